Source: an optimization exercise on an open RTL-to-GDS flow (aim: small area and a short achievable clock period). Production flows keep margins and buffers that such runs may drop. Where RTL was checked, it was by simulation tests only, not by an equivalence proof against the original. Runs are listed by start time; runs that overlapped did not see each other's results, and the first one shown may already differ from the original design. Some runs may be left out. An edit can pass the tests and still lose a function that they never use. Function not checked in runs 6 to 8: the RTL went through the layout flow alone. The clock cells of runs 8 to 18 come from the design's own scripts or RTL, not from TritonCTS. The clock input has no modelled driver; a real chip could not lean on it and would need a root buffer or a full tree. Power figures rest on the tool's default switching activity, not on a simulated workload.

$ cat flow/design.v
package ctrlPkg;
  typedef enum logic [4:0] {
    opNop = 5'h00, opLdr = 5'h01, opStr = 5'h02, opLpt = 5'h03,
    opSpt = 5'h04, opCmp = 5'h05, opAdd = 5'h06, opSub = 5'h07,
    opMul = 5'h08, opAnd = 5'h0B, opOr  = 5'h0C, opXor = 5'h0D,
    opNot = 5'h0E, opLsl = 5'h0F, opLsr = 5'h10,
    opJmp = 5'h14, opJsr = 5'h15, opRts = 5'h16,
    opJoc = 5'h17, opJsc = 5'h18, opRsc = 5'h19
  } opcode_t;
  typedef enum logic [6:0] {
    aluIdle       = 7'h00,
    aluPass       = 7'h40,
    aluCompare    = 7'h60,
    aluAddSub     = 7'h41,
    aluMul        = 7'h42,
    aluLogic      = 7'h44,
    aluShiftLeft  = 7'h48,
    aluShiftRight = 7'h50
  } aluFunc_t;
  typedef enum logic [3:0] {
    busIdle      = 4'h0,
    busAlu       = 4'h1,
    busRam       = 4'h2,
    busDataRom   = 4'h3,
    busGpu       = 4'h4,
    busImmediate = 4'h6
  } busSource_t;
  typedef enum logic [1:0] {pcAdvance, pcJump, pcCall, pcReturn} pcAction_t;
  typedef enum logic {stFetch, stExecute} fetchState_t;
endpackage
`timescale 1ns/10ps
module returnStack (
  input  logic                    CLK,
  input  logic                    arstN,
  input  logic                    push,
  input  logic                    pop,
  input  logic [16-1:0] pushValue,
  output logic [16-1:0] top
);
  localparam int Depth = 1 << 8;
  logic [16-1:0]     entries [Depth];
  logic [8-1:0] stackPtr;
  logic [8-1:0] belowPtr;
  assign belowPtr = stackPtr - 1'b1;
  assign top = entries[belowPtr];
  always_ff @(posedge CLK or negedge arstN)
  begin
    if (!arstN)
      stackPtr <= '0;
    else if (push)
      stackPtr <= stackPtr + 1'b1;
    else if (pop)
      stackPtr <= belowPtr;
  end
  always_ff @(posedge CLK)
  begin
    if (push)
      entries[stackPtr] <= pushValue;
  end
endmodule
`timescale 1ns/10ps
module fetchSequencer (
  input  logic                    CLK,
  input  logic                    arstN,
  input  ctrlPkg::pcAction_t      pcAction,
  input  logic [16-1:0] branchTarget,
  output logic                    execute,
  output logic [16-1:0] progRomAdd
);
  ctrlPkg::fetchState_t             state;
  logic [16-1:0] pc;
  logic [16-1:0] pcPlusOne;
  logic [16-1:0] nextPc;
  logic [16-1:0] stackTop;
  logic                    push;
  logic                    pop;
  always_ff @(posedge CLK or negedge arstN)
  begin
    if (!arstN)
      state <= ctrlPkg::stFetch;
    else if (state == ctrlPkg::stFetch)
      state <= ctrlPkg::stExecute;
    else
      state <= ctrlPkg::stFetch;
  end
  assign execute = (state == ctrlPkg::stExecute);
  assign pcPlusOne = pc + 1'b1;
  assign push = execute && (pcAction == ctrlPkg::pcCall);
  assign pop = execute && (pcAction == ctrlPkg::pcReturn);
  always_comb
  begin
    case (pcAction)
      ctrlPkg::pcJump:   nextPc = branchTarget;
      ctrlPkg::pcCall:   nextPc = branchTarget;
      ctrlPkg::pcReturn: nextPc = stackTop;
      default:  nextPc = pcPlusOne;
    endcase
  end
  always_ff @(posedge CLK or negedge arstN)
  begin
    if (!arstN)
      pc <= '0;
    else if (execute)
      pc <= nextPc;
  end
  assign progRomAdd = pc;
  returnStack retStack (
    .CLK       (CLK),
    .arstN     (arstN),
    .push      (push),
    .pop       (pop),
    .pushValue (pcPlusOne),
    .top       (stackTop)
  );
endmodule
`timescale 1ns/10ps
module instructionDecoder (
  input  logic                       CLK,
  input  logic                       arstN,
  input  logic                       execute,
  input  logic [32-1:0]    controlWord,
  input  logic [6-1:0]  aluStatus,
  output logic [3-1:0] operand1,
  output logic [3-1:0] operand2,
  output logic [3-1:0] results,
  output ctrlPkg::aluFunc_t          aluOperation,
  output logic [3:0]                 aluParams,
  output ctrlPkg::busSource_t        busState,
  output logic                       aluReadBus,
  output logic                       ramWrite,
  output logic                       gpuWrite,
  output logic [16-1:0]    dout,
  output ctrlPkg::pcAction_t         pcAction,
  output logic [16-1:0]    branchTarget,
  output logic                       ramLoad,
  output logic                       romLoad,
  output logic                       gpuLoad,
  output logic                       fromPointer,
  output logic [16-1:0]    immediate
);
  logic [1:0]                 variant;
  ctrlPkg::opcode_t                    opcode;
  logic [3-1:0] op1Field;
  logic [3-1:0] op2Field;
  logic [3-1:0] resultField;
  logic [6-1:0]  condMask;
  logic [16-1:0]    immField;
  logic                       taken;
  ctrlPkg::aluFunc_t                   aluSel;
  logic [3:0]                 paramSel;
  ctrlPkg::pcAction_t                  action;
  logic                       ramSel;
  logic                       romSel;
  logic                       gpuSel;
  logic [3-1:0] nxtOperand1;
  logic [3-1:0] nxtOperand2;
  logic [3-1:0] nxtResults;
  ctrlPkg::aluFunc_t                   nxtAluOp;
  logic [3:0]                 nxtParams;
  ctrlPkg::busSource_t                 nxtBus;
  logic                       nxtReadBus;
  logic                       nxtRamWrite;
  logic                       nxtGpuWrite;
  logic [16-1:0]    nxtDout;
  assign variant = controlWord[1:0];
  assign opcode = ctrlPkg::opcode_t'(controlWord[6:2]);
  assign op1Field = controlWord[9:7];
  assign op2Field = controlWord[12:10];
  assign resultField = controlWord[15:13];
  assign condMask = controlWord[12:7];
  assign immField = controlWord[31:16];
  assign taken = |(condMask & aluStatus);
  always_comb
  begin
    paramSel = 4'd0;
    case (opcode)
      ctrlPkg::opCmp:   aluSel = ctrlPkg::aluCompare;
      ctrlPkg::opAdd:   aluSel = ctrlPkg::aluAddSub;
      ctrlPkg::opSub:
      begin
        aluSel = ctrlPkg::aluAddSub;
        paramSel = 4'd1;
      end
      ctrlPkg::opMul:   aluSel = ctrlPkg::aluMul;
      ctrlPkg::opAnd:   aluSel = ctrlPkg::aluLogic;
      ctrlPkg::opOr:
      begin
        aluSel = ctrlPkg::aluLogic;
        paramSel = 4'd1;
      end
      ctrlPkg::opXor:
      begin
        aluSel = ctrlPkg::aluLogic;
        paramSel = 4'd2;
      end
      ctrlPkg::opNot:
      begin
        aluSel = ctrlPkg::aluLogic;
        paramSel = 4'd3;
      end
      ctrlPkg::opLsl:   aluSel = ctrlPkg::aluShiftLeft;
      ctrlPkg::opLsr:   aluSel = ctrlPkg::aluShiftRight;
      default: aluSel = ctrlPkg::aluIdle;
    endcase
  end
  always_comb
  begin
    nxtOperand1 = operand1;
    nxtOperand2 = operand2;
    nxtResults = results;
    nxtAluOp = ctrlPkg::aluIdle;
    nxtParams = aluParams;
    nxtBus = ctrlPkg::busIdle;
    nxtReadBus = 1'b0;
    nxtRamWrite = 1'b0;
    nxtGpuWrite = 1'b0;
    nxtDout = dout;
    action = ctrlPkg::pcAdvance;
    ramSel = 1'b0;
    romSel = 1'b0;
    gpuSel = 1'b0;
    fromPointer = 1'b0;
    case (opcode)
      ctrlPkg::opLdr, ctrlPkg::opLpt:
      begin
        nxtResults = resultField;
        nxtAluOp = ctrlPkg::aluPass;
        nxtReadBus = 1'b1;
        fromPointer = (opcode == ctrlPkg::opLpt);
        case (variant)
          2'd0:
          begin
            nxtBus = ctrlPkg::busRam;
            ramSel = 1'b1;
          end
          2'd1:
          begin
            nxtBus = ctrlPkg::busDataRom;
            romSel = 1'b1;
          end
          2'd2:
          begin
            nxtBus = ctrlPkg::busGpu;
            gpuSel = 1'b1;
          end
          default:
          begin
            if (opcode == ctrlPkg::opLdr)
            begin
              nxtBus = ctrlPkg::busImmediate;
              nxtDout = immField;
            end
          end
        endcase
      end
      ctrlPkg::opStr:
      begin
        nxtOperand1 = op1Field;
        nxtBus = ctrlPkg::busAlu;
        ramSel = (variant == 2'd0);
        gpuSel = (variant == 2'd2);
        nxtRamWrite = (variant == 2'd0);
        nxtGpuWrite = (variant == 2'd2);
      end
      ctrlPkg::opSpt:
      begin
        nxtOperand1 = op1Field;
        nxtBus = variant[1] ? ctrlPkg::busImmediate : ctrlPkg::busAlu;
        nxtDout = immField;
        fromPointer = 1'b1;
        ramSel = !variant[0];
        gpuSel = variant[0];
        nxtRamWrite = !variant[0];
        nxtGpuWrite = variant[0];
      end
      ctrlPkg::opCmp, ctrlPkg::opAdd, ctrlPkg::opSub, ctrlPkg::opMul, ctrlPkg::opAnd, ctrlPkg::opOr, ctrlPkg::opXor, ctrlPkg::opNot, ctrlPkg::opLsl, ctrlPkg::opLsr:
      begin
        nxtOperand1 = op1Field;
        nxtAluOp = aluSel;
        nxtParams = paramSel;
        if (opcode != ctrlPkg::opCmp)
          nxtResults = resultField;
        case (variant)
          2'd0:
          begin
            nxtReadBus = 1'b1;
            nxtBus = ctrlPkg::busRam;
            ramSel = 1'b1;
          end
          2'd1:    nxtOperand2 = op2Field;
          2'd2:
          begin
            nxtReadBus = 1'b1;
            nxtBus = ctrlPkg::busGpu;
            gpuSel = 1'b1;
          end
          default:
          begin
            nxtReadBus = 1'b1;
            nxtBus = ctrlPkg::busImmediate;
            nxtDout = immField;
          end
        endcase
      end
      ctrlPkg::opJmp:   action = ctrlPkg::pcJump;
      ctrlPkg::opJsr:   action = ctrlPkg::pcCall;
      ctrlPkg::opRts:   action = ctrlPkg::pcReturn;
      ctrlPkg::opJoc:   action = taken ? ctrlPkg::pcJump : ctrlPkg::pcAdvance;
      ctrlPkg::opJsc:   action = taken ? ctrlPkg::pcCall : ctrlPkg::pcAdvance;
      ctrlPkg::opRsc:   action = taken ? ctrlPkg::pcReturn : ctrlPkg::pcAdvance;
      default: ;
    endcase
  end
  assign pcAction = execute ? action : ctrlPkg::pcAdvance;
  assign branchTarget = immField;
  assign immediate = immField;
  assign ramLoad = execute && ramSel;
  assign romLoad = execute && romSel;
  assign gpuLoad = execute && gpuSel;
  always_ff @(posedge CLK or negedge arstN)
  begin
    if (!arstN)
    begin
      operand1 <= '0;
      operand2 <= '0;
      results <= '0;
      aluOperation <= ctrlPkg::aluIdle;
      aluParams <= '0;
      busState <= ctrlPkg::busIdle;
      aluReadBus <= 1'b0;
      ramWrite <= 1'b0;
      gpuWrite <= 1'b0;
      dout <= '0;
    end
    else if (execute)
    begin
      operand1 <= nxtOperand1;
      operand2 <= nxtOperand2;
      results <= nxtResults;
      aluOperation <= nxtAluOp;
      aluParams <= nxtParams;
      busState <= nxtBus;
      aluReadBus <= nxtReadBus;
      ramWrite <= nxtRamWrite;
      gpuWrite <= nxtGpuWrite;
      dout <= nxtDout;
    end
    else
    begin
      ramWrite <= 1'b0;
      gpuWrite <= 1'b0;
    end
  end
endmodule
`timescale 1ns/10ps
module addressPointers (
  input  logic                    CLK,
  input  logic                    arstN,
  input  logic                    ramLoad,
  input  logic                    romLoad,
  input  logic                    gpuLoad,
  input  logic                    fromPointer,
  input  logic [16-1:0] immediate,
  input  logic [16-1:0] freg,
  input  logic [16-1:0] greg,
  input  logic [16-1:0] hreg,
  output logic [16-1:0] ramAdd,
  output logic [16-1:0] dataRomAdd,
  output logic [16-1:0] gpuAdd
);
  logic [2:0]              loadVec;
  logic [16-1:0] ptrSrc [3];
  logic [16-1:0] ptrReg [3];
  assign loadVec = {gpuLoad, romLoad, ramLoad};
  assign ptrSrc[0] = freg;
  assign ptrSrc[1] = greg;
  assign ptrSrc[2] = hreg;
  for (genvar i = 0; i < 3; i++)
  begin : gPtr
    always_ff @(posedge CLK or negedge arstN)
    begin
      if (!arstN)
        ptrReg[i] <= '0;
      else if (loadVec[i])
        ptrReg[i] <= fromPointer ? ptrSrc[i] : immediate;
    end
  end
  assign ramAdd = ptrReg[0];
  assign dataRomAdd = ptrReg[1];
  assign gpuAdd = ptrReg[2];
endmodule
`timescale 1ns/10ps
module controlTop (
  input  logic                       CLK,
  input  logic                       arstN,
  input  logic [32-1:0]    controlWord,
  input  logic [6-1:0]  aluStatus,
  input  logic [16-1:0]    freg,
  input  logic [16-1:0]    greg,
  input  logic [16-1:0]    hreg,
  output logic [16-1:0]    progRomAdd,
  output logic [16-1:0]    ramAdd,
  output logic [16-1:0]    dataRomAdd,
  output logic [16-1:0]    gpuAdd,
  output logic [3-1:0] operand1,
  output logic [3-1:0] operand2,
  output logic [3-1:0] results,
  output ctrlPkg::aluFunc_t          aluOperation,
  output logic [3:0]                 aluParams,
  output ctrlPkg::busSource_t        busState,
  output logic                       aluReadBus,
  output logic                       ramWrite,
  output logic                       gpuWrite,
  output logic [16-1:0]    dout
);
  logic                    execute;
  ctrlPkg::pcAction_t               pcAction;
  logic [16-1:0] branchTarget;
  logic                    ramLoad;
  logic                    romLoad;
  logic                    gpuLoad;
  logic                    fromPointer;
  logic [16-1:0] immediate;
  fetchSequencer fetchSeq (
    .CLK          (CLK),
    .arstN        (arstN),
    .pcAction     (pcAction),
    .branchTarget (branchTarget),
    .execute      (execute),
    .progRomAdd   (progRomAdd)
  );
  instructionDecoder decoder (
    .CLK          (CLK),
    .arstN        (arstN),
    .execute      (execute),
    .controlWord  (controlWord),
    .aluStatus    (aluStatus),
    .operand1     (operand1),
    .operand2     (operand2),
    .results      (results),
    .aluOperation (aluOperation),
    .aluParams    (aluParams),
    .busState     (busState),
    .aluReadBus   (aluReadBus),
    .ramWrite     (ramWrite),
    .gpuWrite     (gpuWrite),
    .dout         (dout),
    .pcAction     (pcAction),
    .branchTarget (branchTarget),
    .ramLoad      (ramLoad),
    .romLoad      (romLoad),
    .gpuLoad      (gpuLoad),
    .fromPointer  (fromPointer),
    .immediate    (immediate)
  );
  addressPointers pointers (
    .CLK         (CLK),
    .arstN       (arstN),
    .ramLoad     (ramLoad),
    .romLoad     (romLoad),
    .gpuLoad     (gpuLoad),
    .fromPointer (fromPointer),
    .immediate   (immediate),
    .freg        (freg),
    .greg        (greg),
    .hreg        (hreg),
    .ramAdd      (ramAdd),
    .dataRomAdd  (dataRomAdd),
    .gpuAdd      (gpuAdd)
  );
endmodule
$ cat flow/run.sh
#!/bin/bash
# synth_recipe.tcl (not shown) runs the flow's synth.tcl, then flattens the netlist and writes it again
# the make line also repeats each setting of config.mk as NAME=value (left out here)
make -C /OpenROAD-flow-scripts/flow DESIGN_CONFIG=/design/flow/config.mk WORK_HOME=/design/flow/orfs CLKGATE_MAP_FILE= SYNTH_SCRIPT=/design/flow/synth_recipe.tcl finish
$ cat flow/config.mk
export PLATFORM = sky130hd
export DESIGN_NAME = controlTop
export DESIGN_NICKNAME = controlTop
export VERILOG_FILES = /design/flow/design.v
export SDC_FILE = /design/flow/constraint.sdc
export NUM_CORES = 4
export LEC_CHECK = 0
export CAP_MARGIN = 20
export CORE_MARGIN = 2
export CORE_UTILIZATION = 40
export PLACE_DENSITY = 0.6
export SLEW_MARGIN = 20
$ cat flow/constraint.sdc
create_clock -name core_clock -period 5.0 [get_ports {CLK}]
set_input_delay 1.0000 -clock core_clock [delete_from_list [all_inputs] [get_ports {CLK}]]
set_output_delay 1.0000 -clock core_clock [all_outputs]
set_load 0.01 [all_outputs]
==> flow_metrics.tcl, run 1 <==
set metrics [dict create \
    outcome "no timing/DRC/antenna violations" \
    die_x_microns 643 \
    cp_max_fo 28 \
    numCtsBuffers 414 \
    slew-limit-headroom 0.199 \
    cts_tree "done" \
    grt_pass1_vias 79140 \
    mostFrequentLayoutCells "edfxtp_1, mux4_2, clkbuf_16" \
    worst_ep_arrival_time_ps 5390 \
    drt-pass1-iter-count 6 \
    cts_hold_buf 1 \
    wl_per_cell_microns 32.8 \
    cap_violations 0 \
    synth-seq-cells 4209 \
    grt_pass1_wl_microns 629000 \
    synthCells 7166 \
    worstPathCellList "buf_12, buf_12, buf_4, mux4_2, mux2i_1, mux2i_1, buf_4, a22oi_1, a31oi_1, or4_1, a22oi_1, o221ai_1" \
    area_growth_pct 17.5 \
    hp-class "flip-flop to flip-flop" \
    synthFlopType "edfxtp_1" \
    cts_buffer_depth 4 \
    drive_above_1_share 0.319 \
    power.density_nw_per_um2 663 \
    ant_nets 0 \
    wl_microns 450000 \
    m1WireLength_microns 180000 \
    startpoint "fetchSeq.retStack.stackPtr[0]" \
    insertion_delay_ps 980 \
    antenna_found_initial 14 \
    criticalPathCategory "flip-flop to flip-flop" \
    min_period_ps 4560 \
    p_leak_nw 59.8 \
    wl_met2_microns 215000 \
    row_count 234 \
    hold_violations 0 \
    syn_area_sq_um 163000 \
    critical_path_required_ps 5830 \
    fp.coreArea_sq_um 406000 \
    finalInstanceArea_sq_um 192000 \
    synth_top_area_frac 0.753 \
    synth-edff-count 4096 \
    synth_warnings 6 \
    rsz0062_at_grt "false" \
    yosys-top-cells-area "edfxtp_1, mux4_2, dfrtp_1" \
    grt_max_degree 177 \
    clock_sinks 4209 \
    peakVddDrop_uv 1180 \
    r2r-start "fetchSeq.retStack.stackPtr[0]" \
    cp.buffers_inverters 4 \
    met3WireLength_microns 39900 \
    die_area_sq_um 413000 \
    dieHeight_microns 643 \
    startpoint_type "flip-flop" \
    async_reset_ff_frac 0.0268 \
    instances_no_fill 13724 \
    rr_worst_depth 12 \
    cts_max_level 5 \
    setup_violations 0 \
    dr.first_iter.drc_count 10897 \
    vias_per_cell 5.81 \
    root_buffer "clkbuf_16" \
    slew_violations 0 \
    worstMarginPinSlew_ps 1200 \
    post-place-cells 12953 \
    skew_ps 90.7 \
    hold_slack_ps 474 \
    hp-start "decoder.busState[1]" \
    initial_core_util 0.402 \
    max_freq_ghz 0.219 \
    drc 0 \
    synth_cell_types 73 \
    placement.io_buffers 191 \
    max_stage_delay_ps 610 \
    syn_area_per_cell_sq_um 22.8 \
    path_clk_slew_ps 70 \
    end_kind "flip-flop" \
    hold_depth 1 \
    num_vias 79745 \
    place_congestion 0.904 \
    cts_resized 0 \
    fin_crit_sh 0.911 \
    slowest_stage "dfrtp_4" \
    placed_area_sq_um 178000 \
    track_usage 0.214 \
    final_util 0.472 \
    layout.nets 8050 \
    layout_commonest_cell "edfxtp_1" \
    postCtsSetupBuffers 0 \
    yosysSeqAreaShare 0.771 \
    whs_endpoint "decoder.busState[1]" \
    cpLargestDelayFamily "buffers and inverters" \
    grt_overflow 0 \
    regToRegSetupSlack_ps 440 \
    yosysTopAreaCell "edfxtp_1" \
    r2r-end "fetchSeq.pc[0]" \
    dp_hpwl_microns 281000 \
    routed.top_layer "met5" \
    ios 195 \
]
metal layers:
metal / global-route usage / vias to the layer above
met3: 0.0405 / 642
li1: - / 31939
met4: 0.0670 / 6
met2: 0.342 / 3929
met1: 0.300 / 43229
met5: 0.00358 / -
where the power goes:
part	total, mW	internal (mW)	switching (mW)
combinational	50.8	18.4	32.4
clock	30.9	17.5	13.3
sequential	45.5	45.1	0.480
total	127	81.0	46.3
how the worst max path moves through the flow:
stage	end	slack, ps	cells past startpoint
floorplan	fetchSeq.retStack.entries[0][11]	-1220	5
global placement	fetchSeq.pc[15]	-120	10
detailed placement	fetchSeq.retStack.entries[219][14]	170	15
CTS	fetchSeq.pc[0]	440	12
global route	fetchSeq.pc[0]	300	12
finish	fetchSeq.pc[0]	440	12
sequential cells by signal (all words and copies together) (netlist names):
| signal | count |
|---|---|
| decoder.aluOperation | 7 |
| decoder.aluParams | 2 |
| decoder.aluReadBus | 1 |
| decoder.busState | 3 |
| decoder.dout | 16 |
| decoder.gpuWrite | 1 |
| decoder.operand1 | 3 |
| decoder.operand2 | 3 |
| decoder.ramWrite | 1 |
| decoder.results | 3 |
| fetchSeq.pc | 16 |
| fetchSeq.retStack.entries | 4096 |
| fetchSeq.retStack.stackPtr | 8 |
| fetchSeq.state | 1 |
| pointers.ptrReg | 48 |
kinds of logic (layout without fill, tap and decap cells):
group	after synthesis	after routing	synth area share
adders and majority gates	18	18	0.00138
other	1	12	0.0000230
and+or+nand+nor	805	805	0.0212
DFF	4209	4209	0.771
buffers and inverters	443	1562	0.0138
muxes	1350	1350	0.179
AOI/OAI and AO/OA	310	310	0.0118
xor gates and xnor gates	30	30	0.00170
cell usage after synthesis, drive strengths merged (22+ instances only):
cell type  instances
and3              32
a21oi            140
mux2              30
nor3              23
inv               29
mux2i             61
o21ai             22
buf              222
edfxtp          4096
mux4            1259
nand3            103
dfrtp            113
a31oi             34
clkbuf           190
nand2            230
nor2             359
cell type report:
cell class / count / area (sq um)
clock buffer: 497 / 10800
clock inverter: 262 / 2610
timing repair buffer: 772 / 9800
multi-input combinational: 2516 / 35900
tap: 5428 / 6790
sequential: 4209 / 126000
fill: 32804 / 214000
inverter: 31 / 139
antenna: 9 / 22.5
through the flow:
step | power (mW) | TNS (ps) | setup slack (ps)
2_1_floorplan | 74.6 | -2527100 | -1220
3_3_place_gp | 96.5 | -118 | -118
3_5_place_dp | 97.1 | 0 | 169
4_1_cts | 128 | 0 | 445
5_1_grt | 131 | 0 | 302
6_report | 127 | 0 | 443
worst register-to-register path, cell delays in order, from the launching register on:
cell and delay (ps):
dfrtp_4 610, buf_12 320, buf_12 330, buf_4 450, mux4_2 620, mux2i_1 280
mux2i_1 140, buf_4 180, a22oi_1 390, a31oi_1 260, or4_1 540, a22oi_1 160
o221ai_1 130
==> inputs of run 2 (changes only) <==
--- a/flow/design.v
+++ b/flow/design.v
@@ -32,31 +32,56 @@
 module returnStack (
   input  logic                    CLK,
   input  logic                    arstN,
+  input  logic                    execute,
   input  logic                    push,
   input  logic                    pop,
   input  logic [16-1:0] pushValue,
   output logic [16-1:0] top
 );
   localparam int Depth = 1 << 8;
-  logic [16-1:0]     entries [Depth];
-  logic [8-1:0] stackPtr;
-  logic [8-1:0] belowPtr;
-  assign belowPtr = stackPtr - 1'b1;
-  assign top = entries[belowPtr];
+  localparam int W = 16;
+  logic [Depth*W-1:0] ring;
+  logic [Depth*W-1:0] ringNext;
+  logic topOdd;
+  logic upN;
+  logic dnN;
+  logic rotUp;
+  assign top = topOdd ? ~ring[W +: W] : ring[0 +: W];
+  always_comb
+  begin
+    if (execute)
+      rotUp = pop | (!push & topOdd);
+    else
+      rotUp = !topOdd;
+  end
   always_ff @(posedge CLK or negedge arstN)
   begin
     if (!arstN)
-      stackPtr <= '0;
-    else if (push)
-      stackPtr <= stackPtr + 1'b1;
-    else if (pop)
-      stackPtr <= belowPtr;
+    begin
+      topOdd <= 1'b0;
+      upN <= 1'b0;
+      dnN <= 1'b1;
+    end
+    else
+    begin
+      if (execute)
+        topOdd <= topOdd ^ (push | pop);
+      upN <= !rotUp;
+      dnN <= rotUp;
+    end
   end
-  always_ff @(posedge CLK)
+  always_comb
   begin
-    if (push)
-      entries[stackPtr] <= pushValue;
+    for (int i = 0; i < Depth; i++)
+      ringNext[i*W +: W] = ~((ring[((i + Depth - 1) % Depth)*W +: W] | {W{upN}}) &
+                             (ring[((i + 1) % Depth)*W +: W] | {W{dnN}}));
+    if (push && topOdd)
+      ringNext[1*W +: W] = ~pushValue;
+    if (push && !topOdd)
+      ringNext[2*W +: W] = pushValue;
   end
+  always_ff @(posedge CLK)
+    ring <= ringNext;
 endmodule
 `timescale 1ns/10ps
 module fetchSequencer (
@@ -107,6 +132,7 @@
   returnStack retStack (
     .CLK       (CLK),
     .arstN     (arstN),
+    .execute   (execute),
     .push      (push),
     .pop       (pop),
     .pushValue (pcPlusOne),
==> run 2 against run 1 <==
Total power shrank 3.2%. Critical path depth is 11 lower. Global-route usage down 6.9 points.
==> flow_metrics.tcl, run 2 <==
set metrics [dict create \
    synth_cell_types 58 \
    area_growth_pct 15.8 \
    drive_above_1_share 0.0864 \
    hp-class "input port to async pin" \
    startpoint_type "flip-flop" \
    postCtsSetupBuffers 0 \
    cts_resized 0 \
    worstMarginPinSlew_ps 1130 \
    numCtsBuffers 405 \
    fin_crit_sh 0.636 \
    mostFrequentLayoutCells "o22ai_1, dfxtp_1, clkbuf_16" \
    post-place-cells 13036 \
    yosysTopAreaCell "dfxtp_1" \
    slowest_stage "clkdlybuf4s50_1" \
    power.density_nw_per_um2 907 \
    hold_slack_ps 263 \
    rsz0062_at_grt "false" \
    drt-pass1-iter-count 8 \
    max_flop_register "fetchSeq.retStack.ring" \
    vias_per_cell 5.44 \
    max_stage_delay_ps 710 \
    grt_pass1_vias 73828 \
    antenna_found_initial 4 \
    outcome "no timing/DRC/antenna violations" \
    die_area_sq_um 298000 \
    ys_top_cells_by_count "o22ai_1, dfxtp_1, clkbuf_1, nand2_1, dfrtp_1" \
    layout.nets 9646 \
    place_congestion 0.827 \
    p_leak_nw 51.0 \
    hold_violations 0 \
    cts_max_level 5 \
    grt_max_degree 278 \
    setup_violations 0 \
    path_clk_slew_ps 60 \
    dr.first_iter.drc_count 4584 \
    max_freq_ghz 0.314 \
    root_buffer "clkbuf_16" \
    criticalPathCategory "flip-flop to output port" \
    peakVddDrop_uv 615 \
    slew_violations 0 \
    insertion_delay_ps 920 \
    synthCells 9766 \
    layout_commonest_cell "o22ai_1" \
    async_reset_ff_frac 0.0257 \
    ant_nets 0 \
    critical_path_required_ps 4000 \
    placement.io_buffers 191 \
    synth-seq-cells 4204 \
    drc 0 \
    layout_top_registers "fetchSeq.retStack.ring (4096), pointers.ptrReg (48)" \
    worstPathCellList "clkdlybuf4s50_1" \
    cpLargestDelayFamily "buffers and inverters" \
    instances_no_fill 13765 \
    finalInstanceArea_sq_um 136000 \
    finalPower_mw 123 \
    track_usage 0.145 \
    die_x_microns 545 \
    synth_top_area_frac 0.699 \
    yosysSeqAreaShare 0.722 \
    worst_ep_arrival_time_ps 2180 \
    clock_sinks 4204 \
    syn_area_sq_um 117000 \
    wl_microns 227000 \
    skew_ps 61.6 \
    synth.most_common_cell "o22ai_1" \
    slew-limit-headroom 0.244 \
    cts_tree "done" \
    cts_buffer_depth 4 \
    syn_area_per_cell_sq_um 12.0 \
    synth-edff-count 0 \
    cts_hold_buf 0 \
    largest_reg_flops 4096 \
    synth_warnings 6 \
    cp.buffers_inverters 1 \
    grt_overflow 0 \
    placed_area_sq_um 122000 \
    end_kind "output port" \
    synthFlopType "dfxtp_1" \
    dieHeight_microns 545 \
    initial_core_util 0.403 \
    wl_per_cell_microns 16.5 \
    ios 195 \
    cap_violations 0 \
    row_count 198 \
    cp_max_fo 6 \
    finalSetupTns_ps 0 \
    grt_pass1_wl_microns 377000 \
    num_vias 74900 \
    fp.coreArea_sq_um 291000 \
    min_period_ps 3180 \
    dp_hpwl_microns 134000 \
    yosys-top-cells-area "dfxtp_1, o22ai_1, clkbuf_1" \
]
==> run 2: worst paths after layout <==
kind                                               from                           end  depth (start not counted)  slack (ps)
max                                      fetchSeq.pc[3]                 progRomAdd[3]                          1        1820
min                                               arstN           decoder.operand1[1]                          1         260
max reg2reg                       fetchSeq.retStack.dnN  fetchSeq.retStack.ring[3012]                          2        2290
min reg2reg                fetchSeq.retStack.ring[3756]  fetchSeq.retStack.ring[3740]                          1         400
max in group asynchronous                         arstN                fetchSeq.pc[4]                          2        3730
min in group core_clock    fetchSeq.retStack.ring[3756]  fetchSeq.retStack.ring[3740]                          1         400
==> run 2: cell type report <==
type                    instances  area (sq um)
diodes                          1          2.50
multi-input cells            4590         28900
clock buffers                 617         12300
well taps                    3900          4880
flip-flops and latches       4204         84700
inverters                      18          67.6
clock inverters               110          1430
fillers                     26024        156000
repair buffers                325          3570
==> run 2: per-stage QoR <==
step	util	setup slack [ps]
CTS	0.466	1710
global route	0.466	1730
finish	0.466	1820
detailed placement	0.419	923
global placement	0.419	840
floorplan	-	1710
==> run 2: cell families after synthesis <==
| kind of cell | Yosys count | share of synthesized area |
|---|---|---|
| AND/OR/NAND/NOR | 236 | 0.00850 |
| buffers and inverters | 974 | 0.0318 |
| flip-flops | 4204 | 0.722 |
| AO/OA/AOI/OAI | 4243 | 0.227 |
| adder cells (fa/ha/maj) | 14 | 0.00149 |
| multiplexers | 79 | 0.00791 |
| XOR/XNOR | 15 | 0.00112 |
| other | 1 | 0.0000320 |
==> run 2: power by group <==
part	total, mW	switching (mW)	internal (mW)
logic	29.2	15.6	13.6
clock network	30.6	12.4	18.2
registers	63.4	10.7	52.7
total	123	38.7	84.5
==> run 2: layer usage <==
| layer | vias up | GRT usage | wire length [microns] |
|---|---|---|---|
| met5 | - | 0 | 0 |
| met4 | 0 | 0.0420 | 4830 |
| met3 | 366 | 0.0203 | 6410 |
| met2 | 838 | 0.233 | 105000 |
| met1 | 36314 | 0.204 | 111000 |
| li1 | 37382 | - | - |
==> inputs of run 3 (changes only) <==
--- a/flow/config.mk
+++ b/flow/config.mk
@@ -7,6 +7,8 @@
 export LEC_CHECK = 0
 export CAP_MARGIN = 20
 export CORE_MARGIN = 2
-export CORE_UTILIZATION = 40
-export PLACE_DENSITY = 0.6
+export CORE_UTILIZATION = 65
+export CTS_CLUSTER_DIAMETER = 60
+export CTS_CLUSTER_SIZE = 30
+export PLACE_DENSITY = 0.75
 export SLEW_MARGIN = 20
==> run 3 against run 2 <==
Clock power shrank 39%. Worst setup slack lost 2.1 ps. Register-to-register slack improved by 100 ps. Synthesized cell count is the same. Sequential power is essentially flat. Design area shrank 6.9%. Critical path type is now input port to flip-flop. Critical endpoint is now pointers.ptrReg[0][0]. Largest cell class unchanged. Largest power group unchanged.
==> flow_metrics.tcl, run 3 <==
set metrics [dict create \
    startpoint_type "input port" \
    hold_slack_ps 117 \
    ys_top_cells_by_count "o22ai_1, dfxtp_1, clkbuf_1, nand2_1, dfrtp_1" \
    mostFrequentLayoutCells "o22ai_1, dfxtp_1, clkbuf_16" \
    register_area_sq_um 84700 \
    grt_pass1_wl_microns 347000 \
    area_growth_pct 7.76 \
    cts_hold_buf 0 \
    die_x_microns 429 \
    grt_pass1_vias 69661 \
    async_reset_ff_frac 0.0257 \
    postCtsSetupBuffers 0 \
    synth.most_common_cell "o22ai_1" \
    worstMarginPinSlew_ps 1140 \
    fill_cells 12462 \
    synth_cell_types 58 \
    met3WireLength_microns 5390 \
    cts_buffer_depth 3 \
    row_count 155 \
    grt_overflow 0 \
    syn_area_sq_um 117000 \
    die_area_sq_um 184000 \
    cp_max_fo 16 \
    slew-limit-headroom 0.239 \
    synth-seq-cells 4204 \
    setup_violations 0 \
    multi_input_area_sq_um 28900 \
    cap_violations 0 \
    num_vias 73148 \
    outcome "no timing/DRC/antenna violations" \
    layout.nets 9410 \
    syn_area_per_cell_sq_um 12.0 \
    yosysTopAreaCell "dfxtp_1" \
    place_congestion 0.858 \
    drt-pass1-iter-count 6 \
    drive_above_1_share 0.0535 \
    track_usage 0.216 \
    peakVddDrop_uv 626 \
    p_leak_nw 47.2 \
    dr.first_iter.drc_count 5030 \
    cts_max_level 4 \
    max_freq_ghz 0.314 \
    insertion_delay_ps 850 \
    wl_microns 206000 \
    ios 195 \
    synthCells 9766 \
    finalPower_mw 111 \
    rsz0062_at_grt "false" \
    end_kind "flip-flop" \
    ant_nets 0 \
    dp_hpwl_microns 124000 \
    power.density_nw_per_um2 879 \
    worst_ep_arrival_time_ps 3900 \
    largest_reg_flops 4096 \
    min_period_ps 3180 \
    initial_core_util 0.656 \
    root_buffer "clkbuf_16" \
    hold_violations 0 \
    grt_max_degree 284 \
    drc 0 \
    synth_warnings 6 \
    max_flop_register "fetchSeq.retStack.ring" \
    synth_top_area_frac 0.699 \
    synthFlopType "dfxtp_1" \
    slew_violations 0 \
    cts_tree "done" \
    layout_commonest_cell "o22ai_1" \
    criticalPathCategory "input port to flip-flop" \
    critical_path_required_ps 5720 \
    fp.coreArea_sq_um 179000 \
    antenna_found_initial 3 \
    skew_ps 28.8 \
    dieHeight_microns 429 \
    hp-class "input port to async pin" \
    path_clk_slew_ps 90 \
    placement.io_buffers 191 \
    yosysSeqAreaShare 0.722 \
    fin_crit_sh 0.637 \
    wl_per_cell_microns 17.5 \
    finalSetupTns_ps 0 \
    clock_sinks 4204 \
    m1WireLength_microns 99100 \
    routed.top_layer "met4" \
    wl_met2_microns 98000 \
    yosys-top-cells-area "dfxtp_1, o22ai_1, clkbuf_1" \
    vias_per_cell 6.21 \
    synth-edff-count 0 \
    numCtsBuffers 185 \
    cts_resized 0 \
    layout_top_registers "fetchSeq.retStack.ring (4096), pointers.ptrReg (48)" \
]
==> run 3: cell counts after synthesis <==
Identical to the previous run, type by type.
==> run 3: metrics by stage <==
stage / setup WS, ps / cells / instance area, sq um / util
CTS: 1900 / 11785 / 126000 / 0.707
global route: 1690 / 11788 / 126000 / 0.707
floorplan: 1710 / 9768 / 117000 / -
finish: 1820 / 11788 / 126000 / 0.707
detailed placement: 999 / 11475 / 120000 / 0.671
global placement: 1010 / 11473 / 120000 / 0.671
==> run 3: report_power, final <==
part | internal [mW] | total [mW] | switching (mW)
Clock | 8.18 | 18.6 | 10.4
Sequential | 52.6 | 63.2 | 10.6
Combinational | 13.5 | 29.2 | 15.7
Total | 74.3 | 111 | 36.8
==> run 3: kinds of logic after synthesis <==
group,Yosys count,synth area share
DFF,4204,0.722
other,1,0.0000320
and+or+nand+nor,236,0.00850
buffers and inverters,974,0.0318
AOI/OAI and AO/OA,4243,0.227
adders and majority gates,14,0.00149
xor gates and xnor gates,15,0.00112
muxes,79,0.00791
==> run 3: cell type report <==
class,instances,share of cell area
antenna,2,0.0000396
clock buffer,210,0.0398
clock inverter,100,0.0105
inverter,18,0.000535
multi-input combinational,4590,0.228
sequential,4204,0.670
tap,2355,0.0233
timing repair buffer,309,0.0271
==> run 3: per-layer routing <==
layer | track usage | up-vias
li1 | - | 36729
met1 | 0.312 | 35277
met2 | 0.349 | 889
met3 | 0.0264 | 253
met4 | 0.0524 | 0
met5 | 0 | -
==> run 3: final timing paths <==
kind	to	start	slack (ps)	cells after the start
max in group asynchronous	pointers.ptrReg[2][4]	arstN	3890	2
max	pointers.ptrReg[0][0]	controlWord[2]	1820	8
min reg2reg	fetchSeq.retStack.ring[2375]	fetchSeq.retStack.ring[2359]	430	1
min	decoder.results[2]	arstN	120	1
max reg2reg	fetchSeq.retStack.ring[21]	fetchSeq.state	2390	7
min in group core_clock	fetchSeq.retStack.ring[2375]	fetchSeq.retStack.ring[2359]	430	1
==> run 3: critical path, cell delays in order <==
cell and delay (ps):
clkdlybuf4s50_1 560, inv_1 110, ha_1 360, a2111o_1 490
nand3b_2 120, o211ai_4 140, o221ai_4 680, mux2_2 420
==> inputs of run 4 (changes only) <==
--- a/flow/config.mk
+++ b/flow/config.mk
@@ -11,4 +11,5 @@
 export CTS_CLUSTER_DIAMETER = 60
 export CTS_CLUSTER_SIZE = 30
 export PLACE_DENSITY = 0.75
+export SETUP_SLACK_MARGIN = 2.7
 export SLEW_MARGIN = 20
==> run 4 against run 3 <==
Clock power is essentially flat. Global-route usage increased by 2.1 points. Non-clock buffer count increased by 130. Core utilization rose by 0.80 points. Routed wire length rose by 9.8%. Final cell count increased by 1.1%. Critical endpoint is now progRomAdd[12]. Highest routed layer unchanged.
==> flow_metrics.tcl, run 4 <==
set metrics [dict create \
    setup_violations 0 \
    row_count 155 \
    met1_usage 0.316 \
    root_buffer "clkbuf_16" \
    die_x_microns 429 \
    layout.nets 9540 \
    yosysTopAreaCell "dfxtp_1" \
    criticalPathCategory "flip-flop to output port" \
    regToRegSetupSlack_ps 2810 \
    grt_pass1_vias 72869 \
    skew_ps 40.2 \
    area_growth_pct 8.98 \
    final_util 0.715 \
    yosys-top-cells-area "dfxtp_1, o22ai_1, clkbuf_1" \
    power.density_nw_per_um2 881 \
    peakVddDrop_uv 660 \
    outcome "no timing/DRC/antenna violations" \
    syn_area_per_cell_sq_um 12.0 \
    fill_cells 12225 \
    largest_reg_flops 4096 \
    rr_worst_depth 8 \
    wl_per_cell_microns 19.0 \
    initial_core_util 0.656 \
    synthFlopType "dfxtp_1" \
    synth_top_area_frac 0.699 \
    setup_slack_ps 2510 \
    vias_per_cell 6.27 \
    synth.most_common_cell "o22ai_1" \
    cp.buffers_inverters 1 \
    cpLargestDelayFamily "flip-flops" \
    worstMarginPinSlew_ps 1080 \
    startpoint_type "flip-flop" \
    rsz0062_at_grt "true" \
    instances_no_fill 11919 \
    track_usage 0.237 \
    synth-edff-count 0 \
    synth_warnings 6 \
    p_leak_nw 48.3 \
    cts_tree "done" \
    dp_hpwl_microns 138000 \
    place_congestion 0.853 \
    async_reset_ff_frac 0.0257 \
    insertion_delay_ps 860 \
    end_kind "output port" \
    yosysSeqAreaShare 0.722 \
    slowest_stage "dfrtp_2" \
    busiest_layer "met2" \
    cp_max_fo 5 \
    synth_cell_types 58 \
    clock_sinks 4204 \
    max_flop_register "fetchSeq.retStack.ring" \
    grt_max_degree 247 \
    max_stage_delay_ps 480 \
    finalSetupTns_ps 0 \
    syn_area_sq_um 117000 \
    worst_ep_arrival_time_ps 1490 \
    hold_violations 0 \
    slew-limit-headroom 0.278 \
    antenna_found_initial 0 \
    finalPower_mw 113 \
    ios 195 \
    layout_top_registers "fetchSeq.retStack.ring (4096), pointers.ptrReg (48)" \
    drc 0 \
    finalInstanceArea_sq_um 128000 \
    hold_slack_ps 213 \
    path_depth 1 \
    ant_nets 0 \
    synth-seq-cells 4204 \
    ys_top_cells_by_count "o22ai_1, dfxtp_1, clkbuf_1, nand2_1, dfrtp_1" \
    slew_violations 0 \
    synthCells 9766 \
    cts_buffer_depth 3 \
    dr.first_iter.drc_count 5265 \
    die_area_sq_um 184000 \
    place_ws_ps 787 \
    hp-class "input port to async pin" \
    cts_max_level 4 \
    drt-pass1-iter-count 5 \
    numCtsBuffers 184 \
    max_freq_ghz 0.401 \
    placement.io_buffers 191 \
    worstPathCellList "buf_6" \
    min_period_ps 2490 \
    drive_above_1_share 0.0846 \
    met3_usage 0.0280 \
    fin_crit_sh 0.499 \
    grt_util_met2 0.412 \
    grt_overflow 0 \
    wl_microns 227000 \
    grt_pass1_wl_microns 373000 \
    post-place-cells 11498 \
    mostFrequentLayoutCells "o22ai_1, dfxtp_1, clkbuf_16" \
    critical_path_required_ps 4000 \
    num_vias 74675 \
    placed_area_sq_um 121000 \
    dieHeight_microns 429 \
    fp.coreArea_sq_um 179000 \
    path_clk_slew_ps 110 \
    cap_violations 0 \
]
-- run 4: cells by family (layout without fill, tap and decap cells) --
logic type / after synthesis / in the layout / synth area share
AO/OA/AOI/OAI: 4243 / 4243 / 0.227
flip-flops: 4204 / 4204 / 0.722
buffers and inverters: 974 / 768 / 0.0318
AND/OR/NAND/NOR: 236 / 237 / 0.00850
multiplexers: 79 / 79 / 0.00791
XOR/XNOR: 15 / 15 / 0.00112
adder cells (fa/ha/maj): 14 / 14 / 0.00149
other: 1 / 4 / 0.0000320
-- run 4: layout make-up --
class	instances	area (sq um)	share of cell area
Tap cell	2355	2950	0.0231
Timing Repair Buffer	439	4500	0.0352
Clock buffer	211	4910	0.0384
Sequential cell	4204	84700	0.663
Antenna cell	1	2.50	0.0000196
Multi-Input combinational cell	4591	29300	0.229
Clock inverter	100	1330	0.0104
Inverter	18	85.1	0.000666
-- run 4: repair_timing --
item	in CTS	in global routing
setup buffers	70	36
pin swaps	13	13
hold buffers	0	0
endpoints found under the setup margin	2200	739
cloned	3	0
resized for setup	581	34
-- run 4: worst paths after layout --
kind | start | endpoint
setup / recovery | fetchSeq.pc[12] | progRomAdd[12]
min in group core_clock | fetchSeq.retStack.ring[3329] | fetchSeq.retStack.ring[3313]
setup reg to reg | fetchSeq.state | fetchSeq.retStack.ring[43]
hold reg to reg | fetchSeq.retStack.ring[3329] | fetchSeq.retStack.ring[3313]
max in group asynchronous | arstN | fetchSeq.pc[8]
hold / removal | arstN | decoder.dout[12]
-- run 4: power by group --
| part | switching (mW) | internal (mW) |
|---|---|---|
| combinational | 16.5 | 14.0 |
| clock | 10.5 | 8.02 |
| sequential | 11.0 | 52.6 |
-- run 4: metal layers --
metal / vias up / part of all wire
li1: 37035 / -
met1: 36391 / 0.45
met2: 949 / 0.50
met3: 300 / 0.026
met4: 0 / 0.021
met5: - / 0
==> inputs of run 5 (changes only) <==
--- a/flow/config.mk
+++ b/flow/config.mk
@@ -7,9 +7,9 @@
 export LEC_CHECK = 0
 export CAP_MARGIN = 20
 export CORE_MARGIN = 2
-export CORE_UTILIZATION = 65
+export CORE_UTILIZATION = 80
 export CTS_CLUSTER_DIAMETER = 60
 export CTS_CLUSTER_SIZE = 30
-export PLACE_DENSITY = 0.75
-export SETUP_SLACK_MARGIN = 2.7
+export PLACE_DENSITY = 0.88
+export SETUP_SLACK_MARGIN = 2.8
 export SLEW_MARGIN = 20
==> run 5 against run 4 <==
Hold slack better by 31 ps. Routed wire length is 0.15% higher. Fmax is 3.6% higher. Core utilization increased by 15 points. Total power fell by 0.34%. Sequential power is essentially flat. Design area down 0.99%. Flip-flop and latch count is the same. Sequential share of layout area is 0.66 points higher. Non-clock buffer count did not move. Register-to-register slack is essentially flat. Highest routed layer is now met5.
==> flow_metrics.tcl, run 5 <==
set metrics [dict create \
    ios 195 \
    end_kind "output port" \
    cts_max_level 4 \
    cts_hold_buf 0 \
    min_period_ps 2410 \
    synth_cell_types 58 \
    rsz0062_at_grt "true" \
    seqPwrFrac 0.568 \
    synth-seq-cells 4204 \
    clock_sinks 4204 \
    dr.first_iter.drc_count 6291 \
    finalSetupTns_ps 0 \
    clock_power_share 0.154 \
    multi_input_area_sq_um 29400 \
    max_freq_ghz 0.415 \
    num_vias 76024 \
    syn_area_sq_um 117000 \
    synthFlopType "dfxtp_1" \
    skew_ps 62.6 \
    grt_overflow 0 \
    async_reset_ff_frac 0.0257 \
    yosysTopAreaCell "dfxtp_1" \
    insertion_delay_ps 820 \
    slowest_stage "dfrtp_2" \
    max_stage_delay_ps 460 \
    place_congestion 0.828 \
    post-place-cells 11026 \
    instances_no_fill 11428 \
    mostFrequentLayoutCells "o22ai_1, dfxtp_1, clkbuf_16" \
    dieHeight_microns 387 \
    hp-class "input port to async pin" \
    register_area_sq_um 84700 \
    grt_max_degree 276 \
    yosys-top-cells-area "dfxtp_1, o22ai_1, clkbuf_1" \
    max_flop_register "fetchSeq.retStack.ring" \
    p_leak_nw 48.0 \
    synth.most_common_cell "o22ai_1" \
    worstPathCellList "buf_6" \
    fill_cells 6742 \
    numCtsBuffers 174 \
    synth-xor-area-share 0.00112 \
    fin_crit_sh 0.482 \
    synth-edff-count 0 \
    track_usage 0.291 \
    area_growth_pct 7.90 \
    root_buffer "clkbuf_16" \
    drc 0 \
    grt_pass1_vias 72805 \
    swShare 0.340 \
    hold_slack_ps 244 \
    grt_pass1_wl_microns 372000 \
    slew_violations 0 \
    layout.nets 9530 \
    startpoint_type "flip-flop" \
    syn_area_per_cell_sq_um 12.0 \
    worst_ep_arrival_time_ps 1410 \
    cts_tree "done" \
    synth_warnings 6 \
    peakVddDrop_uv 841 \
    drive_above_1_share 0.0802 \
    cap_violations 0 \
    row_count 140 \
    muxShareOfSynthArea 0.00791 \
    dp_hpwl_microns 124000 \
    combPwrFrac 0.278 \
    slew-limit-headroom 0.216 \
    antenna_found_initial 3 \
    cts_buffer_depth 3 \
    worstMarginPinSlew_ps 1180 \
    synthCells 9766 \
    power.density_nw_per_um2 887 \
    cp.buffers_inverters 1 \
    synthAdderAreaFrac 0.00149 \
    criticalPathCategory "flip-flop to output port" \
    setup_violations 0 \
    critical_path_required_ps 4000 \
    cp_max_fo 4 \
    outcome "no timing/DRC/antenna violations" \
    hold_violations 0 \
    largest_reg_flops 4096 \
    path_clk_slew_ps 100 \
    ys_top_cells_by_count "o22ai_1, dfxtp_1, clkbuf_1, nand2_1, dfrtp_1" \
    synthSimpleGateAreaFrac 0.00850 \
    drt-pass1-iter-count 8 \
    vias_per_cell 6.65 \
    die_x_microns 387 \
    cpLargestDelayFamily "flip-flops" \
    fp.coreArea_sq_um 146000 \
    wl_microns 227000 \
    yosysSeqAreaShare 0.722 \
    synth_top_area_frac 0.699 \
    synth_comb_area_leader "compound AO/OA/AOI/OAI gates" \
    ant_nets 0 \
    placement.io_buffers 191 \
    initial_core_util 0.806 \
    synth_compound_area_frac 0.227 \
    layout_top_registers "fetchSeq.retStack.ring (4096), pointers.ptrReg (48)" \
    wl_per_cell_microns 19.9 \
    p_sw_mw 38.1 \
    die_area_sq_um 150000 \
    p_int_mw 74.1 \
]
## run 5: kinds of logic (layout without fill, tap and decap cells)
family / Yosys count / in the layout
adders and majority gates: 14 / 14
xor gates and xnor gates: 15 / 15
muxes: 79 / 79
and+or+nand+nor: 236 / 237
other: 1 / 5
AOI/OAI and AO/OA: 4243 / 4243
DFF: 4204 / 4204
buffers and inverters: 974 / 714
## run 5: final cells by class
| cell class | instances | share of cell area |
|---|---|---|
| diodes | 2 | 0.0000396 |
| clock buffers | 202 | 0.0371 |
| clock inverters | 55 | 0.00622 |
| inverters | 18 | 0.000732 |
| multi-input cells | 4591 | 0.232 |
| flip-flops and latches | 4204 | 0.670 |
| well taps | 1917 | 0.0190 |
| repair buffers | 439 | 0.0353 |
## run 5: per-stage QoR
stage | util | power (mW) | setup WS, ps | area [sq um]
floorplan | - | 84.4 | 2130 | 118000
global placement | 0.822 | 89.6 | 1000 | 120000
detailed placement | 0.822 | 93.0 | 968 | 120000
CTS | 0.866 | 112 | 2530 | 126000
global route | 0.869 | 118 | 2530 | 127000
finish | 0.869 | 112 | 2590 | 127000
## run 5: per-layer routing
metal / part of all wire / GRT usage / vias up
li1: - / - / 36936
met1: 0.44 / 0.408 / 36912
met2: 0.49 / 0.477 / 1777
met3: 0.041 / 0.0383 / 397
met4: 0.026 / 0.0876 / 2
met5: 0.000035 / 0 / -
## run 5: worst reg2reg max path: stages (launching register included)
cell and delay [ps]:
dfrtp_2 420, buf_4 200, ha_2 250, nand4_1 160
nor2_1 180, nand2_1 90, xor2_1 550, o221ai_1 230
## run 5: final timing paths
kind	start	end	slack, ps	cells past startpoint
min in group core_clock	fetchSeq.retStack.ring[867]	fetchSeq.retStack.ring[851]	430	1
max	fetchSeq.pc[9]	progRomAdd[9]	2590	1
min	arstN	decoder.operand2[2]	240	1
max reg2reg	fetchSeq.pc[0]	fetchSeq.pc[14]	2810	7
min reg2reg	fetchSeq.retStack.ring[867]	fetchSeq.retStack.ring[851]	430	1
max in group asynchronous	arstN	pointers.ptrReg[0][14]	3780	2
## run 5: power by group through the flow
stage	clock, mW	combinational (mW)	sequential, mW
CTS	17.5	30.5	63.6
finish	17.3	31.2	63.7
floorplan	0	24.3	60.2
global route	18.7	34.3	65.5
global placement	0	26.7	62.9
detailed placement	0	29.1	63.8
## run 5: timing repair
action,4_1_cts,5_1_grt
endpoints found under the hold margin,0,0
setup buffers,100,37
cloned,5,1
gates resized for setup,586,65
endpoints found under the setup margin,3841,964
pin swaps,15,15
==> inputs of run 6 (changes only) <==
--- a/flow/design.v
+++ b/flow/design.v
@@ -38,50 +38,104 @@
   input  logic [16-1:0] pushValue,
   output logic [16-1:0] top
 );
-  localparam int Depth = 1 << 8;
+  localparam int Loops = (1 << 8) / 2;
   localparam int W = 16;
-  logic [Depth*W-1:0] ring;
-  logic [Depth*W-1:0] ringNext;
-  logic topOdd;
-  logic upN;
-  logic dnN;
-  logic rotUp;
-  assign top = topOdd ? ~ring[W +: W] : ring[0 +: W];
+  logic [Loops*W-1:0] regA;
+  logic [Loops*W-1:0] regB;
+  logic [Loops*W-1:0] nextA;
+  logic [Loops*W-1:0] nextB;
+  logic       ptrOdd;
+  logic       posA;
+  logic [1:0] posB;
+  logic       phase;
+  logic       upN;
+  logic       dnN;
+  logic       rotUp;
+  logic       moveA;     
+  logic       moveAUp;
+  logic [1:0] posBNext;
+  logic       aSum;      
+  logic [W-1:0] topA;
+  logic [W-1:0] topB;
+  assign moveA = ptrOdd ? push : pop;
+  assign moveAUp = ptrOdd;
+  always_comb
+  begin
+    case (posB)
+      2'd0:    topB = regB[0*W +: W];
+      2'd1:    topB = regB[1*W +: W];
+      default: topB = regB[2*W +: W];
+    endcase
+    topA = posA ? regA[1*W +: W] : regA[0*W +: W];
+  end
+  assign top = (ptrOdd ? topA : topB) ^ {W{phase}};
+  always_comb
+  begin
+    posBNext = posB;
+    if (!ptrOdd && push)
+      posBNext = posB + 2'd1;
+    if (ptrOdd && pop)
+      posBNext = posB - 2'd1;
+  end
+  assign aSum = moveA ? moveAUp : posA;
   always_comb
   begin
     if (execute)
-      rotUp = pop | (!push & topOdd);
+      rotUp = !aSum;
     else
-      rotUp = !topOdd;
+      rotUp = ptrOdd ? (posB != 2'd2) : (posB == 2'd0);
   end
   always_ff @(posedge CLK or negedge arstN)
   begin
     if (!arstN)
     begin
-      topOdd <= 1'b0;
+      ptrOdd <= 1'b0;
+      posA <= 1'b0;
+      posB <= 2'd0;
+      phase <= 1'b0;
       upN <= 1'b0;
       dnN <= 1'b1;
     end
     else
     begin
       if (execute)
-        topOdd <= topOdd ^ (push | pop);
+      begin
+        ptrOdd <= ptrOdd ^ (push | pop);
+        posA <= moveA ? posA : !posA;
+        posB <= upN ? posBNext - 2'd1 : posBNext + 2'd1;
+        phase <= !phase;
+      end
       upN <= !rotUp;
       dnN <= rotUp;
     end
   end
   always_comb
   begin
-    for (int i = 0; i < Depth; i++)
-      ringNext[i*W +: W] = ~((ring[((i + Depth - 1) % Depth)*W +: W] | {W{upN}}) &
-                             (ring[((i + 1) % Depth)*W +: W] | {W{dnN}}));
-    if (push && topOdd)
-      ringNext[1*W +: W] = ~pushValue;
-    if (push && !topOdd)
-      ringNext[2*W +: W] = pushValue;
+    for (int k = 0; k < Loops; k++)
+    begin
+      nextA[k*W +: W] = ~((regB[((k + Loops - 1) % Loops)*W +: W] | {W{upN}}) &
+                          (regB[((k + 1) % Loops)*W +: W] | {W{dnN}}));
+      nextB[k*W +: W] = regA[k*W +: W];
+    end
+    if (push && !ptrOdd && !posA)
+      nextB[0*W +: W] = pushValue ^ {W{phase}};
+    if (push && !ptrOdd && posA)
+      nextB[1*W +: W] = pushValue ^ {W{phase}};
+    if (push && ptrOdd)
+    begin
+      case ({posB, !upN})
+        {2'd1, 1'b0}: nextA[0*W +: W] = ~pushValue ^ {W{phase}};
+        {2'd0, 1'b1},
+        {2'd2, 1'b0}: nextA[1*W +: W] = ~pushValue ^ {W{phase}};
+        default:      nextA[2*W +: W] = ~pushValue ^ {W{phase}};
+      endcase
+    end
   end
   always_ff @(posedge CLK)
-    ring <= ringNext;
+  begin
+    regA <= nextA;
+    regB <= nextB;
+  end
 endmodule
 `timescale 1ns/10ps
 module fetchSequencer (
@@ -109,7 +163,6 @@
       state <= ctrlPkg::stFetch;
   end
   assign execute = (state == ctrlPkg::stExecute);
-  assign pcPlusOne = pc + 1'b1;
   assign push = execute && (pcAction == ctrlPkg::pcCall);
   assign pop = execute && (pcAction == ctrlPkg::pcReturn);
   always_comb
@@ -124,9 +177,15 @@
   always_ff @(posedge CLK or negedge arstN)
   begin
     if (!arstN)
+    begin
       pc <= '0;
+      pcPlusOne <= 16'(1);
+    end
     else if (execute)
+    begin
       pc <= nextPc;
+      pcPlusOne <= nextPc + 1'b1;
+    end
   end
   assign progRomAdd = pc;
   returnStack retStack (
==> flow/config.mk (replaced) <==
export PLATFORM = sky130hd
export DESIGN_NAME = controlTop
export DESIGN_NICKNAME = controlTop
export VERILOG_FILES = /design/flow/design.v
export SDC_FILE = /design/flow/constraint.sdc
export NUM_CORES = 4
export LEC_CHECK = 0
export CAP_MARGIN = 20
export CORE_MARGIN = 2
export CORE_UTILIZATION = 85
export CTS_CLUSTER_DIAMETER = 45
export CTS_CLUSTER_SIZE = 36
export PLACE_DENSITY = 0.92
export SETUP_SLACK_MARGIN = 2.9
export SLEW_MARGIN = 20
==> run 6 against run 5 <==
The flow now stops in detailed placement. Synthesized cell count down 22%. Synthesized area down 11%.
==> flow_metrics.tcl, run 6 <==
set metrics [dict create \
    synth.most_common_cell "dfxtp_1" \
    synthCells 7601 \
    initial_core_util 0.859 \
    die_x_microns 355 \
    syn_area_sq_um 105000 \
    placement.io_buffers 191 \
    synth-seq-cells 4224 \
    outcome "aborted with a tool error" \
    row_count 128 \
    yosysSeqAreaShare 0.812 \
    ys_top_cells_by_count "dfxtp_1, o22ai_1, clkbuf_1, a21oi_1, nor2_1" \
    synth_warnings 6 \
    synth_top_area_frac 0.781 \
    synth_cell_types 64 \
    dieHeight_microns 355 \
    stop_stage "detailed placement" \
    synth-edff-count 0 \
    syn_area_per_cell_sq_um 13.8 \
    ios 195 \
    async_reset_ff_frac 0.0303 \
    place_congestion 0.904 \
    yosys-top-cells-area "dfxtp_1, o22ai_1, dfrtp_1" \
    synthFlopType "dfxtp_1" \
    yosysTopAreaCell "dfxtp_1" \
    stop_error "Error: detail_place.tcl, 38 bad optional access" \
]
==> run 6: logic make-up after synthesis <==
kind of cell,synth area share
AOI/OAI and AO/OA,0.140
other,0.0000357
DFF,0.812
muxes,0.00657
buffers and inverters,0.0203
adders and majority gates,0.00203
xor gates and xnor gates,0.00459
and+or+nand+nor,0.0150
==> run 6: how the worst min path moves through the flow <==
stage                                             to                    startpoint
after global placement   fetchSeq.retStack.regB[557]   fetchSeq.retStack.regA[557]
after floorplan         fetchSeq.retStack.regB[1000]  fetchSeq.retStack.regA[1000]
==> run 6: power by group through the flow <==
stage                   clock network (mW)  registers, mW  logic [mW]
after floorplan                          0           57.5        13.3
after global placement                   0           60.6        15.6
==> run 6: metrics by stage <==
stage	hold WS [ps]	power, mW	setup WS (ps)	cell area (sq um)	instances
after floorplan	310	70.8	1220	105000	7603
after global placement	310	76.2	123	108000	8973
==> inputs of run 7 (changes only) <==
--- a/flow/design.v
+++ b/flow/design.v
@@ -38,61 +38,91 @@
   input  logic [16-1:0] pushValue,
   output logic [16-1:0] top
 );
-  localparam int Loops = (1 << 8) / 2;
+  localparam int Lanes = 4;
+  localparam int LaneBits = $clog2(Lanes);
+  localparam int Loops = (1 << 8) / Lanes;
   localparam int W = 16;
-  logic [Loops*W-1:0] regA;
-  logic [Loops*W-1:0] regB;
-  logic [Loops*W-1:0] nextA;
-  logic [Loops*W-1:0] nextB;
-  logic       ptrOdd;
-  logic       posA;
-  logic [1:0] posB;
-  logic       phase;
-  logic       upN;
-  logic       dnN;
-  logic       rotUp;
-  logic       moveA;     
-  logic       moveAUp;
-  logic [1:0] posBNext;
-  logic       aSum;      
-  logic [W-1:0] topA;
-  logic [W-1:0] topB;
-  assign moveA = ptrOdd ? push : pop;
-  assign moveAUp = ptrOdd;
+  localparam int Taps = 3;
+  logic [Lanes*Loops*W-1:0] cells;
+  logic [Lanes*Loops*W-1:0] cellsNext;
+  logic [LaneBits-1:0] ptrLo;       
+  logic [LaneBits-1:0] turn;        
+  logic [2*Lanes-1:0]  setPos;      
+  logic [2*Lanes-1:0]  setPosNext;
+  logic [Lanes-1:0]    setInv;      
+  logic                upN;
+  logic                dnN;
+  logic                rotUp;
+  logic [LaneBits-1:0] setRd;       
+  logic [LaneBits-1:0] setWr;       
+  logic [LaneBits-1:0] setE;        
+  logic [LaneBits-1:0] setF;        
+  logic [LaneBits-1:0] laneRd;
+  logic [LaneBits-1:0] laneWr;
+  logic [1:0]          posRd;
+  logic [1:0]          posWr;
+  logic [1:0]          posWrMoved;
+  logic                upE;         
+  logic                upF;         
+  logic                upNextE;     
+  logic [W-1:0]        wrData;
+  function automatic logic [1:0] posOf(input logic [2*Lanes-1:0] p,
+                                       input logic [LaneBits-1:0] s);
+    posOf = p[2*s +: 2];
+  endfunction
+  function automatic logic moveUp(input logic [1:0] pos,
+                                  input logic [LaneBits-1:0] ptr,
+                                  input logic [LaneBits-1:0] s);
+    logic [LaneBits-1:0] d;
+    d = ptr - s;
+    moveUp = (2'(pos) + 2'(d >= LaneBits'(Lanes / 2))) <= 2'd1;
+  endfunction
+  assign setRd = ptrLo - 1'b1;
+  assign setWr = ptrLo;
+  assign setE = LaneBits'(Lanes - 1) - turn;
+  assign setF = LaneBits'(Lanes - 2) - turn;
+  assign laneRd = setRd + turn;
+  assign laneWr = setWr + turn;
+  assign posRd = posOf(setPos, setRd);
+  assign posWr = posOf(setPos, setWr);
+  assign upE = !upN;
+  assign upF = moveUp(posOf(setPos, setF), ptrLo, setF);
+  assign upNextE = moveUp(posOf(setPos, setE), ptrLo, setE);
+  assign posWrMoved = upE ? posWr + 2'd1 : posWr - 2'd1;
+  assign wrData = pushValue ^ {W{setInv[setWr] ^ (setWr == setE)}};
   always_comb
   begin
-    case (posB)
-      2'd0:    topB = regB[0*W +: W];
-      2'd1:    topB = regB[1*W +: W];
-      default: topB = regB[2*W +: W];
-    endcase
-    topA = posA ? regA[1*W +: W] : regA[0*W +: W];
+    top = '0;
+    for (int j = 0; j < Lanes; j++)
+      for (int k = 0; k < Taps; k++)
+        if (laneRd == LaneBits'(j) && posRd == 2'(k))
+          top = cells[((j*Loops)+k)*W +: W];
+    top = top ^ {W{setInv[setRd]}};
   end
-  assign top = (ptrOdd ? topA : topB) ^ {W{phase}};
+  assign rotUp = execute ? upF : upNextE;
   always_comb
   begin
-    posBNext = posB;
-    if (!ptrOdd && push)
-      posBNext = posB + 2'd1;
-    if (ptrOdd && pop)
-      posBNext = posB - 2'd1;
-  end
-  assign aSum = moveA ? moveAUp : posA;
-  always_comb
-  begin
-    if (execute)
-      rotUp = !aSum;
-    else
-      rotUp = ptrOdd ? (posB != 2'd2) : (posB == 2'd0);
+    for (int s = 0; s < Lanes; s++)
+    begin
+      setPosNext[2*s +: 2] = setPos[2*s +: 2];
+      if (LaneBits'(s) == setE)
+        setPosNext[2*s +: 2] = upE ? setPosNext[2*s +: 2] + 2'd1 : setPosNext[2*s +: 2] - 2'd1;
+      if (LaneBits'(s) == setF)
+        setPosNext[2*s +: 2] = upF ? setPosNext[2*s +: 2] + 2'd1 : setPosNext[2*s +: 2] - 2'd1;
+      if (push && LaneBits'(s) == LaneBits'(ptrLo + 1'b1))
+        setPosNext[2*s +: 2] = setPosNext[2*s +: 2] + 2'd1;
+      if (pop && LaneBits'(s) == ptrLo)
+        setPosNext[2*s +: 2] = setPosNext[2*s +: 2] - 2'd1;
+    end
   end
   always_ff @(posedge CLK or negedge arstN)
   begin
     if (!arstN)
     begin
-      ptrOdd <= 1'b0;
-      posA <= 1'b0;
-      posB <= 2'd0;
-      phase <= 1'b0;
+      ptrLo <= '0;
+      turn <= '0;
+      setPos <= '0;
+      setInv <= '0;
       upN <= 1'b0;
       dnN <= 1'b1;
     end
@@ -100,10 +130,11 @@
     begin
       if (execute)
       begin
-        ptrOdd <= ptrOdd ^ (push | pop);
-        posA <= moveA ? posA : !posA;
-        posB <= upN ? posBNext - 2'd1 : posBNext + 2'd1;
-        phase <= !phase;
+        ptrLo <= ptrLo + LaneBits'(push) - LaneBits'(pop);
+        turn <= turn + LaneBits'(2);
+        setPos <= setPosNext;
+        setInv[setE] <= !setInv[setE];
+        setInv[setF] <= !setInv[setF];
       end
       upN <= !rotUp;
       dnN <= rotUp;
@@ -113,29 +144,26 @@
   begin
     for (int k = 0; k < Loops; k++)
     begin
-      nextA[k*W +: W] = ~((regB[((k + Loops - 1) % Loops)*W +: W] | {W{upN}}) &
-                          (regB[((k + 1) % Loops)*W +: W] | {W{dnN}}));
-      nextB[k*W +: W] = regA[k*W +: W];
+      cellsNext[k*W +: W] =
+        ~((cells[(((Lanes-1)*Loops)+((k + Loops - 1) % Loops))*W +: W] | {W{upN}}) &
+          (cells[(((Lanes-1)*Loops)+((k + 1) % Loops))*W +: W] | {W{dnN}}));
+      for (int j = 1; j < Lanes; j++)
+        cellsNext[((j*Loops)+k)*W +: W] = cells[(((j-1)*Loops)+k)*W +: W];
     end
-    if (push && !ptrOdd && !posA)
-      nextB[0*W +: W] = pushValue ^ {W{phase}};
-    if (push && !ptrOdd && posA)
-      nextB[1*W +: W] = pushValue ^ {W{phase}};
-    if (push && ptrOdd)
+    if (push)
     begin
-      case ({posB, !upN})
-        {2'd1, 1'b0}: nextA[0*W +: W] = ~pushValue ^ {W{phase}};
-        {2'd0, 1'b1},
-        {2'd2, 1'b0}: nextA[1*W +: W] = ~pushValue ^ {W{phase}};
-        default:      nextA[2*W +: W] = ~pushValue ^ {W{phase}};
-      endcase
+      for (int k = 0; k < Taps; k++)
+      begin
+        for (int j = 1; j < Lanes; j++)
+          if (laneWr == LaneBits'(j - 1) && posWr == 2'(k))
+            cellsNext[((j*Loops)+k)*W +: W] = wrData;
+        if (laneWr == LaneBits'(Lanes - 1) && posWrMoved == 2'(k))
+          cellsNext[k*W +: W] = wrData;
+      end
     end
   end
   always_ff @(posedge CLK)
-  begin
-    regA <= nextA;
-    regB <= nextB;
-  end
+    cells <= cellsNext;
 endmodule
 `timescale 1ns/10ps
 module fetchSequencer (
==> flow/config.mk (replaced) <==
export PLATFORM = sky130hd
export DESIGN_NAME = controlTop
export DESIGN_NICKNAME = controlTop
export VERILOG_FILES = /design/flow/design.v
export SDC_FILE = /design/flow/constraint.sdc
export NUM_CORES = 4
export LEC_CHECK = 0
export CAP_MARGIN = 20
export CORE_MARGIN = 2
export CORE_UTILIZATION = 70
export CTS_CLUSTER_DIAMETER = 60
export CTS_CLUSTER_SIZE = 30
export PLACE_DENSITY = 0.8
export SETUP_SLACK_MARGIN = 2.8
export SLEW_MARGIN = 20
==> run 7 against run 6 <==
Synthesized area decreased by 3.1%. The run now finishes clean. Synthesized cell count decreased by 8.0%.
==> flow_metrics.tcl, run 7 <==
set metrics [dict create \
    outcome "no timing/DRC/antenna violations" \
    yosysSeqAreaShare 0.840 \
    setup_violations 0 \
    root_buffer "clkbuf_16" \
    hold_slack_ps 72.3 \
    drive_above_1_share 0.178 \
    rr_worst_depth 15 \
    startpoint "fetchSeq.retStack.ptrLo[0]" \
    row_count 139 \
    track_usage 0.276 \
    rsz0062_at_grt "true" \
    cts_tree "done" \
    antenna_found_initial 3 \
    finalSetupTns_ps 0 \
    syn_area_per_cell_sq_um 14.5 \
    dieHeight_microns 385 \
    layout.nets 7540 \
    ant_nets 0 \
    dp_hpwl_microns 110000 \
    critical_path_required_ps 5720 \
    layout_top_registers "fetchSeq.retStack.cells (4096), pointers.ptrReg (48)" \
    slew_violations 0 \
    cap_violations 0 \
    path_clk_slew_ps 90 \
    r2r-end "fetchSeq.pcPlusOne[15]" \
    vias_per_cell 5.80 \
    worstMarginPinSlew_ps 958 \
    min_period_ps 4430 \
    ios 195 \
    insertion_delay_ps 860 \
    largest_reg_flops 4096 \
    hp-class "input port to async pin" \
    synth_top_area_frac 0.806 \
    r2r-start "fetchSeq.retStack.ptrLo[0]" \
    cts_buffer_depth 3 \
    synth_warnings 6 \
    fp.coreArea_sq_um 144000 \
    mostFrequentLayoutCells "dfxtp_1, o22ai_1, buf_4" \
    ys_top_cells_by_count "dfxtp_1, o22ai_1, clkbuf_1, nand2_1, o21ai_0" \
    grt_pass1_vias 54852 \
    yosysTopAreaCell "dfxtp_1" \
    crit_end "fetchSeq.pcPlusOne[15]" \
    hold_violations 0 \
    synth-edff-count 0 \
    grt_max_degree 190 \
    startpoint_type "flip-flop" \
    synthFlopType "dfxtp_1" \
    dr.first_iter.drc_count 5100 \
    drc 0 \
    slew-limit-headroom 0.362 \
    criticalPathCategory "flip-flop to flip-flop" \
    worst_ep_arrival_time_ps 5140 \
    wl_per_cell_microns 23.1 \
    synthCells 6990 \
    num_vias 54556 \
    wl_microns 218000 \
    synth_cell_types 109 \
    clock_sinks 4234 \
    skew_ps 45.9 \
    placement.io_buffers 191 \
    fill_cells 6948 \
    end_kind "flip-flop" \
    die_area_sq_um 148000 \
    max_freq_ghz 0.226 \
    cp_max_fo 6 \
    grt_pass1_wl_microns 318000 \
    syn_area_sq_um 102000 \
    grt_overflow 0 \
    cts_max_level 4 \
    regToRegSetupSlack_ps 570 \
    finalInstanceArea_sq_um 118000 \
    place_congestion 0.978 \
    initial_core_util 0.707 \
    p_leak_nw 48.2 \
    fin_crit_sh 0.885 \
    layout_commonest_cell "dfxtp_1" \
    synth-seq-cells 4234 \
    drt-pass1-iter-count 9 \
    yosys-top-cells-area "dfxtp_1, o22ai_1, dfrtp_1" \
    power.density_nw_per_um2 824 \
    area_growth_pct 15.9 \
    async_reset_ff_frac 0.0326 \
    max_flop_register "fetchSeq.retStack.cells" \
    placed_area_sq_um 106000 \
    die_x_microns 385 \
    peakVddDrop_uv 563 \
    numCtsBuffers 178 \
    synth.most_common_cell "dfxtp_1" \
]
==> run 7: cell count changes after synthesis, moves of 16 or more <==
cell      change
mux2i_1      +19
o22a_1       +37
o21ai_0     +179
nand2_1     +166
nor2_1       -22
and2_1       +16
o22ai_1    -1046
clkbuf_1    -153
==> run 7: timing repair <==
action,CTS,global route
setup buffers,131,107
endpoints found under the setup margin,1135,569
hold buffers,0,0
resized for setup,1068,351
pin swaps,168,126
gates cloned,32,12
==> run 7: power breakdown <==
| part | switching [mW] | internal, mW | total (mW) |
|---|---|---|---|
| Combinational | 11.1 | 8.69 | 19.8 |
| Clock | 10.2 | 7.18 | 17.4 |
| Sequential | 8.00 | 51.8 | 59.8 |
==> run 7: cell families (layout without fill, tap and decap cells) <==
logic type	count (synthesis)	count (layout)	share of synthesized area
XOR/XNOR	58	58	0.00507
other	1	4	0.0000369
AND/OR/NAND/NOR	555	555	0.0256
adder cells (fa/ha/maj)	27	27	0.00330
AO/OA/AOI/OAI	1614	1614	0.0992
multiplexers	91	92	0.0103
buffers and inverters	410	919	0.0162
flip-flops	4234	4234	0.840
==> run 7: worst min path at each step <==
stage / end
6_report: decoder.aluParams[1]
5_1_grt: decoder.aluParams[1]
4_1_cts: decoder.aluParams[1]
3_5_place_dp: fetchSeq.retStack.cells[1588]
3_3_place_gp: fetchSeq.retStack.cells[3502]
2_1_floorplan: fetchSeq.retStack.cells[1072]
==> run 7: critical path, stage by stage, from the launching register on <==
cell and delay, ps:
dfrtp_2 480, clkinv_8 70, ha_4 350, mux4_2 350
buf_12 170, buf_16 130, buf_4 150, nor2_1 500
a222oi_1 280, o221ai_1 360, buf_4 230, mux2i_4 290
o21ai_4 140, or2_4 270, o31a_1 290, a211o_1 220
==> run 7: per-stage QoR <==
| stage | std cells | utilization | setup slack, ps | power [mW] |
|---|---|---|---|---|
| 2_1_floorplan | 6992 | - | 774 | 66.9 |
| 3_3_place_gp | 8867 | 0.740 | -88.5 | 73.0 |
| 3_5_place_dp | 8867 | 0.740 | -133 | 74.5 |
| 4_1_cts | 9286 | 0.801 | 920 | 94.7 |
| 5_1_grt | 9405 | 0.819 | 721 | 101 |
| 6_report | 9406 | 0.819 | 574 | 97.1 |
==> run 7: final cells by class <==
cell class,instances,area (sq um),area share
Timing Repair Buffer,629,6730,0.0571
Antenna cell,1,2.50,0.0000212
Clock inverter,62,928,0.00788
Multi-Input combinational cell,2349,17500,0.149
Clock buffer,194,4630,0.0393
Tap cell,1903,2380,0.0202
Timing Repair inverter,1,5.00,0.0000425
Inverter,33,164,0.00139
Sequential cell,4234,85500,0.725
==> run 7: layer usage <==
| metal | global-route usage | part of all wire | vias to the layer above |
|---|---|---|---|
| met5 | 0 | 0.00026 | - |
| met4 | 0.109 | 0.051 | 2 |
| li1 | - | - | 24942 |
| met3 | 0.0527 | 0.071 | 836 |
| met1 | 0.376 | 0.42 | 26671 |
| met2 | 0.441 | 0.46 | 2105 |
==> inputs of run 8 (changes only) <==
--- a/flow/design.v
+++ b/flow/design.v
@@ -49,6 +49,9 @@
   logic [LaneBits-1:0] turn;        
   logic [2*Lanes-1:0]  setPos;      
   logic [2*Lanes-1:0]  setPosNext;
+  logic [2*Lanes-1:0]  setPosKeep;
+  logic [2*Lanes-1:0]  setPosPush;
+  logic [2*Lanes-1:0]  setPosPop;
   logic [Lanes-1:0]    setInv;      
   logic                upN;
   logic                dnN;
@@ -66,6 +69,10 @@
   logic                upF;         
   logic                upNextE;     
   logic [W-1:0]        wrData;
+  logic [Lanes*Taps-1:0] rdSel;
+  logic [Lanes*Taps-1:0] wrSel;
+  logic                rdInv;
+  logic                wrInv;
   function automatic logic [1:0] posOf(input logic [2*Lanes-1:0] p,
                                        input logic [LaneBits-1:0] s);
     posOf = p[2*s +: 2];
@@ -88,32 +95,54 @@
   assign upE = !upN;
   assign upF = moveUp(posOf(setPos, setF), ptrLo, setF);
   assign upNextE = moveUp(posOf(setPos, setE), ptrLo, setE);
-  assign posWrMoved = upE ? posWr + 2'd1 : posWr - 2'd1;
-  assign wrData = pushValue ^ {W{setInv[setWr] ^ (setWr == setE)}};
+  assign posWrMoved = upNextE ? posWr + 2'd1 : posWr - 2'd1;
+  assign wrData = pushValue ^ {W{wrInv}};
+  always_ff @(posedge CLK)
+  begin
+    for (int j = 0; j < Lanes; j++)
+      for (int k = 0; k < Taps; k++)
+      begin
+        rdSel[j*Taps+k] <= laneRd == LaneBits'(j) && posRd == 2'(k);
+        if (j == 0)
+          wrSel[j*Taps+k] <= laneWr == LaneBits'(Lanes - 1) && posWrMoved == 2'(k);
+        else
+          wrSel[j*Taps+k] <= laneWr == LaneBits'(j - 1) && posWr == 2'(k);
+      end
+    rdInv <= setInv[setRd];
+    wrInv <= setInv[setWr] ^ (setWr == setE);
+  end
   always_comb
   begin
     top = '0;
     for (int j = 0; j < Lanes; j++)
       for (int k = 0; k < Taps; k++)
-        if (laneRd == LaneBits'(j) && posRd == 2'(k))
-          top = cells[((j*Loops)+k)*W +: W];
-    top = top ^ {W{setInv[setRd]}};
+        if (rdSel[j*Taps+k])
+          top = top | cells[((j*Loops)+k)*W +: W];
+    top = top ^ {W{rdInv}};
   end
   assign rotUp = execute ? upF : upNextE;
   always_comb
   begin
     for (int s = 0; s < Lanes; s++)
     begin
-      setPosNext[2*s +: 2] = setPos[2*s +: 2];
+      setPosKeep[2*s +: 2] = setPos[2*s +: 2];
       if (LaneBits'(s) == setE)
-        setPosNext[2*s +: 2] = upE ? setPosNext[2*s +: 2] + 2'd1 : setPosNext[2*s +: 2] - 2'd1;
+        setPosKeep[2*s +: 2] = upE ? setPosKeep[2*s +: 2] + 2'd1 : setPosKeep[2*s +: 2] - 2'd1;
       if (LaneBits'(s) == setF)
-        setPosNext[2*s +: 2] = upF ? setPosNext[2*s +: 2] + 2'd1 : setPosNext[2*s +: 2] - 2'd1;
-      if (push && LaneBits'(s) == LaneBits'(ptrLo + 1'b1))
-        setPosNext[2*s +: 2] = setPosNext[2*s +: 2] + 2'd1;
-      if (pop && LaneBits'(s) == ptrLo)
-        setPosNext[2*s +: 2] = setPosNext[2*s +: 2] - 2'd1;
+        setPosKeep[2*s +: 2] = upF ? setPosKeep[2*s +: 2] + 2'd1 : setPosKeep[2*s +: 2] - 2'd1;
+      setPosPush[2*s +: 2] = setPosKeep[2*s +: 2];
+      setPosPop[2*s +: 2] = setPosKeep[2*s +: 2];
+      if (LaneBits'(s) == LaneBits'(ptrLo + 1'b1))
+        setPosPush[2*s +: 2] = setPosKeep[2*s +: 2] + 2'd1;
+      if (LaneBits'(s) == ptrLo)
+        setPosPop[2*s +: 2] = setPosKeep[2*s +: 2] - 2'd1;
     end
+    if (push)
+      setPosNext = setPosPush;
+    else if (pop)
+      setPosNext = setPosPop;
+    else
+      setPosNext = setPosKeep;
   end
   always_ff @(posedge CLK or negedge arstN)
   begin
@@ -130,7 +159,10 @@
     begin
       if (execute)
       begin
-        ptrLo <= ptrLo + LaneBits'(push) - LaneBits'(pop);
+        if (push)
+          ptrLo <= ptrLo + 1'b1;
+        else if (pop)
+          ptrLo <= ptrLo - 1'b1;
         turn <= turn + LaneBits'(2);
         setPos <= setPosNext;
         setInv[setE] <= !setInv[setE];
@@ -152,14 +184,10 @@
     end
     if (push)
     begin
-      for (int k = 0; k < Taps; k++)
-      begin
-        for (int j = 1; j < Lanes; j++)
-          if (laneWr == LaneBits'(j - 1) && posWr == 2'(k))
+      for (int j = 0; j < Lanes; j++)
+        for (int k = 0; k < Taps; k++)
+          if (wrSel[j*Taps+k])
             cellsNext[((j*Loops)+k)*W +: W] = wrData;
-        if (laneWr == LaneBits'(Lanes - 1) && posWrMoved == 2'(k))
-          cellsNext[k*W +: W] = wrData;
-      end
     end
   end
   always_ff @(posedge CLK)
@@ -169,7 +197,9 @@
 module fetchSequencer (
   input  logic                    CLK,
   input  logic                    arstN,
-  input  ctrlPkg::pcAction_t      pcAction,
+  input  logic                    doJump,
+  input  logic                    doCall,
+  input  logic                    doReturn,
   input  logic [16-1:0] branchTarget,
   output logic                    execute,
   output logic [16-1:0] progRomAdd
@@ -191,29 +221,24 @@
       state <= ctrlPkg::stFetch;
   end
   assign execute = (state == ctrlPkg::stExecute);
-  assign push = execute && (pcAction == ctrlPkg::pcCall);
-  assign pop = execute && (pcAction == ctrlPkg::pcReturn);
+  assign pcPlusOne = pc + 1'b1;
+  assign push = doCall;
+  assign pop = doReturn;
   always_comb
   begin
-    case (pcAction)
-      ctrlPkg::pcJump:   nextPc = branchTarget;
-      ctrlPkg::pcCall:   nextPc = branchTarget;
-      ctrlPkg::pcReturn: nextPc = stackTop;
-      default:  nextPc = pcPlusOne;
-    endcase
+    if (doJump || doCall)
+      nextPc = branchTarget;
+    else if (doReturn)
+      nextPc = stackTop;
+    else
+      nextPc = pcPlusOne;
   end
   always_ff @(posedge CLK or negedge arstN)
   begin
     if (!arstN)
-    begin
       pc <= '0;
-      pcPlusOne <= 16'(1);
-    end
     else if (execute)
-    begin
       pc <= nextPc;
-      pcPlusOne <= nextPc + 1'b1;
-    end
   end
   assign progRomAdd = pc;
   returnStack retStack (
@@ -243,7 +268,9 @@
   output logic                       ramWrite,
   output logic                       gpuWrite,
   output logic [16-1:0]    dout,
-  output ctrlPkg::pcAction_t         pcAction,
+  output logic                       doJump,
+  output logic                       doCall,
+  output logic                       doReturn,
   output logic [16-1:0]    branchTarget,
   output logic                       ramLoad,
   output logic                       romLoad,
@@ -252,179 +279,86 @@
   output logic [16-1:0]    immediate
 );
   logic [1:0]                 variant;
-  ctrlPkg::opcode_t                    opcode;
+  logic [4:0]                 opcode;
   logic [3-1:0] op1Field;
   logic [3-1:0] op2Field;
   logic [3-1:0] resultField;
   logic [6-1:0]  condMask;
   logic [16-1:0]    immField;
-  logic                       taken;
-  ctrlPkg::aluFunc_t                   aluSel;
-  logic [3:0]                 paramSel;
-  ctrlPkg::pcAction_t                  action;
-  logic                       ramSel;
-  logic                       romSel;
-  logic                       gpuSel;
-  logic [3-1:0] nxtOperand1;
-  logic [3-1:0] nxtOperand2;
-  logic [3-1:0] nxtResults;
-  ctrlPkg::aluFunc_t                   nxtAluOp;
-  logic [3:0]                 nxtParams;
-  ctrlPkg::busSource_t                 nxtBus;
-  logic                       nxtReadBus;
-  logic                       nxtRamWrite;
-  logic                       nxtGpuWrite;
-  logic [16-1:0]    nxtDout;
   assign variant = controlWord[1:0];
-  assign opcode = ctrlPkg::opcode_t'(controlWord[6:2]);
+  assign opcode = controlWord[6:2];
   assign op1Field = controlWord[9:7];
   assign op2Field = controlWord[12:10];
   assign resultField = controlWord[15:13];
   assign condMask = controlWord[12:7];
   assign immField = controlWord[31:16];
+  logic taken;
+  logic isLdr, isStr, isLpt, isSpt, isCmp, isAdd, isSub, isMul;
+  logic isAnd, isOr, isXor, isNot, isLsl, isLsr;
+  logic isLoad;    
+  logic isAlu;     
+  logic v0, v1, v2, v3;
   assign taken = |(condMask & aluStatus);
-  always_comb
-  begin
-    paramSel = 4'd0;
-    case (opcode)
-      ctrlPkg::opCmp:   aluSel = ctrlPkg::aluCompare;
-      ctrlPkg::opAdd:   aluSel = ctrlPkg::aluAddSub;
-      ctrlPkg::opSub:
-      begin
-        aluSel = ctrlPkg::aluAddSub;
-        paramSel = 4'd1;
-      end
-      ctrlPkg::opMul:   aluSel = ctrlPkg::aluMul;
-      ctrlPkg::opAnd:   aluSel = ctrlPkg::aluLogic;
-      ctrlPkg::opOr:
-      begin
-        aluSel = ctrlPkg::aluLogic;
-        paramSel = 4'd1;
-      end
-      ctrlPkg::opXor:
-      begin
-        aluSel = ctrlPkg::aluLogic;
-        paramSel = 4'd2;
-      end
-      ctrlPkg::opNot:
-      begin
-        aluSel = ctrlPkg::aluLogic;
-        paramSel = 4'd3;
-      end
-      ctrlPkg::opLsl:   aluSel = ctrlPkg::aluShiftLeft;
-      ctrlPkg::opLsr:   aluSel = ctrlPkg::aluShiftRight;
-      default: aluSel = ctrlPkg::aluIdle;
-    endcase
-  end
-  always_comb
-  begin
-    nxtOperand1 = operand1;
-    nxtOperand2 = operand2;
-    nxtResults = results;
-    nxtAluOp = ctrlPkg::aluIdle;
-    nxtParams = aluParams;
-    nxtBus = ctrlPkg::busIdle;
-    nxtReadBus = 1'b0;
-    nxtRamWrite = 1'b0;
-    nxtGpuWrite = 1'b0;
-    nxtDout = dout;
-    action = ctrlPkg::pcAdvance;
-    ramSel = 1'b0;
-    romSel = 1'b0;
-    gpuSel = 1'b0;
-    fromPointer = 1'b0;
-    case (opcode)
-      ctrlPkg::opLdr, ctrlPkg::opLpt:
-      begin
-        nxtResults = resultField;
-        nxtAluOp = ctrlPkg::aluPass;
-        nxtReadBus = 1'b1;
-        fromPointer = (opcode == ctrlPkg::opLpt);
-        case (variant)
-          2'd0:
-          begin
-            nxtBus = ctrlPkg::busRam;
-            ramSel = 1'b1;
-          end
-          2'd1:
-          begin
-            nxtBus = ctrlPkg::busDataRom;
-            romSel = 1'b1;
-          end
-          2'd2:
-          begin
-            nxtBus = ctrlPkg::busGpu;
-            gpuSel = 1'b1;
-          end
-          default:
-          begin
-            if (opcode == ctrlPkg::opLdr)
-            begin
-              nxtBus = ctrlPkg::busImmediate;
-              nxtDout = immField;
-            end
-          end
-        endcase
-      end
-      ctrlPkg::opStr:
-      begin
-        nxtOperand1 = op1Field;
-        nxtBus = ctrlPkg::busAlu;
-        ramSel = (variant == 2'd0);
-        gpuSel = (variant == 2'd2);
-        nxtRamWrite = (variant == 2'd0);
-        nxtGpuWrite = (variant == 2'd2);
-      end
-      ctrlPkg::opSpt:
-      begin
-        nxtOperand1 = op1Field;
-        nxtBus = variant[1] ? ctrlPkg::busImmediate : ctrlPkg::busAlu;
-        nxtDout = immField;
-        fromPointer = 1'b1;
-        ramSel = !variant[0];
-        gpuSel = variant[0];
-        nxtRamWrite = !variant[0];
-        nxtGpuWrite = variant[0];
-      end
-      ctrlPkg::opCmp, ctrlPkg::opAdd, ctrlPkg::opSub, ctrlPkg::opMul, ctrlPkg::opAnd, ctrlPkg::opOr, ctrlPkg::opXor, ctrlPkg::opNot, ctrlPkg::opLsl, ctrlPkg::opLsr:
-      begin
-        nxtOperand1 = op1Field;
-        nxtAluOp = aluSel;
-        nxtParams = paramSel;
-        if (opcode != ctrlPkg::opCmp)
-          nxtResults = resultField;
-        case (variant)
-          2'd0:
-          begin
-            nxtReadBus = 1'b1;
-            nxtBus = ctrlPkg::busRam;
-            ramSel = 1'b1;
-          end
-          2'd1:    nxtOperand2 = op2Field;
-          2'd2:
-          begin
-            nxtReadBus = 1'b1;
-            nxtBus = ctrlPkg::busGpu;
-            gpuSel = 1'b1;
-          end
-          default:
-          begin
-            nxtReadBus = 1'b1;
-            nxtBus = ctrlPkg::busImmediate;
-            nxtDout = immField;
-          end
-        endcase
-      end
-      ctrlPkg::opJmp:   action = ctrlPkg::pcJump;
-      ctrlPkg::opJsr:   action = ctrlPkg::pcCall;
-      ctrlPkg::opRts:   action = ctrlPkg::pcReturn;
-      ctrlPkg::opJoc:   action = taken ? ctrlPkg::pcJump : ctrlPkg::pcAdvance;
-      ctrlPkg::opJsc:   action = taken ? ctrlPkg::pcCall : ctrlPkg::pcAdvance;
-      ctrlPkg::opRsc:   action = taken ? ctrlPkg::pcReturn : ctrlPkg::pcAdvance;
-      default: ;
-    endcase
-  end
-  assign pcAction = execute ? action : ctrlPkg::pcAdvance;
+  assign isLdr = opcode == ctrlPkg::opLdr;
+  assign isStr = opcode == ctrlPkg::opStr;
+  assign isLpt = opcode == ctrlPkg::opLpt;
+  assign isSpt = opcode == ctrlPkg::opSpt;
+  assign isCmp = opcode == ctrlPkg::opCmp;
+  assign isAdd = opcode == ctrlPkg::opAdd;
+  assign isSub = opcode == ctrlPkg::opSub;
+  assign isMul = opcode == ctrlPkg::opMul;
+  assign isAnd = opcode == ctrlPkg::opAnd;
+  assign isOr = opcode == ctrlPkg::opOr;
+  assign isXor = opcode == ctrlPkg::opXor;
+  assign isNot = opcode == ctrlPkg::opNot;
+  assign isLsl = opcode == ctrlPkg::opLsl;
+  assign isLsr = opcode == ctrlPkg::opLsr;
+  assign isLoad = isLdr | isLpt;
+  assign isAlu = isCmp | isAdd | isSub | isMul | isAnd | isOr | isXor | isNot | isLsl | isLsr;
+  assign v0 = variant == 2'd0;
+  assign v1 = variant == 2'd1;
+  assign v2 = variant == 2'd2;
+  assign v3 = variant == 2'd3;
+  logic loadOperand1;
+  logic loadOperand2;
+  logic loadResults;
+  logic loadParams;
+  logic loadDout;
+  logic ramSel;
+  logic romSel;
+  logic gpuSel;
+  assign loadOperand1 = isStr | isSpt | isAlu;
+  assign loadOperand2 = isAlu & v1;
+  assign loadResults = isLoad | (isAlu & !isCmp);
+  assign loadParams = isAlu;
+  assign loadDout = (isLdr & v3) | isSpt | (isAlu & v3);
+  assign ramSel = ((isLoad | isStr | isAlu) & v0) | (isSpt & !variant[0]);
+  assign romSel = isLoad & v1;
+  assign gpuSel = ((isLoad | isStr | isAlu) & v2) | (isSpt & variant[0]);
+  assign fromPointer = isLpt | isSpt;
+  logic [6:0] nxtAluOp;
+  logic [3:0] nxtParams;
+  logic [3:0] nxtBus;
+  logic       busSelRam, busSelRom, busSelGpu, busSelImm, busSelAlu;
+  logic       nxtReadBus;
+  logic       nxtRamWrite;
+  logic       nxtGpuWrite;
+  assign nxtAluOp = {isLoad | isAlu, isCmp, isLsr, isLsl,
+                     isAnd | isOr | isXor | isNot, isMul, isAdd | isSub};
+  assign nxtParams = {2'b00, isXor | isNot, isSub | isOr | isNot};
+  assign busSelRam = (isLoad | isAlu) & v0;
+  assign busSelRom = isLoad & v1;
+  assign busSelGpu = (isLoad | isAlu) & v2;
+  assign busSelImm = (isLdr & v3) | (isSpt & variant[1]) | (isAlu & v3);
+  assign busSelAlu = isStr | (isSpt & !variant[1]);
+  assign nxtBus = {1'b0, busSelGpu | busSelImm, busSelRam | busSelRom | busSelImm,
+                   busSelRom | busSelAlu};
+  assign nxtReadBus = isLoad | (isAlu & !v1);
+  assign nxtRamWrite = (isStr & v0) | (isSpt & !variant[0]);
+  assign nxtGpuWrite = (isStr & v2) | (isSpt & variant[0]);
+  assign doJump = execute && ((opcode == ctrlPkg::opJmp) || ((opcode == ctrlPkg::opJoc) && taken));
+  assign doCall = execute && ((opcode == ctrlPkg::opJsr) || ((opcode == ctrlPkg::opJsc) && taken));
+  assign doReturn = execute && ((opcode == ctrlPkg::opRts) || ((opcode == ctrlPkg::opRsc) && taken));
   assign branchTarget = immField;
   assign immediate = immField;
   assign ramLoad = execute && ramSel;
@@ -447,16 +381,21 @@
     end
     else if (execute)
     begin
-      operand1 <= nxtOperand1;
-      operand2 <= nxtOperand2;
-      results <= nxtResults;
-      aluOperation <= nxtAluOp;
-      aluParams <= nxtParams;
-      busState <= nxtBus;
+      if (loadOperand1)
+        operand1 <= op1Field;
+      if (loadOperand2)
+        operand2 <= op2Field;
+      if (loadResults)
+        results <= resultField;
+      aluOperation <= ctrlPkg::aluFunc_t'(nxtAluOp);
+      if (loadParams)
+        aluParams <= nxtParams;
+      busState <= ctrlPkg::busSource_t'(nxtBus);
       aluReadBus <= nxtReadBus;
       ramWrite <= nxtRamWrite;
       gpuWrite <= nxtGpuWrite;
-      dout <= nxtDout;
+      if (loadDout)
+        dout <= immField;
     end
     else
     begin
@@ -527,7 +466,9 @@
   output logic [16-1:0]    dout
 );
   logic                    execute;
-  ctrlPkg::pcAction_t               pcAction;
+  logic                    doJump;
+  logic                    doCall;
+  logic                    doReturn;
   logic [16-1:0] branchTarget;
   logic                    ramLoad;
   logic                    romLoad;
@@ -537,7 +478,9 @@
   fetchSequencer fetchSeq (
     .CLK          (CLK),
     .arstN        (arstN),
-    .pcAction     (pcAction),
+    .doJump       (doJump),
+    .doCall       (doCall),
+    .doReturn     (doReturn),
     .branchTarget (branchTarget),
     .execute      (execute),
     .progRomAdd   (progRomAdd)
@@ -558,7 +501,9 @@
     .ramWrite     (ramWrite),
     .gpuWrite     (gpuWrite),
     .dout         (dout),
-    .pcAction     (pcAction),
+    .doJump       (doJump),
+    .doCall       (doCall),
+    .doReturn     (doReturn),
     .branchTarget (branchTarget),
     .ramLoad      (ramLoad),
     .romLoad      (romLoad),
==> flow/flow/run.sh (new file) <==
#!/bin/bash
# The standard layout (bash standard.sh), with the clock tree built by
# flow/clock_tree.tcl instead of TritonCTS. Each tool's full output is in
# orfs/logs/; this script's own output is in run_flow.log.
set -euo pipefail
here="$(pwd)"
export PRE_CTS_TCL="$here/flow/cts_hook.tcl"
export MIDS_PER_ROOT=8
export LEAF_SINKS=28
bash standard.sh PRE_CTS_TCL="$PRE_CTS_TCL" finish 2>&1 | tee "$here/run_flow.log"
==> flow/flow/clock_tree.tcl (new file) <==
# Three-level clock tree: the clock port drives four root buffers, each
# root drives the mid buffers of its quarter of the die, each mid buffer
# the leaf buffers of its part of that quarter, each leaf drives
# a compact cluster of about LEAF_SINKS flip-flop clock pins. Clusters are
# made by recursive bisection of the sink positions, so all leaves carry
# the same number of sinks and all buffers above them the same fanout.

proc ct_centroid {pts} {
  set sx 0.0
  set sy 0.0
  foreach p $pts {
    set sx [expr {$sx + [lindex $p 1]}]
    set sy [expr {$sy + [lindex $p 2]}]
  }
  set n [llength $pts]
  return [list [expr {int($sx / $n)}] [expr {int($sy / $n)}]]
}

# split pts (list of {iterm x y}) into n groups of equal size
proc ct_bisect {pts n} {
  if {$n <= 1} {
    return [list $pts]
  }
  set xs [lmap p $pts {lindex $p 1}]
  set ys [lmap p $pts {lindex $p 2}]
  set w [expr {[tcl::mathfunc::max {*}$xs] - [tcl::mathfunc::min {*}$xs]}]
  set h [expr {[tcl::mathfunc::max {*}$ys] - [tcl::mathfunc::min {*}$ys]}]
  set idx [expr {$w >= $h ? 1 : 2}]
  set sorted [lsort -integer -index $idx $pts]
  set n1 [expr {$n / 2}]
  set cut [expr {int(round([llength $pts] * double($n1) / $n))}]
  set a [lrange $sorted 0 [expr {$cut - 1}]]
  set b [lrange $sorted $cut end]
  return [concat [ct_bisect $a $n1] [ct_bisect $b [expr {$n - $n1}]]]
}

proc ct_make_buffer {block master name x y} {
  set inst [odb::dbInst_create $block $master $name]
  set w [$master getWidth]
  set h [$master getHeight]
  $inst setLocation [expr {$x - $w / 2}] [expr {$y - $h / 2}]
  $inst setPlacementStatus PLACED
  return $inst
}

proc ct_out_iterm {inst} {
  foreach it [$inst getITerms] {
    if {[$it isOutputSignal]} {
      return $it
    }
  }
  error "no output on [$inst getName]"
}

proc ct_in_iterm {inst} {
  foreach it [$inst getITerms] {
    if {[$it isInputSignal]} {
      return $it
    }
  }
  error "no input on [$inst getName]"
}

proc build_two_level_clock_tree {args} {
  set clk_port CLK
  set leaf_sinks 28
  set n_roots 4
  set n_mids 4
  if {[info exists ::env(MIDS_PER_ROOT)]} {
    set n_mids $::env(MIDS_PER_ROOT)
  }
  if {[info exists ::env(LEAF_SINKS)]} {
    set leaf_sinks $::env(LEAF_SINKS)
  }
  set block [ord::get_db_block]
  set db [ord::get_db]
  set master [$db findMaster sky130_fd_sc_hd__clkbuf_16]
  set clk_net [$block findNet $clk_port]

  set pts {}
  foreach it [$clk_net getITerms] {
    set inst [$it getInst]
    set bb [$inst getBBox]
    set x [expr {([$bb xMin] + [$bb xMax]) / 2}]
    set y [expr {([$bb yMin] + [$bb yMax]) / 2}]
    lappend pts [list $it $x $y]
  }
  set n_sinks [llength $pts]
  set n_leaves [expr {int(ceil(double($n_sinks) / $leaf_sinks))}]

  set n_groups [expr {$n_roots * $n_mids}]
  set n_leaves [expr {(($n_leaves + $n_groups - 1) / $n_groups) * $n_groups}]
  set per_mid [expr {$n_leaves / $n_groups}]
  puts "clock tree: $n_sinks sinks, $n_roots roots, $n_groups mid buffers, $n_leaves leaf buffers"
  set l 0
  set m 0
  set r 0
  foreach q [ct_bisect $pts $n_roots] {
    set mids {}
    set mid_pos {}
    foreach mg [ct_bisect $q $n_mids] {
      set leaves {}
      set leaf_pos {}
      foreach g [ct_bisect $mg $per_mid] {
        lassign [ct_centroid $g] x y
        set leaf [ct_make_buffer $block $master "clkbuf_leaf_${l}_$clk_port" $x $y]
        set net [odb::dbNet_create $block "clknet_leaf_${l}_$clk_port"]
        $net setSigType CLOCK
        foreach p $g {
          set it [lindex $p 0]
          $it disconnect
          $it connect $net
        }
        [ct_out_iterm $leaf] connect $net
        lappend leaves $leaf
        lappend leaf_pos [list $leaf $x $y]
        incr l
      }
      lassign [ct_centroid $leaf_pos] x y
      set mid [ct_make_buffer $block $master "clkbuf_mid_${m}_$clk_port" $x $y]
      set mnet [odb::dbNet_create $block "clknet_mid_${m}_$clk_port"]
      $mnet setSigType CLOCK
      foreach leaf $leaves {
        [ct_in_iterm $leaf] connect $mnet
      }
      [ct_out_iterm $mid] connect $mnet
      lappend mids $mid
      lappend mid_pos [list $mid $x $y]
      incr m
    }
    lassign [ct_centroid $mid_pos] x y
    set root [ct_make_buffer $block $master "clkbuf_root_${r}_$clk_port" $x $y]
    set rnet [odb::dbNet_create $block "clknet_root_${r}_$clk_port"]
    $rnet setSigType CLOCK
    foreach mid $mids {
      [ct_in_iterm $mid] connect $rnet
    }
    [ct_out_iterm $root] connect $rnet
    [ct_in_iterm $root] connect $clk_net
    incr r
  }
  set_propagated_clock [all_clocks]
}
==> flow/flow/cts_hook.tcl (new file) <==
# Sourced by ORFS's cts.tcl before it runs clock_tree_synthesis: replace
# that command with the tree builder of clock_tree.tcl. The rest of the
# CTS step (legalisation, timing repair) runs as in the standard flow.
source [file join [file dirname [info script]] clock_tree.tcl]
rename clock_tree_synthesis ""
proc clock_tree_synthesis {args} {
  build_two_level_clock_tree
}
==> flow/standard.sh (new file) <==
#!/bin/bash
# synth_recipe.tcl (not shown) runs the flow's synth.tcl, then flattens the netlist and writes it again
# the make line also repeats each setting of config.mk as NAME=value (left out here)
make -C /OpenROAD-flow-scripts/flow DESIGN_CONFIG=/design/flow/config.mk WORK_HOME=/design/flow/orfs CLKGATE_MAP_FILE= SYNTH_SCRIPT=/design/flow/synth_recipe.tcl "${@:-finish}"
--- a/flow/config.mk
+++ b/flow/config.mk
@@ -7,9 +7,7 @@
 export LEC_CHECK = 0
 export CAP_MARGIN = 20
 export CORE_MARGIN = 2
-export CORE_UTILIZATION = 70
-export CTS_CLUSTER_DIAMETER = 60
-export CTS_CLUSTER_SIZE = 30
-export PLACE_DENSITY = 0.8
+export CORE_UTILIZATION = 65
+export PLACE_DENSITY = 0.7
 export SETUP_SLACK_MARGIN = 2.8
 export SLEW_MARGIN = 20
removed: flow/run.sh
==> run 8 against run 7 <==
Worst setup slack better by 1900 ps. Core utilization shrank 8.2 points. Clock power down 6%. Routed wire length decreased by 13%. Flip-flop and latch count is 10 higher. Critical path depth decreased by 4. Register-to-register slack better by 2100 ps. Critical endpoint is now pointers.ptrReg[0][11].
==> flow_metrics.tcl, run 8 <==
set metrics [dict create \
    p_leak_nw 45.7 \
    worstMarginPinSlew_ps 1230 \
    slew_violations 0 \
    startpoint "controlWord[5]" \
    cts_hold_buf 0 \
    initial_core_util 0.654 \
    peakVddDrop_uv 530 \
    end_kind "flip-flop" \
    dieHeight_microns 397 \
    die_x_microns 397 \
    area_growth_pct 12.8 \
    register_area_sq_um 85600 \
    ys_top_cells_by_count "dfxtp_1, o22ai_1, clkbuf_1, o21ai_0, nand2_1" \
    fp.coreArea_sq_um 154000 \
    layout_commonest_cell "dfxtp_1" \
    p_int_mw 64.6 \
    max_freq_ghz 0.395 \
    mostFrequentLayoutCells "dfxtp_1, o22ai_1, clkbuf_16" \
    max_flop_register "fetchSeq.retStack.cells" \
    layout_top_registers "fetchSeq.retStack.cells (4096), pointers.ptrReg (48)" \
    fill_cells 9443 \
    row_count 144 \
    dp_hpwl_microns 103000 \
    hold_violations 0 \
    critical_path_required_ps 5520 \
    synth.most_common_cell "dfxtp_1" \
    finalInstanceArea_sq_um 113000 \
    yosysTopAreaCell "dfxtp_1" \
    combPwrFrac 0.147 \
    antenna_found_initial 2 \
    drt-pass1-iter-count 6 \
    grt_pass1_wl_microns 281000 \
    wl_microns 190000 \
    track_usage 0.223 \
    syn_area_per_cell_sq_um 14.9 \
    setup_violations 0 \
    synth_warnings 6 \
    criticalPathCategory "input port to flip-flop" \
    power.density_nw_per_um2 784 \
    fin_crit_sh 0.507 \
    worst_ep_arrival_time_ps 3050 \
    clock_power_share 0.184 \
    place_congestion 0.863 \
    swShare 0.272 \
    grt_pass1_vias 48866 \
    path_clk_slew_ps 100 \
    cap_violations 0 \
    syn_area_sq_um 100000 \
    synth-edff-count 0 \
    yosys-top-cells-area "dfxtp_1, o22ai_1, dfrtp_1" \
    layout.nets 7125 \
    async_reset_ff_frac 0.0287 \
    cp_max_fo 8 \
    synth_top_area_frac 0.822 \
    vias_per_cell 5.57 \
    yosysSeqAreaShare 0.852 \
    num_vias 50461 \
    final_util 0.737 \
    grt_max_degree 196 \
    wl_per_cell_microns 21.0 \
    finalSetupTns_ps 0 \
    synth_cell_types 74 \
    skew_ps 60.3 \
    p_sw_mw 24.1 \
    die_area_sq_um 158000 \
    insertion_delay_ps 630 \
    outcome "no timing/DRC/antenna violations" \
    hold_slack_ps 305 \
    drc 0 \
    placed_area_sq_um 104000 \
    multi_input_area_sq_um 15100 \
    diodes 0 \
    drive_above_1_share 0.133 \
    r2r-start "fetchSeq.retStack.rdSel[0]" \
    largest_reg_flops 4096 \
    min_period_ps 2530 \
    synthCells 6730 \
    hp-start "fetchSeq.retStack.cells[2025]" \
    dr.first_iter.drc_count 4798 \
    synth-seq-cells 4244 \
    seqPwrFrac 0.669 \
    startpoint_type "input port" \
    ant_nets 0 \
    rsz0062_at_grt "true" \
    placement.io_buffers 191 \
    synthFlopType "dfxtp_1" \
    slew-limit-headroom 0.180 \
    hp-class "flip-flop to flip-flop" \
    grt_overflow 0 \
    ios 195 \
]
-- run 8: cell types whose count changed in the layout (fill, tap and decap cells not counted), sizes merged, moves of 21 or more --
cell	change
buf	-188
nor2	-80
nand2	-53
o21ai	-50
a21oi	-45
a221oi	+44
a22o	+43
o22a	-37
a31oi	+29
clkinv	-27
dfxtp	+26
inv	-24
xor2	+22
mux2i	-21
-- run 8: logic make-up after synthesis --
kind of cell	Yosys count	share of synthesized area
AOI/OAI and AO/OA	1553	0.0973
xor gates and xnor gates	67	0.00584
adders and majority gates	14	0.00174
buffers and inverters	408	0.0170
DFF	4244	0.852
muxes	77	0.00907
other	1	0.0000373
and+or+nand+nor	366	0.0170
-- run 8: path summary, 6_finish.rpt --
kind	endpoint	slack (ps)	depth (start not counted)
worst max-delay path	pointers.ptrReg[0][11]	2470	11
worst min-delay path	fetchSeq.retStack.cells[3049]	310	0
worst max register to register	fetchSeq.pc[8]	2700	5
worst min register to register	fetchSeq.retStack.cells[3049]	310	0
max in group asynchronous	fetchSeq.pc[12]	3460	2
min in group asynchronous	decoder.dout[8]	380	1
-- run 8: layer usage --
layer / GRT usage / up-vias / part of all wire
met5: 0 / - / 0.0013
met4: 0.0553 / 4 / 0.032
met2: 0.326 / 1624 / 0.42
met3: 0.0404 / 480 / 0.080
met1: 0.345 / 24651 / 0.47
li1: - / 23702 / -
-- run 8: power by group through the flow --
| stage | sequential (mW) | clock [mW] | combinational (mW) |
|---|---|---|---|
| after floorplan | 56.3 | 0 | 8.88 |
| after global placement | 59.3 | 0 | 11.2 |
| after detailed placement | 59.9 | 0 | 11.5 |
| after CTS | 59.4 | 16.6 | 12.3 |
| after global routing | 61.1 | 17.8 | 14.2 |
| final | 59.4 | 16.3 | 13.1 |
-- run 8: worst max-delay path, stage by stage --
cell and delay, ps:
buf_6 100, buf_6 120, nand2_1 170, o21ai_0 190, a221o_2 490, buf_6 140, nand2b_4 130, a21oi_4 150
buf_6 120, buf_12 170, mux2i_4 240
-- run 8: what timing repair did --
action                     4_1_cts  5_1_grt
pin swaps                       29       55
gates resized for setup        724      278
setup endpoints to repair      896      393
gates cloned                    25       22
setup buffers                  145       45
-- run 8: stage by stage --
stage | total power, mW | std cells | setup WS (ps)
floorplan | 65.1 | 6732 | 2310
finish | 88.8 | 9065 | 2470
detailed placement | 71.4 | 8632 | 1020
CTS | 88.3 | 8998 | 2590
global placement | 70.5 | 8632 | 1020
global route | 93.1 | 9065 | 2450
-- run 8: area by class of cell --
cell class,instances,share of cell area
timing repair buffer,452,0.0441
inverter,33,0.00113
buffer,196,0.0433
sequential,4244,0.756
multi-input combinational,2096,0.133
tap,2044,0.0226
==> inputs of run 9 (changes only) <==
--- a/flow/design.v
+++ b/flow/design.v
@@ -39,7 +39,7 @@
   output logic [16-1:0] top
 );
   localparam int Lanes = 4;
-  localparam int LaneBits = $clog2(Lanes);
+  localparam int LaneBits = 2;      
   localparam int Loops = (1 << 8) / Lanes;
   localparam int W = 16;
   localparam int Taps = 3;
==> run 9 against run 8 <==
Worst setup slack stayed put. Clock skew unchanged. Synthesized cell count stayed put. Combinational power about the same. Register-to-register slack about the same. Design area stayed put. Synthesized area did not move. Largest power group unchanged.
==> flow_metrics.tcl, run 9 <==
set metrics [dict create \
    async_reset_ff_frac 0.0287 \
    place_congestion 0.863 \
    synth.most_common_cell "dfxtp_1" \
    area_growth_pct 12.8 \
    cts_hold_buf 0 \
    synth_top_area_frac 0.822 \
    combPwrFrac 0.147 \
    placement.io_buffers 191 \
    r2r-end "fetchSeq.pc[8]" \
    min_period_ps 2530 \
    row_count 144 \
    hold_depth 0 \
    skew_ps 60.3 \
    finalPower_mw 88.8 \
    die_x_microns 397 \
    ant_nets 0 \
    worstMarginPinSlew_ps 1230 \
    fp.coreArea_sq_um 154000 \
    initial_core_util 0.654 \
    place_ws_ps 1020 \
    criticalPathCategory "input port to flip-flop" \
    p_int_mw 64.6 \
    track_usage 0.223 \
    rr_worst_depth 5 \
    yosysSeqAreaShare 0.852 \
    clock_power_share 0.184 \
    drt-pass1-iter-count 6 \
    max_freq_ghz 0.395 \
    syn_area_per_cell_sq_um 14.9 \
    cp_max_fo 8 \
    dp_hpwl_microns 103000 \
    worst_ep_arrival_time_ps 3050 \
    rsz0062_at_grt "true" \
    layout_commonest_cell "dfxtp_1" \
    post-place-cells 8632 \
    critical_path_required_ps 5520 \
    slew_violations 0 \
    ios 195 \
    yosysTopAreaCell "dfxtp_1" \
    met1_usage 0.345 \
    synth-seq-cells 4244 \
    max_flop_register "fetchSeq.retStack.cells" \
    cap_violations 0 \
    syn_area_sq_um 100000 \
    synthFlopType "dfxtp_1" \
    wl_per_cell_microns 21.0 \
    grt_util_met2 0.326 \
    insertion_delay_ps 630 \
    peakVddDrop_uv 530 \
    ys_top_cells_by_count "dfxtp_1, o22ai_1, clkbuf_1, o21ai_0, nand2_1" \
    drc 0 \
    wl_microns 190000 \
    p_leak_nw 45.7 \
    r2r-start "fetchSeq.retStack.rdSel[0]" \
    synth_warnings 6 \
    instances_no_fill 9065 \
    p_sw_mw 24.1 \
    startpoint_type "input port" \
    setup_violations 0 \
    num_vias 50461 \
    antenna_found_initial 2 \
    hp-class "flip-flop to flip-flop" \
    layout.nets 7125 \
    regToRegSetupSlack_ps 2700 \
    end_kind "flip-flop" \
    synthCells 6730 \
    vias_per_cell 5.57 \
    mostFrequentLayoutCells "dfxtp_1, o22ai_1, clkbuf_16" \
    seqPwrFrac 0.669 \
    met3_usage 0.0404 \
    hold_violations 0 \
    path_clk_slew_ps 100 \
    drive_above_1_share 0.133 \
    busiest_layer "met1" \
    grt_max_degree 196 \
    swShare 0.272 \
    largest_reg_flops 4096 \
    layout_top_registers "fetchSeq.retStack.cells (4096), pointers.ptrReg (48)" \
    hp-start "fetchSeq.retStack.cells[2025]" \
    whs_endpoint "fetchSeq.retStack.cells[3049]" \
    grt_pass1_vias 48866 \
    diodes 0 \
    die_area_sq_um 158000 \
    synth-edff-count 0 \
    slew-limit-headroom 0.180 \
    grt_pass1_wl_microns 281000 \
    dieHeight_microns 397 \
    dr.first_iter.drc_count 4798 \
    setup_slack_ps 2470 \
    synth_cell_types 74 \
    fin_crit_sh 0.507 \
    grt_overflow 0 \
    power.density_nw_per_um2 784 \
    finalSetupTns_ps 0 \
    outcome "no timing/DRC/antenna violations" \
    yosys-top-cells-area "dfxtp_1, o22ai_1, dfrtp_1" \
]
run 9: area by class of cell:
cell class                 count  area [sq um]
timing repair buffer         452          5000
inverter                      33           128
sequential                  4244         85600
multi-input combinational   2096         15100
tap                         2044          2560
fill                        9443         40400
buffer                       196          4900
run 9: repair_timing:
| item | CTS | global route |
|---|---|---|
| endpoints found under the setup margin | 896 | 393 |
| resized for setup | 724 | 278 |
| hold endpoints to repair | 0 | 0 |
| gates cloned | 25 | 22 |
| setup buffers | 145 | 45 |
| pin swaps | 29 | 55 |
run 9: power groups by stage:
stage / registers [mW] / clock network [mW] / logic (mW)
after detailed placement: 59.9 / 0 / 11.5
final: 59.4 / 16.3 / 13.1
after global routing: 61.1 / 17.8 / 14.2
after global placement: 59.3 / 0 / 11.2
after CTS: 59.4 / 16.6 / 12.3
after floorplan: 56.3 / 0 / 8.88
run 9: worst max-delay path, stage by stage:
cell and delay, ps:
buf_6 100, buf_6 120, nand2_1 170, o21ai_0 190
a221o_2 490, buf_6 140, nand2b_4 130, a21oi_4 150
buf_6 120, buf_12 170, mux2i_4 240
run 9: worst max-delay path by stage:
stage | start | slack (ps) | to
floorplan | controlWord[2] | 2310 | pointers.ptrReg[0][10]
global placement | controlWord[5] | 1020 | fetchSeq.retStack.cells[2092]
detailed placement | controlWord[5] | 1020 | fetchSeq.retStack.cells[2092]
CTS | controlWord[2] | 2590 | pointers.ptrReg[0][15]
global route | controlWord[5] | 2450 | pointers.ptrReg[0][11]
finish | controlWord[5] | 2470 | pointers.ptrReg[0][11]
run 9: logic make-up (layout without fill, tap and decap cells):
kind of cell	count (synthesis)	count (layout)	share of synthesized area
AOI/OAI and AO/OA	1553	1553	0.0973
xor gates and xnor gates	67	67	0.00584
adders and majority gates	14	14	0.00174
buffers and inverters	408	681	0.0170
DFF	4244	4244	0.852
muxes	77	77	0.00907
other	1	3	0.0000373
and+or+nand+nor	366	382	0.0170
run 9: routing by layer:
metal | share of wire | wire [microns]
met3 | 0.080 | 15200
met5 | 0.0013 | 238
met2 | 0.42 | 79300
met1 | 0.47 | 89500
met4 | 0.032 | 6130
run 9: per-stage QoR:
stage	hold slack [ps]	area [sq um]	utilization
CTS	303	111000	0.725
finish	305	113000	0.737
detailed placement	312	104000	0.678
floorplan	310	101000	-
global placement	310	104000	0.678
global route	326	113000	0.737
==> inputs of run 10 (changes only) <==
--- a/flow/config.mk
+++ b/flow/config.mk
@@ -9,5 +9,5 @@
 export CORE_MARGIN = 2
 export CORE_UTILIZATION = 65
 export PLACE_DENSITY = 0.7
-export SETUP_SLACK_MARGIN = 2.8
+export SETUP_SLACK_MARGIN = 2.6
 export SLEW_MARGIN = 20
==> run 10 against run 9 <==
Still clean. Sequential power is essentially flat. Via count fell by 2.6%. Fmax increased by 3.8%. Combinational power down 8%. Synthesized area unchanged. Clock skew about the same. Die area stayed put. Critical path depth fell by 1. Register-to-register slack lost 70 ps. Worst setup slack improved by 93 ps. Largest cell class unchanged. Largest power group unchanged.
==> flow_metrics.tcl, run 10 <==
set metrics [dict create \
    outcome "no timing/DRC/antenna violations" \
    cp_max_fo 5 \
    async_reset_ff_frac 0.0287 \
    insertion_delay_ps 630 \
    track_usage 0.222 \
    worst_ep_arrival_time_ps 2940 \
    setup_violations 0 \
    place_congestion 0.855 \
    layout.nets 6996 \
    hold_violations 0 \
    power.density_nw_per_um2 791 \
    post-place-cells 8639 \
    wl_per_cell_microns 20.3 \
    placed_area_sq_um 104000 \
    grt_overflow 0 \
    synth_top_area_frac 0.822 \
    ant_nets 0 \
    synth_warnings 6 \
    startpoint_type "input port" \
    swShare 0.268 \
    max_flop_register "fetchSeq.retStack.cells" \
    dr.first_iter.drc_count 3734 \
    yosys-top-cells-area "dfxtp_1, o22ai_1, dfrtp_1" \
    yosysSeqAreaShare 0.852 \
    register_area_sq_um 85600 \
    synth_cell_types 74 \
    vias_per_cell 5.50 \
    criticalPathCategory "input port to flip-flop" \
    num_vias 49145 \
    synth-edff-count 0 \
    hold_slack_ps 305 \
    finalInstanceArea_sq_um 111000 \
    wl_microns 181000 \
    seqPwrFrac 0.676 \
    area_growth_pct 10.4 \
    r2r-start "fetchSeq.state" \
    cap_violations 0 \
    dieHeight_microns 397 \
    finalSetupTns_ps 0 \
    clock_power_share 0.186 \
    min_period_ps 2440 \
    row_count 144 \
    drt-pass1-iter-count 7 \
    finalPower_mw 87.7 \
    final_util 0.721 \
    layout_top_registers "fetchSeq.retStack.cells (4096), pointers.ptrReg (48)" \
    grt_max_degree 204 \
    synth-seq-cells 4244 \
    placement.io_buffers 191 \
    synthFlopType "dfxtp_1" \
    combPwrFrac 0.138 \
    end_kind "flip-flop" \
    yosysTopAreaCell "dfxtp_1" \
    p_sw_mw 23.5 \
    slew-limit-headroom 0.171 \
    cts_hold_buf 0 \
    multi_input_area_sq_um 14100 \
    dp_hpwl_microns 104000 \
    die_x_microns 397 \
    largest_reg_flops 4096 \
    synth.most_common_cell "dfxtp_1" \
    mostFrequentLayoutCells "dfxtp_1, o22ai_1, clkbuf_16" \
    drive_above_1_share 0.0820 \
    antenna_found_initial 14 \
    rsz0062_at_grt "true" \
    critical_path_required_ps 5500 \
    skew_ps 60.1 \
    slew_violations 0 \
    syn_area_per_cell_sq_um 14.9 \
    hp-start "fetchSeq.retStack.cells[2004]" \
    place_ws_ps 774 \
    initial_core_util 0.654 \
    die_area_sq_um 158000 \
    fp.coreArea_sq_um 154000 \
    setup_slack_ps 2560 \
    layout_commonest_cell "dfxtp_1" \
    worstMarginPinSlew_ps 1240 \
    synthCells 6730 \
    fin_crit_sh 0.488 \
    path_clk_slew_ps 100 \
    p_int_mw 64.1 \
    startpoint "controlWord[4]" \
    ios 195 \
    syn_area_sq_um 100000 \
    instances_no_fill 8939 \
    p_leak_nw 44.9 \
    peakVddDrop_uv 523 \
    hp-class "flip-flop to flip-flop" \
    grt_pass1_vias 49078 \
    max_freq_ghz 0.410 \
    grt_pass1_wl_microns 280000 \
    fill_cells 9956 \
    drc 0 \
    ys_top_cells_by_count "dfxtp_1, o22ai_1, clkbuf_1, o21ai_0, nand2_1" \
]
run 10: power by group through the flow:
stage / Sequential (mW) / Combinational, mW / Clock [mW]
6_report: 59.3 / 12.1 / 16.3
5_1_grt: 61.0 / 13.3 / 17.8
4_1_cts: 59.5 / 11.9 / 16.6
3_5_place_dp: 59.9 / 11.5 / 0
3_3_place_gp: 59.3 / 11.1 / 0
2_1_floorplan: 56.3 / 8.83 / 0
run 10: timing repair:
| action | 4_1_cts | 5_1_grt |
|---|---|---|
| gates resized for setup | 312 | 70 |
| setup buffers | 60 | 15 |
| endpoints found under the setup margin | 585 | 198 |
| gates cloned | 23 | 3 |
| pin swaps | 24 | 16 |
| endpoints found under the hold margin | 0 | 0 |
run 10: cells by family (layout without fill, tap and decap cells):
kind of cell,Yosys count,in the layout,share of synthesized area
flip-flops,4244,4244,0.852
AO/OA/AOI/OAI,1553,1553,0.0973
buffers and inverters,408,555,0.0170
AND/OR/NAND/NOR,366,379,0.0170
multiplexers,77,77,0.00907
XOR/XNOR,67,67,0.00584
adder cells (fa/ha/maj),14,14,0.00174
other,1,6,0.0000373
run 10: path summary, 6_finish.rpt:
kind | slack, ps | endpoint | cells past startpoint
setup reg to reg | 2630 | fetchSeq.retStack.setPos[6] | 8
max in group asynchronous | 3540 | fetchSeq.pc[8] | 2
hold / removal | 310 | fetchSeq.retStack.cells[3028] | 0
min in group asynchronous | 400 | fetchSeq.pc[3] | 1
hold reg to reg | 310 | fetchSeq.retStack.cells[3028] | 0
setup / recovery | 2560 | fetchSeq.retStack.cells[3119] | 10
run 10: layout make-up:
| cell class | instances | share of cell area |
|---|---|---|
| Buffer | 196 | 0.0442 |
| Inverter | 33 | 0.00115 |
| Tap cell | 2044 | 0.0231 |
| Multi-Input combinational cell | 2093 | 0.127 |
| Antenna cell | 3 | 0.0000677 |
| Timing Repair Buffer | 326 | 0.0321 |
| Sequential cell | 4244 | 0.772 |
run 10: critical path, stage by stage:
cell and delay, ps:
buf_8 100, buf_8 110, or3b_4 400, a211oi_4 250, buf_12 150, and2_4 210, buf_12 160, nand2_8 90
buf_12 170, mux2_4 290
run 10: layer usage:
layer / part of all wire / up-vias / global-route usage
met2: 0.42 / 1356 / 0.325
met5: 0.000066 / - / 0
met1: 0.47 / 23996 / 0.340
met4: 0.030 / 2 / 0.0637
li1: - / 23432 / -
met3: 0.077 / 359 / 0.0398
==> inputs of run 11 (changes only) <==
--- a/flow/design.v
+++ b/flow/design.v
@@ -299,22 +299,33 @@
   logic isAlu;     
   logic v0, v1, v2, v3;
   assign taken = |(condMask & aluStatus);
-  assign isLdr = opcode == ctrlPkg::opLdr;
-  assign isStr = opcode == ctrlPkg::opStr;
-  assign isLpt = opcode == ctrlPkg::opLpt;
-  assign isSpt = opcode == ctrlPkg::opSpt;
-  assign isCmp = opcode == ctrlPkg::opCmp;
-  assign isAdd = opcode == ctrlPkg::opAdd;
-  assign isSub = opcode == ctrlPkg::opSub;
-  assign isMul = opcode == ctrlPkg::opMul;
-  assign isAnd = opcode == ctrlPkg::opAnd;
-  assign isOr = opcode == ctrlPkg::opOr;
-  assign isXor = opcode == ctrlPkg::opXor;
-  assign isNot = opcode == ctrlPkg::opNot;
-  assign isLsl = opcode == ctrlPkg::opLsl;
-  assign isLsr = opcode == ctrlPkg::opLsr;
-  assign isLoad = isLdr | isLpt;
-  assign isAlu = isCmp | isAdd | isSub | isMul | isAnd | isOr | isXor | isNot | isLsl | isLsr;
+  logic [3:0] opHi;
+  logic [7:0] opLo;
+  always_comb
+  begin
+    for (int i = 0; i < 4; i++)
+      opHi[i] = opcode[4:3] == 2'(i);
+    for (int i = 0; i < 8; i++)
+      opLo[i] = opcode[2:0] == 3'(i);
+  end
+  assign isLdr = opHi[0] & opLo[1];    
+  assign isStr = opHi[0] & opLo[2];    
+  assign isLpt = opHi[0] & opLo[3];    
+  assign isSpt = opHi[0] & opLo[4];    
+  assign isCmp = opHi[0] & opLo[5];    
+  assign isAdd = opHi[0] & opLo[6];    
+  assign isSub = opHi[0] & opLo[7];    
+  assign isMul = opHi[1] & opLo[0];    
+  assign isAnd = opHi[1] & opLo[3];    
+  assign isOr = opHi[1] & opLo[4];     
+  assign isXor = opHi[1] & opLo[5];    
+  assign isNot = opHi[1] & opLo[6];    
+  assign isLsl = opHi[1] & opLo[7];    
+  assign isLsr = opHi[2] & opLo[0];    
+  assign isLoad = opHi[0] & (opLo[1] | opLo[3]);
+  assign isAlu = (opHi[0] & (opLo[5] | opLo[6] | opLo[7])) |
+                 (opHi[1] & (opLo[0] | opLo[3] | opLo[4] | opLo[5] | opLo[6] | opLo[7])) |
+                 (opHi[2] & opLo[0]);
   assign v0 = variant == 2'd0;
   assign v1 = variant == 2'd1;
   assign v2 = variant == 2'd2;
@@ -356,9 +367,9 @@
   assign nxtReadBus = isLoad | (isAlu & !v1);
   assign nxtRamWrite = (isStr & v0) | (isSpt & !variant[0]);
   assign nxtGpuWrite = (isStr & v2) | (isSpt & variant[0]);
-  assign doJump = execute && ((opcode == ctrlPkg::opJmp) || ((opcode == ctrlPkg::opJoc) && taken));
-  assign doCall = execute && ((opcode == ctrlPkg::opJsr) || ((opcode == ctrlPkg::opJsc) && taken));
-  assign doReturn = execute && ((opcode == ctrlPkg::opRts) || ((opcode == ctrlPkg::opRsc) && taken));
+  assign doJump = execute && ((opHi[2] & opLo[4]) || ((opHi[2] & opLo[7]) && taken));
+  assign doCall = execute && ((opHi[2] & opLo[5]) || ((opHi[3] & opLo[0]) && taken));
+  assign doReturn = execute && ((opHi[2] & opLo[6]) || ((opHi[3] & opLo[1]) && taken));
   assign branchTarget = immField;
   assign immediate = immField;
   assign ramLoad = execute && ramSel;
==> run 11 against run 10 <==
Combinational power barely moved. Die area fell by 0.59%. Total power fell by 0.48%. Synthesized area fell by 0.59%. Global-route usage fell by 1.1 points. Core utilization fell by 0.21 points. First-iteration DRC count fell by 1.8%. Routed wire length fell by 5.5%. Design area fell by 1.2%. Sequential power barely moved.
==> flow_metrics.tcl, run 11 <==
set metrics [dict create \
    critical_path_required_ps 4000 \
    outcome "no timing/DRC/antenna violations" \
    drt-pass1-iter-count 6 \
    cp_max_fo 4 \
    row_count 143 \
    synth-edff-count 0 \
    layout_commonest_cell "dfxtp_1" \
    finalInstanceArea_sq_um 109000 \
    synth_cell_types 64 \
    slew_violations 0 \
    insertion_delay_ps 620 \
    dr.first_iter.drc_count 3667 \
    ios 195 \
    path_clk_slew_ps 100 \
    finalSetupTns_ps 0 \
    criticalPathCategory "flip-flop to output port" \
    cp.buffers_inverters 1 \
    worstMarginPinSlew_ps 1210 \
    max_freq_ghz 0.417 \
    dp_hpwl_microns 100000 \
    fill_cells 9807 \
    yosys-top-cells-area "dfxtp_1, o22ai_1, dfrtp_1" \
    initial_core_util 0.656 \
    wl_microns 171000 \
    register_area_sq_um 85600 \
    dieHeight_microns 396 \
    synth_top_area_frac 0.826 \
    fin_crit_sh 0.479 \
    largest_reg_flops 4096 \
    layout_top_registers "fetchSeq.retStack.cells (4096), pointers.ptrReg (48)" \
    setup_violations 0 \
    track_usage 0.210 \
    num_vias 47916 \
    antenna_found_initial 10 \
    mostFrequentLayoutCells "dfxtp_1, o22ai_1, nand2_1, clkbuf_16, o21ai_0" \
    skew_ps 54.0 \
    slew-limit-headroom 0.193 \
    place_congestion 0.860 \
    synth.most_common_cell "dfxtp_1" \
    synthCells 6718 \
    max_flop_register "fetchSeq.retStack.cells" \
    rsz0062_at_grt "true" \
    grt_pass1_wl_microns 267000 \
    drive_above_1_share 0.0645 \
    async_reset_ff_frac 0.0287 \
    multi_input_area_sq_um 13500 \
    synth_warnings 6 \
    power.density_nw_per_um2 797 \
    placed_area_sq_um 104000 \
    die_x_microns 396 \
    worst_ep_arrival_time_ps 1400 \
    hold_violations 0 \
    drc 0 \
    die_area_sq_um 157000 \
    grt_pass1_vias 47484 \
    grt_overflow 0 \
    ys_top_cells_by_count "dfxtp_1, o22ai_1, clkbuf_1, nand2_1, o21ai_0" \
    peakVddDrop_uv 539 \
    wl_per_cell_microns 19.3 \
    synthFlopType "dfxtp_1" \
    startpoint_type "flip-flop" \
    p_leak_nw 44.5 \
    slowest_stage "dfrtp_1" \
    vias_per_cell 5.40 \
    ant_nets 0 \
    syn_area_per_cell_sq_um 14.9 \
    yosysSeqAreaShare 0.857 \
    hp-class "flip-flop to flip-flop" \
    grt_max_degree 214 \
    yosysTopAreaCell "dfxtp_1" \
    syn_area_sq_um 99900 \
    fp.coreArea_sq_um 152000 \
    area_growth_pct 9.65 \
    layout.nets 6940 \
    synth-seq-cells 4244 \
    min_period_ps 2400 \
    cpLargestDelayFamily "flip-flops" \
    end_kind "output port" \
    worstPathCellList "buf_2" \
    max_stage_delay_ps 500 \
    cap_violations 0 \
    placement.io_buffers 191 \
]
==> run 11: per-stage QoR <==
stage | hold WS, ps | std cells | setup slack [ps] | util | total power, mW
detailed placement | 312 | 8622 | 856 | 0.680 | 71.2
CTS | 306 | 8851 | 2610 | 0.716 | 87.5
finish | 295 | 8867 | 2600 | 0.719 | 87.2
global placement | 310 | 8622 | 959 | 0.680 | 70.2
global route | 322 | 8866 | 2560 | 0.719 | 91.9
floorplan | 310 | 6720 | 2500 | - | 65.0
==> run 11: repair_timing <==
item	in CTS	in global routing
hold buffers	0	0
resized for setup	274	80
setup buffers	27	10
pin swaps	19	13
setup endpoints to repair	411	406
cloned	6	5
==> run 11: kinds of logic (layout without fill, tap and decap cells) <==
| logic type | after synthesis | count (layout) | share of synthesized area |
|---|---|---|---|
| AOI/OAI and AO/OA | 1520 | 1523 | 0.0949 |
| xor gates and xnor gates | 73 | 73 | 0.00640 |
| adders and majority gates | 14 | 14 | 0.00175 |
| buffers and inverters | 381 | 493 | 0.0156 |
| DFF | 4244 | 4244 | 0.857 |
| muxes | 40 | 40 | 0.00512 |
| other | 1 | 4 | 0.0000376 |
| and+or+nand+nor | 445 | 446 | 0.0192 |
==> run 11: layout make-up <==
| class | count | area share |
|---|---|---|
| Multi-Input combinational cell | 2099 | 0.123 |
| Timing Repair Buffer | 279 | 0.0267 |
| Sequential cell | 4244 | 0.782 |
| Antenna cell | 1 | 0.0000229 |
| Inverter | 18 | 0.000617 |
| Tap cell | 2030 | 0.0232 |
| Buffer | 196 | 0.0448 |
==> run 11: path summary, 6_finish.rpt <==
path | from | end | slack, ps | cells past startpoint
setup / recovery | fetchSeq.pc[14] | progRomAdd[14] | 2600 | 1
hold / removal | fetchSeq.retStack.cells[448] | fetchSeq.retStack.cells[1472] | 300 | 0
setup reg to reg | fetchSeq.retStack.rdSel[11] | fetchSeq.pc[7] | 2700 | 6
hold reg to reg | fetchSeq.retStack.cells[448] | fetchSeq.retStack.cells[1472] | 300 | 0
max in group asynchronous | arstN | pointers.ptrReg[1][15] | 3640 | 2
min in group asynchronous | arstN | decoder.operand1[0] | 350 | 1
==> run 11: per-layer routing <==
layer,routed length [microns],global-route usage,vias to the layer above
li1,-,-,23164
met4,4400,0.0522,2
met1,84700,0.329,23339
met3,10900,0.0388,290
met5,13,0,-
met2,71400,0.304,1121
==> run 11: report_power, final <==
part	switching [mW]	internal [mW]	total [mW]
Combinational	6.84	4.96	11.8
Sequential	7.23	51.9	59.2
Clock	9.19	7.07	16.3
Total	23.3	64.0	87.2
==> inputs of run 12 (changes only) <==
--- a/flow/design.v
+++ b/flow/design.v
@@ -197,9 +197,13 @@
 module fetchSequencer (
   input  logic                    CLK,
   input  logic                    arstN,
-  input  logic                    doJump,
   input  logic                    doCall,
   input  logic                    doReturn,
+  input  logic                    branchAlways,
+  input  logic                    branchIfTaken,
+  input  logic                    returnAlways,
+  input  logic                    returnIfTaken,
+  input  logic                    taken,
   input  logic [16-1:0] branchTarget,
   output logic                    execute,
   output logic [16-1:0] progRomAdd
@@ -224,14 +228,23 @@
   assign pcPlusOne = pc + 1'b1;
   assign push = doCall;
   assign pop = doReturn;
+  logic [16-1:0] pcIfTaken;
+  logic [16-1:0] pcIfNotTaken;
   always_comb
   begin
-    if (doJump || doCall)
-      nextPc = branchTarget;
-    else if (doReturn)
-      nextPc = stackTop;
+    if (branchAlways || branchIfTaken)
+      pcIfTaken = branchTarget;
+    else if (returnAlways || returnIfTaken)
+      pcIfTaken = stackTop;
     else
-      nextPc = pcPlusOne;
+      pcIfTaken = pcPlusOne;
+    if (branchAlways)
+      pcIfNotTaken = branchTarget;
+    else if (returnAlways)
+      pcIfNotTaken = stackTop;
+    else
+      pcIfNotTaken = pcPlusOne;
+    nextPc = taken ? pcIfTaken : pcIfNotTaken;
   end
   always_ff @(posedge CLK or negedge arstN)
   begin
@@ -268,9 +281,13 @@
   output logic                       ramWrite,
   output logic                       gpuWrite,
   output logic [16-1:0]    dout,
-  output logic                       doJump,
   output logic                       doCall,
   output logic                       doReturn,
+  output logic                       branchAlways,
+  output logic                       branchIfTaken,
+  output logic                       returnAlways,
+  output logic                       returnIfTaken,
+  output logic                       taken,
   output logic [16-1:0]    branchTarget,
   output logic                       ramLoad,
   output logic                       romLoad,
@@ -292,7 +309,6 @@
   assign resultField = controlWord[15:13];
   assign condMask = controlWord[12:7];
   assign immField = controlWord[31:16];
-  logic taken;
   logic isLdr, isStr, isLpt, isSpt, isCmp, isAdd, isSub, isMul;
   logic isAnd, isOr, isXor, isNot, isLsl, isLsr;
   logic isLoad;    
@@ -367,7 +383,10 @@
   assign nxtReadBus = isLoad | (isAlu & !v1);
   assign nxtRamWrite = (isStr & v0) | (isSpt & !variant[0]);
   assign nxtGpuWrite = (isStr & v2) | (isSpt & variant[0]);
-  assign doJump = execute && ((opHi[2] & opLo[4]) || ((opHi[2] & opLo[7]) && taken));
+  assign branchAlways = opHi[2] & (opLo[4] | opLo[5]);
+  assign branchIfTaken = (opHi[2] & opLo[7]) | (opHi[3] & opLo[0]);
+  assign returnAlways = opHi[2] & opLo[6];
+  assign returnIfTaken = opHi[3] & opLo[1];
   assign doCall = execute && ((opHi[2] & opLo[5]) || ((opHi[3] & opLo[0]) && taken));
   assign doReturn = execute && ((opHi[2] & opLo[6]) || ((opHi[3] & opLo[1]) && taken));
   assign branchTarget = immField;
@@ -477,7 +496,11 @@
   output logic [16-1:0]    dout
 );
   logic                    execute;
-  logic                    doJump;
+  logic                    branchAlways;
+  logic                    branchIfTaken;
+  logic                    returnAlways;
+  logic                    returnIfTaken;
+  logic                    taken;
   logic                    doCall;
   logic                    doReturn;
   logic [16-1:0] branchTarget;
@@ -489,7 +512,11 @@
   fetchSequencer fetchSeq (
     .CLK          (CLK),
     .arstN        (arstN),
-    .doJump       (doJump),
+    .branchAlways (branchAlways),
+    .branchIfTaken(branchIfTaken),
+    .returnAlways (returnAlways),
+    .returnIfTaken(returnIfTaken),
+    .taken        (taken),
     .doCall       (doCall),
     .doReturn     (doReturn),
     .branchTarget (branchTarget),
@@ -512,7 +539,11 @@
     .ramWrite     (ramWrite),
     .gpuWrite     (gpuWrite),
     .dout         (dout),
-    .doJump       (doJump),
+    .branchAlways (branchAlways),
+    .branchIfTaken(branchIfTaken),
+    .returnAlways (returnAlways),
+    .returnIfTaken(returnIfTaken),
+    .taken        (taken),
     .doCall       (doCall),
     .doReturn     (doReturn),
     .branchTarget (branchTarget),
==> run 12 against run 11 <==
Still clean. Total power increased by 0.43%. Core utilization decreased by 0.39 points. Combinational power about the same. Synthesized area increased by 0.86%. Design area increased by 0.63%. Critical path type is now input port to flip-flop. Critical endpoint is now fetchSeq.pc[13]. Highest routed layer unchanged.
==> flow_metrics.tcl, run 12 <==
set metrics [dict create \
    outcome "no timing/DRC/antenna violations" \
    fp.coreArea_sq_um 154000 \
    yosysTopAreaCell "dfxtp_1" \
    register_area_sq_um 85600 \
    routed.top_layer "met5" \
    drt-pass1-iter-count 6 \
    skew_ps 38.2 \
    synth_warnings 6 \
    mostFrequentLayoutCells "dfxtp_1, o22ai_1, nand2_1" \
    m1WireLength_microns 83500 \
    slew-limit-headroom 0.209 \
    finalPower_mw 87.6 \
    synth_cell_types 75 \
    wl_met2_microns 74900 \
    syn_area_per_cell_sq_um 14.7 \
    insertion_delay_ps 610 \
    hp-class "flip-flop to flip-flop" \
    vias_per_cell 5.47 \
    diodes 0 \
    synth-edff-count 0 \
    worstMarginPinSlew_ps 1190 \
    criticalPathCategory "input port to flip-flop" \
    cp_max_fo 8 \
    yosysSeqAreaShare 0.850 \
    dr.first_iter.drc_count 3814 \
    die_area_sq_um 158000 \
    largest_reg_flops 4096 \
    ant_nets 0 \
    finalSetupTns_ps 0 \
    placement.io_buffers 191 \
    cap_violations 0 \
    end_kind "flip-flop" \
    area_growth_pct 9.40 \
    worst_ep_arrival_time_ps 2920 \
    grt_overflow 0 \
    fin_crit_sh 0.485 \
    place_congestion 0.886 \
    critical_path_required_ps 5500 \
    rsz0062_at_grt "false" \
    grt_pass1_vias 48869 \
    max_flop_register "fetchSeq.retStack.cells" \
    initial_core_util 0.654 \
    startpoint_type "input port" \
    fill_cells 10061 \
    antenna_found_initial 8 \
    syn_area_sq_um 101000 \
    layout_commonest_cell "dfxtp_1" \
    ios 195 \
    max_freq_ghz 0.412 \
    drive_above_1_share 0.0680 \
    setup_violations 0 \
    synth-seq-cells 4244 \
    met3WireLength_microns 14600 \
    multi_input_area_sq_um 14200 \
    track_usage 0.219 \
    row_count 144 \
    peakVddDrop_uv 593 \
    dp_hpwl_microns 105000 \
    min_period_ps 2430 \
    layout.nets 7056 \
    num_vias 49247 \
    die_x_microns 398 \
    synthFlopType "dfxtp_1" \
    synth.most_common_cell "dfxtp_1" \
    wl_microns 180000 \
    grt_pass1_wl_microns 278000 \
    power.density_nw_per_um2 795 \
    layout_top_registers "fetchSeq.retStack.cells (4096), pointers.ptrReg (48)" \
    async_reset_ff_frac 0.0287 \
    synth_top_area_frac 0.819 \
    slew_violations 0 \
    dieHeight_microns 398 \
    yosys-top-cells-area "dfxtp_1, o22ai_1, dfrtp_1" \
    wl_per_cell_microns 20.1 \
    drc 0 \
    hold_slack_ps 295 \
    p_leak_nw 44.6 \
    synthCells 6836 \
    grt_max_degree 229 \
    hold_violations 0 \
    path_clk_slew_ps 110 \
    ys_top_cells_by_count "dfxtp_1, o22ai_1, clkbuf_1, nand2_1, o21ai_1" \
]
[run 12: logic make-up (layout without fill, tap and decap cells)]
kind of cell    Yosys count  count (layout)  synth area share
xor+xnor                 72              72           0.00626
fa+ha+maj                14              14           0.00174
compound gates         1626            1626             0.101
other cells               1               3         0.0000372
mux                      47              47           0.00576
flops                  4244            4244             0.850
buf+inv                 397             500            0.0165
simple gates            435             446            0.0194
[run 12: repair_timing]
action                                  CTS  global route
gates cloned                             12             3
resized for setup                       307            71
hold buffers                              0             0
pin swaps                                13            15
endpoints found under the setup margin  421           165
setup buffers                            27            20
[run 12: path summary, 6_finish.rpt]
path                                              from                             to  slack [ps]  depth (start not counted)
setup / recovery                       controlWord[29]                fetchSeq.pc[13]        2570                          7
hold / removal             fetchSeq.retStack.cells[64]  fetchSeq.retStack.cells[1088]         300                          0
setup reg to reg            fetchSeq.retStack.rdSel[9]                fetchSeq.pc[10]        2590                          6
hold reg to reg            fetchSeq.retStack.cells[64]  fetchSeq.retStack.cells[1088]         300                          0
max in group asynchronous                        arstN         pointers.ptrReg[0][12]        3640                          2
min in group asynchronous                        arstN               decoder.dout[15]         330                          1
[run 12: metal layers]
layer	vias up	GRT usage
met5	-	0
met4	6	0.0777
met3	384	0.0498
met2	1399	0.319
met1	23753	0.325
li1	23705	-
[run 12: critical path: stages]
cell and delay, ps:
clkdlybuf4s50_1 730, o211a_1 360, o21ai_1 330, nor2_1 80
a21oi_1 140, o211ai_1 90, o211a_1 170
[run 12: power by group]
group,switching [mW],leakage (nW),internal (mW),total [mW]
clock,9.20,2.42,7.07,16.3
sequential,7.35,36.3,52.0,59.3
combinational,7.00,5.91,5.02,12.0
total,23.6,44.6,64.1,87.6
[run 12: through the flow]
step                      worst slack [ps]  instances  area [sq um]   util
after floorplan                       2440       6838        101000      -
after global placement                1030       8738        104000  0.676
after detailed placement               907       8738        104000  0.676
after CTS                             2560       8973        110000  0.712
after global routing                  2590       8996        110000  0.715
final                                 2570       8996        110000  0.715
[run 12: cell type report]
type,count,area share
Inverter,21,0.000750
Tap cell,2044,0.0232
Sequential cell,4244,0.777
Timing Repair Buffer,283,0.0254
Multi-Input combinational cell,2208,0.129
Buffer,196,0.0445
==> inputs of run 13 (changes only) <==
==> flow/design.v: back to that of run 11 <==
==> flow/flow/run.sh (replaced) <==
#!/bin/bash
# The standard layout (bash standard.sh), with the clock tree built by
# flow/clock_tree.tcl instead of TritonCTS, ports buffered with buf_4 and
# no delay cells used as buffers after placement. Each tool's full output
# is in orfs/logs/; this script's own output is in run_flow.log.
set -euo pipefail
here="$(pwd)"
export PRE_CTS_TCL="$here/flow/cts_hook.tcl"
export PRE_RESIZE_TCL="$here/flow/dont_use_delay.tcl"
export PRE_GLOBAL_ROUTE_TCL="$here/flow/dont_use_delay.tcl"
export BUFFER_PORTS_ARGS="-buffer_cell sky130_fd_sc_hd__buf_4"
export MIDS_PER_ROOT=8
export LEAF_SINKS=28
bash standard.sh PRE_CTS_TCL="$PRE_CTS_TCL" PRE_RESIZE_TCL="$PRE_RESIZE_TCL" \
  PRE_GLOBAL_ROUTE_TCL="$PRE_GLOBAL_ROUTE_TCL" BUFFER_PORTS_ARGS="$BUFFER_PORTS_ARGS" \
  finish 2>&1 | tee "$here/run_flow.log"
==> flow/flow/cts_hook.tcl (replaced) <==
# Sourced by ORFS's cts.tcl before it runs clock_tree_synthesis: replace
# that command with the tree builder of clock_tree.tcl. The rest of the
# CTS step (legalisation, timing repair) runs as in the standard flow.
source [file join [file dirname [info script]] dont_use_delay.tcl]
source [file join [file dirname [info script]] clock_tree.tcl]
rename clock_tree_synthesis ""
proc clock_tree_synthesis {args} {
  build_two_level_clock_tree
}
==> flow/flow/dont_use_delay.tcl (new file) <==
# Keep the resizer from using delay cells as buffers in this step (they
# are slow and only meant for hold fixing, which this design does not need).
set_dont_use [get_lib_cells {sky130_fd_sc_hd__clkdlybuf4s* sky130_fd_sc_hd__dlygate4sd* sky130_fd_sc_hd__dlymetal6s*}]
==> run 13 against run 12 <==
Hold slack gained 10 ps. Register-to-register slack better by 110 ps. Fmax about the same. Global-route usage down 0.82 points. Critical path depth increased by 2. Via count fell by 2.8%. Largest cell class unchanged. Flip-flop and latch count is the same. Routed wire length shrank 5.0%. Total power is 0.47% lower. Final cell count decreased by 1.6%. Synthesized area is 0.86% lower. Clock power hardly changed.
==> flow_metrics.tcl, run 13 <==
set metrics [dict create \
    slew-limit-headroom 0.236 \
    hp-class "flip-flop to flip-flop" \
    busiest_layer "met1" \
    slew_violations 0 \
    max_freq_ghz 0.412 \
    syn_area_sq_um 99900 \
    grt_overflow 0 \
    wl_per_cell_microns 19.4 \
    met3_usage 0.0342 \
    criticalPathCategory "input port to flip-flop" \
    worstMarginPinSlew_ps 1150 \
    finalInstanceArea_sq_um 109000 \
    synthCells 6718 \
    outcome "no timing/DRC/antenna violations" \
    wl_microns 171000 \
    ys_top_cells_by_count "dfxtp_1, o22ai_1, clkbuf_1, nand2_1, o21ai_0" \
    vias_per_cell 5.41 \
    cap_violations 0 \
    rsz0062_at_grt "false" \
    synth.most_common_cell "dfxtp_1" \
    num_vias 47884 \
    setup_slack_ps 2570 \
    fin_crit_sh 0.485 \
    r2r-start "fetchSeq.retStack.dnN" \
    peakVddDrop_uv 517 \
    ios 195 \
    ant_nets 0 \
    area_growth_pct 8.74 \
    layout.nets 6920 \
    skew_ps 39.2 \
    cts_hold_buf 0 \
    place_congestion 0.821 \
    yosysTopAreaCell "dfxtp_1" \
    dp_hpwl_microns 101000 \
    grt_pass1_wl_microns 267000 \
    setup_violations 0 \
    initial_core_util 0.656 \
    end_kind "flip-flop" \
    row_count 143 \
    largest_reg_flops 4096 \
    min_period_ps 2430 \
    layout_top_registers "fetchSeq.retStack.cells (4096), pointers.ptrReg (48)" \
    placed_area_sq_um 103000 \
    synthFlopType "dfxtp_1" \
    track_usage 0.211 \
    antenna_found_initial 8 \
    worst_ep_arrival_time_ps 2920 \
    grt_max_degree 204 \
    insertion_delay_ps 600 \
    critical_path_required_ps 5500 \
    dieHeight_microns 396 \
    hp-start "fetchSeq.retStack.cells[1130]" \
    path_clk_slew_ps 100 \
    synth_warnings 6 \
    startpoint_type "input port" \
    placement.io_buffers 191 \
    grt_pass1_vias 47191 \
    startpoint "aluStatus[5]" \
    finalPower_mw 87.2 \
    hold_violations 0 \
    fp.coreArea_sq_um 152000 \
    yosys-top-cells-area "dfxtp_1, o22ai_1, dfrtp_1" \
    fill_cells 9852 \
    die_area_sq_um 157000 \
    syn_area_per_cell_sq_um 14.9 \
    synth_cell_types 64 \
    met1_usage 0.327 \
    max_flop_register "fetchSeq.retStack.cells" \
    p_leak_nw 44.2 \
    yosysSeqAreaShare 0.857 \
    async_reset_ff_frac 0.0287 \
    grt_util_met2 0.312 \
    drive_above_1_share 0.0822 \
    cp_max_fo 5 \
    drc 0 \
    final_util 0.713 \
    die_x_microns 396 \
    finalSetupTns_ps 0 \
    place_ws_ps 1490 \
    power.density_nw_per_um2 803 \
    dr.first_iter.drc_count 3746 \
    mostFrequentLayoutCells "dfxtp_1, o22ai_1, buf_4" \
    synth-seq-cells 4244 \
    layout_commonest_cell "dfxtp_1" \
    synth_top_area_frac 0.826 \
    drt-pass1-iter-count 6 \
    synth-edff-count 0 \
]
[run 13: changes by cell type after synthesis, moves of 14 or more]
cell / change
o21ai_0: +113
a31oi_1: -53
clkbuf_1: +14
o21ai_1: -146
nand2_1: -21
o2bb2ai_1: +14
buf_2: -23
nor2_1: +63
[run 13: timing repair]
| action | 4_1_cts | 5_1_grt |
|---|---|---|
| setup buffers | 13 | 15 |
| cloned | 2 | 2 |
| pin swaps | 4 | 6 |
| gates resized for setup | 49 | 26 |
| endpoints found under the setup margin | 321 | 239 |
[run 13: kinds of logic (layout without fill, tap and decap cells)]
group                      after synthesis  in the layout  synth area share
DFF                                   4244           4244             0.857
AOI/OAI and AO/OA                     1520           1524            0.0949
and+or+nand+nor                        445            445            0.0192
buffers and inverters                  381            473            0.0156
xor gates and xnor gates                73             73           0.00640
muxes                                   40             40           0.00512
adders and majority gates               14             14           0.00175
other                                    1              9         0.0000376
[run 13: path summary, 6_finish.rpt]
check	cells past startpoint	endpoint	slack [ps]
max	9	fetchSeq.pc[7]	2570
min	0	fetchSeq.retStack.cells[2154]	310
max reg2reg	2	fetchSeq.retStack.cells[489]	2700
min reg2reg	0	fetchSeq.retStack.cells[2154]	310
max in group asynchronous	2	pointers.ptrReg[1][7]	3590
min in group asynchronous	1	decoder.operand1[0]	420
[run 13: power by group]
| part | switching (mW) | internal [mW] |
|---|---|---|
| clock network | 9.17 | 7.07 |
| registers | 7.28 | 51.9 |
| logic | 6.77 | 4.97 |
| total | 23.2 | 64.0 |
[run 13: per-stage QoR]
stage / hold slack [ps] / std cells
floorplan: 310 / 6720
global placement: 310 / 8618
detailed placement: 312 / 8618
CTS: 312 / 8829
global route: 313 / 8846
finish: 306 / 8852
[run 13: final cells by class]
cell class / count / area (sq um) / area share
timing repair buffer: 259 / 2220 / 0.0205
antenna: 6 / 15.0 / 0.000138
multi-input combinational: 2099 / 13200 / 0.122
sequential: 4244 / 85600 / 0.788
tap: 2030 / 2540 / 0.0234
inverter: 18 / 67.6 / 0.000622
buffer: 196 / 4900 / 0.0452
[run 13: worst max-delay path: stages]
cell and delay [ps]:
buf_4 110, a22oi_2 410, a311oi_4 160, or2_4 330, buf_1 180, or2_4 290, buf_2 130, a211oi_1 200
o2bb2ai_1 100
[run 13: per-layer routing]
metal	wire length, microns	share of wire
met2	72400	0.42
met4	4630	0.027
met1	83500	0.49
met5	0	0
met3	10800	0.063
==> inputs of run 14 (changes only) <==
==> flow/design.v: back to that of run 12 <==
==> run 14 against run 13 <==
Via count up 2.7%. Register-to-register slack worse by 30 ps. Global-route usage up 0.56 points. Synthesized cell count grew 1.8%. Sequential share of layout area fell by 0.56 points. Critical path depth shrank 8. Critical path type is now flip-flop to output port. Largest power group unchanged.
==> flow_metrics.tcl, run 14 <==
set metrics [dict create \
    rsz0062_at_grt "true" \
    ys_top_cells_by_count "dfxtp_1, o22ai_1, clkbuf_1, nand2_1, o21ai_1" \
    combPwrFrac 0.137 \
    grt_max_degree 190 \
    syn_area_per_cell_sq_um 14.7 \
    async_reset_ff_frac 0.0287 \
    p_sw_mw 23.5 \
    yosysTopAreaCell "dfxtp_1" \
    ant_nets 0 \
    yosysSeqAreaShare 0.850 \
    synth_cell_types 75 \
    grt_pass1_wl_microns 274000 \
    wl_microns 178000 \
    layout_top_registers "fetchSeq.retStack.cells (4096), pointers.ptrReg (48)" \
    setup_slack_ps 2610 \
    swShare 0.268 \
    worst_ep_arrival_time_ps 1390 \
    synthCells 6836 \
    initial_core_util 0.654 \
    instances_no_fill 8969 \
    slew-limit-headroom 0.326 \
    max_flop_register "fetchSeq.retStack.cells" \
    grt_pass1_vias 47941 \
    drc 0 \
    cp_max_fo 5 \
    setup_violations 0 \
    worstPathCellList "buf_4" \
    path_depth 1 \
    critical_path_required_ps 4000 \
    path_clk_slew_ps 100 \
    synth.most_common_cell "dfxtp_1" \
    hold_violations 0 \
    startpoint_type "flip-flop" \
    place_ws_ps 1240 \
    grt_overflow 0 \
    worstMarginPinSlew_ps 1010 \
    num_vias 49192 \
    cpLargestDelayFamily "flip-flops" \
    placed_area_sq_um 104000 \
    finalSetupTns_ps 0 \
    die_area_sq_um 158000 \
    syn_area_sq_um 101000 \
    vias_per_cell 5.48 \
    slowest_stage "dfrtp_1" \
    wl_per_cell_microns 19.9 \
    place_congestion 0.860 \
    min_period_ps 2390 \
    seqPwrFrac 0.676 \
    skew_ps 44.5 \
    track_usage 0.217 \
    largest_reg_flops 4096 \
    ios 195 \
    hp-class "flip-flop to flip-flop" \
    power.density_nw_per_um2 800 \
    synth-edff-count 0 \
    rr_worst_depth 8 \
    synthFlopType "dfxtp_1" \
    end_kind "output port" \
    synth_top_area_frac 0.819 \
    layout.nets 7026 \
    criticalPathCategory "flip-flop to output port" \
    hold_depth 0 \
    slew_violations 0 \
    row_count 144 \
    post-place-cells 8734 \
    mostFrequentLayoutCells "dfxtp_1, o22ai_1, nand2_1" \
    fin_crit_sh 0.479 \
    insertion_delay_ps 610 \
    fp.coreArea_sq_um 154000 \
    die_x_microns 398 \
    p_int_mw 64.0 \
    cap_violations 0 \
    synth-seq-cells 4244 \
    peakVddDrop_uv 652 \
    cp.buffers_inverters 1 \
    antenna_found_initial 6 \
    layout_commonest_cell "dfxtp_1" \
    dieHeight_microns 398 \
    yosys-top-cells-area "dfxtp_1, o22ai_1, dfrtp_1" \
    placement.io_buffers 191 \
    max_stage_delay_ps 510 \
    drt-pass1-iter-count 6 \
    clock_power_share 0.186 \
    drive_above_1_share 0.0825 \
    outcome "no timing/DRC/antenna violations" \
    p_leak_nw 44.4 \
    dp_hpwl_microns 105000 \
    finalInstanceArea_sq_um 109000 \
    max_freq_ghz 0.418 \
    dr.first_iter.drc_count 3748 \
    area_growth_pct 8.62 \
    synth_warnings 6 \
]
run 14: changes by cell type after synthesis, sizes merged, moves of 9 or more:
| cell | delta |
|---|---|
| nor2 | -62 |
| a31oi | +53 |
| o21ai | +33 |
| nand2 | +31 |
| buf | +28 |
| clkbuf | -15 |
| o2bb2ai | -15 |
| a21oi | +10 |
| xor2 | -9 |
run 14: final timing paths:
kind	startpoint	end	slack, ps
setup / recovery	fetchSeq.pc[13]	progRomAdd[13]	2610
hold / removal	fetchSeq.retStack.cells[2047]	fetchSeq.retStack.cells[3071]	300
setup reg to reg	fetchSeq.pc[0]	fetchSeq.retStack.cells[30]	2670
hold reg to reg	fetchSeq.retStack.cells[2047]	fetchSeq.retStack.cells[3071]	300
max in group asynchronous	arstN	pointers.ptrReg[2][11]	3560
min in group asynchronous	arstN	decoder.dout[5]	430
run 14: final cells by class:
type,instances,area [sq um]
flip-flops and latches,4244,85600
fillers,10126,44700
multi-input cells,2200,14000
plain buffers,196,4900
well taps,2044,2560
repair buffers,261,2220
inverters,21,78.8
diodes,3,7.51
run 14: kinds of logic (layout without fill, tap and decap cells):
logic type / Yosys count / in the layout / share of synthesized area
DFF: 4244 / 4244 / 0.850
AOI/OAI and AO/OA: 1626 / 1628 / 0.101
and+or+nand+nor: 435 / 436 / 0.0194
buffers and inverters: 397 / 478 / 0.0165
xor gates and xnor gates: 72 / 72 / 0.00626
muxes: 47 / 47 / 0.00576
adders and majority gates: 14 / 14 / 0.00174
other: 1 / 6 / 0.0000372
run 14: per-layer routing:
metal  up-vias  GRT usage  routed length (microns)
met4         2     0.0614                     5720
met5         -          0                       13
met3       361     0.0462                    13300
met1     23829      0.328                    84800
li1      23643          -                        -
met2      1357      0.317                    74600
run 14: timing repair:
item | CTS | global route
setup endpoints to repair | 409 | 217
hold buffers | 0 | 0
setup buffers | 15 | 17
gates cloned | 3 | 1
pin swaps | 7 | 4
resized for setup | 59 | 37
run 14: through the flow:
step	power, mW	hold WS, ps	util
floorplan	65.1	310	-
global placement	70.4	310	0.673
detailed placement	71.3	312	0.673
CTS	87.9	307	0.708
global route	92.0	311	0.710
finish	87.5	300	0.710
run 14: worst reg2reg max path, stage by stage, from the launching register on:
cell	delay, ps
dfrtp_2	510
ha_1	250
nand3_1	170
nor2_4	240
nand3_1	210
xor2_4	340
xor2_4	210
buf_6	150
a31oi_1	100
run 14: power groups by stage:
stage                     Clock, mW  Combinational [mW]  Sequential [mW]
after CTS                      16.6                11.8             59.4
after global placement            0                11.1             59.3
after global routing           17.8                13.2             61.0
final                          16.3                12.0             59.2
after floorplan                   0                8.74             56.4
after detailed placement          0                11.4             59.9
==> inputs of run 15 (changes only) <==
--- a/flow/config.mk
+++ b/flow/config.mk
@@ -9,5 +9,5 @@
 export CORE_MARGIN = 2
 export CORE_UTILIZATION = 65
 export PLACE_DENSITY = 0.7
-export SETUP_SLACK_MARGIN = 2.6
+export SETUP_SLACK_MARGIN = 2.7
 export SLEW_MARGIN = 20
==> run 15 against run 14 <==
Still clean on timing, DRC and antenna. Total power increased by 0.31%. Worst setup slack improved by 80 ps. Clock skew increased by 16 ps. Via count down 0.38%. Critical path depth rose by 8. Clock power hardly changed. Sequential share of layout area down 0.40 points. Global-route usage shrank 0.20 points. Flip-flop and latch count unchanged. Sequential power is essentially flat. Routed wire length is 1.7% lower. Largest cell class unchanged.
==> flow_metrics.tcl, run 15 <==
set metrics [dict create \
    max_stage_delay_ps 430 \
    die_x_microns 398 \
    ant_nets 0 \
    peakVddDrop_uv 599 \
    p_sw_mw 23.5 \
    yosys-top-cells-area "dfxtp_1, o22ai_1, dfrtp_1" \
    layout_commonest_cell "dfxtp_1" \
    synth_top_area_frac 0.819 \
    place_ws_ps 1430 \
    finalSetupTns_ps 0 \
    finalInstanceArea_sq_um 110000 \
    hp-class "flip-flop to flip-flop" \
    path_clk_slew_ps 110 \
    slew-limit-headroom 0.276 \
    grt_overflow 0 \
    grt_pass1_wl_microns 272000 \
    combPwrFrac 0.141 \
    synthCells 6836 \
    slowest_stage "o21ai_4" \
    grt_max_degree 172 \
    final_util 0.714 \
    grt_util_met2 0.311 \
    wl_microns 175000 \
    dieHeight_microns 398 \
    seqPwrFrac 0.674 \
    swShare 0.268 \
    startpoint_type "input port" \
    async_reset_ff_frac 0.0287 \
    synth.most_common_cell "dfxtp_1" \
    synth_cell_types 75 \
    syn_area_per_cell_sq_um 14.7 \
    num_vias 49005 \
    place_congestion 0.930 \
    syn_area_sq_um 101000 \
    cts_hold_buf 0 \
    hold_slack_ps 276 \
    cap_violations 0 \
    p_leak_nw 44.5 \
    worst_ep_arrival_time_ps 2870 \
    track_usage 0.215 \
    drt-pass1-iter-count 7 \
    met3_usage 0.0517 \
    cpLargestDelayFamily "compound AO/OA/AOI/OAI gates" \
    dp_hpwl_microns 105000 \
    dr.first_iter.drc_count 3983 \
    setup_slack_ps 2690 \
    skew_ps 60.5 \
    worstMarginPinSlew_ps 1090 \
    insertion_delay_ps 620 \
    layout.nets 7063 \
    critical_path_required_ps 5550 \
    worstPathCellList "buf_4, and4bb_2, o21ai_4, a21oi_4, buf_2, nand2_1, nor3_2, o311ai_2, xnor2_1" \
    initial_core_util 0.654 \
    synth_warnings 6 \
    end_kind "flip-flop" \
    hold_violations 0 \
    fp.coreArea_sq_um 154000 \
    power.density_nw_per_um2 798 \
    fin_crit_sh 0.463 \
    cp.buffers_inverters 2 \
    slew_violations 0 \
    min_period_ps 2310 \
    antenna_found_initial 7 \
    criticalPathCategory "input port to flip-flop" \
    yosysSeqAreaShare 0.850 \
    clock_power_share 0.185 \
    synthFlopType "dfxtp_1" \
    synth-seq-cells 4244 \
    p_int_mw 64.3 \
    drive_above_1_share 0.0970 \
    yosysTopAreaCell "dfxtp_1" \
    met1_usage 0.325 \
    setup_violations 0 \
    max_flop_register "fetchSeq.retStack.cells" \
    busiest_layer "met1" \
    drc 0 \
    mostFrequentLayoutCells "dfxtp_1, o22ai_1, nand2_1" \
    rsz0062_at_grt "true" \
    wl_per_cell_microns 19.5 \
    area_growth_pct 9.19 \
    vias_per_cell 5.44 \
    largest_reg_flops 4096 \
    ys_top_cells_by_count "dfxtp_1, o22ai_1, clkbuf_1, nand2_1, o21ai_1" \
    placement.io_buffers 191 \
    cp_max_fo 16 \
    synth-edff-count 0 \
    die_area_sq_um 158000 \
    ios 195 \
    row_count 144 \
    grt_pass1_vias 48130 \
    max_freq_ghz 0.432 \
    outcome "no timing/DRC/antenna violations" \
    layout_top_registers "fetchSeq.retStack.cells (4096), pointers.ptrReg (48)" \
    placed_area_sq_um 104000 \
]
[run 15: timing repair]
item                                    CTS  global route
resized for setup                        77            37
pin swaps                                 3             8
setup buffers                            32            40
endpoints found under the setup margin  431           235
gates cloned                              0             1
[run 15: per-layer routing]
layer,routed length (microns),share of wire
met2,73000,0.42
met3,13500,0.077
met4,5430,0.031
met1,83500,0.48
met5,13,0.000074
[run 15: power groups by stage]
stage / logic, mW / clock network [mW] / registers, mW
3_5_place_dp: 11.6 / 0 / 60.0
6_report: 12.4 / 16.2 / 59.2
4_1_cts: 12.2 / 16.6 / 59.5
3_3_place_gp: 11.3 / 0 / 59.3
5_1_grt: 13.6 / 17.8 / 60.9
2_1_floorplan: 8.93 / 0 / 56.4
[run 15: cells by family after synthesis]
family          Yosys count  synth area share
buf+inv                 397            0.0165
fa+ha+maj                14           0.00174
compound gates         1626             0.101
flops                  4244             0.850
xor+xnor                 72           0.00626
other cells               1         0.0000372
simple gates            435            0.0194
mux                      47           0.00576
[run 15: final timing paths]
check,slack [ps],endpoint,from,cells past startpoint
min,280,fetchSeq.retStack.cells[3905],fetchSeq.retStack.cells[2881],0
max in group asynchronous,3730,fetchSeq.retStack.turn[1],arstN,2
min in group asynchronous,390,fetchSeq.pc[3],arstN,1
max,2690,fetchSeq.retStack.setPos[3],controlWord[5],9
max reg2reg,2690,fetchSeq.retStack.cells[47],fetchSeq.pc[9],8
min reg2reg,280,fetchSeq.retStack.cells[3905],fetchSeq.retStack.cells[2881],0
[run 15: metrics by stage]
stage,instances,total power [mW]
floorplan,6838,65.3
global placement,8734,70.6
detailed placement,8734,71.6
CTS,8962,88.2
global route,9004,92.4
finish,9006,87.8
[run 15: layout make-up]
cell class | count | area (sq um)
well taps | 2044 | 2560
repair buffers | 300 | 2420
repair inverters | 1 | 5.00
flip-flops and latches | 4244 | 85600
diodes | 3 | 7.51
fillers | 10119 | 44100
inverters | 21 | 86.3
plain buffers | 196 | 4900
multi-input cells | 2197 | 14400
==> inputs of run 16 (changes only) <==
--- a/flow/config.mk
+++ b/flow/config.mk
@@ -9,5 +9,6 @@
 export CORE_MARGIN = 2
 export CORE_UTILIZATION = 65
 export PLACE_DENSITY = 0.7
-export SETUP_SLACK_MARGIN = 2.7
+export SETUP_SLACK_MARGIN = 2.8
 export SLEW_MARGIN = 20
+export TNS_END_PERCENT = 10
==> run 16 against run 15 <==
Final cell count up 0.22%. Clock power hardly changed. Routed wire length grew 2.7%. Global-route usage up 0.37 points. Worst setup slack better by 18 ps.
==> flow_metrics.tcl, run 16 <==
set metrics [dict create \
    finalSetupTns_ps 0 \
    criticalPathCategory "flip-flop to output port" \
    synth-edff-count 0 \
    drt-pass1-iter-count 8 \
    cap_violations 0 \
    synthCells 6836 \
    slew-limit-headroom 0.294 \
    layout_commonest_cell "dfxtp_1" \
    track_usage 0.219 \
    hold_depth 0 \
    outcome "no timing/DRC/antenna violations" \
    num_vias 49308 \
    place_ws_ps 1400 \
    m1WireLength_microns 85800 \
    hp-class "flip-flop to flip-flop" \
    power.density_nw_per_um2 798 \
    peakVddDrop_uv 555 \
    synth-seq-cells 4244 \
    yosysTopAreaCell "dfxtp_1" \
    insertion_delay_ps 610 \
    synthFlopType "dfxtp_1" \
    dr.first_iter.drc_count 4321 \
    syn_area_sq_um 101000 \
    max_stage_delay_ps 500 \
    yosys-top-cells-area "dfxtp_1, o22ai_1, dfrtp_1" \
    critical_path_required_ps 4000 \
    drive_above_1_share 0.0885 \
    worst_ep_arrival_time_ps 1300 \
    end_kind "output port" \
    hp-start "fetchSeq.retStack.cells[54]" \
    layout_top_registers "fetchSeq.retStack.cells (4096), pointers.ptrReg (48)" \
    drc 0 \
    wl_per_cell_microns 20.0 \
    placement.io_buffers 191 \
    max_flop_register "fetchSeq.retStack.cells" \
    async_reset_ff_frac 0.0287 \
    rsz0062_at_grt "true" \
    wl_microns 180000 \
    cp_max_fo 6 \
    fin_crit_sh 0.459 \
    setup_slack_ps 2700 \
    startpoint_type "flip-flop" \
    whs_endpoint "fetchSeq.retStack.cells[1078]" \
    initial_core_util 0.654 \
    layout.nets 7084 \
    synth_top_area_frac 0.819 \
    setup_violations 0 \
    synth.most_common_cell "dfxtp_1" \
    largest_reg_flops 4096 \
    syn_area_per_cell_sq_um 14.7 \
    slowest_stage "dfrtp_2" \
    worstPathCellList "buf_4" \
    cts_hold_buf 0 \
    grt_overflow 0 \
    die_x_microns 398 \
    grt_pass1_wl_microns 275000 \
    wl_met2_microns 75100 \
    grt_max_degree 162 \
    grt_pass1_vias 47845 \
    area_growth_pct 9.16 \
    dp_hpwl_microns 105000 \
    max_freq_ghz 0.435 \
    fill_cells 10088 \
    fp.coreArea_sq_um 154000 \
    ant_nets 0 \
    r2r-start "fetchSeq.pc[2]" \
    path_clk_slew_ps 110 \
    die_area_sq_um 158000 \
    ios 195 \
    routed.top_layer "met5" \
    synth_cell_types 75 \
    cpLargestDelayFamily "flip-flops" \
    hold_violations 0 \
    cp.buffers_inverters 1 \
    skew_ps 54.1 \
    ys_top_cells_by_count "dfxtp_1, o22ai_1, clkbuf_1, nand2_1, o21ai_1" \
    regToRegSetupSlack_ps 2750 \
    yosysSeqAreaShare 0.850 \
    synth_warnings 6 \
    row_count 144 \
    r2r-end "fetchSeq.retStack.cells[37]" \
    finalPower_mw 87.8 \
    worstMarginPinSlew_ps 1060 \
    place_congestion 0.864 \
    slew_violations 0 \
    min_period_ps 2300 \
    met3WireLength_microns 13500 \
    mostFrequentLayoutCells "dfxtp_1, o22ai_1, nand2_1" \
    dieHeight_microns 398 \
    antenna_found_initial 6 \
    vias_per_cell 5.46 \
    p_leak_nw 44.6 \
    rr_worst_depth 5 \
]
run 16: cell counts after synthesis:
Identical to the previous run, type by type.
run 16: cells by family after synthesis:
group / share of synthesized area
adder cells (fa/ha/maj): 0.00174
AND/OR/NAND/NOR: 0.0194
buffers and inverters: 0.0165
other: 0.0000372
AO/OA/AOI/OAI: 0.101
flip-flops: 0.850
XOR/XNOR: 0.00626
multiplexers: 0.00576
run 16: worst register-to-register path, stage by stage (launching register included):
cell     delay, ps
dfrtp_2        470
and3_1         250
nand3_1        110
xor2_1         610
xor2_2         490
a31oi_1        160
run 16: power by group:
group / internal, mW / switching (mW) / leakage [nW]
clock: 7.07 / 9.20 / 2.42
sequential: 52.0 / 7.26 / 36.3
combinational: 5.18 / 7.11 / 5.88
run 16: what timing repair did:
action,4_1_cts,5_1_grt
hold endpoints to repair,0,0
endpoints found under the setup margin,878,308
pin swaps,15,11
setup buffers,34,54
gates resized for setup,100,73
cloned,4,2
run 16: routing by layer:
| layer | vias to the layer above | GRT usage |
|---|---|---|
| met2 | 1361 | 0.317 |
| met4 | 4 | 0.0624 |
| met3 | 335 | 0.0485 |
| met5 | - | 0 |
| li1 | 23723 | - |
| met1 | 23885 | 0.331 |
run 16: cell type report:
cell class / count / area (sq um) / area share
plain buffers: 196 / 4900 / 0.0446
repair buffers: 318 / 2610 / 0.0237
flip-flops and latches: 4244 / 85600 / 0.779
well taps: 2044 / 2560 / 0.0233
inverters: 21 / 82.6 / 0.000751
multi-input cells: 2201 / 14100 / 0.129
diodes: 2 / 5.00 / 0.0000455
run 16: how the worst max path moves through the flow:
stage	from	end	slack [ps]	cells after the start
2_1_floorplan	controlWord[2]	fetchSeq.retStack.setPos[1]	2420	8
3_3_place_gp	controlWord[5]	fetchSeq.retStack.cells[5]	1510	8
3_5_place_dp	controlWord[5]	fetchSeq.retStack.cells[5]	1400	8
4_1_cts	fetchSeq.pc[5]	progRomAdd[5]	2630	1
5_1_grt	fetchSeq.pc[1]	progRomAdd[1]	2680	1
6_report	fetchSeq.pc[8]	progRomAdd[8]	2700	1
run 16: metrics by stage:
stage,area (sq um),hold slack [ps],instances,util
floorplan,101000,310,6838,-
detailed placement,104000,312,8734,0.673
finish,110000,292,9026,0.714
global placement,104000,310,8734,0.673
CTS,109000,282,8968,0.710
global route,110000,296,9024,0.714
==> inputs of run 17 (changes only) <==
--- a/flow/config.mk
+++ b/flow/config.mk
@@ -9,6 +9,6 @@
 export CORE_MARGIN = 2
 export CORE_UTILIZATION = 65
 export PLACE_DENSITY = 0.7
-export SETUP_SLACK_MARGIN = 2.8
+export SETUP_SLACK_MARGIN = 3.0
 export SLEW_MARGIN = 20
-export TNS_END_PERCENT = 10
+export TNS_END_PERCENT = 5
==> run 17 against run 16 <==
Final cell count is 1.3% higher. Design area is 1.8% higher. Total power is 1.2% higher. First-iteration DRC count is 1.3% higher. Sequential power hardly changed. Critical path type unchanged.
==> flow_metrics.tcl, run 17 <==
set metrics [dict create \
    synth.most_common_cell "dfxtp_1" \
    r2r-start "fetchSeq.pc[0]" \
    path_clk_slew_ps 120 \
    ant_nets 0 \
    cts_hold_buf 0 \
    grt_pass1_wl_microns 283000 \
    yosys-top-cells-area "dfxtp_1, o22ai_1, dfrtp_1" \
    die_area_sq_um 158000 \
    antenna_found_initial 6 \
    cpLargestDelayFamily "flip-flops" \
    grt_pass1_vias 49035 \
    drive_above_1_share 0.110 \
    dp_hpwl_microns 107000 \
    outcome "no timing/DRC/antenna violations" \
    largest_reg_flops 4096 \
    synth_warnings 6 \
    row_count 144 \
    dr.first_iter.drc_count 4379 \
    power.density_nw_per_um2 794 \
    startpoint "fetchSeq.pc[0]" \
    multi_input_area_sq_um 15000 \
    worst_ep_arrival_time_ps 1430 \
    max_stage_delay_ps 410 \
    slowest_stage "dfrtp_2" \
    post-place-cells 8733 \
    skew_ps 62.9 \
    insertion_delay_ps 630 \
    syn_area_sq_um 101000 \
    ios 195 \
    synth-edff-count 0 \
    fp.coreArea_sq_um 154000 \
    grt_overflow 0 \
    cp_max_fo 3 \
    syn_area_per_cell_sq_um 14.7 \
    slew_violations 0 \
    fill_cells 9880 \
    initial_core_util 0.654 \
    slew-limit-headroom 0.186 \
    worstPathCellList "buf_1, buf_4" \
    grt_max_degree 235 \
    vias_per_cell 5.56 \
    rsz0062_at_grt "true" \
    wl_microns 191000 \
    synthFlopType "dfxtp_1" \
    yosysTopAreaCell "dfxtp_1" \
    ys_top_cells_by_count "dfxtp_1, o22ai_1, clkbuf_1, nand2_1, o21ai_1" \
    die_x_microns 398 \
    max_freq_ghz 0.411 \
    r2r-end "fetchSeq.pc[8]" \
    yosysSeqAreaShare 0.850 \
    place_congestion 0.850 \
    layout.nets 7200 \
    track_usage 0.225 \
    drt-pass1-iter-count 8 \
    placement.io_buffers 191 \
    p_leak_nw 45.3 \
    rr_worst_depth 18 \
    setup_violations 0 \
    min_period_ps 2430 \
    path_depth 2 \
    criticalPathCategory "flip-flop to output port" \
    synthCells 6836 \
    hold_violations 0 \
    mostFrequentLayoutCells "dfxtp_1, o22ai_1, nand2_1" \
    peakVddDrop_uv 557 \
    num_vias 50850 \
    final_util 0.726 \
    worstMarginPinSlew_ps 1220 \
    drc 0 \
    hp-class "flip-flop to flip-flop" \
    layout_commonest_cell "dfxtp_1" \
    synth-seq-cells 4244 \
    register_area_sq_um 85600 \
    instances_no_fill 9142 \
    layout_top_registers "fetchSeq.retStack.cells (4096), pointers.ptrReg (48)" \
    critical_path_required_ps 4000 \
    synth_top_area_frac 0.819 \
    fin_crit_sh 0.486 \
    regToRegSetupSlack_ps 2600 \
    dieHeight_microns 398 \
    cp.buffers_inverters 2 \
    wl_per_cell_microns 20.9 \
    finalSetupTns_ps 0 \
    cap_violations 0 \
    startpoint_type "flip-flop" \
    end_kind "output port" \
    max_flop_register "fetchSeq.retStack.cells" \
    async_reset_ff_frac 0.0287 \
    synth_cell_types 75 \
    area_growth_pct 11.1 \
    crit_end "progRomAdd[0]" \
]
## run 17: cell counts after synthesis
Identical to the previous run, type by type.
## run 17: cell families after synthesis
logic type,after synthesis,synth area share
flip-flops,4244,0.850
AO/OA/AOI/OAI,1626,0.101
AND/OR/NAND/NOR,435,0.0194
buffers and inverters,397,0.0165
XOR/XNOR,72,0.00626
multiplexers,47,0.00576
adder cells (fa/ha/maj),14,0.00174
other,1,0.0000372
## run 17: metal layers
layer | wire [microns] | vias up | GRT usage
li1 | - | 23986 | -
met1 | 88500 | 24595 | 0.338
met2 | 78100 | 1747 | 0.323
met3 | 16400 | 520 | 0.0505
met4 | 8020 | 2 | 0.0763
met5 | 13 | - | 0
## run 17: layout make-up
class / count / area share
diodes: 2 / 0.0000447
plain buffers: 196 / 0.0438
inverters: 21 / 0.000738
multi-input cells: 2217 / 0.134
flip-flops and latches: 4244 / 0.766
well taps: 2044 / 0.0229
repair buffers: 418 / 0.0329
## run 17: report_power, final
group,switching (mW),leakage [nW],internal (mW)
clock,9.26,2.42,7.07
sequential,7.34,36.3,52.0
combinational,7.64,6.60,5.55
## run 17: worst min-delay path by stage
stage	start	to	cells past startpoint
finish	fetchSeq.retStack.cells[57]	fetchSeq.retStack.cells[1081]	0
global route	fetchSeq.retStack.cells[57]	fetchSeq.retStack.cells[1081]	0
CTS	fetchSeq.retStack.cells[57]	fetchSeq.retStack.cells[1081]	0
detailed placement	fetchSeq.retStack.cells[94]	fetchSeq.retStack.cells[1118]	0
global placement	fetchSeq.retStack.cells[1217]	fetchSeq.retStack.cells[2241]	0
floorplan	fetchSeq.retStack.cells[48]	fetchSeq.retStack.cells[1072]	0
## run 17: metrics by stage
step           cell area [sq um]  power, mW  setup WS [ps]  hold WS (ps)
2_1_floorplan             101000       65.1           2420           310
3_3_place_gp              104000       70.4           1330           310
3_5_place_dp              104000       71.3           1250           312
4_1_cts                   110000       88.4           2690           287
5_1_grt                   112000       93.2           2520           299
6_report                  112000       88.8           2570           269
## run 17: timing repair
item                       4_1_cts  5_1_grt
cloned                          22       12
setup endpoints to repair     1104     1017
setup buffers                   63      114
pin swaps                       23       59
gates resized for setup        169      202
hold endpoints to repair         0        0
==> inputs of run 18 (changes only) <==
--- a/flow/flow/run.sh
+++ b/flow/flow/run.sh
@@ -9,8 +9,8 @@
 export PRE_RESIZE_TCL="$here/flow/dont_use_delay.tcl"
 export PRE_GLOBAL_ROUTE_TCL="$here/flow/dont_use_delay.tcl"
 export BUFFER_PORTS_ARGS="-buffer_cell sky130_fd_sc_hd__buf_4"
-export MIDS_PER_ROOT=8
-export LEAF_SINKS=28
+export MIDS_PER_ROOT=6
+export LEAF_SINKS=30
 bash standard.sh PRE_CTS_TCL="$PRE_CTS_TCL" PRE_RESIZE_TCL="$PRE_RESIZE_TCL" \
   PRE_GLOBAL_ROUTE_TCL="$PRE_GLOBAL_ROUTE_TCL" BUFFER_PORTS_ARGS="$BUFFER_PORTS_ARGS" \
   finish 2>&1 | tee "$here/run_flow.log"
--- a/flow/config.mk
+++ b/flow/config.mk
@@ -9,6 +9,6 @@
 export CORE_MARGIN = 2
 export CORE_UTILIZATION = 65
 export PLACE_DENSITY = 0.7
-export SETUP_SLACK_MARGIN = 3.0
+export SETUP_SLACK_MARGIN = 2.8
 export SLEW_MARGIN = 20
-export TNS_END_PERCENT = 5
+export TNS_END_PERCENT = 10
==> run 18 against run 17 <==
Still clean. Synthesized cell count unchanged. Hold slack improved by 29 ps. Clock power decreased by 6%. Clock skew decreased by 28 ps. Total power decreased by 2.5%. Design area decreased by 2.4%. Routed wire length decreased by 6.4%. First-iteration DRC count decreased by 2.9%. Worst setup slack improved by 140 ps. Register-to-register slack improved by 130 ps. Combinational power decreased by 8%. Final cell count decreased by 1.7%.
==> flow_metrics.tcl, run 18 <==
set metrics [dict create \
    num_vias 48892 \
    dp_hpwl_microns 105000 \
    max_stage_delay_ps 510 \
    initial_core_util 0.654 \
    drt-pass1-iter-count 6 \
    ys_top_cells_by_count "dfxtp_1, o22ai_1, clkbuf_1, nand2_1, o21ai_1" \
    synth_compound_area_frac 0.101 \
    yosysTopAreaCell "dfxtp_1" \
    layout_top_registers "fetchSeq.retStack.cells (4096), pointers.ptrReg (48)" \
    outcome "no timing/DRC/antenna violations" \
    dieHeight_microns 398 \
    grt_overflow 0 \
    rsz0062_at_grt "true" \
    synthFlopType "dfxtp_1" \
    row_count 144 \
    hold_depth 0 \
    criticalPathCategory "flip-flop to output port" \
    yosysSeqAreaShare 0.850 \
    wl_microns 179000 \
    synthSimpleGateAreaFrac 0.0194 \
    end_kind "output port" \
    place_congestion 0.864 \
    whs_endpoint "fetchSeq.retStack.cells[1078]" \
    grt_pass1_vias 47988 \
    synth_warnings 6 \
    die_area_sq_um 158000 \
    synthAdderAreaFrac 0.00174 \
    synthCells 6836 \
    skew_ps 35.1 \
    fill_cells 10191 \
    path_clk_slew_ps 120 \
    r2r-start "fetchSeq.pc[2]" \
    cp_max_fo 2 \
    area_growth_pct 8.42 \
    track_usage 0.218 \
    dr.first_iter.drc_count 4251 \
    regToRegSetupSlack_ps 2730 \
    yosys-top-cells-area "dfxtp_1, o22ai_1, dfrtp_1" \
    max_freq_ghz 0.437 \
    startpoint_type "flip-flop" \
    cp.buffers_inverters 1 \
    startpoint "fetchSeq.pc[12]" \
    synth_top_area_frac 0.819 \
    async_reset_ff_frac 0.0287 \
    synth.most_common_cell "dfxtp_1" \
    synth_comb_area_leader "compound AO/OA/AOI/OAI gates" \
    slew-limit-headroom 0.356 \
    slowest_stage "dfrtp_2" \
    power.density_nw_per_um2 794 \
    vias_per_cell 5.44 \
    syn_area_sq_um 101000 \
    grt_pass1_wl_microns 275000 \
    antenna_found_initial 6 \
    synth-edff-count 0 \
    r2r-end "fetchSeq.retStack.cells[21]" \
    hp-start "fetchSeq.retStack.cells[54]" \
    finalSetupTns_ps 0 \
    largest_reg_flops 4096 \
    synth-seq-cells 4244 \
    drc 0 \
    synth-xor-area-share 0.00626 \
    grt_max_degree 162 \
    synth_cell_types 75 \
    ios 195 \
    min_period_ps 2290 \
    muxShareOfSynthArea 0.00576 \
    ant_nets 0 \
    hp-class "flip-flop to flip-flop" \
    hold_violations 0 \
    slew_violations 0 \
    die_x_microns 398 \
    fp.coreArea_sq_um 154000 \
    rr_worst_depth 5 \
    placement.io_buffers 191 \
    hold_slack_ps 298 \
    worstPathCellList "buf_6" \
    max_flop_register "fetchSeq.retStack.cells" \
    mostFrequentLayoutCells "dfxtp_1, o22ai_1, nand2_1" \
    cap_violations 0 \
    layout.nets 7042 \
    layout_commonest_cell "dfxtp_1" \
    critical_path_required_ps 4000 \
    insertion_delay_ps 600 \
    drive_above_1_share 0.0837 \
    fin_crit_sh 0.458 \
    p_leak_nw 44.3 \
    syn_area_per_cell_sq_um 14.7 \
    worst_ep_arrival_time_ps 1290 \
    worstMarginPinSlew_ps 966 \
    cpLargestDelayFamily "flip-flops" \
    peakVddDrop_uv 619 \
    wl_per_cell_microns 19.9 \
    setup_violations 0 \
]
-- run 18: final cells by class --
type / count / area, sq um / share of cell area
repair buffers: 301 / 2590 / 0.0237
diodes: 1 / 2.50 / 0.0000229
inverters: 21 / 82.6 / 0.000756
multi-input cells: 2200 / 14000 / 0.128
plain buffers: 172 / 4300 / 0.0394
well taps: 2044 / 2560 / 0.0234
flip-flops and latches: 4244 / 85600 / 0.784
-- run 18: cell families after synthesis --
| family | Yosys count |
|---|---|
| AO/OA/AOI/OAI | 1626 |
| XOR/XNOR | 72 |
| adder cells (fa/ha/maj) | 14 |
| buffers and inverters | 397 |
| flip-flops | 4244 |
| multiplexers | 47 |
| other | 1 |
| AND/OR/NAND/NOR | 435 |
-- run 18: worst max-delay path by stage --
stage                                               end  cells past startpoint
after global placement       fetchSeq.retStack.cells[5]                      8
after detailed placement     fetchSeq.retStack.cells[5]                      8
after floorplan             fetchSeq.retStack.setPos[1]                      8
after global routing      fetchSeq.retStack.cells[2054]                      9
final                                    progRomAdd[12]                      1
after CTS                                 progRomAdd[3]                      1
-- run 18: report_power, final --
part | internal (mW) | leakage (nW) | switching [mW] | total (mW)
sequential | 51.9 | 36.3 | 7.22 | 59.2
clock | 6.24 | 2.12 | 9.03 | 15.3
combinational | 5.13 | 5.91 | 7.07 | 12.2
total | 63.3 | 44.3 | 23.3 | 86.6
-- run 18: routing by layer --
layer	wire length, microns	GRT usage	up-vias
met2	74900	0.318	1213
met1	85300	0.331	23729
met5	51	0	-
met3	13100	0.0464	321
met4	5520	0.0611	8
li1	-	-	23621
-- run 18: what timing repair did --
item	in CTS	in global routing
endpoints found under the setup margin	746	469
setup buffers	45	26
resized for setup	109	37
gates cloned	5	0
pin swaps	13	7
endpoints found under the hold margin	0	0
hold buffers	0	0
-- run 18: per-stage QoR --
step | setup WS [ps] | cells | power (mW) | cell area [sq um] | util
floorplan | 2420 | 6838 | 65.1 | 101000 | -
global placement | 1510 | 8734 | 70.5 | 104000 | 0.673
detailed placement | 1400 | 8734 | 71.4 | 104000 | 0.673
CTS | 2700 | 8956 | 87.0 | 109000 | 0.707
global route | 2670 | 8983 | 91.1 | 109000 | 0.709
finish | 2710 | 8983 | 86.6 | 109000 | 0.709

[static timing again, ports no longer ideal]
No port has a modelled driver above. Below, the same layouts with a new extraction and two added sets of constraints. Step 1, drivers: a clkbuf_16 drives CLK and a buf_2 each remaining input, both assumed. Step 2 also shifts input and output timing later by t, the mid clock arrival at the registers, as if the neighbouring blocks saw the same clock. a / b / c = no drivers / after step 1 / after step 2; a / b = the first two.
run	t, ns	setup WS [ns]	worst register clock-pin slew, ns	worst slew at a driven data input, ns
run 1	1.041	0.443 / 0.443 / 0.071	0.07 / 0.07	0.08
run 2	0.968	1.819 / 1.732 / 0.907	0.06 / 0.06	0.11
run 3	0.919	1.817 / 1.858 / 0.939	0.11 / 0.11	0.08
run 4	0.926	2.506 / 2.421 / 1.790	0.11 / 0.11	0.09
run 5	0.871	2.591 / 2.511 / 1.929	0.11 / 0.11	0.09
run 7	0.920	0.574 / 0.574 / 0.295	0.11 / 0.11	0.11
run 8	0.766	2.467 / 2.446 / 1.828	0.11 / 0.11	0.19
run 9	0.766	2.467 / 2.446 / 1.828	0.11 / 0.11	0.19
run 10	0.777	2.560 / 2.424 / 1.918	0.11 / 0.11	0.27
run 11	0.768	2.604 / 2.428 / 1.999	0.11 / 0.11	0.05
run 12	0.754	2.574 / 2.470 / 1.958	0.11 / 0.11	0.08
run 13	0.758	2.574 / 2.468 / 1.970	0.11 / 0.11	0.05
run 14	0.756	2.605 / 2.437 / 1.812	0.11 / 0.11	0.28
run 15	0.762	2.686 / 2.549 / 1.957	0.11 / 0.11	0.26
run 16	0.749	2.704 / 2.537 / 1.923	0.11 / 0.11	0.33
run 17	0.774	2.569 / 2.392 / 1.823	0.12 / 0.12	0.27
run 18	0.748	2.712 / 2.539 / 1.892	0.12 / 0.12	0.33
After both steps every run listed still meets setup and hold. The setup slack of run 2, which loses most, moves by -0.087 ns with the drivers and by -0.912 ns with both steps.
